Background: an optimization exercise with open tools, aiming at small area and a short achievable clock period. Do not read the settings as production practice. RTL that was checked went through simulation tests only; none was proved equivalent to the original. Order is by start time. A run may have started before the one above it ended, and the first run may already hold edits. Some runs may be left out. An edit can pass the tests and still lose a function that they never use. For runs 10 and 13 to 16, only the layout was checked, not whether the RTL still works.

File: flow/run.sh
#!/bin/bash
# synth_recipe.tcl (not shown) runs the flow's synth.tcl, then flattens the netlist and writes it again
# the make line also repeats each setting of config.mk as NAME=value (left out here)
make -C /OpenROAD-flow-scripts/flow DESIGN_CONFIG=/design/flow/config.mk WORK_HOME=/design/flow/orfs CLKGATE_MAP_FILE= SYNTH_SCRIPT=/design/flow/synth_recipe.tcl finish
File: flow/config.mk
export PLATFORM = sky130hd
export DESIGN_NAME = md_unit
export DESIGN_NICKNAME = md_unit
export VERILOG_FILES = /design/flow/design.v
export SDC_FILE = /design/flow/constraint.sdc
export NUM_CORES = 4
export LEC_CHECK = 0
export CAP_MARGIN = 20
export CORE_MARGIN = 2
export CORE_UTILIZATION = 40
export SLEW_MARGIN = 20
File: flow/constraint.sdc
create_clock -name core_clock -period 100.0 [get_ports {clk}]
set_input_delay 20.0000 -clock core_clock [delete_from_list [all_inputs] [get_ports {clk}]]
set_output_delay 20.0000 -clock core_clock [all_outputs]
set_load 0.01 [all_outputs]
File: flow/design.v
package md_unit_pkg;
  localparam logic [2:0] MD_MULT  = 3'd0;
  localparam logic [2:0] MD_MULTU = 3'd1;
  localparam logic [2:0] MD_DIV   = 3'd2;
  localparam logic [2:0] MD_DIVU  = 3'd3;
  localparam logic [2:0] MD_MTHI  = 3'd4;
  localparam logic [2:0] MD_MTLO  = 3'd5;
endpackage
import md_unit_pkg::*;
module md_unit (
  input  logic        clk,
  input  logic        reset,
  input  logic        start,
  input  logic [2:0]  md_op,
  input  logic        we_hilo,
  input  logic [31:0] a,
  input  logic [31:0] b,
  output logic        busy,
  output logic [31:0] hi,
  output logic [31:0] lo
);
  logic        busy_q;
  logic [3:0]  cnt_q;
  logic        div_q, sgn_q, negq_q, negr_q, dz_q;
  logic [31:0] m_q;      
  logic [32:0] acc_q;    
  logic [31:0] p_q;      
  logic [31:0] hi_q, lo_q;
  wire accept = !busy_q && start && !md_op[2];
  wire                mul_last = (cnt_q == 4'd4);
  wire signed [32:0]  m_s      = {sgn_q & m_q[31], m_q};
  wire                c_sgn    = mul_last & sgn_q & p_q[3];
  wire signed [7:0]   chunk    = mul_last ? {{4{c_sgn}}, p_q[3:0]} : {1'b0, p_q[6:0]};
  wire signed [32:0]  acc_s    = acc_q;
  wire signed [39:0]  msum     = acc_s + m_s * chunk;
  logic [31:0] r [0:4];
  logic [31:0] q [0:4];
  assign r[0] = acc_q[31:0];
  assign q[0] = p_q;
  for (genvar s = 0; s < 4; s++) begin : g_div
    wire [32:0] x  = {r[s], q[s][31]};
    wire [33:0] df = {1'b0, x} - {2'b0, m_q};
    assign r[s+1] = df[33] ? x[31:0] : df[31:0];
    assign q[s+1] = {q[s][30:0], !df[33]};
  end
  wire [31:0] m_abs = (sgn_q & m_q[31]) ? (32'd0 - m_q) : m_q;
  wire [31:0] p_abs = (sgn_q & p_q[31]) ? (32'd0 - p_q) : p_q;
  wire [31:0] quo   = negq_q ? (32'd0 - p_q) : p_q;
  wire [31:0] rem   = negr_q ? (32'd0 - acc_q[31:0]) : acc_q[31:0];
  wire mul_end = busy_q && !div_q && mul_last;
  wire div_end = busy_q &&  div_q && (cnt_q == 4'd9);
  always_ff @(posedge clk or negedge reset) begin
    if (!reset) begin
      busy_q <= 1'b0;
      hi_q   <= '0;
      lo_q   <= '0;
    end else begin
      if (accept) busy_q <= 1'b1;
      else if (mul_end || div_end) busy_q <= 1'b0;
      if (!busy_q && !start && we_hilo && md_op == MD_MTHI) hi_q <= a;
      else if (mul_end) hi_q <= msum[35:4];
      else if (div_end && !dz_q) hi_q <= rem;
      if (!busy_q && !start && we_hilo && md_op == MD_MTLO) lo_q <= a;
      else if (mul_end) lo_q <= {msum[3:0], p_q[31:4]};
      else if (div_end && !dz_q) lo_q <= quo;
    end
  end
  always_ff @(posedge clk) begin
    if (!busy_q) begin
      cnt_q <= '0;
      div_q <= md_op[1];
      sgn_q <= !md_op[0];
      m_q   <= b;
      p_q   <= a;
      acc_q <= '0;
    end else begin
      cnt_q <= cnt_q + 4'd1;
      if (!div_q) begin
        acc_q <= msum[39:7];
        p_q   <= {msum[6:0], p_q[31:7]};
      end else if (cnt_q == 4'd0) begin
        m_q    <= m_abs;
        p_q    <= p_abs;
        negq_q <= sgn_q & (p_q[31] ^ m_q[31]);
        negr_q <= sgn_q & p_q[31];
        dz_q   <= (m_q == 32'd0);
      end else if (cnt_q != 4'd9) begin
        acc_q <= {1'b0, r[4]};
        p_q   <= q[4];
      end
    end
  end
  assign busy = busy_q;
  assign hi   = hi_q;
  assign lo   = lo_q;
endmodule
==> results of run 1 <==
==> kinds of logic (layout without fill, tap and decap cells) <==
family,after synthesis,count (layout),synth area share
AND/OR/NAND/NOR,984,984,0.164
AO/OA/AOI/OAI,884,884,0.208
buffers and inverters,551,583,0.0761
adder cells (fa/ha/maj),456,456,0.272
XOR/XNOR,260,260,0.0825
flip-flops,171,171,0.161
multiplexers,92,92,0.0363
other,0,2,0
==> path summary, 6_finish.rpt <==
kind | start | endpoint | slack [ns]
worst max-delay path | busy_q | busy | 77.92
min in group asynchronous | reset | lo_q[21] | 19.66
worst min register to register | cnt_q[0] | cnt_q[0] | 0.50
max in group asynchronous | reset | busy_q | 79.66
worst min-delay path | cnt_q[0] | cnt_q[0] | 0.50
worst max register to register | m_q[4] | acc_q[22] | 84.73
==> flip-flops by register name, indices dropped and copies added (netlist names) <==
register	cells
cnt_q	4
sgn_q	1
busy_q	1
negr_q	1
p_q	32
lo_q	32
div_q	1
hi_q	32
m_q	32
dz_q	1
acc_q	33
negq_q	1
==> layout make-up <==
cell class | count | area [um2]
fill | 6962 | 38100
multi-input combinational | 2676 | 21100
sequential | 171 | 4440
timing repair buffer | 184 | 1710
inverter | 367 | 1380
tap | 882 | 1100
clock buffer | 17 | 425
clock inverter | 15 | 146
antenna | 2 | 5.00
==> synth_stat cells (22+ instances only) <==
cell type / count / area (um2)
a211oi_1: 52 / 390
a21o_1: 59 / 443
a21oi_1: 245 / 1230
a221oi_1: 39 / 342
a22oi_1: 22 / 165
a31oi_1: 25 / 156
and2_1: 79 / 494
and3_1: 27 / 169
clkbuf_1: 162 / 608
dfrtp_1: 65 / 1630
dfxtp_1: 37 / 741
edfxtp_1: 69 / 2070
fa_1: 239 / 4780
ha_1: 217 / 2720
inv_1: 367 / 1380
mux2_2: 65 / 732
mux2i_1: 27 / 270
nand2_1: 383 / 1440
nand3_1: 51 / 255
nor2_1: 260 / 976
nor3_1: 43 / 215
o21a_1: 35 / 263
o21ai_0: 177 / 886
o21bai_1: 26 / 195
o22ai_1: 45 / 282
or3_1: 23 / 144
xnor2_1: 181 / 1590
xor2_1: 79 / 692
==> per-layer routing <==
metal,vias up,GRT usage
li1,11767,-
met1,12478,0.388
met2,1002,0.447
met3,212,0.0457
met4,0,0.106
met5,-,0
==> stage by stage <==
stage	utilization	area, um2	instances
global placement	0.435	29800	4280
floorplan	-	27600	3398
CTS	0.443	30300	4312
finish	0.443	30300	4314
global route	0.443	30300	4312
detailed placement	0.435	29800	4280
==> key figures, run 1 <==
Critical path
  – Critical Path Stages: 1
  – Crit path buffers/inverters: 1
  – CP top delay family: flip-flops
  – Biggest cell delay along the critical path: 0.90 ns
  – Setup CP Type: flop to primary output
  – Setup crit end kind: primary output
  – Crit path launch type: flop
  – WP data arrival: 2.08 ns
  – Worst-path fanout max: 39
  – Worst Reg-to-Reg Cells: 47
  – Worst-path cell chain: clkdlybuf4s50_1
  – Critical Path RT: 80.00 ns
  – CP max-delay cell: dfrtp_4

Die
  – Area of the core: 68500 um2
  – DIE AREA: between 70000 and 80000 um2
  – Row count: 96
  – Initial Utilization: 0.403
  – Die Wd: 267 um
  – Chip height: 267 um
  – # IOs: about 140

Synth
  – Syn_nets: 3925
  – Cells after Synth: 3398
  – FF+latch count, synth: roughly 170
  – Ys flop type: edfxtp_1
  – Synth cell types: 78
  – Syn Area/Cell: 8.12 um2
  – Asr flop ratio synth: 0.380
  – Sequential area share after synthesis: 0.161
  – Number of synthesized flops with an enable pin: 69
  – Mapped cell area: 27600 um2
  – Yosys Warn Count: 3

Placed design
  – Gpl congestion: 0.971
  – Port Buffers: ~140
  – DP HPWL: a little under 80000 um
  – Placement Setup Slack: 77.49 ns

Detailed routing
  – DR WL met2: 44900 um
  – Initial DRC Count: around 2500
  – Antenna-violating nets left: 0
  – DR WL met3: 7460 um
  – Wl on met1: 43600 um
  – DR pass1 iterations: 6
  – Final wirelength: 99700 um
  – Top sig layer: met4
  – DR vias/cell: 5.90
  – # DRC: 0
  – Via count: 25459
  – Avg WL per Cell: 23.1 um

Final layout
  – Post-layout nets: 3944
  – Synth-to-Final Area Change: 10.0%
  – Commonest non-fill, non-tap cell in the layout: nand2_1
  – Layout cell share with drive strength beyond 1: 0.0557
  – Most frequent cells in the layout: nand2_1 (381), inv_1 (367), nor2_1 (256)

Global routing
  – GRT Util Overall: 0.283
  – Largest net degree at the start of global routing: 75
  – First-pass GRT wire length: 152000 um
  – GRT overflow: 0
  – Initial antenna violation count: 3
  – Number of global-route vias before repair: roughly 25000

STA
  – Worst slew margin: 0.209
  – Fin crit period: 22.08 ns
  – Final count of negative-setup-slack endpoints: 0
  – Setup TNS: 0 ns
  – Fin Clk Skew: 0.0146 ns
  – Min Hold Slack: 0.497 ns
  – Slew @ Worst Pin: between 1 and 1.5 ns
  – PnR worst setup slack: 77.92 ns
  – Final hold viol count: 0
  – Final period util: 0.221
  – Final Max Slew Viols: 0
  – Fmax: around 0.045 GHz
  – Unrepaired setup endpoints after global routing: false

Min path
  – Worst Hold Path Cells: 1
  – Min-delay worst type: flop to flop

Clock tree
  – H-tree depth: 4
  – Clk buf depth: 2
  – PostCTS Resize Cnt: 0
  – Worst-Skew Late Latency: 0.51 ns
  – Clock Tree Root: clkbuf_16
  – CTS tree: done
  – CTS clk-pin slew, worst paths: roughly 0.070 ns
  – Total CTS buffers: 17
  – Setup Buffers After CTS: 0
  – Num Clock Sinks: 171
  – Hold buffer count at CTS: 0

Run status
  – Outcome: complete, no violations

Job
  – Max Cap Violations: 0
Power of run 1 is not shown: default switching activity piles up to over one toggle a cycle in this logic, so the estimate is an artifact.
==> inputs of run 2 (changes only) <==
==> flow/design.v (replaced) <==
package md_unit_pkg;
  localparam logic [2:0] MD_MULT  = 3'd0;
  localparam logic [2:0] MD_MULTU = 3'd1;
  localparam logic [2:0] MD_DIV   = 3'd2;
  localparam logic [2:0] MD_DIVU  = 3'd3;
  localparam logic [2:0] MD_MTHI  = 3'd4;
  localparam logic [2:0] MD_MTLO  = 3'd5;
endpackage
import md_unit_pkg::*;
module md_unit (
  input  logic        clk,
  input  logic        reset,
  input  logic        start,
  input  logic [2:0]  md_op,
  input  logic        we_hilo,
  input  logic [31:0] a,
  input  logic [31:0] b,
  output logic        busy,
  output logic [31:0] hi,
  output logic [31:0] lo
);
  logic        busy_q;
  logic        busy_o_q;   
  logic [3:0]  cnt_q;
  logic        div_q, sgn_q, negq_q, negr_q, bh_q;
  logic [31:0] m_q;      
  logic [32:0] acc_q;    
  logic [31:0] p_q;      
  logic [31:0] hi_q, lo_q;
  wire first    = (cnt_q == 4'd0);
  wire mul_last = (cnt_q == 4'd4);
  wire div_last = (cnt_q == 4'd9);
  wire        msx = sgn_q & !div_q & m_q[31];
  wire [35:0] mx  = {msx, msx, msx, m_q, 1'b0};    
  wire [8:0]  mb  = mul_last ? {{8{sgn_q & bh_q}}, bh_q} : {p_q[7:0], bh_q};
  logic [34:0] xs [0:3];
  logic [34:0] ss [0:3];
  logic [31:0] rs [0:3];
  logic        ge [0:3];
  assign xs[0] = div_q ? {2'b00, acc_q} : {{2{acc_q[32]}}, acc_q};
  for (genvar i = 0; i < 4; i++) begin : g_st
    wire bm1 = mb[2*i];
    wire b0  = mb[2*i+1];
    wire b1  = mb[2*i+2];
    wire one = div_q | (b0 ^ bm1);
    wire two = !div_q & ((b1 & !b0 & !bm1) | (!b1 & b0 & bm1));
    wire neg = div_q | b1;
    wire [34:0] pp;
    for (genvar j = 0; j < 35; j++) begin : g_pp
      assign pp[j] = ((one & mx[j+1]) | (two & mx[j])) ^ neg;
    end
    assign ss[i] = xs[i] + pp + {34'd0, neg};
    assign ge[i] = !ss[i][34];
    assign rs[i] = ge[i] ? ss[i][31:0] : xs[i][31:0];
    if (i < 3) begin : g_nx
      assign xs[i+1] = div_q ? {2'b00, rs[i], p_q[31-i]} : {{2{ss[i][34]}}, ss[i][34:2]};
    end
  end
  function automatic logic [31:0] cneg(input logic [31:0] v, input logic en);
    logic [31:0] o;
    logic        any;
    any = 1'b0;
    for (int k = 0; k < 32; k++) begin
      o[k] = v[k] ^ (en & any);
      any  = any | v[k];
    end
    cneg = o;
  endfunction
  wire [31:0] n1 = cneg(p_q, first ? (sgn_q & p_q[31]) : negq_q);
  wire [31:0] n2 = cneg(first ? m_q : acc_q[32:1], first ? (sgn_q & m_q[31]) : negr_q);
  wire mul_end = busy_q && !div_q && mul_last;
  wire div_end = busy_q &&  div_q && div_last;
  wire div_wr  = div_end && (m_q != 32'd0);
  always_ff @(posedge clk or negedge reset) begin
    if (!reset) begin
      busy_q   <= 1'b0;
      busy_o_q <= 1'b0;
      hi_q   <= '0;
      lo_q   <= '0;
    end else begin
      if (!busy_q && start && !md_op[2]) busy_q <= 1'b1;
      else if (mul_end || div_end) busy_q <= 1'b0;
      busy_o_q <= busy_q ? !(mul_end || div_end) : (start && !md_op[2]);
      if (!busy_q && !start && we_hilo && md_op == MD_MTHI) hi_q <= a;
      else if (mul_end) hi_q <= ss[0][31:0];
      else if (div_wr) hi_q <= n2;
      if (!busy_q && !start && we_hilo && md_op == MD_MTLO) lo_q <= a;
      else if (mul_end) lo_q <= p_q;
      else if (div_wr) lo_q <= n1;
    end
  end
  always_ff @(posedge clk) begin
    if (!busy_q) begin
      cnt_q <= '0;
      div_q <= md_op[1];
      sgn_q <= !md_op[0];
      bh_q  <= 1'b0;
      m_q   <= b;
      p_q   <= a;
      acc_q <= '0;
    end else begin
      cnt_q <= cnt_q + 4'd1;
      if (!div_q) begin
        acc_q <= ss[3][34:2];
        p_q   <= {ss[3][1:0], ss[2][1:0], ss[1][1:0], ss[0][1:0], p_q[31:8]};
        bh_q  <= p_q[7];
      end else if (first) begin
        m_q    <= n2;
        p_q    <= {n1[30:0], 1'b0};
        acc_q  <= {32'd0, n1[31]};
        negq_q <= sgn_q & (p_q[31] ^ m_q[31]);
        negr_q <= sgn_q & p_q[31];
      end else begin
        acc_q <= {rs[3], p_q[28]};
        p_q   <= {p_q[27:0], ge[0], ge[1], ge[2], ge[3]};
      end
    end
  end
  assign busy = busy_o_q;
  assign hi   = hi_q;
  assign lo   = lo_q;
endmodule
==> run 2 against run 1 <==
Net effect: clock-buffer cell count increased by 1; register-to-register slack got worse by 1.1 ns; hold slack got worse by 0.013 ns; via count decreased by 11%; largest cell class unchanged.
==> key figures, run 2 <==
Placed design
  – Port Buffers: 135 (unchanged)
  – Placed insts: 3465 (-19%)
  – Gpl congestion: 0.978 (+0.70%)
  – DP HPWL: 67700 um (-13%)
  – Placement Setup Slack: 77.51 ns (+0.0220 ns)

Synth
  – Sequential area share after synthesis: 0.195 (+0.0340)
  – Yosys Warn Count: 5 (+2)
  – Post-synth top area share: 0.106 (-0.0673)
  – Top-count cell post-synth: nand2_1
  – Largest cells by area after synthesis: xnor2_1 (11%), ha_1 (8.0%), dfrtp_1 (7.8%)
  – Synth cell types: 96 (+23%)
  – Cells after Synth: 2816 (-17%)
  – Number of synthesized flops with an enable pin: 36 (-48%)
  – FF+latch count, synth: 172 (+0.58%)
  – Synth area leader: xnor2_1
  – Ys flop type: dfxtp_1
  – Asr flop ratio synth: 0.384 (+0.00360)
  – Mapped cell area: 21200 um2 (-23%)
  – Top post-synthesis cells by count: nand2_1 (277), xnor2_1 (257), a21oi_1 (250)
  – Syn Area/Cell: 7.53 um2 (-7.2%)
  – Syn_nets: 3026 (-23%)

Run status
  – Outcome: complete, no violations

Die
  – Row count: 84 (-13%)
  – DIE AREA: 54900 um2 (-23%)
  – Initial Utilization: 0.404 (+0.00142)
  – # IOs: 136 (unchanged)
  – Area of the core: 52400 um2 (-23%)
  – Die Wd: 234 um (-12%)
  – Chip height: 234 um (-12%)

Job
  – Max Cap Violations: 0 (unchanged)

Detailed routing
  – Via count: 22546 (-11%)
  – DR vias/cell: 6.44 (+9.2%)
  – DR pass1 iterations: 7 (+1)
  – Antenna-violating nets left: 0 (unchanged)
  – DR WL met2: 40600 um (-9.5%)
  – Avg WL per Cell: 25.3 um (+9.6%)
  – Initial DRC Count: 2611 (+6.4%)
  – # DRC: 0 (unchanged)
  – Top sig layer: met4
  – Final wirelength: 88600 um (-11%)
  – DR WL met3: 7390 um (-0.91%)
  – Wl on met1: 36900 um (-15%)

STA
  – Fmax: 0.0454 GHz (+0.34%)
  – Fin Clk Skew: 0.0152 ns (+0.000577 ns)
  – Fin crit period: 22.01 ns (-0.0749 ns)
  – Final count of negative-setup-slack endpoints: 0 (unchanged)
  – Unrepaired setup endpoints after global routing: false
  – PnR worst setup slack: 77.99 ns (+0.0749 ns)
  – Worst slew margin: 0.240 (+0.0318)
  – Setup TNS: 0 ns (unchanged)
  – Final hold viol count: 0 (unchanged)
  – Final period util: 0.220 (-0.000749)
  – Final Max Slew Viols: 0 (unchanged)
  – Slew @ Worst Pin: 1.13 ns (-0.0564 ns)

Min path
  – Worst hold endpoint: cnt_q[0]
  – Hold Path Origin: cnt_q[0]
  – Min-delay worst type: flop to flop
  – Worst Hold Path Cells: 1 (unchanged)

Final layout
  – Commonest non-fill, non-tap cell in the layout: nand2_1
  – Non-filler cells, final: 3499 (-19%)
  – Layout cell share with drive strength beyond 1: 0.0552 (-0.000505)
  – Most frequent cells in the layout: nand2_1 (277), xnor2_1 (257), a21oi_1 (247)
  – FF/Latch Area: 4140 um2 (-6.9%)
  – Post-layout nets: 3006 (-24%)
  – FILL cells: 5259 (-24%)
  – Reg with most FFs: acc_q
  – Multi-input gate area: 16100 um2 (-24%)
  – Synth-to-Final Area Change: 11.2%
  – Max reg flops: 33 (unchanged)
  – Finished Core Util: 0.450 (+0.00653)

Clock tree
  – Worst-Skew Late Latency: 0.47 ns (-0.04 ns)
  – Hold buffer count at CTS: 0 (unchanged)
  – Setup Buffers After CTS: 0 (unchanged)
  – H-tree depth: 4 (unchanged)
  – Clock Tree Root: clkbuf_16
  – Num Clock Sinks: 172 (+0.58%)
  – Total CTS buffers: 17 (unchanged)
  – CTS tree: done
  – Clk buf depth: 2 (unchanged)
  – PostCTS Resize Cnt: 0 (unchanged)
  – CTS clk-pin slew, worst paths: 0.08 ns (about the same)

Global routing
  – GRT Util Overall: 0.317 (+0.0340)
  – GRT overflow: 0 (unchanged)
  – Largest net degree at the start of global routing: 68 (-9.3%)
  – First-pass GRT wire length: 133000 um (-13%)
  – Number of global-route vias before repair: 21714 (-12%)
  – Initial antenna violation count: 3 (unchanged)

Critical path
  – RR Endpoint: acc_q[23]
  – Worst-path fanout max: 32 (-18%)
  – Setup crit end kind: flop
  – WP data arrival: 22.34 ns (+20.26 ns)
  – Critical Path RT: 100.33 ns (+20.33 ns)
  – Setup CP Type: primary input to flop
  – Worst Reg-to-Reg Cells: 60 (+28%)
  – Crit path launch type: primary input
  – Reg-to-reg startpoint: cnt_q[0]
  – Flop2flop setup slack: 83.66 ns (-1.07 ns)
[run 2: cell count changes after synthesis, moves of 41 or more]
cell / change
a22oi_1: +147
and2_1: -62
fa_1: -235
ha_1: -82
inv_1: -305
mux2_2: -44
mux2i_1: +41
nand2_1: -106
xnor2_1: +76
[run 2: worst max path at each step]
stage	startpoint	to	slack (ns)
after floorplan	start	lo_q[17]	78.51
final	md_op[2]	lo_q[7]	77.99
after global routing	md_op[2]	lo_q[7]	77.77
after detailed placement	start	hi_q[29]	77.51
after CTS	start	hi_q[29]	77.97
after global placement	md_op[2]	hi_q[29]	77.58
[run 2: kinds of logic (layout without fill, tap and decap cells)]
logic type	Yosys count	count (layout)	synth area share
simple gates	764	764	0.163
fa+ha+maj	139	139	0.0834
other cells	0	2	0
xor+xnor	333	333	0.138
compound gates	1035	1035	0.323
flops	172	172	0.195
buf+inv	281	274	0.0519
mux	92	92	0.0456
[run 2: final cells by class]
| cell class | instances | area share |
|---|---|---|
| inverters | 63 | 0.0101 |
| repair buffers | 179 | 0.0720 |
| flip-flops and latches | 172 | 0.175 |
| well taps | 688 | 0.0365 |
| clock inverters | 14 | 0.00631 |
| clock buffers | 18 | 0.0186 |
| multi-input cells | 2363 | 0.681 |
| diodes | 2 | 0.000212 |
[run 2: through the flow]
| step | instance area (um2) | hold WS, ns |
|---|---|---|
| 3_5_place_dp | 23000 | 0.476 |
| 5_1_grt | 23600 | 0.532 |
| 4_1_cts | 23600 | 0.488 |
| 3_3_place_gp | 23000 | 0.462 |
| 2_1_floorplan | 21200 | 0.445 |
| 6_report | 23600 | 0.484 |
[run 2: worst max-delay path: stages]
cell and delay, ns:
clkdlybuf4s50_1 0.48, nand2_1 0.06, nor4_1 0.43, and2_1 0.20, buf_4 0.33, nor2_2 0.13, buf_4 0.25, a222oi_1 0.33
o31ai_1 0.12
[run 2: routing by layer]
layer  global-route usage  up-vias
met5                    0        -
li1                     -    10321
met3               0.0466      204
met1                0.413    10894
met2                0.522     1127
met4                0.130        0
Power of run 2 is left out for the same reason.
==> inputs of run 3 (changes only) <==
==> flow/flow/run.sh (new file) <==
#!/bin/bash
set -o pipefail
cp standard.sh out/standard.sh.txt 2>/dev/null
export BUFFER_PORTS_ARGS="-buffer_cell sky130_fd_sc_hd__buf_2"
bash standard.sh > standard.log 2>&1
==> flow/standard.sh (new file) <==
#!/bin/bash
# synth_recipe.tcl (not shown) runs the flow's synth.tcl, then flattens the netlist and writes it again
# the make line also repeats each setting of config.mk as NAME=value (left out here)
make -C /OpenROAD-flow-scripts/flow DESIGN_CONFIG=/design/flow/config.mk WORK_HOME=/design/flow/orfs CLKGATE_MAP_FILE= SYNTH_SCRIPT=/design/flow/synth_recipe.tcl "${@:-finish}"
removed: flow/run.sh
==> run 3 against run 2 <==
Net effect: global-route usage decreased by 0.80 points; sequential share of layout area grew 0.54 points; flip-flop and latch count unchanged; cell count barely moved; hold slack better by 0.0095 ns; maximum frequency is 2.0% higher; non-clock buffer count did not move; critical path type unchanged; critical endpoint is now hi_q[29]; largest cell class unchanged.
==> key figures, run 3 <==
Run status
  – Outcome: complete, no violations

Clock tree
  – H-tree depth: 4 (unchanged)
  – PostCTS Resize Cnt: 0 (unchanged)
  – Total CTS buffers: 17 (unchanged)
  – CTS tree: done
  – Setup Buffers After CTS: 0 (unchanged)
  – Worst-Skew Late Latency: 0.47 ns (about the same)
  – Num Clock Sinks: 172 (unchanged)
  – Clk buf depth: 2 (unchanged)
  – Hold buffer count at CTS: 0 (unchanged)
  – CTS clk-pin slew, worst paths: 0.08 ns (about the same)
  – Clock Tree Root: clkbuf_16

Final layout
  – Most frequent cells in the layout: nand2_1 (276), xnor2_1 (257), a21oi_1 (247)
  – Non-filler cells, final: 3498 (-0.029%)
  – Post-layout nets: 3006 (unchanged)
  – Max reg flops: 33 (unchanged)
  – Reg with most FFs: acc_q
  – Layout cell share with drive strength beyond 1: 0.103 (+0.0481)
  – Commonest non-fill, non-tap cell in the layout: nand2_1
  – Finished Core Util: 0.436 (-0.0134)
  – FILL cells: 5298 (+0.74%)
  – Synth-to-Final Area Change: 7.92%

Critical path
  – WP data arrival: 21.89 ns (-0.45 ns)
  – Critical Path RT: 100.31 ns (-0.02 ns)
  – RR Endpoint: acc_q[23]
  – Setup CP Type: primary input to flop
  – Flop2flop setup slack: 83.04 ns (-0.62 ns)
  – Reg-to-reg startpoint: cnt_q[0]
  – Crit path launch type: primary input
  – Crit path capture: hi_q[29]
  – Crit path launch: start
  – Worst-path fanout max: 33 (+3.1%)
  – Worst Reg-to-Reg Cells: 61 (+1.7%)
  – Setup crit end kind: flop

Die
  – Row count: 84 (unchanged)
  – Die Wd: 234 um (unchanged)
  – Initial Utilization: 0.404 (unchanged)
  – DIE AREA: 54900 um2 (unchanged)
  – # IOs: 136 (unchanged)
  – Area of the core: 52400 um2 (unchanged)
  – Chip height: 234 um (unchanged)

Global routing
  – Largest net degree at the start of global routing: 77 (+13%)
  – Initial antenna violation count: 2 (-1)
  – Number of global-route vias before repair: 21528 (-0.86%)
  – First-pass GRT wire length: 130000 um (-1.9%)
  – GRT Util Overall: 0.309 (-0.00803)
  – GRT overflow: 0 (unchanged)

STA
  – Slew @ Worst Pin: 1.14 ns (+0.0102 ns)
  – Fin crit period: 21.58 ns (-0.433 ns)
  – Setup TNS: 0 ns (unchanged)
  – Final period util: 0.216 (-0.00433)
  – Unrepaired setup endpoints after global routing: false
  – Fmax: 0.0463 GHz (+2.0%)
  – Final count of negative-setup-slack endpoints: 0 (unchanged)
  – Fin Clk Skew: 0.0131 ns (-0.00212 ns)
  – Final hold viol count: 0 (unchanged)
  – Worst slew margin: 0.239 (-0.00103)
  – Final Max Slew Viols: 0 (unchanged)

Detailed routing
  – Avg WL per Cell: 24.7 um (-2.4%)
  – DR WL met2: 40000 um (-1.5%)
  – Antenna-violating nets left: 0 (unchanged)
  – Wl on met1: 36600 um (-0.83%)
  – Initial DRC Count: 2319 (-11%)
  – # DRC: 0 (unchanged)
  – DR WL met3: 6310 um (-15%)
  – Final wirelength: 86500 um (-2.4%)
  – DR pass1 iterations: 7 (unchanged)
  – Top sig layer: met4
  – Via count: 22502 (-0.20%)
  – DR vias/cell: 6.43 (-0.17%)

Job
  – Max Cap Violations: 0 (unchanged)

Synth
  – Asr flop ratio synth: 0.384 (unchanged)
  – FF+latch count, synth: 172 (unchanged)
  – Top-count cell post-synth: nand2_1
  – Post-synth top area share: 0.106 (unchanged)
  – Syn_nets: 3026 (unchanged)
  – Number of synthesized flops with an enable pin: 36 (unchanged)
  – Top post-synthesis cells by count: nand2_1 (277), xnor2_1 (257), a21oi_1 (250)
  – Largest cells by area after synthesis: xnor2_1 (11%), ha_1 (8.0%), dfrtp_1 (7.8%)
  – Synth area leader: xnor2_1
  – Sequential area share after synthesis: 0.195 (unchanged)
  – Synth cell types: 96 (unchanged)
  – Ys flop type: dfxtp_1
  – Syn Area/Cell: 7.53 um2 (unchanged)
  – Mapped cell area: 21200 um2 (unchanged)
  – Cells after Synth: 2816 (unchanged)
  – Yosys Warn Count: 5 (unchanged)

Placed design
  – DP HPWL: 65900 um (-2.6%)
  – Port Buffers: 135 (unchanged)
  – Gpl congestion: 0.970 (-0.86%)
  – Placed insts: 3465 (unchanged)

Min path
  – Min-delay worst type: flop to flop
==> run 3: cell counts after synthesis <==
Identical to the previous run, type by type.
==> run 3: area by class of cell <==
type | count | area (um2) | share of cell area
clock buffers | 19 | 433 | 0.0189
multi-input cells | 2363 | 16100 | 0.703
diodes | 1 | 2.50 | 0.000109
repair buffers | 179 | 1010 | 0.0440
well taps | 688 | 861 | 0.0376
flip-flops and latches | 172 | 4140 | 0.181
inverters | 63 | 238 | 0.0104
clock inverters | 13 | 130 | 0.00569
==> run 3: routing by layer <==
metal	vias up	global-route usage
met5	-	0
met4	0	0.139
met3	173	0.0306
met1	10945	0.405
li1	10328	-
met2	1056	0.511
==> run 3: worst min path at each step <==
stage,end,start,cells after the start
after detailed placement,cnt_q[0],cnt_q[0],1
after global routing,lo_q[20],lo_q[20],2
after global placement,cnt_q[0],cnt_q[0],1
after floorplan,cnt_q[0],cnt_q[0],1
after CTS,cnt_q[0],cnt_q[0],1
final,lo_q[9],lo_q[9],2
==> run 3: cell families (layout without fill, tap and decap cells) <==
kind of cell,after synthesis,in the layout,share of synthesized area
compound gates,1035,1035,0.323
fa+ha+maj,139,139,0.0834
flops,172,172,0.195
mux,92,92,0.0456
buf+inv,281,274,0.0519
other cells,0,1,0
simple gates,764,764,0.163
xor+xnor,333,333,0.138
==> run 3: metrics by stage <==
| step | area [um2] | hold slack (ns) | worst slack (ns) |
|---|---|---|---|
| floorplan | 21200 | 0.445 | 78.51 |
| global placement | 22300 | 0.462 | 77.95 |
| detailed placement | 22300 | 0.480 | 77.84 |
| CTS | 22900 | 0.498 | 78.35 |
| global route | 22900 | 0.519 | 78.22 |
| finish | 22900 | 0.494 | 78.42 |
==> run 3: critical path, cell delays in order <==
cell	delay, ns
buf_2	0.11
nor4_1	0.51
and2_1	0.20
buf_4	0.36
nor2_4	0.22
a221oi_1	0.28
o221ai_1	0.16
Power of run 3 is left out for the same reason.
==> inputs of run 4 (changes only) <==
==> flow/design.v (replaced) <==
package md_unit_pkg;
  localparam logic [2:0] MD_MULT  = 3'd0;
  localparam logic [2:0] MD_MULTU = 3'd1;
  localparam logic [2:0] MD_DIV   = 3'd2;
  localparam logic [2:0] MD_DIVU  = 3'd3;
  localparam logic [2:0] MD_MTHI  = 3'd4;
  localparam logic [2:0] MD_MTLO  = 3'd5;
endpackage
import md_unit_pkg::*;
module md_unit (
  input  logic        clk,
  input  logic        reset,
  input  logic        start,
  input  logic [2:0]  md_op,
  input  logic        we_hilo,
  input  logic [31:0] a,
  input  logic [31:0] b,
  output logic        busy,
  output logic [31:0] hi,
  output logic [31:0] lo
);
  logic        busy_q;
  logic        busy_o_q;   
  logic [3:0]  cnt_q;
  logic        div_q, sgn_q, negq_q, negr_q, bh_q;
  logic [31:0] m_q;      
  logic [32:0] acc_q;    
  logic [31:0] p_q;      
  logic [31:0] hi_q, lo_q;
  wire first    = (cnt_q == 4'd0);
  wire mul_last = (cnt_q == 4'd4);
  wire div_last = (cnt_q == 4'd9);
  wire div_fix  = div_q & div_last;    
  function automatic logic [35:0] add35(input logic [34:0] x, input logic [34:0] y, input logic ci);
    logic [34:0] gb, pb, s;
    logic [9:0] g, p;
    logic c, gg, pp;
    for (int i = 0; i < 35; i++) begin gb[i] = x[i] & y[i]; pb[i] = x[i] ^ y[i]; end
    g[0] = ci; p[0] = 1'b0;
    for (int k = 0; k < 9; k++) begin
      gg = 1'b0; pp = 1'b1;
      for (int i = k*4; i < k*4+4 && i < 35; i++) begin gg = gb[i] | (pb[i] & gg); pp = pp & pb[i]; end
      g[k+1] = gg; p[k+1] = pp;
    end
    for (int l = 0; l < 4; l++)
      for (int i = (1 << (l+1)) - 1; i <= 9; i += (1 << (l+1))) begin
        g[i] = g[i] | (p[i] & g[i - (1 << l)]);
        p[i] = p[i] & p[i - (1 << l)];
      end
    for (int l = 2; l >= 0; l--)
      for (int i = 3 * (1 << l) - 1; i <= 9; i += (1 << (l+1))) begin
        g[i] = g[i] | (p[i] & g[i - (1 << l)]);
        p[i] = p[i] & p[i - (1 << l)];
      end
    for (int k = 0; k < 9; k++) begin
      c = g[k];
      for (int i = k*4; i < k*4+4 && i < 35; i++) begin s[i] = pb[i] ^ c; c = gb[i] | (pb[i] & c); end
    end
    add35 = {g[9], s};
  endfunction
  wire        msx  = sgn_q & m_q[31];
  wire        dneg = msx;                               
  wire [35:0] mx   = {msx, msx, msx, m_q, 1'b0};        
  wire [8:0]  mb   = mul_last ? {{8{sgn_q & bh_q}}, bh_q} : {p_q[7:0], bh_q};
  logic [34:0] xs [0:3];
  logic [34:0] ss [0:3];
  logic        sub [0:3];    
  assign xs[0]  = (div_q & !div_last) ? {acc_q[32], acc_q, p_q[31]} : {{2{acc_q[32]}}, acc_q};
  assign sub[0] = !acc_q[32];
  for (genvar i = 0; i < 4; i++) begin : g_st
    wire bm1 = mb[2*i];
    wire b0  = mb[2*i+1];
    wire b1  = mb[2*i+2];
    logic one, two, neg;
    if (i == 0) begin : g_sel0
      assign one = div_fix ? acc_q[32] : (div_q | (b0 ^ bm1));
      assign two = !div_q & ((b1 & !b0 & !bm1) | (!b1 & b0 & bm1));
      assign neg = div_fix ? (acc_q[32] & dneg) : div_q ? (sub[0] ^ dneg) : b1;
    end else begin : g_sel
      assign one = div_q | (b0 ^ bm1);
      assign two = !div_q & ((b1 & !b0 & !bm1) | (!b1 & b0 & bm1));
      assign neg = div_q ? (sub[i] ^ dneg) : b1;
    end
    wire [34:0] pp;
    for (genvar j = 0; j < 35; j++) begin : g_pp
      assign pp[j] = ((one & mx[j+1]) | (two & mx[j])) ^ neg;
    end
    wire [35:0] sm = add35(xs[i], pp, neg);
    assign ss[i] = sm[34:0];
    if (i < 3) begin : g_nx
      assign sub[i+1] = !ss[i][34];
      assign xs[i+1]  = div_q ? {ss[i][32], ss[i][32:0], p_q[30-i]} : {{2{ss[i][34]}}, ss[i][34:2]};
    end
  end
  function automatic logic [31:0] cneg(input logic [31:0] v, input logic en);
    logic [31:0] o;
    logic        any;
    any = 1'b0;
    for (int k = 0; k < 32; k++) begin
      o[k] = v[k] ^ (en & any);
      any  = any | v[k];
    end
    cneg = o;
  endfunction
  wire [31:0] n1 = cneg(p_q, first ? (sgn_q & p_q[31]) : (div_q & negq_q));
  wire [31:0] n2 = cneg(ss[0][31:0], div_q & negr_q);
  wire op_end = busy_q && (div_q ? div_last : mul_last);
  wire res_wr = op_end && (!div_q || m_q != 32'd0);
  always_ff @(posedge clk or negedge reset) begin
    if (!reset) begin
      busy_q   <= 1'b0;
      busy_o_q <= 1'b0;
      hi_q     <= '0;
      lo_q     <= '0;
    end else begin
      if (!busy_q && start && !md_op[2]) busy_q <= 1'b1;
      else if (op_end) busy_q <= 1'b0;
      busy_o_q <= busy_q ? !op_end : (start && !md_op[2]);
      if (!busy_q && !start && we_hilo && md_op == MD_MTHI) hi_q <= a;
      else if (res_wr) hi_q <= n2;
      if (!busy_q && !start && we_hilo && md_op == MD_MTLO) lo_q <= a;
      else if (res_wr) lo_q <= n1;
    end
  end
  always_ff @(posedge clk) begin
    if (!busy_q) begin
      cnt_q <= '0;
      div_q <= md_op[1];
      sgn_q <= !md_op[0];
      bh_q  <= 1'b0;
      m_q   <= b;
      p_q   <= a;
      acc_q <= '0;
    end else begin
      cnt_q <= cnt_q + 4'd1;
      if (!div_q) begin
        acc_q <= ss[3][34:2];
        p_q   <= {ss[3][1:0], ss[2][1:0], ss[1][1:0], ss[0][1:0], p_q[31:8]};
        bh_q  <= p_q[7];
      end else if (first) begin
        p_q    <= n1;
        negq_q <= sgn_q & (p_q[31] ^ m_q[31]);
        negr_q <= sgn_q & p_q[31];
      end else begin
        acc_q <= ss[3][32:0];
        p_q   <= {p_q[27:0], !ss[0][34], !ss[1][34], !ss[2][34], !ss[3][34]};
      end
    end
  end
  assign busy = busy_o_q;
  assign hi   = hi_q;
  assign lo   = lo_q;
endmodule
==> run 4 against run 3 <==
Net effect: still clean on timing, DRC and antenna; via count shrank 26%; area after synthesis shrank 12%; non-clock buffer count shrank 19; synthesized cell count shrank 23%; flip-flop and latch count is the same; critical path depth is the same; global-route usage shrank 4.5 points; wire length shrank 27%; final area shrank 11%; maximum frequency grew 0.62%; setup slack gained 0.13 ns; critical path type unchanged.
==> key figures, run 4 <==
Final layout
  – Post-layout nets: 2476 (-18%)
  – Synth-to-Final Area Change: 8.84%
  – Max reg flops: 33 (unchanged)
  – Finished Cell Area: 20300 um2 (-11%)
  – Most frequent cells in the layout: xnor2_1 (174), nor2_1 (158), a22oi_1 (155)
  – Reg with most FFs: acc_q
  – Layout cell share with drive strength beyond 1: 0.122 (+0.0184)
  – Ant diodes: 0 (-1)
  – Finished Core Util: 0.439 (+0.00241)
  – Commonest non-fill, non-tap cell in the layout: xnor2_1

Critical path
  – Flop2flop setup slack: 78.84 ns (-4.20 ns)
  – Worst Reg-to-Reg Cells: 70 (+15%)
  – WP data arrival: 21.78 ns (-0.11 ns)
  – Crit path capture: hi_q[8]
  – Critical Path RT: 100.34 ns (+0.03 ns)
  – Crit path launch type: primary input
  – Worst-path fanout max: 33 (unchanged)
  – Setup CP Type: primary input to flop
  – Reg-to-reg startpoint: m_q[31]
  – Crit path launch: start
  – RR Endpoint: acc_q[31]
  – Setup crit end kind: flop

STA
  – PnR worst setup slack: 78.56 ns (+0.133 ns)
  – Unrepaired setup endpoints after global routing: false
  – Slew @ Worst Pin: 1.09 ns (-0.0554 ns)
  – Setup TNS: 0 ns (unchanged)
  – Fmax: 0.0466 GHz (+0.62%)
  – Worst slew margin: 0.274 (+0.0342)
  – Final hold viol count: 0 (unchanged)
  – Final count of negative-setup-slack endpoints: 0 (unchanged)
  – Fin Clk Skew: 0.0182 ns (+0.00516 ns)
  – Final period util: 0.214 (-0.00133)
  – Final Max Slew Viols: 0 (unchanged)
  – Fin crit period: 21.44 ns (-0.133 ns)

Synth
  – Yosys Warn Count: 4 (-1)
  – FF+latch count, synth: 172 (unchanged)
  – Syn_nets: 2465 (-19%)
  – Synth area leader: fa_1
  – Post-synth top area share: 0.107 (+0.000967)
  – Top post-synthesis cells by count: xnor2_1 (174), nor2_1 (166), a22oi_1 (155), inv_1 (155), nand2_1 (153)
  – Largest cells by area after synthesis: fa_1 (11%), dfrtp_1 (8.8%), ha_1 (8.8%)
  – Syn Area/Cell: 8.65 um2 (+15%)
  – Cells after Synth: 2162 (-23%)
  – Sequential area share after synthesis: 0.222 (+0.0268)
  – Mapped cell area: 18700 um2 (-12%)
  – Synth cell types: 80 (-17%)
  – Number of synthesized flops with an enable pin: 37 (+2.8%)
  – Top-count cell post-synth: xnor2_1
  – Asr flop ratio synth: 0.384 (unchanged)
  – Ys flop type: dfxtp_1

Min path
  – Min-delay worst type: flop to flop
  – Hold Path Origin: cnt_q[0]

Clock tree
  – Clock Tree Root: clkbuf_16
  – Total CTS buffers: 17 (unchanged)
  – Hold buffer count at CTS: 0 (unchanged)
  – Worst-Skew Late Latency: 0.51 ns (+0.04 ns)
  – CTS tree: done
  – Clk buf depth: 2 (unchanged)
  – Setup Buffers After CTS: 0 (unchanged)
  – H-tree depth: 4 (unchanged)
  – PostCTS Resize Cnt: 0 (unchanged)
  – CTS clk-pin slew, worst paths: 0.07 ns (about the same)
  – Num Clock Sinks: 172 (unchanged)

Die
  – Area of the core: 46400 um2 (-12%)
  – Chip height: 220 um (-6.0%)
  – DIE AREA: 48500 um2 (-12%)
  – # IOs: 136 (unchanged)
  – Die Wd: 220 um (-6.0%)
  – Row count: 79 (-6.0%)
  – Initial Utilization: 0.403 (-0.00118)

Detailed routing
  – Antenna-violating nets left: 0 (unchanged)
  – Wl on met1: 27400 um (-25%)
  – DR WL met2: 29200 um (-27%)
  – DR WL met3: 4680 um (-26%)
  – Via count: 16659 (-26%)
  – DR pass1 iterations: 7 (unchanged)
  – DR vias/cell: 5.96 (-7.3%)
  – Final wirelength: 63500 um (-27%)
  – Avg WL per Cell: 22.7 um (-8.0%)
  – Top sig layer: met4
  – # DRC: 0 (unchanged)
  – Initial DRC Count: 1378 (-41%)

Placed design
  – DP HPWL: 47200 um (-28%)
  – Placement Setup Slack: 77.93 ns (+0.0944 ns)
  – Port Buffers: 135 (unchanged)
  – DP Area: 19700 um2 (-12%)
  – Gpl congestion: 0.930 (-4.1%)

Global routing
  – GRT Util Overall: 0.263 (-0.0454)
  – GRT overflow: 0 (unchanged)
  – Initial antenna violation count: 1 (-1)
  – First-pass GRT wire length: 96500 um (-26%)
  – Largest net degree at the start of global routing: 119 (+55%)
  – Number of global-route vias before repair: 16014 (-26%)

Run status
  – Outcome: complete, no violations

Job
  – Max Cap Violations: 0 (unchanged)
[run 4: logic make-up after synthesis]
kind of cell | Yosys count | share of synthesized area
mux | 113 | 0.0629
flops | 172 | 0.222
fa+ha+maj | 232 | 0.195
simple gates | 462 | 0.114
compound gates | 607 | 0.221
xor+xnor | 252 | 0.118
buf+inv | 324 | 0.0671
[run 4: per-stage QoR]
stage / hold WS, ns / cells
after CTS: 0.481 / 2793
after detailed placement: 0.463 / 2761
final: 0.476 / 2793
after global routing: 0.504 / 2793
after global placement: 0.449 / 2761
after floorplan: 0.430 / 2162
[run 4: worst max-delay path: stages]
cell and delay [ns]:
buf_2 0.10, or4_1 0.60, nor2_2 0.11, buf_4 0.35, nor2_4 0.23, a22oi_1 0.24, o21ai_0 0.12
[run 4: final cells by class]
class                   instances  area (um2)
flip-flops and latches        172        4140
clock buffers                  19         464
clock inverters                13         140
repair buffers                160         876
inverters                     156         588
multi-input cells            1666       13400
well taps                     607         759
fillers                      4567       26000
[run 4: how the worst min path moves through the flow]
stage          endpoint  slack, ns  cells after the start
2_1_floorplan  cnt_q[0]       0.43                      1
3_3_place_gp   cnt_q[0]       0.45                      1
5_1_grt        cnt_q[0]       0.50                      1
4_1_cts        cnt_q[0]       0.48                      1
6_report       cnt_q[0]       0.48                      1
3_5_place_dp   cnt_q[0]       0.46                      1
[run 4: per-layer routing]
| metal | track usage | vias to the layer above |
|---|---|---|
| met5 | 0 | - |
| met4 | 0.106 | 0 |
| met3 | 0.0531 | 120 |
| met2 | 0.424 | 694 |
| met1 | 0.346 | 8192 |
| li1 | - | 7653 |
Power of run 4 is left out for the same reason.
==> inputs of run 5 (changes only) <==
--- a/flow/config.mk
+++ b/flow/config.mk
@@ -5,6 +5,7 @@
 export SDC_FILE = /design/flow/constraint.sdc
 export NUM_CORES = 4
 export LEC_CHECK = 0
+export ABC_AREA = 1
 export CAP_MARGIN = 20
 export CORE_MARGIN = 2
 export CORE_UTILIZATION = 40
==> run 5 against run 4 <==
Net effect: synthesized cell count rose by 11%; critical path depth rose by 105; sequential share of layout area rose by 0.25 points; die area fell by 2.2%; largest cell class unchanged.
==> key figures, run 5 <==
Critical path
  – CP max-delay cell: inv_2
  – Flop2flop setup slack: 77.30 ns (-1.54 ns)
  – Crit path launch type: flop
  – Reg-to-reg startpoint: div_q
  – WP data arrival: 23.06 ns (+1.28 ns)
  – Setup CP Type: flop to flop
  – Critical Path RT: 100.36 ns (+0.02 ns)
  – Most Frequent Cell on Critical Path: a21oi_1
  – RR Endpoint: acc_q[31]
  – Biggest cell delay along the critical path: 0.70 ns (+0.10 ns)
  – Worst Reg-to-Reg Cells: 112 (+60%)
  – Worst-path fanout max: 61 (+85%)
  – Setup crit end kind: flop

STA
  – Final period util: 0.227 (+0.0125)
  – Setup TNS: 0 ns (unchanged)
  – Slew @ Worst Pin: 1.14 ns (+0.0584 ns)
  – Fin crit period: 22.70 ns (+1.25 ns)
  – Final Max Slew Viols: 0 (unchanged)
  – Fmax: 0.0441 GHz (-5.5%)
  – Fin Clk Skew: 0.0195 ns (+0.00123 ns)
  – Final hold viol count: 0 (unchanged)
  – Worst slew margin: 0.237 (-0.0371)
  – Unrepaired setup endpoints after global routing: false
  – Final count of negative-setup-slack endpoints: 0 (unchanged)

Synth
  – FF+latch count, synth: 172 (unchanged)
  – Mapped cell area: 18300 um2 (-2.2%)
  – Synth cell types: 53 (-34%)
  – Post-synth top area share: 0.110 (+0.00244)
  – Syn Area/Cell: 7.63 um2 (-12%)
  – Syn_nets: 2698 (+9.5%)
  – Largest cells by area after synthesis: fa_1 (11%), xor2_1 (10%), dfrtp_1 (9.0%)
  – Number of synthesized flops with an enable pin: 37 (unchanged)
  – Top-count cell post-synth: nand2_1
  – Synth area leader: fa_1
  – Ys flop type: dfxtp_1
  – Sequential area share after synthesis: 0.227 (+0.00505)
  – Top post-synthesis cells by count: nand2_1 (423), inv_1 (382), xor2_1 (210)
  – Cells after Synth: 2395 (+11%)
  – Yosys Warn Count: 4 (unchanged)
  – Asr flop ratio synth: 0.384 (unchanged)

Clock tree
  – H-tree depth: 4 (unchanged)
  – Hold buffer count at CTS: 0 (unchanged)
  – Clock Tree Root: clkbuf_16
  – Clk buf depth: 2 (unchanged)
  – Setup Buffers After CTS: 0 (unchanged)
  – Worst-Skew Late Latency: 0.51 ns (about the same)
  – CTS tree: done
  – Total CTS buffers: 17 (unchanged)
  – CTS clk-pin slew, worst paths: 0.08 ns (about the same)
  – PostCTS Resize Cnt: 0 (unchanged)
  – Num Clock Sinks: 172 (unchanged)

Detailed routing
  – Initial DRC Count: 1884 (+37%)
  – Final wirelength: 62200 um (-2.1%)
  – Via count: 17284 (+3.8%)
  – # DRC: 0 (unchanged)
  – DR pass1 iterations: 6 (-1)
  – Avg WL per Cell: 20.3 um (-11%)
  – DR vias/cell: 5.63 (-5.6%)
  – Antenna-violating nets left: 0 (unchanged)

Min path
  – Hold Path Origin: cnt_q[0]
  – Worst hold endpoint: cnt_q[0]
  – Min-delay worst type: flop to flop
  – Worst Hold Path Cells: 1 (unchanged)

Final layout
  – Ant diodes: 0 (unchanged)
  – Max reg flops: 33 (unchanged)
  – Reg with most FFs: acc_q
  – Layout cell share with drive strength beyond 1: 0.105 (-0.0168)
  – Synth-to-Final Area Change: 9.96%
  – FILL cells: 4620 (+1.2%)
  – Post-layout nets: 2759 (+11%)
  – Finished Core Util: 0.444 (+0.00494)
  – Most frequent cells in the layout: nand2_1 (422), inv_1 (382), xor2_1 (210)
  – Commonest non-fill, non-tap cell in the layout: nand2_1

Placed design
  – DP HPWL: 47800 um (+1.2%)
  – Port Buffers: 135 (unchanged)
  – Gpl congestion: 0.948 (+1.9%)

Die
  – Die Wd: 218 um (-1.1%)
  – Area of the core: 45300 um2 (-2.3%)
  – DIE AREA: 47400 um2 (-2.2%)
  – Initial Utilization: 0.404 (about the same)
  – # IOs: 136 (unchanged)
  – Row count: 78 (-1.3%)
  – Chip height: 218 um (-1.1%)

Global routing
  – Largest net degree at the start of global routing: 90 (-24%)
  – Initial antenna violation count: 0 (-1)
  – Number of global-route vias before repair: 16429 (+2.6%)
  – GRT Util Overall: 0.263 (about the same)
  – First-pass GRT wire length: 94900 um (-1.6%)
  – GRT overflow: 0 (unchanged)

Run status
  – Outcome: complete, no violations

Job
  – Max Cap Violations: 0 (unchanged)
-- run 5: cell types whose count changed after synthesis, moves of 36 or more --
cell	change
nand2_1	+270
inv_1	+227
xnor2_1	-167
a22oi_1	-137
xor2_1	+132
o22ai_1	+126
nor2_1	-88
mux2i_1	-68
o21ai_0	+62
o221ai_1	+42
a21o_1	-39
nand3_1	+38
mux2_2	-36
-- run 5: cell type report --
cell class	count	area, um2	area share
clock buffer	20	458	0.0228
clock inverter	12	119	0.00591
inverter	396	1490	0.0742
multi-input combinational	1708	12300	0.610
sequential	172	4140	0.206
tap	600	751	0.0374
timing repair buffer	161	878	0.0437
-- run 5: how the worst max path moves through the flow --
stage,from,endpoint,slack [ns],depth (start not counted)
floorplan,md_op[2],hi_q[19],78.99,6
global placement,div_q,acc_q[31],77.75,112
detailed placement,div_q,acc_q[31],77.39,112
CTS,div_q,acc_q[31],77.31,112
global route,div_q,acc_q[31],75.25,112
finish,div_q,acc_q[31],77.30,112
-- run 5: routing by layer --
| metal | global-route usage | vias to the layer above | wire length [um] |
|---|---|---|---|
| li1 | - | 8145 | - |
| met3 | 0.0551 | 112 | 5710 |
| met1 | 0.373 | 8196 | 27900 |
| met4 | 0.107 | 0 | 2160 |
| met2 | 0.389 | 831 | 26400 |
| met5 | 0 | - | 0 |
-- run 5: cell families after synthesis --
family / synth area share
AND/OR/NAND/NOR: 0.164
AO/OA/AOI/OAI: 0.194
buffers and inverters: 0.106
adder cells (fa/ha/maj): 0.200
XOR/XNOR: 0.104
flip-flops: 0.227
multiplexers: 0.00493
-- run 5: worst max-delay path: cells and delay by family, from the launching register on --
family | cells | cell delay [ns]
AOI/OAI and AO/OA | 41 | 6.09
buffers and inverters | 22 | 5.17
and+or+nand+nor | 28 | 4.72
adders and majority gates | 13 | 4.24
xor gates and xnor gates | 8 | 1.89
DFF | 1 | 0.36
-- run 5: metrics by stage --
step | std cells | cell area, um2 | setup slack [ns] | hold slack [ns]
2_1_floorplan | 2395 | 18300 | 78.99 | 0.445
3_3_place_gp | 3036 | 19500 | 77.75 | 0.462
3_5_place_dp | 3037 | 19500 | 77.39 | 0.471
4_1_cts | 3069 | 20100 | 77.31 | 0.490
5_1_grt | 3069 | 20100 | 75.25 | 0.516
6_report | 3069 | 20100 | 77.30 | 0.485
Power of run 5 is left out for the same reason.
==> inputs of run 6 (changes only) <==
--- a/flow/config.mk
+++ b/flow/config.mk
@@ -5,8 +5,8 @@
 export SDC_FILE = /design/flow/constraint.sdc
 export NUM_CORES = 4
 export LEC_CHECK = 0
-export ABC_AREA = 1
 export CAP_MARGIN = 20
 export CORE_MARGIN = 2
-export CORE_UTILIZATION = 40
+export CORE_UTILIZATION = 65
+export PLACE_DENSITY = 0.75
 export SLEW_MARGIN = 20
==> run 6 against run 5 <==
Net effect: final area hardly changed; cell count is 16% lower; maximum frequency is 5.1% higher; clock-buffer cell count stayed put; setup slack better by 1.1 ns; via count is 1.7% lower; global-route usage is 13 points higher; wire length is 5.4% lower; critical path type is now primary input to flop; hold slack worse by 0.017 ns; flip-flop and latch count stayed put.
==> key figures, run 6 <==
Final layout
  – Ant diodes: 0 (unchanged)
  – Synth-to-Final Area Change: 7.41%
  – Max reg flops: 33 (unchanged)
  – Commonest non-fill, non-tap cell in the layout: xnor2_1
  – Post-layout nets: 2480 (-10%)
  – FILL cells: 2379 (-49%)
  – Layout cell share with drive strength beyond 1: 0.122 (+0.0170)
  – Reg with most FFs: acc_q
  – Most frequent cells in the layout: xnor2_1 (174), nor2_1 (158), a22oi_1 (155)

Detailed routing
  – Final wirelength: 58900 um (-5.4%)
  – Initial DRC Count: 1683 (-11%)
  – Via count: 16988 (-1.7%)
  – # DRC: 0 (unchanged)
  – Avg WL per Cell: 22.9 um (+13%)
  – DR vias/cell: 6.60 (+17%)
  – DR pass1 iterations: 6 (unchanged)
  – Antenna-violating nets left: 0 (unchanged)

Job
  – Max Cap Violations: 0 (unchanged)

Critical path
  – Setup crit end kind: flop
  – Critical Path RT: 100.28 ns (-0.08 ns)
  – Worst-path fanout max: 33 (-46%)
  – Setup CP Type: primary input to flop
  – Crit path launch type: primary input
  – WP data arrival: 21.88 ns (-1.18 ns)

Synth
  – Largest family of logic cells by synthesized area: compound AO/OA/AOI/OAI gates
  – Largest cells by area after synthesis: fa_1 (11%), dfrtp_1 (8.8%), ha_1 (8.8%)
  – Mapped cell area: 18700 um2 (+2.3%)
  – Cells after Synth: 2162 (-9.7%)
  – Syn_nets: 2465 (-8.6%)
  – FF+latch count, synth: 172 (unchanged)
  – Top-count cell post-synth: xnor2_1
  – Adder-cell share of the synthesized area: 0.195 (-0.00446)
  – Synth cell types: 80 (+51%)
  – Synth area leader: fa_1
  – Yosys Warn Count: 4 (unchanged)
  – Ys flop type: dfxtp_1
  – Compound-cell area share of the yosys netlist: 0.221 (+0.0265)
  – Post-synth top area share: 0.107 (-0.00244)
  – Asr flop ratio synth: 0.384 (unchanged)
  – Top post-synthesis cells by count: xnor2_1 (174), nor2_1 (166), a22oi_1 (155), inv_1 (155), nand2_1 (153)
  – Simple-Gate Fraction of Synth Area: 0.114 (-0.0502)
  – Syn Area/Cell: 8.65 um2 (+13%)
  – Sequential area share after synthesis: 0.222 (-0.00505)
  – Xor/xnor share of the synthesized area: 0.118 (+0.0141)
  – Number of synthesized flops with an enable pin: 37 (unchanged)
  – Mux cell area share after synthesis: 0.0629 (+0.0580)

Clock tree
  – PostCTS Resize Cnt: 0 (unchanged)
  – Total CTS buffers: 17 (unchanged)
  – Worst-Skew Late Latency: 0.47 ns (-0.04 ns)
  – Clk buf depth: 2 (unchanged)
  – Clock Tree Root: clkbuf_16
  – Hold buffer count at CTS: 0 (unchanged)
  – CTS clk-pin slew, worst paths: 0.07 ns (about the same)
  – Setup Buffers After CTS: 0 (unchanged)
  – CTS tree: done
  – H-tree depth: 4 (unchanged)
  – Num Clock Sinks: 172 (unchanged)

STA
  – Unrepaired setup endpoints after global routing: false
  – Worst slew margin: 0.293 (+0.0568)
  – Fmax: 0.0463 GHz (+5.1%)
  – Fin Clk Skew: 0.0208 ns (+0.00130 ns)
  – Slew @ Worst Pin: 1.06 ns (-0.0840 ns)
  – Final hold viol count: 0 (unchanged)
  – Final period util: 0.216 (-0.0110)
  – Setup TNS: 0 ns (unchanged)
  – Final Max Slew Viols: 0 (unchanged)
  – Fin crit period: 21.60 ns (-1.10 ns)
  – Final count of negative-setup-slack endpoints: 0 (unchanged)

Die
  – DIE AREA: 30100 um2 (-36%)
  – Row count: 62 (-21%)
  – Area of the core: 28500 um2 (-37%)
  – Die Wd: 174 um (-20%)
  – Chip height: 174 um (-20%)
  – Initial Utilization: 0.657 (+0.253)
  – # IOs: 136 (unchanged)

Global routing
  – GRT overflow: 0 (unchanged)
  – GRT Util Overall: 0.398 (+0.134)
  – First-pass GRT wire length: 93800 um (-1.1%)
  – Largest net degree at the start of global routing: 85 (-5.6%)
  – Initial antenna violation count: 0 (unchanged)
  – Number of global-route vias before repair: 16940 (+3.1%)

Placed design
  – Port Buffers: 135 (unchanged)
  – DP HPWL: 43700 um (-8.4%)
  – Gpl congestion: 1.01 (+6.2%)

Run status
  – Outcome: complete, no violations

Min path
  – Min-delay worst type: flop to flop
==> run 6: final timing paths <==
path / slack, ns / cells past startpoint / startpoint / end
setup / recovery: 78.40 / 7 / start / hi_q[5]
hold reg to reg: 0.47 / 1 / cnt_q[0] / cnt_q[0]
min in group asynchronous: 19.71 / 2 / reset / lo_q[8]
max in group asynchronous: 79.72 / 2 / reset / hi_q[11]
setup reg to reg: 79.75 / 69 / div_q / acc_q[31]
hold / removal: 0.47 / 1 / cnt_q[0] / cnt_q[0]
==> run 6: logic make-up after synthesis <==
| group | after synthesis |
|---|---|
| simple gates | 462 |
| compound gates | 607 |
| mux | 113 |
| fa+ha+maj | 232 |
| xor+xnor | 252 |
| buf+inv | 324 |
| flops | 172 |
==> run 6: through the flow <==
step	instance area [um2]	utilization	hold slack (ns)	setup WS, ns	std cells
after floorplan	18700	-	0.430	78.51	2162
after global placement	19500	0.684	0.448	77.96	2541
after detailed placement	19500	0.684	0.456	77.92	2541
after CTS	20100	0.705	0.472	78.32	2573
after global routing	20100	0.705	0.508	78.32	2574
final	20100	0.705	0.468	78.40	2574
==> run 6: layout make-up <==
type                       count  area, um2  area share
sequential                   172       4140       0.206
multi-input combinational   1666      13400       0.666
clock inverter                12        163     0.00810
tap                          384        480      0.0239
inverter                     156        588      0.0293
clock buffer                  20        437      0.0217
timing repair buffer         164        893      0.0445
==> run 6: worst max-delay path: stages <==
cell	delay (ns)
buf_2	0.10
or4_1	0.64
nor2_2	0.12
buf_4	0.35
nor2_4	0.22
a22oi_1	0.26
o21ai_0	0.14
==> run 6: per-layer routing <==
layer  up-vias  share of wire  track usage
met4         0          0.061        0.243
met1      8285           0.39        0.499
met3       180          0.083       0.0662
li1       7663              -            -
met5         -              0            0
met2       860           0.46        0.646
Power of run 6 is left out for the same reason.
==> inputs of run 7 (changes only) <==
--- a/flow/config.mk
+++ b/flow/config.mk
@@ -7,6 +7,6 @@
 export LEC_CHECK = 0
 export CAP_MARGIN = 20
 export CORE_MARGIN = 2
-export CORE_UTILIZATION = 65
-export PLACE_DENSITY = 0.75
+export CORE_UTILIZATION = 40
+export CTS_BUF_LIST = sky130_fd_sc_hd__clkbuf_8
 export SLEW_MARGIN = 20
==> run 7 against run 6 <==
Net effect: clock skew up 0.011 ns; final area up 0.40%; non-clock buffer count down 4; via count down 2.4%; synthesized cell count unchanged.
==> key figures, run 7 <==
Die
  – Chip height: 220 um (+27%)
  – Row count: 79 (+27%)
  – DIE AREA: 48500 um2 (+61%)
  – # IOs: 136 (unchanged)
  – Area of the core: 46400 um2 (+63%)
  – Die Wd: 220 um (+27%)
  – Initial Utilization: 0.403 (-0.253)

Detailed routing
  – Via count: 16582 (-2.4%)
  – # DRC: 0 (unchanged)
  – Wl on met1: 27400 um (+19%)
  – DR WL met3: 4500 um (-7.9%)
  – Final wirelength: 63400 um (+7.8%)
  – Top sig layer: met4
  – Initial DRC Count: 1378 (-18%)
  – Antenna-violating nets left: 0 (unchanged)
  – DR vias/cell: 5.94 (-10%)
  – DR pass1 iterations: 6 (unchanged)
  – Avg WL per Cell: 22.7 um (-0.68%)
  – DR WL met2: 29000 um (+6.2%)

Clock tree
  – Setup Buffers After CTS: 0 (unchanged)
  – Clock Tree Root: clkbuf_8
  – PostCTS Resize Cnt: 0 (unchanged)
  – Num Clock Sinks: 172 (unchanged)
  – H-tree depth: 4 (unchanged)
  – Hold buffer count at CTS: 0 (unchanged)
  – CTS clk-pin slew, worst paths: 0.10 ns (+0.03 ns)
  – Worst-Skew Late Latency: 0.58 ns (+0.11 ns)
  – CTS tree: done
  – Total CTS buffers: 17 (unchanged)
  – Clk buf depth: 2 (unchanged)

Final layout
  – Finished Core Util: 0.435 (-0.270)
  – Ant diodes: 0 (unchanged)
  – Finished Cell Area: 20200 um2 (+0.40%)
  – Commonest non-fill, non-tap cell in the layout: xnor2_1
  – Max reg flops: 33 (unchanged)
  – Layout cell share with drive strength beyond 1: 0.122 (-0.000234)
  – Post-layout nets: 2476 (-0.16%)
  – Synth-to-Final Area Change: 7.84%
  – Reg with most FFs: acc_q
  – Most frequent cells in the layout: xnor2_1 (174), nor2_1 (158), a22oi_1 (155)

Synth
  – FF+latch count, synth: 172 (unchanged)
  – Mapped cell area: 18700 um2 (unchanged)
  – Syn Area/Cell: 8.65 um2 (unchanged)
  – Yosys Warn Count: 4 (unchanged)
  – Sequential area share after synthesis: 0.222 (unchanged)
  – Top-count cell post-synth: xnor2_1
  – Synth cell types: 80 (unchanged)
  – Synth area leader: fa_1
  – Ys flop type: dfxtp_1
  – Cells after Synth: 2162 (unchanged)
  – Top post-synthesis cells by count: xnor2_1 (174), nor2_1 (166), a22oi_1 (155), inv_1 (155), nand2_1 (153)
  – Post-synth top area share: 0.107 (unchanged)
  – Syn_nets: 2465 (unchanged)
  – Asr flop ratio synth: 0.384 (unchanged)
  – Largest cells by area after synthesis: fa_1 (11%), dfrtp_1 (8.8%), ha_1 (8.8%)
  – Number of synthesized flops with an enable pin: 37 (unchanged)

STA
  – Unrepaired setup endpoints after global routing: false
  – Fin Clk Skew: 0.0317 ns (+0.0110 ns)
  – Final Max Slew Viols: 0 (unchanged)
  – Slew @ Worst Pin: 1.06 ns (+0.00136 ns)
  – Final period util: 0.214 (-0.00232)
  – Final hold viol count: 0 (unchanged)
  – Fin crit period: 21.36 ns (-0.232 ns)
  – Fmax: 0.0468 GHz (+1.1%)
  – Final count of negative-setup-slack endpoints: 0 (unchanged)
  – Worst slew margin: 0.293 (-0.000905)
  – Setup TNS: 0 ns (unchanged)
  – Min Hold Slack: 0.478 ns (+0.00969 ns)

Placed design
  – DP Area: 19700 um2 (+1.4%)
  – Gpl congestion: 0.930 (-7.6%)
  – DP HPWL: 47200 um (+7.9%)
  – Port Buffers: 135 (unchanged)

Critical path
  – Critical Path RT: 100.42 ns (+0.14 ns)
  – WP data arrival: 21.78 ns (-0.10 ns)
  – Crit path launch type: primary input
  – Worst-path fanout max: 33 (unchanged)
  – Setup CP Type: primary input to flop
  – Setup crit end kind: flop

Global routing
  – Largest net degree at the start of global routing: 119 (+40%)
  – Initial antenna violation count: 0 (unchanged)
  – GRT overflow: 0 (unchanged)
  – GRT Util Overall: 0.263 (-0.135)
  – Number of global-route vias before repair: 16017 (-5.4%)
  – First-pass GRT wire length: 96300 um (+2.6%)

Job
  – Max Cap Violations: 0 (unchanged)

Min path
  – Min-delay worst type: flop to flop

Run status
  – Outcome: complete, no violations
run 7: worst paths after layout:
kind,end,slack (ns),depth (start not counted),startpoint
max reg2reg,acc_q[31],78.77,70,m_q[31]
max in group asynchronous,hi_q[13],79.84,2,reset
min,cnt_q[0],0.48,1,cnt_q[0]
min reg2reg,cnt_q[0],0.48,1,cnt_q[0]
max,hi_q[8],78.64,7,start
min in group asynchronous,lo_q[7],19.58,2,reset
run 7: metrics by stage:
stage               setup slack (ns)  std cells
floorplan                      78.51       2162
global placement               78.01       2761
detailed placement             77.93       2761
CTS                            78.59       2793
global route                   77.76       2793
finish                         78.64       2793
run 7: layer usage:
metal  GRT usage  up-vias
met2       0.418      642
met4       0.115        0
met5           0        -
met1       0.345     8174
met3      0.0542      117
li1            -     7649
run 7: area by class of cell:
type                       instances  area, um2
clock buffer                      18        248
inverter                         156        588
clock inverter                    14        170
sequential                       172       4140
fill                            4590      26200
tap                              607        759
timing repair buffer             160        876
multi-input combinational       1666      13400
run 7: worst max-delay path, cell delays in order:
cell     delay [ns]
buf_2          0.10
or4_1          0.60
nor2_2         0.11
buf_4          0.36
nor2_4         0.23
a22oi_1        0.24
o21ai_0        0.11
run 7: logic make-up after synthesis:
group | synth area share
buffers and inverters | 0.0671
XOR/XNOR | 0.118
multiplexers | 0.0629
adder cells (fa/ha/maj) | 0.195
AO/OA/AOI/OAI | 0.221
AND/OR/NAND/NOR | 0.114
flip-flops | 0.222
Power of run 7 is left out for the same reason.
==> inputs of run 8 (changes only) <==
--- a/flow/design.v
+++ b/flow/design.v
@@ -106,6 +106,11 @@
   wire [31:0] n2 = cneg(ss[0][31:0], div_q & negr_q);
   wire op_end = busy_q && (div_q ? div_last : mul_last);
   wire res_wr = op_end && (!div_q || m_q != 32'd0);
+  wire        wr_mt = !(busy_q | start | !we_hilo | !md_op[2] | md_op[1]);
+  wire        wr_hi = wr_mt & !md_op[0];
+  wire        wr_lo = wr_mt &  md_op[0];
+  wire [31:0] hi_e  = res_wr ? n2 : hi_q;
+  wire [31:0] lo_e  = res_wr ? n1 : lo_q;
   always_ff @(posedge clk or negedge reset) begin
     if (!reset) begin
       busy_q   <= 1'b0;
@@ -116,10 +121,8 @@
       if (!busy_q && start && !md_op[2]) busy_q <= 1'b1;
       else if (op_end) busy_q <= 1'b0;
       busy_o_q <= busy_q ? !op_end : (start && !md_op[2]);
-      if (!busy_q && !start && we_hilo && md_op == MD_MTHI) hi_q <= a;
-      else if (res_wr) hi_q <= n2;
-      if (!busy_q && !start && we_hilo && md_op == MD_MTLO) lo_q <= a;
-      else if (res_wr) lo_q <= n1;
+      hi_q <= wr_hi ? a : hi_e;
+      lo_q <= wr_lo ? a : lo_e;
     end
   end
   always_ff @(posedge clk) begin
--- a/flow/config.mk
+++ b/flow/config.mk
@@ -7,6 +7,6 @@
 export LEC_CHECK = 0
 export CAP_MARGIN = 20
 export CORE_MARGIN = 2
-export CORE_UTILIZATION = 40
-export CTS_BUF_LIST = sky130_fd_sc_hd__clkbuf_8
+export CORE_UTILIZATION = 65
+export PLACE_DENSITY = 0.75
 export SLEW_MARGIN = 20
==> run 8 against run 7 <==
Net effect: register-to-register slack gained 1.2 ns; cell count shrank 7.6%; die area shrank 38%; hold slack gained 0.017 ns; sequential share of layout area is essentially flat; clock-buffer cell count grew 2; wire length shrank 8.2%; first-iteration DRC count grew 26%; synthesized cell count grew 0.56%; clock skew shrank 0.018 ns; critical endpoint is now lo_q[16].
==> key figures, run 8 <==
Synth
  – Ys flop type: dfxtp_1
  – Synth cell types: 74 (-7.5%)
  – Syn_nets: 2477 (+0.49%)
  – Top post-synthesis cells by count: inv_1 (163), nor2_1 (156), a22oi_1 (155)
  – Post-synth top area share: 0.107 (-0.000165)
  – Top-count cell post-synth: inv_1
  – Yosys Warn Count: 4 (unchanged)
  – Syn Area/Cell: 8.61 um2 (-0.40%)
  – Asr flop ratio synth: 0.384 (unchanged)
  – Sequential area share after synthesis: 0.221 (-0.000341)
  – Cells after Synth: 2174 (+0.56%)
  – Number of synthesized flops with an enable pin: 37 (unchanged)
  – Synth area leader: fa_1
  – Largest cells by area after synthesis: fa_1 (11%), dfrtp_1 (8.8%), ha_1 (8.8%)
  – FF+latch count, synth: 172 (unchanged)
  – Mapped cell area: 18700 um2 (+0.15%)

STA
  – Final count of negative-setup-slack endpoints: 0 (unchanged)
  – Fmax: 0.0472 GHz (+0.87%)
  – Final period util: 0.212 (-0.00185)
  – Fin Clk Skew: 0.0141 ns (-0.0176 ns)
  – Setup TNS: 0 ns (unchanged)
  – Final Max Slew Viols: 0 (unchanged)
  – Slew @ Worst Pin: 1.05 ns (-0.00763 ns)
  – Unrepaired setup endpoints after global routing: false
  – Worst slew margin: 0.298 (+0.00509)
  – PnR worst setup slack: 78.82 ns (+0.185 ns)
  – Final hold viol count: 0 (unchanged)
  – Fin crit period: 21.18 ns (-0.185 ns)

Placed design
  – DP Area: 19500 um2 (-1.2%)
  – DP HPWL: 42400 um (-10%)
  – Placement Setup Slack: 77.95 ns (+0.0162 ns)
  – Port Buffers: 135 (unchanged)
  – Gpl congestion: 0.946 (+1.7%)

Final layout
  – Post-layout nets: 2486 (+0.40%)
  – Finished Cell Area: 20100 um2 (-0.20%)
  – Max reg flops: 33 (unchanged)
  – Ant diodes: 0 (unchanged)
  – Most frequent cells in the layout: inv_1 (161), a22oi_1 (155), nor2_1 (151)
  – FILL cells: 2359 (-49%)
  – Reg with most FFs: acc_q
  – Synth-to-Final Area Change: 7.46%
  – Finished Core Util: 0.705 (+0.270)
  – Commonest non-fill, non-tap cell in the layout: inv_1
  – Layout cell share with drive strength beyond 1: 0.122 (about the same)

Job
  – Max Cap Violations: 0 (unchanged)

Critical path
  – Crit path launch: start
  – WP data arrival: 21.54 ns (-0.24 ns)
  – CP max-delay cell: and2_2
  – Setup CP Type: primary input to flop
  – Biggest cell delay along the critical path: 0.59 ns (about the same)
  – Crit path launch type: primary input
  – Setup crit end kind: flop
  – Worst-path cell chain: buf_2 -> nor3b_1 -> and3_1 -> and2_2 -> a22oi_1 -> o21ai_0
  – Reg-to-reg startpoint: cnt_q[0]
  – Critical Path RT: 100.36 ns (-0.06 ns)
  – Worst-path fanout max: 32 (-3.0%)

Detailed routing
  – DR vias/cell: 6.56 (+10%)
  – Antenna-violating nets left: 0 (unchanged)
  – Final wirelength: 58200 um (-8.2%)
  – Initial DRC Count: 1737 (+26%)
  – Via count: 16919 (+2.0%)
  – Avg WL per Cell: 22.6 um (-0.62%)
  – DR pass1 iterations: 6 (unchanged)
  – # DRC: 0 (unchanged)

Clock tree
  – Setup Buffers After CTS: 0 (unchanged)
  – Worst-Skew Late Latency: 0.46 ns (-0.12 ns)
  – H-tree depth: 4 (unchanged)
  – CTS clk-pin slew, worst paths: 0.08 ns (-0.02 ns)
  – Total CTS buffers: 17 (unchanged)
  – PostCTS Resize Cnt: 0 (unchanged)
  – Hold buffer count at CTS: 0 (unchanged)
  – Clk buf depth: 2 (unchanged)
  – CTS tree: done
  – Num Clock Sinks: 172 (unchanged)
  – Clock Tree Root: clkbuf_16

Die
  – Row count: 62 (-22%)
  – DIE AREA: 30200 um2 (-38%)
  – Initial Utilization: 0.656 (+0.253)
  – Chip height: 174 um (-21%)
  – Area of the core: 28500 um2 (-38%)
  – # IOs: 136 (unchanged)
  – Die Wd: 174 um (-21%)

Global routing
  – GRT overflow: 0 (unchanged)
  – GRT Util Overall: 0.390 (+0.127)
  – Largest net degree at the start of global routing: 178 (+50%)
  – Number of global-route vias before repair: 17171 (+7.2%)
  – First-pass GRT wire length: 93000 um (-3.4%)
  – Initial antenna violation count: 0 (unchanged)

Run status
  – Outcome: complete, no violations

Min path
  – Min-delay worst type: flop to flop
  – Hold Path Origin: acc_q[24]
-- run 8: logic make-up after synthesis --
kind of cell / after synthesis / share of synthesized area
compound gates: 619 / 0.223
xor+xnor: 251 / 0.118
flops: 172 / 0.221
mux: 116 / 0.0646
buf+inv: 334 / 0.0679
simple gates: 450 / 0.110
fa+ha+maj: 232 / 0.195
-- run 8: area by class of cell --
cell class | instances | area (um2) | area share
sequential | 172 | 4150 | 0.206
timing repair buffer | 161 | 891 | 0.0443
clock buffer | 20 | 478 | 0.0238
multi-input combinational | 1668 | 13400 | 0.665
inverter | 163 | 614 | 0.0305
tap | 384 | 480 | 0.0239
clock inverter | 12 | 123 | 0.00610
-- run 8: worst max-delay path: cells and delay by family --
family                 cells  cell delay, ns
AND/OR/NAND/NOR            3            1.11
buffers and inverters      1            0.11
AO/OA/AOI/OAI              2            0.30
-- run 8: final timing paths --
| check | slack (ns) | cells after the start | end |
|---|---|---|---|
| setup / recovery | 78.82 | 6 | lo_q[16] |
| hold / removal | 0.49 | 2 | acc_q[24] |
| setup reg to reg | 80.01 | 70 | acc_q[31] |
| hold reg to reg | 0.49 | 2 | acc_q[24] |
| max in group asynchronous | 79.69 | 2 | busy_q |
| min in group asynchronous | 19.73 | 2 | lo_q[3] |
-- run 8: stage by stage --
step,instances,hold slack (ns)
floorplan,2174,0.430
global placement,2547,0.451
detailed placement,2547,0.485
CTS,2579,0.496
global route,2580,0.531
finish,2580,0.495
-- run 8: layer usage --
metal	GRT usage	vias up	wire length [um]
li1	-	7699	-
met1	0.502	8122	23300
met2	0.637	908	26900
met3	0.0645	190	4960
met4	0.196	0	3060
met5	0	-	0
Power of run 8 is left out for the same reason.
==> inputs of run 9 (changes only) <==
--- a/flow/config.mk
+++ b/flow/config.mk
@@ -8,5 +8,6 @@
 export CAP_MARGIN = 20
 export CORE_MARGIN = 2
 export CORE_UTILIZATION = 65
+export CTS_BUF_LIST = sky130_fd_sc_hd__clkbuf_8
 export PLACE_DENSITY = 0.75
 export SLEW_MARGIN = 20
==> run 9 against run 8 <==
Net effect: synthesized cell count unchanged; via count increased by 0.54%; die area unchanged; highest routed layer unchanged.
==> key figures, run 9 <==
Run status
  – Outcome: complete, no violations

Clock tree
  – Hold buffer count at CTS: 0 (unchanged)
  – PostCTS Resize Cnt: 0 (unchanged)
  – Worst-Skew Late Latency: 0.51 ns (+0.05 ns)
  – H-tree depth: 4 (unchanged)
  – Setup Buffers After CTS: 0 (unchanged)
  – Total CTS buffers: 17 (unchanged)
  – CTS tree: done
  – Clock Tree Root: clkbuf_8
  – CTS clk-pin slew, worst paths: 0.11 ns (+0.03 ns)
  – Num Clock Sinks: 172 (unchanged)
  – Clk buf depth: 2 (unchanged)

Die
  – Area of the core: 28500 um2 (unchanged)
  – DIE AREA: 30200 um2 (unchanged)
  – Die Wd: 174 um (unchanged)
  – # IOs: 136 (unchanged)
  – Chip height: 174 um (unchanged)
  – Initial Utilization: 0.656 (unchanged)
  – Row count: 62 (unchanged)

Detailed routing
  – DR pass1 iterations: 9 (+3)
  – # DRC: 0 (unchanged)
  – Final wirelength: 57800 um (-0.68%)
  – Antenna-violating nets left: 0 (unchanged)
  – Avg WL per Cell: 22.4 um (-0.68%)
  – Via count: 17010 (+0.54%)
  – DR vias/cell: 6.59 (+0.54%)
  – Initial DRC Count: 1768 (+1.8%)

STA
  – Fmax: 0.0473 GHz (+0.28%)
  – Final period util: 0.211 (-0.000582)
  – Fin Clk Skew: 0.0193 ns (+0.00518 ns)
  – Setup TNS: 0 ns (unchanged)
  – Unrepaired setup endpoints after global routing: false
  – Worst slew margin: 0.319 (+0.0216)
  – Final hold viol count: 0 (unchanged)
  – Slew @ Worst Pin: 1.02 ns (-0.0324 ns)
  – Fin crit period: 21.12 ns (-0.0582 ns)
  – Final count of negative-setup-slack endpoints: 0 (unchanged)
  – Final Max Slew Viols: 0 (unchanged)

Critical path
  – Critical Path RT: 100.41 ns (+0.05 ns)
  – Worst Reg-to-Reg Cells: 70 (unchanged)
  – Crit path launch type: primary input
  – Worst-path cell chain: buf_2 -> nor3b_1 -> and3_1 -> and2_2 -> a22oi_1 -> o21ai_0
  – CP max-delay cell: and2_2
  – Biggest cell delay along the critical path: 0.59 ns (about the same)
  – Worst-path fanout max: 32 (unchanged)
  – WP data arrival: 21.53 ns (about the same)
  – Setup CP Type: primary input to flop
  – Setup crit end kind: flop

Synth
  – Synth cell types: 74 (unchanged)
  – Syn Area/Cell: 8.61 um2 (unchanged)
  – Mapped cell area: 18700 um2 (unchanged)
  – Largest cells by area after synthesis: fa_1 (11%), dfrtp_1 (8.8%), ha_1 (8.8%)
  – Syn_nets: 2477 (unchanged)
  – Cells after Synth: 2174 (unchanged)
  – Synth area leader: fa_1
  – Ys flop type: dfxtp_1
  – Asr flop ratio synth: 0.384 (unchanged)
  – Post-synth top area share: 0.107 (unchanged)
  – FF+latch count, synth: 172 (unchanged)
  – Yosys Warn Count: 4 (unchanged)
  – Number of synthesized flops with an enable pin: 37 (unchanged)
  – Sequential area share after synthesis: 0.221 (unchanged)
  – Top-count cell post-synth: inv_1
  – Top post-synthesis cells by count: inv_1 (163), nor2_1 (156), a22oi_1 (155)

Placed design
  – DP HPWL: 42400 um (unchanged)
  – Gpl congestion: 0.946 (unchanged)
  – Port Buffers: 135 (unchanged)

Final layout
  – Reg with most FFs: acc_q
  – Post-layout nets: 2486 (unchanged)
  – Multi-input gate area: 13400 um2 (unchanged)
  – Synth-to-Final Area Change: 6.46%
  – FILL cells: 2371 (+0.51%)
  – Most frequent cells in the layout: inv_1 (161), a22oi_1 (155), nor2_1 (151)
  – Layout cell share with drive strength beyond 1: 0.122 (unchanged)
  – Max reg flops: 33 (unchanged)
  – FF/Latch Area: 4150 um2 (unchanged)
  – Ant diodes: 0 (unchanged)
  – Commonest non-fill, non-tap cell in the layout: inv_1

Global routing
  – Initial antenna violation count: 0 (unchanged)
  – GRT overflow: 0 (unchanged)
  – GRT Util Overall: 0.388 (-0.00221)
  – Number of global-route vias before repair: 17037 (-0.78%)
  – Largest net degree at the start of global routing: 178 (unchanged)
  – First-pass GRT wire length: 92600 um (-0.46%)

Job
  – Max Cap Violations: 0 (unchanged)

Min path
  – Worst Hold Path Cells: 2 (unchanged)
  – Min-delay worst type: flop to flop
## run 9: kinds of logic after synthesis
family | share of synthesized area
AO/OA/AOI/OAI | 0.223
AND/OR/NAND/NOR | 0.110
buffers and inverters | 0.0679
XOR/XNOR | 0.118
adder cells (fa/ha/maj) | 0.195
flip-flops | 0.221
multiplexers | 0.0646
## run 9: metrics by stage
stage	hold slack, ns	utilization	area (um2)	setup slack (ns)	instances
finish	0.501	0.698	19900	78.88	2580
global route	0.535	0.698	19900	78.73	2580
CTS	0.502	0.698	19900	78.50	2579
detailed placement	0.485	0.683	19500	77.95	2547
global placement	0.451	0.683	19500	78.04	2547
floorplan	0.430	-	18700	78.76	2174
## run 9: worst paths after layout
kind	startpoint	to	slack, ns
min in group asynchronous	reset	hi_q[5]	19.67
worst max register to register	cnt_q[0]	acc_q[31]	80.01
max in group asynchronous	reset	busy_q	79.76
worst min register to register	acc_q[24]	acc_q[24]	0.50
worst max-delay path	start	lo_q[29]	78.88
worst min-delay path	acc_q[24]	acc_q[24]	0.50
## run 9: critical path, delay by kind of cell
| family | cells | cell delay [ns] |
|---|---|---|
| AO/OA/AOI/OAI | 2 | 0.31 |
| buffers and inverters | 1 | 0.11 |
| AND/OR/NAND/NOR | 3 | 1.10 |
## run 9: routing by layer
layer  GRT usage  part of all wire
met1       0.501              0.40
met2       0.638              0.46
met3      0.0643             0.085
met4       0.181             0.051
met5           0                 0
## run 9: final cells by class
cell class / instances / share of cell area
Clock buffer: 19 / 0.0131
Clock inverter: 13 / 0.00766
Inverter: 163 / 0.0308
Multi-Input combinational cell: 1668 / 0.672
Sequential cell: 172 / 0.208
Tap cell: 384 / 0.0241
Timing Repair Buffer: 161 / 0.0447
Power of run 9 is left out for the same reason.
==> inputs of run 10 (changes only) <==
--- a/flow/design.v
+++ b/flow/design.v
@@ -22,15 +22,14 @@
   logic        busy_q;
   logic        busy_o_q;   
   logic [3:0]  cnt_q;
-  logic        div_q, sgn_q, negq_q, negr_q, bh_q;
+  logic        div_q, sgn_q, negr_q, bh_q;
   logic [31:0] m_q;      
   logic [32:0] acc_q;    
   logic [31:0] p_q;      
   logic [31:0] hi_q, lo_q;
-  wire first    = (cnt_q == 4'd0);
-  wire mul_last = (cnt_q == 4'd4);
-  wire div_last = (cnt_q == 4'd9);
-  wire div_fix  = div_q & div_last;    
+  logic first_q;    
+  logic last_q;     
+  wire  div_fix = div_q & last_q;    
   function automatic logic [35:0] add35(input logic [34:0] x, input logic [34:0] y, input logic ci);
     logic [34:0] gb, pb, s;
     logic [9:0] g, p;
@@ -61,11 +60,11 @@
   wire        msx  = sgn_q & m_q[31];
   wire        dneg = msx;                               
   wire [35:0] mx   = {msx, msx, msx, m_q, 1'b0};        
-  wire [8:0]  mb   = mul_last ? {{8{sgn_q & bh_q}}, bh_q} : {p_q[7:0], bh_q};
+  wire [8:0]  mb   = last_q ? {{8{sgn_q & bh_q}}, bh_q} : {p_q[7:0], bh_q};
   logic [34:0] xs [0:3];
   logic [34:0] ss [0:3];
   logic        sub [0:3];    
-  assign xs[0]  = (div_q & !div_last) ? {acc_q[32], acc_q, p_q[31]} : {{2{acc_q[32]}}, acc_q};
+  assign xs[0]  = (div_q & !last_q) ? {acc_q[32], acc_q, p_q[31]} : {{2{acc_q[32]}}, acc_q};
   assign sub[0] = !acc_q[32];
   for (genvar i = 0; i < 4; i++) begin : g_st
     wire bm1 = mb[2*i];
@@ -102,9 +101,10 @@
     end
     cneg = o;
   endfunction
-  wire [31:0] n1 = cneg(p_q, first ? (sgn_q & p_q[31]) : (div_q & negq_q));
+  wire        negq = negr_q ^ msx;    
+  wire [31:0] n1 = cneg(p_q, first_q ? (sgn_q & p_q[31]) : (div_q & negq));
   wire [31:0] n2 = cneg(ss[0][31:0], div_q & negr_q);
-  wire op_end = busy_q && (div_q ? div_last : mul_last);
+  wire op_end = busy_q && last_q;
   wire res_wr = op_end && (!div_q || m_q != 32'd0);
   wire        wr_mt = !(busy_q | start | !we_hilo | !md_op[2] | md_op[1]);
   wire        wr_hi = wr_mt & !md_op[0];
@@ -126,6 +126,8 @@
     end
   end
   always_ff @(posedge clk) begin
+    first_q <= !busy_q;
+    last_q  <= busy_q && (cnt_q == (div_q ? 4'd8 : 4'd3));
     if (!busy_q) begin
       cnt_q <= '0;
       div_q <= md_op[1];
@@ -140,9 +142,8 @@
         acc_q <= ss[3][34:2];
         p_q   <= {ss[3][1:0], ss[2][1:0], ss[1][1:0], ss[0][1:0], p_q[31:8]};
         bh_q  <= p_q[7];
-      end else if (first) begin
+      end else if (first_q) begin
         p_q    <= n1;
-        negq_q <= sgn_q & (p_q[31] ^ m_q[31]);
         negr_q <= sgn_q & p_q[31];
       end else begin
         acc_q <= ss[3][32:0];
==> flow/flow/run.sh (replaced) <==
#!/bin/bash
set -o pipefail
export BUFFER_PORTS_ARGS="-buffer_cell sky130_fd_sc_hd__buf_2"
export CTS_ARGS="-sink_clustering_enable -repair_clock_nets -root_buf sky130_fd_sc_hd__clkbuf_16 -buf_list sky130_fd_sc_hd__clkbuf_8 -dont_use_dummy_load"
bash standard.sh > standard.log 2>&1
--- a/flow/config.mk
+++ b/flow/config.mk
@@ -8,6 +8,5 @@
 export CAP_MARGIN = 20
 export CORE_MARGIN = 2
 export CORE_UTILIZATION = 65
-export CTS_BUF_LIST = sky130_fd_sc_hd__clkbuf_8
 export PLACE_DENSITY = 0.75
 export SLEW_MARGIN = 20
==> run 10 against run 9 <==
Net effect: wire length shrank 5.7%; global-route usage shrank 2.0 points; still clean; synthesized cell count shrank 3.3%; setup slack lost 0.44 ns; hold slack lost 0.025 ns; sequential share of layout area grew 0.37 points; highest routed layer unchanged; flip-flop and latch count grew 1; critical path depth grew 2.
==> key figures, run 10 <==
Die
  – # IOs: 136 (unchanged)
  – Row count: 61 (-1.6%)
  – Chip height: 173 um (-0.39%)
  – Initial Utilization: 0.665 (+0.00897)
  – DIE AREA: 29900 um2 (-0.79%)
  – Die Wd: 173 um (-0.39%)
  – Area of the core: 27900 um2 (-2.1%)

STA
  – Setup TNS: 0 ns (unchanged)
  – Final count of negative-setup-slack endpoints: 0 (unchanged)
  – Min Hold Slack: 0.475 ns (-0.0254 ns)
  – Worst slew margin: 0.257 (-0.0621)
  – Slew @ Worst Pin: 1.11 ns (+0.0931 ns)
  – Final Max Slew Viols: 0 (unchanged)
  – Final period util: 0.216 (+0.00436)
  – Final hold viol count: 0 (unchanged)
  – Unrepaired setup endpoints after global routing: false
  – Fin crit period: 21.56 ns (+0.436 ns)
  – Fin Clk Skew: 0.0384 ns (+0.0191 ns)
  – Fmax: 0.0464 GHz (-2.0%)

Critical path
  – CP max-delay cell: and2_2
  – Reg-to-reg startpoint: sgn_q
  – Setup crit end kind: flop
  – RR Endpoint: acc_q[31]
  – Crit path launch type: primary input
  – WP data arrival: 21.84 ns (+0.31 ns)
  – Setup CP Type: primary input to flop
  – Flop2flop setup slack: 78.74 ns (-1.27 ns)
  – Crit path buffers/inverters: 2 (+1)
  – CP top delay family: simple AND/OR/NAND/NOR gates
  – Critical Path RT: 100.29 ns (-0.12 ns)
  – Biggest cell delay along the critical path: 0.58 ns (about the same)
  – Worst-path fanout max: 32 (unchanged)
  – Worst Reg-to-Reg Cells: 73 (+4.3%)
  – Worst-path cell chain: buf_2 -> nor3b_1 -> and3_1 -> and2_2 -> nor2_2 -> buf_4 -> a22oi_1 -> o21ai_0

Global routing
  – Number of global-route vias before repair: 16316 (-4.2%)
  – Largest net degree at the start of global routing: 112 (-37%)
  – GRT overflow: 0 (unchanged)
  – First-pass GRT wire length: 88000 um (-4.9%)
  – GRT Util Overall: 0.368 (-0.0198)
  – Initial antenna violation count: 0 (unchanged)

Synth
  – FF+latch count, synth: 173 (+0.58%)
  – Largest cells by area after synthesis: fa_1 (11%), dfrtp_1 (8.9%), xnor2_1 (8.8%)
  – Number of synthesized flops with an enable pin: 36 (-2.7%)
  – Post-synth top area share: 0.108 (+0.000872)
  – Synth area leader: fa_1
  – Asr flop ratio synth: 0.382 (-0.00222)
  – Top post-synthesis cells by count: xnor2_1 (186), inv_1 (168), a22oi_1 (141)
  – Sequential area share after synthesis: 0.224 (+0.00234)
  – Yosys Warn Count: 4 (unchanged)
  – Ys flop type: dfxtp_1
  – Syn Area/Cell: 8.83 um2 (+2.5%)
  – Cells after Synth: 2103 (-3.3%)
  – Top-count cell post-synth: xnor2_1
  – Mapped cell area: 18600 um2 (-0.81%)
  – Synth cell types: 76 (+2.7%)
  – Syn_nets: 2404 (-2.9%)

Clock tree
  – Total CTS buffers: 17 (unchanged)
  – Setup Buffers After CTS: 0 (unchanged)
  – Num Clock Sinks: 173 (+0.58%)
  – Clock Tree Root: clkbuf_16
  – H-tree depth: 4 (unchanged)
  – Hold buffer count at CTS: 0 (unchanged)
  – CTS clk-pin slew, worst paths: 0.10 ns (about the same)
  – Clk buf depth: 2 (unchanged)
  – CTS tree: done
  – Worst-Skew Late Latency: 0.43 ns (-0.08 ns)
  – PostCTS Resize Cnt: 0 (unchanged)

Final layout
  – Commonest non-fill, non-tap cell in the layout: xnor2_1
  – FILL cells: 2350 (-0.89%)
  – Multi-input gate area: 13200 um2 (-1.3%)
  – Layout cell share with drive strength beyond 1: 0.121 (-0.000659)
  – FF/Latch Area: 4160 um2 (+0.33%)
  – Reg with most FFs: acc_q
  – Synth-to-Final Area Change: 5.78%
  – Most frequent cells in the layout: xnor2_1 (186), inv_1 (166), a22oi_1 (141)
  – Ant diodes: 0 (unchanged)
  – Post-layout nets: 2420 (-2.7%)
  – Max reg flops: 33 (unchanged)
  – Non-filler cells, final: 2495 (-3.3%)

Detailed routing
  – Avg WL per Cell: 21.9 um (-2.5%)
  – Top sig layer: met4
  – DR pass1 iterations: 6 (-3)
  – DR vias/cell: 6.50 (-1.4%)
  – Wl on met1: 22700 um (-2.8%)
  – Via count: 16214 (-4.7%)
  – Antenna-violating nets left: 0 (unchanged)
  – # DRC: 0 (unchanged)
  – DR WL met3: 4070 um (-17%)
  – Initial DRC Count: 1743 (-1.4%)
  – Final wirelength: 54500 um (-5.7%)
  – DR WL met2: 25500 um (-4.3%)

Min path
  – Min-delay worst type: flop to flop
  – Hold Path Origin: lo_q[0]
  – Worst hold endpoint: lo_q[0]
  – Worst Hold Path Cells: 2 (unchanged)

Placed design
  – Placed insts: 2478 (-2.7%)
  – Gpl congestion: 0.959 (+1.4%)
  – DP HPWL: 40300 um (-5.0%)
  – Port Buffers: 135 (unchanged)

Job
  – Max Cap Violations: 0 (unchanged)

Run status
  – Outcome: complete, no violations
==> run 10: changes by cell type after synthesis, sizes merged, moves of 10 or more <==
cell	change
nand2	-61
xnor2	+53
xor2	-52
a22o	+21
a21oi	-20
mux2i	+18
nor2	-18
a311oi	-15
a22oi	-14
a221o	-10
a221oi	+10
nand4	-10
==> run 10: area by class of cell <==
type                    count  share of cell area
clock buffers              17              0.0125
inverters                 169              0.0324
multi-input cells        1593               0.673
flip-flops and latches    173               0.212
well taps                 378              0.0241
repair buffers            165              0.0465
==> run 10: tightest hold or removal path, cell delays in order (launching register included) <==
cell and delay, ns:
dfrtp_1 0.34, nand2_1 0.05, nand2_1 0.05
==> run 10: stage by stage <==
stage,worst slack [ns],area (um2),util
5_1_grt,77.70,19600,0.703
3_3_place_gp,77.71,19400,0.694
2_1_floorplan,78.70,18600,-
6_report,78.44,19600,0.703
4_1_cts,78.05,19600,0.703
3_5_place_dp,77.61,19400,0.694
==> run 10: layer usage <==
layer	vias to the layer above	global-route usage
met5	-	0
met4	0	0.169
met3	140	0.0567
met2	714	0.597
met1	7878	0.485
li1	7482	-
==> run 10: kinds of logic (layout without fill, tap and decap cells) <==
| kind of cell | Yosys count | count (layout) | synth area share |
|---|---|---|---|
| AO/OA/AOI/OAI | 614 | 614 | 0.223 |
| XOR/XNOR | 252 | 252 | 0.119 |
| adder cells (fa/ha/maj) | 230 | 230 | 0.195 |
| buffers and inverters | 337 | 351 | 0.0690 |
| flip-flops | 173 | 173 | 0.224 |
| multiplexers | 133 | 133 | 0.0742 |
| AND/OR/NAND/NOR | 364 | 364 | 0.0955 |
==> run 10: worst max path at each step <==
| stage | start | endpoint | slack [ns] | cells past startpoint |
|---|---|---|---|---|
| after floorplan | we_hilo | hi_q[19] | 78.70 | 8 |
| after global placement | start | lo_q[3] | 77.71 | 7 |
| after detailed placement | start | lo_q[28] | 77.61 | 8 |
| after CTS | start | lo_q[30] | 78.05 | 8 |
| after global routing | sgn_q | acc_q[31] | 77.70 | 73 |
| final | start | lo_q[27] | 78.44 | 8 |
Power of run 10 is left out for the same reason.
==> inputs of run 11 (changes only) <==
==> flow/design.v: back to that of run 8 <==
--- a/flow/config.mk
+++ b/flow/config.mk
@@ -9,4 +9,4 @@
 export CORE_MARGIN = 2
 export CORE_UTILIZATION = 65
 export PLACE_DENSITY = 0.75
-export SLEW_MARGIN = 20
+export SLEW_MARGIN = 80
==> run 11 against run 10 <==
Net effect: synthesized cell count is 3.4% higher; final area is 14% higher; flip-flop and latch count is 1 lower; wire length is 13% higher; first-iteration DRC count is 19% higher; clock skew is 0.0099 ns lower; core utilization is 7.9 points higher; highest routed layer unchanged; still clean on timing, DRC and antenna; area after synthesis is 0.82% higher; critical path depth is 1 lower.
==> key figures, run 11 <==
Final layout
  – Synth-to-Final Area Change: 19.3%
  – Post-layout nets: 2624 (+8.4%)
  – FF/Latch Area: 4180 um2 (+0.39%)
  – Layout cell share with drive strength beyond 1: 0.233 (+0.112)
  – Ant diodes: 0 (unchanged)
  – Reg with most FFs: acc_q
  – Max reg flops: 33 (unchanged)
  – Commonest non-fill, non-tap cell in the layout: buf_2
  – Multi-input gate area: 14400 um2 (+9.2%)
  – Finished Cell Area: 22300 um2 (+14%)
  – Most frequent cells in the layout: buf_2 (171), inv_1 (161), a22oi_1 (155)
  – FILL cells: 2041 (-13%)

Clock tree
  – CTS tree: done
  – Hold buffer count at CTS: 0 (unchanged)
  – Clock Tree Root: clkbuf_16
  – PostCTS Resize Cnt: 0 (unchanged)
  – CTS clk-pin slew, worst paths: 0.09 ns (about the same)
  – H-tree depth: 4 (unchanged)
  – Num Clock Sinks: 172 (-0.58%)
  – Setup Buffers After CTS: 0 (unchanged)
  – Clk buf depth: 2 (unchanged)
  – Worst-Skew Late Latency: 0.41 ns (-0.02 ns)
  – Total CTS buffers: 17 (unchanged)

Synth
  – FF+latch count, synth: 172 (-0.58%)
  – Synth cell types: 74 (-2.6%)
  – Mapped cell area: 18700 um2 (+0.82%)
  – Post-synth top area share: 0.107 (-0.000872)
  – Synth area leader: fa_1
  – Syn_nets: 2477 (+3.0%)
  – Yosys Warn Count: 4 (unchanged)
  – Ys flop type: dfxtp_1
  – Syn Area/Cell: 8.61 um2 (-2.5%)
  – Top post-synthesis cells by count: inv_1 (163), nor2_1 (156), a22oi_1 (155)
  – Cells after Synth: 2174 (+3.4%)
  – Asr flop ratio synth: 0.384 (+0.00222)
  – Sequential area share after synthesis: 0.221 (-0.00234)
  – Largest cells by area after synthesis: fa_1 (11%), dfrtp_1 (8.8%), ha_1 (8.8%)
  – Number of synthesized flops with an enable pin: 37 (+2.8%)
  – Top-count cell post-synth: inv_1

Placed design
  – Gpl congestion: 0.946 (-1.3%)
  – DP Area: 21400 um2 (+10%)
  – DP HPWL: 47200 um (+17%)
  – Placement Setup Slack: 78.57 ns (+0.961 ns)
  – Port Buffers: 135 (unchanged)

Detailed routing
  – DR vias/cell: 6.64 (+2.2%)
  – Avg WL per Cell: 22.8 um (+4.2%)
  – Initial DRC Count: 2079 (+19%)
  – # DRC: 0 (unchanged)
  – Final wirelength: 61600 um (+13%)
  – Antenna-violating nets left: 0 (unchanged)
  – DR pass1 iterations: 7 (+1)
  – Via count: 17947 (+11%)

Critical path
  – CP top delay family: simple AND/OR/NAND/NOR gates
  – Biggest cell delay along the critical path: 0.29 ns (-0.29 ns)
  – Setup crit end kind: flop
  – WP data arrival: 21.35 ns (-0.49 ns)
  – Critical Path Stages: 7 (-1)
  – Worst-path fanout max: 17 (-47%)
  – Worst Reg-to-Reg Cells: 83 (+14%)
  – CP max-delay cell: and2_4
  – Setup CP Type: primary input to flop
  – Critical Path RT: 100.33 ns (+0.04 ns)
  – Crit path launch type: primary input
  – Worst-path cell chain: buf_2 -> nor3b_1 -> and3_1 -> and2_4 -> buf_6 -> a22oi_1 -> o21ai_0
  – Crit path buffers/inverters: 2 (unchanged)
  – Flop2flop setup slack: 80.75 ns (+2.01 ns)

STA
  – Final hold viol count: 0 (unchanged)
  – Fin crit period: 21.02 ns (-0.534 ns)
  – Final count of negative-setup-slack endpoints: 0 (unchanged)
  – Fmax: 0.0476 GHz (+2.5%)
  – Fin Clk Skew: 0.0285 ns (-0.00987 ns)
  – Min Hold Slack: 0.477 ns (+0.00188 ns)
  – PnR worst setup slack: 78.98 ns (+0.534 ns)
  – Slew @ Worst Pin: 0.360 ns (-0.755 ns)
  – Final period util: 0.210 (-0.00534)
  – Worst slew margin: 0.759 (+0.502)
  – Unrepaired setup endpoints after global routing: false
  – Final Max Slew Viols: 0 (unchanged)
  – Setup TNS: 0 ns (unchanged)

Global routing
  – Met3 usage: 0.0594 (+0.00270)
  – Initial antenna violation count: 0 (unchanged)
  – GR peak layer: met2
  – Met1 GRT Util: 0.514 (+0.0289)
  – Number of global-route vias before repair: 17828 (+9.3%)
  – GRT Util Overall: 0.401 (+0.0333)
  – Largest net degree at the start of global routing: 38 (-66%)
  – GR Util met2: 0.664 (+0.0668)
  – GRT overflow: 0 (unchanged)
  – First-pass GRT wire length: 96200 um (+9.3%)

Job
  – Max Cap Violations: 0 (unchanged)

Die
  – Die Wd: 174 um (+0.40%)
  – Chip height: 174 um (+0.40%)
  – Row count: 62 (+1.6%)
  – # IOs: 136 (unchanged)
  – Initial Utilization: 0.656 (-0.00897)
  – Area of the core: 28500 um2 (+2.2%)
  – DIE AREA: 30200 um2 (+0.79%)

Min path
  – Worst Hold Path Cells: 1 (-1)
  – Min-delay worst type: flop to flop

Run status
  – Outcome: complete, no violations
## run 11: cell count changes in the layout (fill, tap and decap cells not counted), moves of 19 or more
cell	delta
a22o_1	-21
buf_2	+36
buf_4	-23
clkdlybuf4s18_2	+28
dfxtp_1	-21
fa_1	-19
fa_2	+19
mux2i_1	-41
mux2i_2	+19
nand2_1	+59
xnor2_1	-93
xnor2_2	+39
xor2_1	+41
## run 11: layout make-up
type	instances	area share
Sequential cell	172	0.187
Multi-Input combinational cell	1668	0.646
Tap cell	384	0.0215
Inverter	163	0.0285
Timing Repair Buffer	299	0.106
Clock buffer	17	0.0110
## run 11: worst paths after layout
kind	from	endpoint
max in group asynchronous	reset	hi_q[30]
hold / removal	cnt_q[0]	cnt_q[0]
min in group asynchronous	reset	lo_q[1]
setup / recovery	start	lo_q[16]
hold reg to reg	cnt_q[0]	cnt_q[0]
setup reg to reg	cnt_q[0]	acc_q[31]
## run 11: worst register-to-register path: cells and delay by family, from the launching register on
family | cells | cell delay (ns)
AO/OA/AOI/OAI | 27 | 5.98
adder cells (fa/ha/maj) | 14 | 5.14
buffers and inverters | 17 | 3.28
AND/OR/NAND/NOR | 16 | 2.48
XOR/XNOR | 6 | 1.30
multiplexers | 3 | 0.54
flip-flops | 1 | 0.41
## run 11: cells by family after synthesis
kind of cell | after synthesis | synth area share
adders and majority gates | 232 | 0.195
and+or+nand+nor | 450 | 0.110
buffers and inverters | 334 | 0.0679
DFF | 172 | 0.221
xor gates and xnor gates | 251 | 0.118
AOI/OAI and AO/OA | 619 | 0.223
muxes | 116 | 0.0646
## run 11: per-stage QoR
stage / std cells / utilization
floorplan: 2174 / -
global placement: 2547 / 0.683
detailed placement: 2672 / 0.751
CTS: 2689 / 0.759
global route: 2703 / 0.782
finish: 2703 / 0.782
## run 11: layer usage
layer  up-vias  share of wire  routed length (um)
met5         -              0                   0
li1       7947              -                   -
met1      8706           0.39               24000
met3       226          0.087                5340
met4         0          0.052                3220
met2      1068           0.47               29000
Power of run 11 is left out for the same reason.
==> inputs of run 12 (changes only) <==
--- a/flow/config.mk
+++ b/flow/config.mk
@@ -9,4 +9,4 @@
 export CORE_MARGIN = 2
 export CORE_UTILIZATION = 65
 export PLACE_DENSITY = 0.75
-export SLEW_MARGIN = 80
+export SLEW_MARGIN = 20
==> run 12 against run 11 <==
Net effect: critical endpoint unchanged; cell count decreased by 5.1%; die area unchanged; register-to-register slack got worse by 0.69 ns; highest routed layer unchanged; via count decreased by 5.5%; hold slack improved by 0.019 ns; non-clock buffer count decreased by 138; area after synthesis unchanged; maximum frequency decreased by 0.96%; global-route usage decreased by 1.4 points; flip-flop and latch count unchanged; final area decreased by 11%; clock-buffer cell count unchanged; largest cell class unchanged.
==> key figures, run 12 <==
Global routing
  – First-pass GRT wire length: 92400 um (-4.0%)
  – Largest net degree at the start of global routing: 178 (+370%)
  – GR Util met2: 0.636 (-0.0278)
  – Initial antenna violation count: 0 (unchanged)
  – GRT Util Overall: 0.387 (-0.0142)
  – GRT overflow: 0 (unchanged)
  – Number of global-route vias before repair: 17008 (-4.6%)
  – Met1 GRT Util: 0.500 (-0.0144)
  – Met3 usage: 0.0721 (+0.0127)
  – GR peak layer: met2

Min path
  – Min-delay worst type: flop to flop
  – Hold Path Origin: acc_q[24]
  – Worst Hold Path Cells: 2 (+1)
  – Worst hold endpoint: acc_q[24]

STA
  – Unrepaired setup endpoints after global routing: false
  – Fin Clk Skew: 0.0300 ns (+0.00149 ns)
  – Final period util: 0.212 (+0.00203)
  – Final Max Slew Viols: 0 (unchanged)
  – Setup TNS: 0 ns (unchanged)
  – Final hold viol count: 0 (unchanged)
  – Worst slew margin: 0.314 (-0.445)
  – Slew @ Worst Pin: 1.03 ns (+0.669 ns)
  – Fin crit period: 21.22 ns (+0.203 ns)
  – Final count of negative-setup-slack endpoints: 0 (unchanged)
  – Fmax: 0.0471 GHz (-0.96%)

Clock tree
  – Clk buf depth: 2 (unchanged)
  – PostCTS Resize Cnt: 0 (unchanged)
  – Num Clock Sinks: 172 (unchanged)
  – CTS clk-pin slew, worst paths: 0.09 ns (about the same)
  – CTS tree: done
  – Hold buffer count at CTS: 0 (unchanged)
  – Setup Buffers After CTS: 0 (unchanged)
  – Worst-Skew Late Latency: 0.41 ns (about the same)
  – Clock Tree Root: clkbuf_16
  – H-tree depth: 4 (unchanged)
  – Total CTS buffers: 17 (unchanged)

Synth
  – Ys flop type: dfxtp_1
  – Cells after Synth: 2174 (unchanged)
  – Largest family of logic cells by synthesized area: compound AO/OA/AOI/OAI gates
  – Post-synth top area share: 0.107 (unchanged)
  – Syn_nets: 2477 (unchanged)
  – Number of synthesized flops with an enable pin: 37 (unchanged)
  – Xor/xnor share of the synthesized area: 0.118 (unchanged)
  – Asr flop ratio synth: 0.384 (unchanged)
  – Compound-cell area share of the yosys netlist: 0.223 (unchanged)
  – Synth cell types: 74 (unchanged)
  – Mapped cell area: 18700 um2 (unchanged)
  – Simple-Gate Fraction of Synth Area: 0.110 (unchanged)
  – Adder-cell share of the synthesized area: 0.195 (unchanged)
  – Synth area leader: fa_1
  – Sequential area share after synthesis: 0.221 (unchanged)
  – Yosys Warn Count: 4 (unchanged)
  – Top-count cell post-synth: inv_1
  – Top post-synthesis cells by count: inv_1 (163), nor2_1 (156), a22oi_1 (155)
  – FF+latch count, synth: 172 (unchanged)
  – Syn Area/Cell: 8.61 um2 (unchanged)
  – Largest cells by area after synthesis: fa_1 (11%), dfrtp_1 (8.8%), ha_1 (8.8%)
  – Mux cell area share after synthesis: 0.0646 (unchanged)

Critical path
  – Worst Reg-to-Reg Cells: 70 (-16%)
  – Worst-path fanout max: 32 (+15)
  – WP data arrival: 21.53 ns (+0.18 ns)
  – Critical Path RT: 100.31 ns (-0.02 ns)
  – Crit path launch type: primary input
  – Reg-to-reg startpoint: cnt_q[0]
  – RR Endpoint: acc_q[31]
  – Setup crit end kind: flop
  – Setup CP Type: primary input to flop
  – Flop2flop setup slack: 80.06 ns (-0.69 ns)

Final layout
  – Reg with most FFs: acc_q
  – Max reg flops: 33 (unchanged)
  – FILL cells: 2407 (+18%)
  – Layout cell share with drive strength beyond 1: 0.116 (-0.118)
  – Synth-to-Final Area Change: 5.56%
  – Most frequent cells in the layout: inv_1 (161), a22oi_1 (155), nor2_1 (151)
  – Ant diodes: 0 (unchanged)
  – Commonest non-fill, non-tap cell in the layout: inv_1
  – Post-layout nets: 2486 (-5.3%)

Detailed routing
  – DR pass1 iterations: 6 (-1)
  – Via count: 16953 (-5.5%)
  – Antenna-violating nets left: 0 (unchanged)
  – Final wirelength: 57700 um (-6.2%)
  – DR vias/cell: 6.61 (-0.46%)
  – # DRC: 0 (unchanged)
  – Avg WL per Cell: 22.5 um (-1.2%)
  – Initial DRC Count: 1745 (-16%)

Die
  – Row count: 62 (unchanged)
  – Die Wd: 174 um (unchanged)
  – # IOs: 136 (unchanged)
  – Area of the core: 28500 um2 (unchanged)
  – Initial Utilization: 0.656 (unchanged)
  – DIE AREA: 30200 um2 (unchanged)
  – Chip height: 174 um (unchanged)

Placed design
  – DP HPWL: 42400 um (-10%)
  – Port Buffers: 135 (unchanged)
  – Gpl congestion: 0.946 (unchanged)

Run status
  – Outcome: complete, no violations

Job
  – Max Cap Violations: 0 (unchanged)
## run 12: cell counts after synthesis
No cell type changed its count.
## run 12: area by class of cell
class / count / area (um2) / share of cell area
clock buffer: 17 / 245 / 0.0124
inverter: 163 / 614 / 0.0311
multi-input combinational: 1668 / 13400 / 0.677
sequential: 172 / 4150 / 0.210
tap: 384 / 480 / 0.0243
timing repair buffer: 161 / 891 / 0.0451
## run 12: logic make-up after synthesis
kind of cell / count (synthesis)
AO/OA/AOI/OAI: 619
AND/OR/NAND/NOR: 450
buffers and inverters: 334
XOR/XNOR: 251
adder cells (fa/ha/maj): 232
flip-flops: 172
multiplexers: 116
## run 12: worst max-delay path by stage
| stage | slack, ns | start | end |
|---|---|---|---|
| 3_5_place_dp | 77.95 | start | lo_q[16] |
| 3_3_place_gp | 78.04 | start | lo_q[17] |
| 4_1_cts | 78.38 | start | lo_q[16] |
| 5_1_grt | 78.62 | start | lo_q[16] |
| 2_1_floorplan | 78.76 | we_hilo | lo_q[2] |
| 6_report | 78.78 | start | lo_q[16] |
## run 12: layer usage
layer | wire, um | vias to the layer above | share of wire
met4 | 2620 | 0 | 0.045
met1 | 23200 | 8172 | 0.40
met5 | 0 | - | 0
li1 | - | 7685 | -
met2 | 26800 | 920 | 0.46
met3 | 5070 | 176 | 0.088
## run 12: metrics by stage
step                      hold WS [ns]  setup slack, ns  utilization  cells  instance area [um2]
after floorplan                  0.430            78.76            -   2174                18700
after global placement           0.451            78.04        0.683   2547                19500
after detailed placement         0.485            77.95        0.683   2547                19500
after CTS                        0.497            78.38        0.692   2564                19700
after global routing             0.532            78.62        0.692   2565                19800
final                            0.497            78.78        0.692   2565                19800
## run 12: critical path, cell delays in order
cell     delay, ns
buf_2         0.11
nor3b_1       0.22
and3_1        0.28
and2_2        0.60
a22oi_1       0.19
o21ai_0       0.11
Power of run 12 is left out for the same reason.
==> inputs of run 13 (changes only) <==
--- a/flow/design.v
+++ b/flow/design.v
@@ -22,15 +22,18 @@
   logic        busy_q;
   logic        busy_o_q;   
   logic [3:0]  cnt_q;
-  logic        div_q, sgn_q, negq_q, negr_q, bh_q;
+  logic        first_q;    
+  logic        fix_q;      
+  logic        last_q;     
+  logic        div_q, sgn_q, bh_q;
+  logic        aneg_q;     
+  logic        kept_q;     
+  logic        dig_q;      
   logic [31:0] m_q;      
   logic [32:0] acc_q;    
   logic [31:0] p_q;      
   logic [31:0] hi_q, lo_q;
-  wire first    = (cnt_q == 4'd0);
-  wire mul_last = (cnt_q == 4'd4);
-  wire div_last = (cnt_q == 4'd9);
-  wire div_fix  = div_q & div_last;    
+  wire iter = div_q & !fix_q & !last_q;
   function automatic logic [35:0] add35(input logic [34:0] x, input logic [34:0] y, input logic ci);
     logic [34:0] gb, pb, s;
     logic [9:0] g, p;
@@ -61,26 +64,27 @@
   wire        msx  = sgn_q & m_q[31];
   wire        dneg = msx;                               
   wire [35:0] mx   = {msx, msx, msx, m_q, 1'b0};        
-  wire [8:0]  mb   = mul_last ? {{8{sgn_q & bh_q}}, bh_q} : {p_q[7:0], bh_q};
+  wire [8:0]  mb   = last_q ? {{8{sgn_q & bh_q}}, bh_q} : {p_q[7:0], bh_q};
   logic [34:0] xs [0:3];
   logic [34:0] ss [0:3];
   logic        sub [0:3];    
-  assign xs[0]  = (div_q & !div_last) ? {acc_q[32], acc_q, p_q[31]} : {{2{acc_q[32]}}, acc_q};
+  logic        dig [0:3];    
+  assign xs[0]  = iter ? {acc_q[32], acc_q, p_q[31]} : {{2{acc_q[32]}}, acc_q};
   assign sub[0] = !acc_q[32];
   for (genvar i = 0; i < 4; i++) begin : g_st
     wire bm1 = mb[2*i];
     wire b0  = mb[2*i+1];
     wire b1  = mb[2*i+2];
     logic one, two, neg;
+    assign dig[i] = sub[i] ^ dneg;
     if (i == 0) begin : g_sel0
-      assign one = div_fix ? acc_q[32] : (div_q | (b0 ^ bm1));
-      assign two = !div_q & ((b1 & !b0 & !bm1) | (!b1 & b0 & bm1));
-      assign neg = div_fix ? (acc_q[32] & dneg) : div_q ? (sub[0] ^ dneg) : b1;
+      assign one = div_q ? !(last_q & kept_q) : (b0 ^ bm1);
+      assign neg = div_q ? (last_q ? !dig_q : dig[0]) : b1;
     end else begin : g_sel
       assign one = div_q | (b0 ^ bm1);
-      assign two = !div_q & ((b1 & !b0 & !bm1) | (!b1 & b0 & bm1));
-      assign neg = div_q ? (sub[i] ^ dneg) : b1;
+      assign neg = div_q ? dig[i] : b1;
     end
+    assign two = !div_q & ((b1 & !b0 & !bm1) | (!b1 & b0 & bm1));
     wire [34:0] pp;
     for (genvar j = 0; j < 35; j++) begin : g_pp
       assign pp[j] = ((one & mx[j+1]) | (two & mx[j])) ^ neg;
@@ -92,25 +96,27 @@
       assign xs[i+1]  = div_q ? {ss[i][32], ss[i][32:0], p_q[30-i]} : {{2{ss[i][34]}}, ss[i][34:2]};
     end
   end
-  function automatic logic [31:0] cneg(input logic [31:0] v, input logic en);
-    logic [31:0] o;
-    logic        any;
-    any = 1'b0;
-    for (int k = 0; k < 32; k++) begin
-      o[k] = v[k] ^ (en & any);
-      any  = any | v[k];
+  wire zt  = (ss[0] == 35'd0);
+  wire zr  = (acc_q == 33'd0);
+  wire fix = zt | (aneg_q ? (!acc_q[32] & !zr) : acc_q[32]);
+  function automatic logic [30:0] inc31(input logic [30:0] v);
+    logic [30:0] o;
+    logic        all;
+    all = 1'b1;
+    for (int k = 0; k < 31; k++) begin
+      o[k] = v[k] ^ all;
+      all  = all & v[k];
     end
-    cneg = o;
+    inc31 = o;
   endfunction
-  wire [31:0] n1 = cneg(p_q, first ? (sgn_q & p_q[31]) : (div_q & negq_q));
-  wire [31:0] n2 = cneg(ss[0][31:0], div_q & negr_q);
-  wire op_end = busy_q && (div_q ? div_last : mul_last);
+  wire [31:0] quo = {(fix & dig[0]) ? inc31(p_q[30:0]) : p_q[30:0], !fix};
+  wire op_end = busy_q && last_q;
   wire res_wr = op_end && (!div_q || m_q != 32'd0);
   wire        wr_mt = !(busy_q | start | !we_hilo | !md_op[2] | md_op[1]);
   wire        wr_hi = wr_mt & !md_op[0];
   wire        wr_lo = wr_mt &  md_op[0];
-  wire [31:0] hi_e  = res_wr ? n2 : hi_q;
-  wire [31:0] lo_e  = res_wr ? n1 : lo_q;
+  wire [31:0] hi_e  = res_wr ? ss[0][31:0] : hi_q;
+  wire [31:0] lo_e  = res_wr ? p_q : lo_q;
   always_ff @(posedge clk or negedge reset) begin
     if (!reset) begin
       busy_q   <= 1'b0;
@@ -126,6 +132,9 @@
     end
   end
   always_ff @(posedge clk) begin
+    first_q <= !busy_q;
+    fix_q   <= busy_q && div_q && (cnt_q == 4'd7);
+    last_q  <= busy_q && (cnt_q == (div_q ? 4'd8 : 4'd3));
     if (!busy_q) begin
       cnt_q <= '0;
       div_q <= md_op[1];
@@ -133,21 +142,23 @@
       bh_q  <= 1'b0;
       m_q   <= b;
       p_q   <= a;
-      acc_q <= '0;
+      acc_q <= {33{a[31] & md_op[1] & !md_op[0]}};
     end else begin
       cnt_q <= cnt_q + 4'd1;
       if (!div_q) begin
         acc_q <= ss[3][34:2];
         p_q   <= {ss[3][1:0], ss[2][1:0], ss[1][1:0], ss[0][1:0], p_q[31:8]};
         bh_q  <= p_q[7];
-      end else if (first) begin
-        p_q    <= n1;
-        negq_q <= sgn_q & (p_q[31] ^ m_q[31]);
-        negr_q <= sgn_q & p_q[31];
+      end else if (fix_q) begin
+        acc_q  <= ss[0][32:0];
+        p_q    <= quo;
+        kept_q <= fix;
+        dig_q  <= dig[0];
       end else begin
         acc_q <= ss[3][32:0];
-        p_q   <= {p_q[27:0], !ss[0][34], !ss[1][34], !ss[2][34], !ss[3][34]};
+        p_q   <= {p_q[27:0], dig[0], dig[1], dig[2], dig[3]};
       end
+      if (first_q) aneg_q <= sgn_q & p_q[31];
     end
   end
   assign busy = busy_o_q;
==> run 13 against run 12 <==
Net effect: maximum frequency is 3.4% lower; cell count shrank 4.6%; global-route usage is 1.5 points lower; first-iteration DRC count down 11%; clock-buffer cell count is the same; flip-flop and latch count increased by 4; critical path depth shrank 1; via count shrank 4.5%; sequential share of layout area rose by 0.66 points; register-to-register slack got worse by 0.06 ns; clock skew up 0.015 ns; synthesized cell count is 5.7% lower; critical endpoint is now hi_q[13]; highest routed layer unchanged.
==> key figures, run 13 <==
Run status
  – Outcome: complete, no violations

Synth
  – Top post-synthesis cells by count: inv_1 (177), ha_1 (158), mux2i_1 (142)
  – Yosys Warn Count: 5 (+1)
  – Cells after Synth: 2049 (-5.7%)
  – Asr flop ratio synth: 0.375 (-0.00872)
  – Synth area leader: fa_1
  – Synth cell types: 78 (+5.4%)
  – Ys flop type: dfxtp_1
  – Sequential area share after synthesis: 0.228 (+0.00619)
  – FF+latch count, synth: 176 (+2.3%)
  – Syn_nets: 2378 (-4.0%)
  – Syn Area/Cell: 9.06 um2 (+5.2%)
  – Post-synth top area share: 0.108 (+0.000908)
  – Top-count cell post-synth: inv_1
  – Number of synthesized flops with an enable pin: 37 (unchanged)
  – Mapped cell area: 18600 um2 (-0.84%)
  – Largest cells by area after synthesis: fa_1 (11%), ha_1 (11%), dfrtp_1 (8.9%)

Clock tree
  – Num Clock Sinks: 176 (+2.3%)
  – CTS tree: done
  – Clk buf depth: 2 (unchanged)
  – PostCTS Resize Cnt: 0 (unchanged)
  – Total CTS buffers: 17 (unchanged)
  – CTS clk-pin slew, worst paths: 0.10 ns (about the same)
  – Hold buffer count at CTS: 0 (unchanged)
  – Setup Buffers After CTS: 0 (unchanged)
  – Worst-Skew Late Latency: 0.42 ns (about the same)
  – Clock Tree Root: clkbuf_16
  – H-tree depth: 4 (unchanged)

Global routing
  – First-pass GRT wire length: 87200 um (-5.5%)
  – GRT overflow: 0 (unchanged)
  – GRT Util Overall: 0.372 (-0.0150)
  – Initial antenna violation count: 0 (unchanged)
  – Largest net degree at the start of global routing: 98 (-45%)
  – Number of global-route vias before repair: 15760 (-7.3%)

Critical path
  – WP data arrival: 22.27 ns (+0.74 ns)
  – Setup crit end kind: flop
  – Critical Path RT: 100.28 ns (-0.03 ns)
  – Worst-path cell chain: buf_2 -> nand4bb_1 -> or3_1 -> nand2_1 -> o221a_2
  – Worst-path fanout max: 21 (-34%)
  – Biggest cell delay along the critical path: 0.76 ns (+0.16 ns)
  – Setup CP Type: primary input to flop
  – CP max-delay cell: nand2_1
  – Crit path launch type: primary input
  – CP top delay family: simple AND/OR/NAND/NOR gates
  – Crit path buffers/inverters: 1 (unchanged)

Placed design
  – Port Buffers: 135 (unchanged)
  – Gpl congestion: 0.948 (+0.25%)
  – DP HPWL: 41500 um (-2.1%)

STA
  – Final period util: 0.220 (+0.00757)
  – Final hold viol count: 0 (unchanged)
  – Unrepaired setup endpoints after global routing: false
  – Fmax: 0.0455 GHz (-3.4%)
  – Fin crit period: 21.98 ns (+0.757 ns)
  – Fin Clk Skew: 0.0446 ns (+0.0146 ns)
  – Worst slew margin: 0.318 (+0.00361)
  – Final Max Slew Viols: 0 (unchanged)
  – Setup TNS: 0 ns (unchanged)
  – Final count of negative-setup-slack endpoints: 0 (unchanged)
  – Slew @ Worst Pin: 1.01 ns (-0.0186 ns)

Final layout
  – Max reg flops: 33 (unchanged)
  – Commonest non-fill, non-tap cell in the layout: inv_1
  – Reg with most FFs: acc_q
  – Post-layout nets: 2399 (-3.5%)
  – Ant diodes: 0 (unchanged)
  – FILL cells: 2253 (-6.4%)
  – Most frequent cells in the layout: inv_1 (175), ha_1 (158), mux2i_1 (142)
  – Synth-to-Final Area Change: 5.22%
  – Layout cell share with drive strength beyond 1: 0.129 (+0.0136)

Die
  – Area of the core: 27900 um2 (-2.1%)
  – Initial Utilization: 0.665 (+0.00875)
  – DIE AREA: 29900 um2 (-0.82%)
  – Row count: 61 (-1.6%)
  – Die Wd: 173 um (-0.41%)
  – # IOs: 136 (unchanged)
  – Chip height: 173 um (-0.41%)

Detailed routing
  – Initial DRC Count: 1550 (-11%)
  – Avg WL per Cell: 22.8 um (+1.5%)
  – # DRC: 0 (unchanged)
  – DR pass1 iterations: 7 (+1)
  – Via count: 16186 (-4.5%)
  – DR vias/cell: 6.62 (+0.12%)
  – Final wirelength: 55900 um (-3.2%)
  – Antenna-violating nets left: 0 (unchanged)

Job
  – Max Cap Violations: 0 (unchanged)

Min path
  – Min-delay worst type: flop to flop
[run 13: cell type report]
cell class / instances / area [um2] / area share
inverters: 177 / 666 / 0.0341
well taps: 378 / 473 / 0.0242
flip-flops and latches: 176 / 4230 / 0.216
multi-input cells: 1535 / 13000 / 0.667
repair buffers: 163 / 890 / 0.0455
clock buffers: 17 / 245 / 0.0126
[run 13: logic make-up after synthesis]
kind of cell	share of synthesized area
buffers and inverters	0.0743
AOI/OAI and AO/OA	0.206
muxes	0.0990
adders and majority gates	0.214
xor gates and xnor gates	0.0902
DFF	0.228
and+or+nand+nor	0.0882
[run 13: worst reg2reg max path: cells and delay by family, from the launching register on]
kind            cells  cell delay (ns)
compound gates     33             7.46
xor+xnor            6             2.06
fa+ha+maj          13             5.05
buf+inv             7             2.57
flops               1             0.57
mux                 1             0.08
simple gates        9             2.08
[run 13: per-layer routing]
layer  routed length [um]  global-route usage  up-vias
met2                25000               0.593      877
met5                    0                   0        -
met1                22600               0.491     7822
met4                 2720               0.177        0
met3                 5520              0.0671      168
li1                     -                   -     7319
[run 13: stage by stage]
stage	instance area, um2	utilization	cells	worst slack (ns)	hold slack, ns
finish	19500	0.699	2446	78.02	0.463
global route	19500	0.699	2446	77.94	0.490
CTS	19500	0.699	2446	78.11	0.474
detailed placement	19300	0.690	2429	77.69	0.459
global placement	19300	0.690	2429	77.71	0.443
floorplan	18600	-	2049	78.74	0.426
[run 13: path summary, 6_finish.rpt]
path	startpoint	end	slack, ns	cells after the start
min in group asynchronous	reset	lo_q[11]	19.76	2
setup reg to reg	div_q	acc_q[31]	80.00	69
setup / recovery	md_op[1]	hi_q[13]	78.02	5
hold reg to reg	cnt_q[2]	last_q	0.46	1
hold / removal	cnt_q[2]	last_q	0.46	1
max in group asynchronous	reset	busy_q	79.66	2
Power of run 13 is left out for the same reason.
==> inputs of run 14 (changes only) <==
--- a/flow/config.mk
+++ b/flow/config.mk
@@ -5,6 +5,7 @@
 export SDC_FILE = /design/flow/constraint.sdc
 export NUM_CORES = 4
 export LEC_CHECK = 0
+export ABC_AREA = 1
 export CAP_MARGIN = 20
 export CORE_MARGIN = 2
 export CORE_UTILIZATION = 65
==> run 14 against run 13 <==
Net effect: still clean on timing, DRC and antenna; final area decreased by 0.17%; wire length increased by 10%; setup slack improved by 0.0054 ns; critical path depth is 2 higher; cell count increased by 18%; register-to-register slack gained 1.4 ns; hold slack barely moved; sequential share of layout area is essentially flat; non-clock buffer count shrank 2; die area is 0.65% lower; global-route usage rose by 4.7 points.
==> key figures, run 14 <==
Synth
  – Syn Area/Cell: 7.49 um2 (-17%)
  – Largest cells by area after synthesis: fa_1 (11%), ha_1 (11%), dfrtp_1 (9.0%)
  – Synth area leader: fa_1
  – Cells after Synth: 2462 (+20%)
  – Adder-cell share of the synthesized area: 0.216 (+0.00143)
  – Top post-synthesis cells by count: nand2_1 (408), inv_1 (324), o21ai_0 (207)
  – Syn_nets: 2791 (+17%)
  – Ys flop type: dfxtp_1
  – Sequential area share after synthesis: 0.229 (+0.00151)
  – Yosys Warn Count: 5 (unchanged)
  – Simple-Gate Fraction of Synth Area: 0.167 (+0.0788)
  – Post-synth top area share: 0.109 (+0.000717)
  – Mapped cell area: 18400 um2 (-0.66%)
  – Xor/xnor share of the synthesized area: 0.0788 (-0.0113)
  – Synth cell types: 54 (-31%)
  – Compound-cell area share of the yosys netlist: 0.197 (-0.00948)
  – Mux cell area share after synthesis: 0.00814 (-0.0909)
  – FF+latch count, synth: 176 (unchanged)
  – Top-count cell post-synth: nand2_1
  – Largest family of logic cells by synthesized area: adder cells
  – Asr flop ratio synth: 0.375 (unchanged)
  – Number of synthesized flops with an enable pin: 37 (unchanged)

STA
  – Final count of negative-setup-slack endpoints: 0 (unchanged)
  – Final hold viol count: 0 (unchanged)
  – Unrepaired setup endpoints after global routing: false
  – Slew @ Worst Pin: 0.917 ns (-0.0933 ns)
  – Setup TNS: 0 ns (unchanged)
  – Worst slew margin: 0.389 (+0.0710)
  – Final period util: 0.220 (about the same)
  – Fin crit period: 21.98 ns (-0.00540 ns)
  – Fmax: 0.0455 GHz (about the same)
  – Final Max Slew Viols: 0 (unchanged)
  – Fin Clk Skew: 0.0379 ns (-0.00672 ns)

Critical path
  – Reg-to-reg startpoint: last_q
  – RR Endpoint: acc_q[27]
  – Setup crit end kind: flop
  – Setup CP Type: primary input to flop
  – WP data arrival: 22.26 ns (about the same)
  – Worst-path fanout max: 34 (+62%)
  – Flop2flop setup slack: 81.43 ns (+1.43 ns)
  – Critical Path RT: 100.28 ns (about the same)
  – Crit path launch type: primary input
  – Worst Reg-to-Reg Cells: 77 (+12%)

Min path
  – Hold Path Origin: cnt_q[3]
  – Min-delay worst type: flop to flop
  – Worst Hold Path Cells: 1 (unchanged)
  – Worst hold endpoint: fix_q

Final layout
  – Post-layout nets: 2839 (+18%)
  – FF/Latch Area: 4230 um2 (about the same)
  – Layout cell share with drive strength beyond 1: 0.0941 (-0.0350)
  – Synth-to-Final Area Change: 5.73%
  – Max reg flops: 33 (unchanged)
  – Most frequent cells in the layout: nand2_1 (407), inv_1 (323), o21ai_0 (206)
  – Multi-input gate area: 12300 um2 (-5.5%)
  – Ant diodes: 0 (unchanged)
  – FILL cells: 2435 (+8.1%)
  – Commonest non-fill, non-tap cell in the layout: nand2_1
  – Reg with most FFs: acc_q

Placed design
  – Port Buffers: 135 (unchanged)
  – DP HPWL: 45400 um (+9.4%)
  – Gpl congestion: 0.982 (+3.5%)

Clock tree
  – Total CTS buffers: 17 (unchanged)
  – Clock Tree Root: clkbuf_16
  – CTS tree: done
  – Setup Buffers After CTS: 0 (unchanged)
  – H-tree depth: 4 (unchanged)
  – Worst-Skew Late Latency: 0.42 ns (about the same)
  – Num Clock Sinks: 176 (unchanged)
  – Clk buf depth: 2 (unchanged)
  – Hold buffer count at CTS: 0 (unchanged)
  – PostCTS Resize Cnt: 0 (unchanged)
  – CTS clk-pin slew, worst paths: 0.09 ns (about the same)

Global routing
  – First-pass GRT wire length: 94900 um (+8.8%)
  – GRT overflow: 0 (unchanged)
  – Number of global-route vias before repair: 17587 (+12%)
  – Initial antenna violation count: 0 (unchanged)
  – GRT Util Overall: 0.419 (+0.0474)
  – Largest net degree at the start of global routing: 87 (-11%)

Detailed routing
  – Antenna-violating nets left: 0 (unchanged)
  – DR pass1 iterations: 6 (-1)
  – DR vias/cell: 6.37 (-3.7%)
  – Initial DRC Count: 2117 (+37%)
  – Avg WL per Cell: 21.3 um (-6.7%)
  – Final wirelength: 61500 um (+10%)
  – # DRC: 0 (unchanged)
  – Via count: 18382 (+14%)

Die
  – Area of the core: 27900 um2 (-0.27%)
  – Chip height: 172 um (-0.32%)
  – Row count: 61 (unchanged)
  – Initial Utilization: 0.662 (-0.00258)
  – # IOs: 136 (unchanged)
  – DIE AREA: 29700 um2 (-0.65%)
  – Die Wd: 172 um (-0.32%)

Job
  – Max Cap Violations: 0 (unchanged)

Run status
  – Outcome: complete, no violations
run 14: changes by cell type after synthesis, sizes merged, moves of 64 or more:
cell / before / now
nand2: 135 / 414
inv: 177 / 335
o22ai: 23 / 163
mux2i: 142 / 15
xnor2: 92 / 5
o21ai: 152 / 231
nand3: 16 / 89
a22oi: 80 / 8
xor2: 97 / 161
run 14: metal layers:
metal / part of all wire / track usage / vias to the layer above
li1: - / - / 8340
met1: 0.37 / 0.517 / 8574
met4: 0.075 / 0.272 / 0
met3: 0.11 / 0.104 / 286
met5: 0 / 0 / -
met2: 0.44 / 0.654 / 1182
run 14: worst max-delay path by stage:
stage,from,endpoint,slack (ns),cells past startpoint
finish,md_op[0],hi_q[6],78.02,7
global route,md_op[0],hi_q[6],77.97,7
CTS,md_op[0],hi_q[6],78.12,7
detailed placement,md_op[0],hi_q[6],77.75,7
global placement,md_op[0],hi_q[9],77.93,7
floorplan,md_op[1],lo_q[12],78.78,5
run 14: cell type report:
type / count / area share
timing repair buffer: 161 / 0.0457
tap: 378 / 0.0243
sequential: 176 / 0.217
multi-input combinational: 1797 / 0.632
inverter: 357 / 0.0689
clock buffer: 17 / 0.0126
run 14: cells by family (layout without fill, tap and decap cells):
group                    count (synthesis)  count (layout)
XOR/XNOR                               166             166
adder cells (fa/ha/maj)                258             258
AO/OA/AOI/OAI                          626             626
multiplexers                            15              15
flip-flops                             176             176
buffers and inverters                  489             535
AND/OR/NAND/NOR                        732             732
run 14: per-stage QoR:
stage	hold WS (ns)	cells	cell area, um2	util	setup WS [ns]
2_1_floorplan	0.421	2462	18400	-	78.78
3_3_place_gp	0.442	2868	19200	0.690	77.93
3_5_place_dp	0.445	2868	19200	0.690	77.75
4_1_cts	0.458	2885	19500	0.699	78.12
5_1_grt	0.497	2886	19500	0.700	77.97
6_report	0.463	2886	19500	0.700	78.02
run 14: worst max-delay path: stages:
cell     delay (ns)
buf_2          0.51
inv_1          0.17
nand2_1        0.11
buf_4          0.36
nand2_1        0.57
o22ai_1        0.41
a21oi_1        0.10
Power of run 14 is left out for the same reason.
==> inputs of run 15 (changes only) <==
--- a/flow/config.mk
+++ b/flow/config.mk
@@ -5,9 +5,8 @@
 export SDC_FILE = /design/flow/constraint.sdc
 export NUM_CORES = 4
 export LEC_CHECK = 0
-export ABC_AREA = 1
 export CAP_MARGIN = 20
 export CORE_MARGIN = 2
 export CORE_UTILIZATION = 65
 export PLACE_DENSITY = 0.75
-export SLEW_MARGIN = 20
+export SLEW_MARGIN = 60
==> run 15 against run 14 <==
Net effect: critical path type unchanged; first-iteration DRC count down 26%; non-clock buffer count up 7; clock-buffer cell count unchanged; highest routed layer is now met5.
==> key figures, run 15 <==
STA
  – Fmax: 0.0465 GHz (+2.3%)
  – Final hold viol count: 0 (unchanged)
  – Fin crit period: 21.49 ns (-0.487 ns)
  – Setup TNS: 0 ns (unchanged)
  – Worst slew margin: 0.583 (+0.195)
  – Final Max Slew Viols: 0 (unchanged)
  – Fin Clk Skew: 0.0409 ns (+0.00300 ns)
  – Unrepaired setup endpoints after global routing: false
  – Final period util: 0.215 (-0.00487)
  – Final count of negative-setup-slack endpoints: 0 (unchanged)
  – Slew @ Worst Pin: 0.623 ns (-0.294 ns)

Detailed routing
  – Via count: 16272 (-11%)
  – # DRC: 0 (unchanged)
  – DR pass1 iterations: 6 (unchanged)
  – Avg WL per Cell: 22.8 um (+6.9%)
  – Initial DRC Count: 1569 (-26%)
  – DR vias/cell: 6.64 (+4.2%)
  – Final wirelength: 55900 um (-9.2%)
  – Antenna-violating nets left: 0 (unchanged)

Final layout
  – Layout cell share with drive strength beyond 1: 0.138 (+0.0443)
  – Commonest non-fill, non-tap cell in the layout: inv_1
  – Max reg flops: 33 (unchanged)
  – Ant diodes: 0 (unchanged)
  – Post-layout nets: 2404 (-15%)
  – Reg with most FFs: acc_q
  – FILL cells: 2234 (-8.3%)
  – Synth-to-Final Area Change: 6.39%
  – Non-filler cells, final: 2451 (-15%)
  – Multi-input gate area: 13100 um2 (+6.5%)
  – Most frequent cells in the layout: inv_1 (175), ha_1 (158), mux2i_1 (142)
  – FF/Latch Area: 4230 um2 (+0.12%)

Synth
  – Sequential area share after synthesis: 0.228 (-0.00151)
  – Number of synthesized flops with an enable pin: 37 (unchanged)
  – Synth area leader: fa_1
  – Largest cells by area after synthesis: fa_1 (11%), ha_1 (11%), dfrtp_1 (8.9%)
  – Syn Area/Cell: 9.06 um2 (+21%)
  – Syn_nets: 2378 (-15%)
  – Synth cell types: 78 (+44%)
  – Cells after Synth: 2049 (-17%)
  – Asr flop ratio synth: 0.375 (unchanged)
  – Yosys Warn Count: 5 (unchanged)
  – Ys flop type: dfxtp_1
  – Top post-synthesis cells by count: inv_1 (177), ha_1 (158), mux2i_1 (142)
  – Mapped cell area: 18600 um2 (+0.66%)
  – Top-count cell post-synth: inv_1
  – FF+latch count, synth: 176 (unchanged)
  – Post-synth top area share: 0.108 (-0.000717)

Die
  – # IOs: 136 (unchanged)
  – Row count: 61 (unchanged)
  – Area of the core: 27900 um2 (+0.27%)
  – Die Wd: 173 um (+0.32%)
  – DIE AREA: 29900 um2 (+0.65%)
  – Chip height: 173 um (+0.32%)
  – Initial Utilization: 0.665 (+0.00258)

Global routing
  – Number of global-route vias before repair: 16005 (-9.0%)
  – Initial antenna violation count: 3 (+3)
  – GRT Util Overall: 0.374 (-0.0450)
  – Largest net degree at the start of global routing: 73 (-16%)
  – GRT overflow: 0 (unchanged)
  – First-pass GRT wire length: 88100 um (-7.1%)

Placed design
  – Port Buffers: 135 (unchanged)
  – DP HPWL: 41700 um (-8.1%)
  – Placed insts: 2432 (-15%)
  – Gpl congestion: 0.948 (-3.4%)

Critical path
  – Critical Path RT: 100.34 ns (+0.06 ns)
  – WP data arrival: 21.83 ns (-0.43 ns)
  – Worst-path fanout max: 21 (-38%)
  – Setup crit end kind: flop
  – Setup CP Type: primary input to flop
  – Crit path launch type: primary input

Clock tree
  – H-tree depth: 4 (unchanged)
  – Num Clock Sinks: 176 (unchanged)
  – PostCTS Resize Cnt: 0 (unchanged)
  – Clk buf depth: 2 (unchanged)
  – Hold buffer count at CTS: 0 (unchanged)
  – Setup Buffers After CTS: 0 (unchanged)
  – CTS clk-pin slew, worst paths: 0.08 ns (about the same)
  – Worst-Skew Late Latency: 0.41 ns (about the same)
  – CTS tree: done
  – Clock Tree Root: clkbuf_16
  – Total CTS buffers: 17 (unchanged)

Job
  – Max Cap Violations: 0 (unchanged)

Min path
  – Min-delay worst type: flop to flop

Run status
  – Outcome: complete, no violations
==> run 15: changes by cell type in the layout (fill, tap and decap cells not counted), moves of 72 or more <==
| cell | change |
|---|---|
| inv_1 | -148 |
| xnor2_1 | +86 |
| o21ai_0 | -78 |
| mux2i_1 | +127 |
| a22oi_1 | +72 |
| nand2_1 | -275 |
| nand3_1 | -73 |
| o22ai_1 | -140 |
==> run 15: path summary, 6_finish.rpt <==
check / start / endpoint / slack [ns] / cells past startpoint
max in group asynchronous: reset / busy_q / 79.98 / 2
min in group asynchronous: reset / lo_q[4] / 19.62 / 2
setup / recovery: md_op[1] / hi_q[5] / 78.51 / 5
hold / removal: cnt_q[0] / cnt_q[0] / 0.47 / 1
hold reg to reg: cnt_q[0] / cnt_q[0] / 0.47 / 1
setup reg to reg: div_q / acc_q[31] / 80.85 / 69
==> run 15: critical path, stage by stage <==
cell and delay [ns]:
buf_2 0.11, nand4bb_1 0.23, or3_2 0.71, nand2_2 0.48, o221a_2 0.29
==> run 15: area by class of cell <==
cell class	instances	share of cell area
timing repair buffer	168	0.0515
inverter	177	0.0337
multi-input combinational	1535	0.664
sequential	176	0.214
tap	378	0.0239
clock buffer	17	0.0124
==> run 15: metrics by stage <==
stage | utilization | hold WS [ns] | setup WS (ns) | cell area, um2
2_1_floorplan | - | 0.426 | 78.74 | 18600
3_3_place_gp | 0.690 | 0.443 | 77.71 | 19300
3_5_place_dp | 0.696 | 0.465 | 78.12 | 19400
4_1_cts | 0.705 | 0.476 | 78.53 | 19700
5_1_grt | 0.707 | 0.498 | 78.42 | 19700
6_report | 0.707 | 0.473 | 78.51 | 19700
==> run 15: routing by layer <==
metal	part of all wire	vias up	track usage
met5	0.00039	-	0
met4	0.052	4	0.190
met3	0.097	176	0.0627
met2	0.45	898	0.600
met1	0.40	7873	0.490
li1	-	7321	-
==> run 15: kinds of logic after synthesis <==
| family | count (synthesis) | synth area share |
|---|---|---|
| AOI/OAI and AO/OA | 551 | 0.206 |
| and+or+nand+nor | 358 | 0.0882 |
| buffers and inverters | 338 | 0.0743 |
| adders and majority gates | 258 | 0.214 |
| xor gates and xnor gates | 189 | 0.0902 |
| muxes | 179 | 0.0990 |
| DFF | 176 | 0.228 |
Power of run 15 is left out for the same reason.
==> inputs of run 16 (changes only) <==
--- a/flow/config.mk
+++ b/flow/config.mk
@@ -5,6 +5,7 @@
 export SDC_FILE = /design/flow/constraint.sdc
 export NUM_CORES = 4
 export LEC_CHECK = 0
+export ABC_AREA = 1
 export CAP_MARGIN = 20
 export CORE_MARGIN = 2
 export CORE_UTILIZATION = 65
==> run 16 against run 15 <==
Net effect: setup slack lost 0.066 ns; first-iteration DRC count grew 47%; clock skew shrank 0.0013 ns; via count grew 13%; area after synthesis shrank 0.66%; die area shrank 0.65%; critical path depth grew 3; cell count grew 18%; largest cell class unchanged.
==> key figures, run 16 <==
Clock tree
  – Worst-Skew Late Latency: 0.42 ns (about the same)
  – Hold buffer count at CTS: 0 (unchanged)
  – PostCTS Resize Cnt: 0 (unchanged)
  – CTS tree: done
  – Total CTS buffers: 17 (unchanged)
  – Setup Buffers After CTS: 0 (unchanged)
  – CTS clk-pin slew, worst paths: 0.09 ns (about the same)
  – Num Clock Sinks: 176 (unchanged)
  – Clock Tree Root: clkbuf_16
  – Clk buf depth: 2 (unchanged)
  – H-tree depth: 4 (unchanged)

Synth
  – Cells after Synth: 2462 (+20%)
  – Synth cell types: 54 (-31%)
  – FF+latch count, synth: 176 (unchanged)
  – Sequential area share after synthesis: 0.229 (+0.00151)
  – Mapped cell area: 18400 um2 (-0.66%)
  – Top-count cell post-synth: nand2_1
  – Number of synthesized flops with an enable pin: 37 (unchanged)
  – Syn Area/Cell: 7.49 um2 (-17%)
  – Top post-synthesis cells by count: nand2_1 (408), inv_1 (324), o21ai_0 (207)
  – Asr flop ratio synth: 0.375 (unchanged)
  – Syn_nets: 2791 (+17%)
  – Synth area leader: fa_1
  – Post-synth top area share: 0.109 (+0.000717)
  – Ys flop type: dfxtp_1
  – Largest cells by area after synthesis: fa_1 (11%), ha_1 (11%), dfrtp_1 (9.0%)
  – Yosys Warn Count: 5 (unchanged)

Final layout
  – Synth-to-Final Area Change: 6.39% (about the same)
  – Most frequent cells in the layout: nand2_1 (405), inv_1 (322), o21ai_0 (205)
  – Reg with most FFs: acc_q
  – Layout cell share with drive strength beyond 1: 0.0987 (-0.0397)
  – FILL cells: 2467 (+10%)
  – Non-filler cells, final: 2890 (+18%)
  – Finished Core Util: 0.704 (-0.00273)
  – Finished Cell Area: 19600 um2 (-0.66%)
  – Post-layout nets: 2843 (+18%)
  – Ant diodes: 0 (unchanged)
  – Commonest non-fill, non-tap cell in the layout: nand2_1
  – Max reg flops: 33 (unchanged)

Detailed routing
  – Final wirelength: 61200 um (+9.6%)
  – DR pass1 iterations: 6 (unchanged)
  – DR vias/cell: 6.34 (-4.6%)
  – # DRC: 0 (unchanged)
  – Initial DRC Count: 2302 (+47%)
  – Via count: 18311 (+13%)
  – Avg WL per Cell: 21.2 um (-7.1%)
  – Antenna-violating nets left: 0 (unchanged)

Global routing
  – GRT overflow: 0 (unchanged)
  – Initial antenna violation count: 0 (-3)
  – First-pass GRT wire length: 94900 um (+7.6%)
  – Number of global-route vias before repair: 17563 (+9.7%)
  – Largest net degree at the start of global routing: 87 (+19%)
  – GRT Util Overall: 0.420 (+0.0459)

Die
  – # IOs: 136 (unchanged)
  – Initial Utilization: 0.662 (-0.00258)
  – Die Wd: 172 um (-0.32%)
  – Chip height: 172 um (-0.32%)
  – DIE AREA: 29700 um2 (-0.65%)
  – Row count: 61 (unchanged)
  – Area of the core: 27900 um2 (-0.27%)

STA
  – Final count of negative-setup-slack endpoints: 0 (unchanged)
  – Fin Clk Skew: 0.0395 ns (-0.00135 ns)
  – Setup TNS: 0 ns (unchanged)
  – Fin crit period: 21.56 ns (+0.0658 ns)
  – Worst slew margin: 0.584 (+0.000959)
  – Final Max Slew Viols: 0 (unchanged)
  – Final period util: 0.216 (+0.000658)
  – Fmax: 0.0464 GHz (-0.31%)
  – Slew @ Worst Pin: 0.619 ns (-0.00377 ns)
  – Unrepaired setup endpoints after global routing: false
  – Final hold viol count: 0 (unchanged)

Critical path
  – Setup crit end kind: flop
  – Worst-path fanout max: 34 (+62%)
  – Critical Path RT: 100.33 ns (about the same)
  – WP data arrival: 21.88 ns (+0.05 ns)
  – Setup CP Type: primary input to flop
  – Crit path launch type: primary input

Run status
  – Outcome: complete, no violations

Job
  – Max Cap Violations: 0 (unchanged)

Placed design
  – Gpl congestion: 0.982 (+3.5%)
  – DP HPWL: 45600 um (+9.5%)
  – Placed insts: 2872 (+18%)
  – DP Area: 19300 um2 (-0.61%)
  – Port Buffers: 135 (unchanged)

Min path
  – Min-delay worst type: flop to flop
[run 16: changes by cell type after synthesis, moves of 53 or more]
cell and change:
inv_1 +147, o21ai_0 +79, nand3_1 +72, xor2_1 +64
mux2i_1 -127, nor2_1 +53, a22oi_1 -72, xnor2_1 -86
o22ai_1 +140, a21oi_1 +55, a21o_1 -59, nand2_1 +275
[run 16: worst paths after layout]
path,slack (ns),depth (start not counted),startpoint,to
setup reg to reg,82.17,79,sgn_q,acc_q[27]
hold reg to reg,0.46,1,cnt_q[3],fix_q
setup / recovery,78.44,8,md_op[1],hi_q[2]
min in group asynchronous,19.61,2,reset,lo_q[6]
max in group asynchronous,79.99,2,reset,hi_q[18]
hold / removal,0.46,1,cnt_q[3],fix_q
[run 16: logic make-up (layout without fill, tap and decap cells)]
group	Yosys count	in the layout	synth area share
AO/OA/AOI/OAI	626	626	0.197
multiplexers	15	15	0.00814
adder cells (fa/ha/maj)	258	258	0.216
AND/OR/NAND/NOR	732	732	0.167
flip-flops	176	176	0.229
XOR/XNOR	166	166	0.0788
buffers and inverters	489	539	0.104
[run 16: final cells by class]
type,count,area [um2],share of cell area
multi-input combinational,1797,12400,0.630
sequential,176,4230,0.215
inverter,357,1350,0.0689
timing repair buffer,165,961,0.0490
tap,378,473,0.0241
clock buffer,17,245,0.0125
[run 16: through the flow]
step / worst slack [ns] / hold WS [ns]
final: 78.44 / 0.457
after global routing: 78.36 / 0.486
after CTS: 78.52 / 0.459
after detailed placement: 78.14 / 0.442
after global placement: 77.93 / 0.442
after floorplan: 78.78 / 0.421
[run 16: worst max-delay path, cell delays in order]
cell and delay (ns):
buf_2 0.13, nor4_4 0.24, buf_4 0.37, nand2_1 0.09, buf_4 0.27, nand2_2 0.40, o22ai_1 0.17, a21oi_1 0.18
[run 16: layer usage]
layer / track usage / vias up / part of all wire
li1: - / 8353 / -
met1: 0.524 / 8553 / 0.38
met4: 0.268 / 0 / 0.071
met5: 0 / - / 0
met2: 0.659 / 1147 / 0.44
met3: 0.0938 / 258 / 0.11
Power of run 16 is left out for the same reason.
==> inputs of run 17 (changes only) <==
--- a/flow/design.v
+++ b/flow/design.v
@@ -21,6 +21,8 @@
 );
   logic        busy_q;
   logic        busy_o_q;   
+  logic        idle_q;     
+  logic        res_q;      
   logic [3:0]  cnt_q;
   logic        first_q;    
   logic        fix_q;      
@@ -111,22 +113,25 @@
   endfunction
   wire [31:0] quo = {(fix & dig[0]) ? inc31(p_q[30:0]) : p_q[30:0], !fix};
   wire op_end = busy_q && last_q;
-  wire res_wr = op_end && (!div_q || m_q != 32'd0);
-  wire        wr_mt = !(busy_q | start | !we_hilo | !md_op[2] | md_op[1]);
+  wire        wr_mt = idle_q & !start & we_hilo & md_op[2] & !md_op[1];
   wire        wr_hi = wr_mt & !md_op[0];
   wire        wr_lo = wr_mt &  md_op[0];
-  wire [31:0] hi_e  = res_wr ? ss[0][31:0] : hi_q;
-  wire [31:0] lo_e  = res_wr ? p_q : lo_q;
+  wire [31:0] hi_e  = res_q ? ss[0][31:0] : hi_q;
+  wire [31:0] lo_e  = res_q ? p_q : lo_q;
   always_ff @(posedge clk or negedge reset) begin
     if (!reset) begin
       busy_q   <= 1'b0;
       busy_o_q <= 1'b0;
+      idle_q   <= 1'b1;
+      res_q    <= 1'b0;
       hi_q     <= '0;
       lo_q     <= '0;
     end else begin
       if (!busy_q && start && !md_op[2]) busy_q <= 1'b1;
       else if (op_end) busy_q <= 1'b0;
       busy_o_q <= busy_q ? !op_end : (start && !md_op[2]);
+      idle_q   <= busy_q ? op_end : !(start && !md_op[2]);
+      res_q    <= busy_q && !last_q && (cnt_q == (div_q ? 4'd8 : 4'd3)) && (!div_q || m_q != 32'd0);
       hi_q <= wr_hi ? a : hi_e;
       lo_q <= wr_lo ? a : lo_e;
     end
--- a/flow/config.mk
+++ b/flow/config.mk
@@ -10,4 +10,4 @@
 export CORE_MARGIN = 2
 export CORE_UTILIZATION = 65
 export PLACE_DENSITY = 0.75
-export SLEW_MARGIN = 60
+export SLEW_MARGIN = 20
==> run 17 against run 16 <==
Net effect: still clean on timing, DRC and antenna; critical path depth rose by 2; via count fell by 0.13%; cell count rose by 0.52%; area after synthesis rose by 0.79%; largest cell class unchanged.
==> key figures, run 17 <==
Run status
  – Outcome: complete, no violations

STA
  – Worst slew margin: 0.300 (-0.285)
  – Slew @ Worst Pin: 1.04 ns (+0.425 ns)
  – Setup TNS: 0 ns (unchanged)
  – Fin crit period: 22.09 ns (+0.538 ns)
  – Unrepaired setup endpoints after global routing: false
  – Fin Clk Skew: 0.0422 ns (+0.00267 ns)
  – Final Max Slew Viols: 0 (unchanged)
  – Final period util: 0.221 (+0.00538)
  – Final hold viol count: 0 (unchanged)
  – Fmax: 0.0453 GHz (-2.4%)
  – Final count of negative-setup-slack endpoints: 0 (unchanged)

Global routing
  – First-pass GRT wire length: 94700 um (-0.14%)
  – GRT Util Overall: 0.402 (-0.0184)
  – Number of global-route vias before repair: 17396 (-0.95%)
  – Initial antenna violation count: 0 (unchanged)
  – Largest net degree at the start of global routing: 92 (+5.7%)
  – GRT overflow: 0 (unchanged)

Critical path
  – Critical Path RT: 100.24 ns (-0.09 ns)
  – Worst-path fanout max: 45 (+32%)
  – Setup crit end kind: flop
  – Setup CP Type: primary input to flop
  – Biggest cell delay along the critical path: 0.61 ns (+0.21 ns)
  – Crit path launch type: primary input
  – Worst-path cell chain: buf_2 -> inv_1 -> nand4_1 -> nor2_1 -> nand2_1 -> buf_4 -> inv_1 -> nor2_4 -> nand2_1 -> o311ai_0
  – WP data arrival: 22.33 ns (+0.45 ns)
  – CP max-delay cell: nor2_1

Final layout
  – Max reg flops: 33 (unchanged)
  – Post-layout nets: 2858 (+0.53%)
  – Synth-to-Final Area Change: 5.69%
  – Reg with most FFs: acc_q
  – Commonest non-fill, non-tap cell in the layout: nand2_1
  – Multi-input gate area: 12300 um2 (-0.10%)
  – Layout cell share with drive strength beyond 1: 0.0902 (-0.00850)
  – FF/Latch Area: 4280 um2 (+1.2%)
  – Ant diodes: 0 (unchanged)
  – Most frequent cells in the layout: nand2_1 (394), inv_1 (372), o21ai_0 (207)
  – FILL cells: 2432 (-1.4%)

Clock tree
  – CTS tree: done
  – Setup Buffers After CTS: 0 (unchanged)
  – Hold buffer count at CTS: 0 (unchanged)
  – Clock Tree Root: clkbuf_16
  – PostCTS Resize Cnt: 0 (unchanged)
  – Total CTS buffers: 17 (unchanged)
  – CTS clk-pin slew, worst paths: 0.10 ns (about the same)
  – H-tree depth: 4 (unchanged)
  – Clk buf depth: 2 (unchanged)
  – Num Clock Sinks: 178 (+1.1%)
  – Worst-Skew Late Latency: 0.41 ns (about the same)

Die
  – # IOs: 136 (unchanged)
  – Row count: 61 (unchanged)
  – Chip height: 173 um (+0.39%)
  – Area of the core: 27900 um2 (+0.27%)
  – DIE AREA: 30000 um2 (+0.78%)
  – Die Wd: 173 um (+0.39%)
  – Initial Utilization: 0.665 (+0.00343)

Synth
  – Synth area leader: fa_1
  – Top-count cell post-synth: nand2_1
  – Post-synth top area share: 0.108 (-0.000855)
  – Top post-synthesis cells by count: nand2_1 (397), inv_1 (374), o21ai_0 (208)
  – Synth cell types: 46 (-15%)
  – Yosys Warn Count: 5 (unchanged)
  – Cells after Synth: 2489 (+1.1%)
  – Ys flop type: dfxtp_1
  – Largest cells by area after synthesis: fa_1 (11%), ha_1 (11%), dfrtp_1 (9.0%)
  – Number of synthesized flops with an enable pin: 37 (unchanged)
  – Sequential area share after synthesis: 0.230 (+0.000956)
  – Mapped cell area: 18600 um2 (+0.79%)
  – Asr flop ratio synth: 0.382 (+0.00702)
  – FF+latch count, synth: 178 (+1.1%)
  – Syn Area/Cell: 7.47 um2 (-0.30%)
  – Syn_nets: 2818 (+0.97%)

Job
  – Max Cap Violations: 0 (unchanged)

Placed design
  – Port Buffers: 135 (unchanged)
  – DP HPWL: 46400 um (+1.6%)
  – Gpl congestion: 0.988 (+0.60%)

Detailed routing
  – Initial DRC Count: 2379 (+3.3%)
  – DR vias/cell: 6.30 (-0.65%)
  – DR pass1 iterations: 6 (unchanged)
  – # DRC: 0 (unchanged)
  – Antenna-violating nets left: 0 (unchanged)
  – Via count: 18287 (-0.13%)
  – Final wirelength: 60300 um (-1.5%)
  – Avg WL per Cell: 20.8 um (-2.0%)

Min path
  – Min-delay worst type: flop to flop
run 17: cell type report:
cell class | count | share of cell area
multi-input combinational | 1791 | 0.629
sequential | 178 | 0.218
inverter | 380 | 0.0727
timing repair buffer | 161 | 0.0443
tap | 378 | 0.0241
clock buffer | 17 | 0.0125
run 17: routing by layer:
metal	up-vias	GRT usage	share of wire	wire length, um
met3	164	0.0908	0.12	7530
li1	8413	-	-	-
met1	8580	0.556	0.41	24400
met5	-	0	0	0
met2	1130	0.604	0.42	25600
met4	0	0.177	0.046	2750
run 17: logic make-up after synthesis:
group | Yosys count | synth area share
buffers and inverters | 520 | 0.109
multiplexers | 13 | 0.00700
AO/OA/AOI/OAI | 592 | 0.187
AND/OR/NAND/NOR | 762 | 0.175
adder cells (fa/ha/maj) | 258 | 0.214
flip-flops | 178 | 0.230
XOR/XNOR | 166 | 0.0782
run 17: path summary, 6_finish.rpt:
check / slack, ns / to / cells after the start / start
worst max-delay path: 77.91 / hi_q[29] / 10 / start
worst min-delay path: 0.48 / fix_q / 1 / cnt_q[3]
max in group asynchronous: 79.60 / busy_q / 2 / reset
min in group asynchronous: 19.78 / lo_q[18] / 2 / reset
worst max register to register: 80.52 / acc_q[27] / 81 / div_q
worst min register to register: 0.48 / fix_q / 1 / cnt_q[3]
run 17: per-stage QoR:
step	setup WS, ns	instances	utilization	hold slack, ns	area [um2]
finish	77.91	2905	0.703	0.484	19600
detailed placement	77.34	2888	0.694	0.448	19400
CTS	77.73	2905	0.703	0.485	19600
global placement	77.51	2888	0.694	0.438	19400
global route	77.62	2905	0.703	0.520	19600
floorplan	78.86	2489	-	0.422	18600
run 17: critical path, delay by kind of cell:
kind	cells	cell delay, ns
AND/OR/NAND/NOR	5	1.21
buffers and inverters	4	0.94
AO/OA/AOI/OAI	1	0.14
Power of run 17 is left out for the same reason.
==> inputs of run 18 (changes only) <==
--- a/flow/config.mk
+++ b/flow/config.mk
@@ -9,5 +9,6 @@
 export CAP_MARGIN = 20
 export CORE_MARGIN = 2
 export CORE_UTILIZATION = 65
+export GPL_TIMING_DRIVEN = 0
 export PLACE_DENSITY = 0.75
 export SLEW_MARGIN = 20
==> run 18 against run 17 <==
Net effect: flip-flop and latch count unchanged; first-iteration DRC count increased by 40%; synthesized cell count unchanged; maximum frequency increased by 2.9%; critical endpoint is now hi_q[5]; largest cell class unchanged.
==> key figures, run 18 <==
Critical path
  – Setup crit end kind: flop
  – Worst-path cell chain: buf_2 -> inv_1 -> nand4_1 -> nor2_1 -> nand2_1 -> inv_1 -> nor2_1 -> clkbuf_1 -> nand2_1 -> o311ai_0
  – CP top delay family: simple AND/OR/NAND/NOR gates
  – CP max-delay cell: nand2_1
  – Setup CP Type: primary input to flop
  – Critical Path RT: 100.25 ns (about the same)
  – Biggest cell delay along the critical path: 0.35 ns (-0.26 ns)
  – Crit path buffers/inverters: 4 (unchanged)
  – Flop2flop setup slack: 81.13 ns (+0.61 ns)
  – Worst-path fanout max: 10 (-78%)
  – Crit path launch type: primary input
  – WP data arrival: 21.73 ns (-0.60 ns)

Global routing
  – Initial antenna violation count: 1 (+1)
  – Largest net degree at the start of global routing: 53 (-42%)
  – First-pass GRT wire length: 110000 um (+16%)
  – GRT Util Overall: 0.480 (+0.0783)
  – GRT overflow: 0 (unchanged)
  – Number of global-route vias before repair: 19016 (+9.3%)

Final layout
  – Post-layout nets: 2973 (+4.0%)
  – Layout cell share with drive strength beyond 1: 0.0844 (-0.00582)
  – Finished Core Util: 0.717 (+0.0133)
  – Max reg flops: 33 (unchanged)
  – Commonest non-fill, non-tap cell in the layout: nand2_1
  – Most frequent cells in the layout: nand2_1 (397), inv_1 (374), o21ai_0 (208)
  – Synth-to-Final Area Change: 7.69%
  – Finished Cell Area: 20000 um2 (+1.9%)
  – Reg with most FFs: acc_q
  – Non-filler cells, final: 3021 (+4.0%)

Clock tree
  – Hold buffer count at CTS: 0 (unchanged)
  – Clock Tree Root: clkbuf_16
  – H-tree depth: 4 (unchanged)
  – Worst-Skew Late Latency: 0.42 ns (about the same)
  – PostCTS Resize Cnt: 0 (unchanged)
  – Setup Buffers After CTS: 0 (unchanged)
  – Clk buf depth: 2 (unchanged)
  – CTS clk-pin slew, worst paths: 0.11 ns (about the same)
  – CTS tree: done
  – Num Clock Sinks: 178 (unchanged)
  – Total CTS buffers: 17 (unchanged)

Detailed routing
  – Final wirelength: 72700 um (+21%)
  – # DRC: 0 (unchanged)
  – DR vias/cell: 6.62 (+5.2%)
  – DR pass1 iterations: 9 (+3)
  – Initial DRC Count: 3336 (+40%)
  – Antenna-violating nets left: 0 (unchanged)
  – Via count: 19998 (+9.4%)
  – Avg WL per Cell: 24.1 um (+16%)

STA
  – Final count of negative-setup-slack endpoints: 0 (unchanged)
  – Unrepaired setup endpoints after global routing: false
  – Final Max Slew Viols: 0 (unchanged)
  – Setup TNS: 0 ns (unchanged)
  – Fmax: 0.0466 GHz (+2.9%)
  – Fin crit period: 21.48 ns (-0.615 ns)
  – Fin Clk Skew: 0.0463 ns (+0.00407 ns)
  – Final hold viol count: 0 (unchanged)
  – Final period util: 0.215 (-0.00615)
  – Worst slew margin: 0.357 (+0.0571)
  – Slew @ Worst Pin: 0.961 ns (-0.0831 ns)

Synth
  – Syn_nets: 2818 (unchanged)
  – Top-count cell post-synth: nand2_1
  – Synth cell types: 46 (unchanged)
  – Post-synth top area share: 0.108 (unchanged)
  – Top post-synthesis cells by count: nand2_1 (397), inv_1 (374), o21ai_0 (208)
  – Largest cells by area after synthesis: fa_1 (11%), ha_1 (11%), dfrtp_1 (9.0%)
  – Number of synthesized flops with an enable pin: 37 (unchanged)
  – Sequential area share after synthesis: 0.230 (unchanged)
  – Yosys Warn Count: 5 (unchanged)
  – FF+latch count, synth: 178 (unchanged)
  – Syn Area/Cell: 7.47 um2 (unchanged)
  – Mapped cell area: 18600 um2 (unchanged)
  – Ys flop type: dfxtp_1
  – Cells after Synth: 2489 (unchanged)
  – Synth area leader: fa_1
  – Asr flop ratio synth: 0.382 (unchanged)

Placed design
  – Port Buffers: 135 (unchanged)
  – Placed insts: 3003 (+4.0%)
  – DP HPWL: 59000 um (+27%)
  – Gpl congestion: 1.07 (+8.3%)
  – DP Area: 19800 um2 (+1.9%)

Die
  – Chip height: 173 um (unchanged)
  – Die Wd: 173 um (unchanged)
  – Area of the core: 27900 um2 (unchanged)
  – Row count: 61 (unchanged)
  – # IOs: 136 (unchanged)
  – Initial Utilization: 0.665 (unchanged)
  – DIE AREA: 30000 um2 (unchanged)

Run status
  – Outcome: complete, no violations

Min path
  – Min-delay worst type: flop to flop

Job
  – Max Cap Violations: 0 (unchanged)
## run 18: area by class of cell
class | count | area, um2
inverters | 380 | 1430
flip-flops and latches | 178 | 4280
well taps | 378 | 473
fillers | 2370 | 7920
diodes | 1 | 2.50
clock buffers | 17 | 245
plain buffers | 140 | 596
repair buffers | 136 | 706
multi-input cells | 1791 | 12300
## run 18: cells by family (layout without fill, tap and decap cells)
| family | after synthesis | in the layout | share of synthesized area |
|---|---|---|---|
| mux | 13 | 13 | 0.00700 |
| fa+ha+maj | 258 | 258 | 0.214 |
| other cells | 0 | 1 | 0 |
| buf+inv | 520 | 673 | 0.109 |
| xor+xnor | 166 | 166 | 0.0782 |
| simple gates | 762 | 762 | 0.175 |
| flops | 178 | 178 | 0.230 |
| compound gates | 592 | 592 | 0.187 |
## run 18: per-stage QoR
stage	hold WS (ns)	setup slack, ns
finish	0.488	78.52
global route	0.524	78.42
CTS	0.490	78.59
detailed placement	0.444	78.18
global placement	0.432	78.22
floorplan	0.422	78.86
## run 18: path summary, 6_finish.rpt
kind,from,end,depth (start not counted)
setup / recovery,start,hi_q[5],10
hold / removal,cnt_q[3],fix_q,1
setup reg to reg,sgn_q,acc_q[27],81
hold reg to reg,cnt_q[3],fix_q,1
max in group asynchronous,reset,hi_q[21],2
min in group asynchronous,reset,lo_q[18],1
## run 18: routing by layer
layer / vias to the layer above / global-route usage / routed length [um]
li1: 8648 / - / -
met1: 9304 / 0.626 / 26300
met2: 1690 / 0.705 / 29800
met3: 356 / 0.140 / 11300
met4: 0 / 0.293 / 5290
met5: - / 0 / 0
## run 18: worst register-to-register path: cells and delay by family (launching register included)
kind                       cells  cell delay [ns]
adders and majority gates     13             4.88
AOI/OAI and AO/OA             22             4.45
and+or+nand+nor               25             3.20
xor gates and xnor gates       8             3.10
buffers and inverters         13             2.58
DFF                            1             0.54
Power of run 18 is left out for the same reason.
==> inputs of run 19 (changes only) <==
--- a/flow/config.mk
+++ b/flow/config.mk
@@ -5,10 +5,8 @@
 export SDC_FILE = /design/flow/constraint.sdc
 export NUM_CORES = 4
 export LEC_CHECK = 0
-export ABC_AREA = 1
 export CAP_MARGIN = 20
 export CORE_MARGIN = 2
 export CORE_UTILIZATION = 65
-export GPL_TIMING_DRIVEN = 0
 export PLACE_DENSITY = 0.75
 export SLEW_MARGIN = 20
==> run 19 against run 18 <==
Net effect: non-clock buffer count fell by 118; highest routed layer unchanged; sequential share of layout area is 0.34 points higher; critical path depth shrank 5; final area down 1.4%; core utilization shrank 2.5 points.
==> key figures, run 19 <==
Run status
  – Outcome: complete, no violations

Final layout
  – FF/Latch Area: 4280 um2 (+0.12%)
  – Synth-to-Final Area Change: 5.34%
  – Ant diodes: 0 (-1)
  – Reg with most FFs: acc_q
  – Max reg flops: 33 (unchanged)
  – FILL cells: 2433 (+2.7%)
  – Finished Cell Area: 19700 um2 (-1.4%)
  – Post-layout nets: 2446 (-18%)
  – Layout cell share with drive strength beyond 1: 0.119 (+0.0347)
  – Most frequent cells in the layout: mux2i_1 (175), inv_1 (175), nor2_1 (170)
  – Multi-input gate area: 13200 um2 (+7.2%)

Detailed routing
  – Final wirelength: 56600 um (-22%)
  – DR vias/cell: 6.47 (-2.2%)
  – DR pass1 iterations: 6 (-3)
  – Antenna-violating nets left: 0 (unchanged)
  – # DRC: 0 (unchanged)
  – Via count: 16179 (-19%)
  – Avg WL per Cell: 22.7 um (-5.9%)
  – Initial DRC Count: 1634 (-51%)

Synth
  – FF+latch count, synth: 178 (unchanged)
  – Syn Area/Cell: 8.93 um2 (+20%)
  – Asr flop ratio synth: 0.382 (unchanged)
  – Mux cell area share after synthesis: 0.116 (+0.109)
  – Syn_nets: 2427 (-14%)
  – Top post-synthesis cells by count: inv_1 (176), mux2i_1 (175), nor2_1 (171)
  – Synth cell types: 77 (+67%)
  – Simple-Gate Fraction of Synth Area: 0.0911 (-0.0838)
  – Largest cells by area after synthesis: fa_1 (11%), ha_1 (11%), mux2i_1 (9.4%)
  – Xor/xnor share of the synthesized area: 0.0892 (+0.0110)
  – Sequential area share after synthesis: 0.228 (-0.00177)
  – Yosys Warn Count: 5 (unchanged)
  – Largest family of logic cells by synthesized area: adder cells
  – Top-count cell post-synth: inv_1
  – Compound-cell area share of the yosys netlist: 0.190 (+0.00290)
  – Mapped cell area: 18700 um2 (+0.77%)
  – Synth area leader: fa_1
  – Post-synth top area share: 0.107 (-0.000827)
  – Cells after Synth: 2098 (-16%)
  – Adder-cell share of the synthesized area: 0.212 (-0.00164)
  – Number of synthesized flops with an enable pin: 37 (unchanged)
  – Ys flop type: dfxtp_1

Placed design
  – DP Area: 19400 um2 (-1.7%)
  – DP HPWL: 41500 um (-30%)
  – Placement Setup Slack: 78.21 ns (+0.0290 ns)
  – Port Buffers: 135 (unchanged)
  – Gpl congestion: 0.951 (-11%)

STA
  – Final hold viol count: 0 (unchanged)
  – Final Max Slew Viols: 0 (unchanged)
  – Fin Clk Skew: 0.0393 ns (-0.00701 ns)
  – Final count of negative-setup-slack endpoints: 0 (unchanged)
  – Fin crit period: 21.12 ns (-0.358 ns)
  – Setup TNS: 0 ns (unchanged)
  – Final period util: 0.211 (-0.00358)
  – Worst slew margin: 0.259 (-0.0979)
  – Slew @ Worst Pin: 1.11 ns (+0.151 ns)
  – Fmax: 0.0473 GHz (+1.7%)
  – Unrepaired setup endpoints after global routing: false
  – PnR worst setup slack: 78.88 ns (+0.358 ns)

Clock tree
  – Clock Tree Root: clkbuf_16
  – Num Clock Sinks: 178 (unchanged)
  – CTS clk-pin slew, worst paths: 0.10 ns (about the same)
  – Worst-Skew Late Latency: 0.42 ns (about the same)
  – H-tree depth: 4 (unchanged)
  – CTS tree: done
  – Setup Buffers After CTS: 0 (unchanged)
  – Clk buf depth: 2 (unchanged)
  – Hold buffer count at CTS: 0 (unchanged)
  – PostCTS Resize Cnt: 0 (unchanged)
  – Total CTS buffers: 17 (unchanged)

Critical path
  – Crit path launch type: primary input
  – Setup crit end kind: flop
  – Critical Path RT: 100.28 ns (+0.03 ns)
  – Setup CP Type: primary input to flop
  – Worst-path fanout max: 63 (+53)
  – WP data arrival: 21.40 ns (-0.33 ns)

Min path
  – Min-delay worst type: flop to flop

Global routing
  – GRT Util Overall: 0.379 (-0.101)
  – Largest net degree at the start of global routing: 90 (+70%)
  – First-pass GRT wire length: 89300 um (-19%)
  – Number of global-route vias before repair: 15955 (-16%)
  – GRT overflow: 0 (unchanged)
  – Initial antenna violation count: 0 (-1)

Die
  – Die Wd: 174 um (+0.38%)
  – # IOs: 136 (unchanged)
  – DIE AREA: 30200 um2 (+0.76%)
  – Chip height: 174 um (+0.38%)
  – Initial Utilization: 0.656 (-0.00925)
  – Area of the core: 28500 um2 (+2.2%)
  – Row count: 62 (+1.6%)

Job
  – Max Cap Violations: 0 (unchanged)
-- run 19: cell count changes after synthesis, moves of 49 or more --
cell / change
a22oi_1: +72
xor2_1: -65
a21o_1: +49
xnor2_1: +88
nand2_1: -295
inv_1: -198
nand3_1: -136
o22ai_1: -120
o21ai_0: -103
mux2i_1: +162
-- run 19: layer usage --
layer,global-route usage,vias up,wire (um)
li1,-,7389,-
met1,0.513,7857,23600
met2,0.586,784,25300
met3,0.0697,149,4860
met4,0.186,0,2800
met5,0,-,0
-- run 19: cells by family (layout without fill, tap and decap cells) --
kind of cell | count (synthesis) | in the layout
muxes | 213 | 213
DFF | 178 | 178
buffers and inverters | 336 | 353
xor gates and xnor gates | 190 | 190
and+or+nand+nor | 381 | 381
AOI/OAI and AO/OA | 542 | 542
adders and majority gates | 258 | 258
-- run 19: layout make-up --
type	instances	share of cell area
Sequential cell	178	0.217
Clock buffer	17	0.0124
Multi-Input combinational cell	1584	0.668
Timing Repair Buffer	158	0.0441
Tap cell	384	0.0244
Inverter	178	0.0339
-- run 19: per-stage QoR --
step	hold WS, ns	utilization	cells
after floorplan	0.426	-	2098
after global placement	0.450	0.681	2481
after detailed placement	0.457	0.681	2481
after CTS	0.441	0.690	2498
after global routing	0.469	0.691	2499
final	0.449	0.691	2499
-- run 19: worst max-delay path: stages --
cell      delay [ns]
buf_2           0.10
nand4b_1        0.16
nor2_1          0.30
nand2_4         0.41
mux2_2          0.42
-- run 19: worst paths after layout --
kind / from / slack, ns / cells after the start / to
min in group asynchronous: reset / 19.69 / 1 / lo_q[1]
min: cnt_q[3] / 0.45 / 1 / fix_q
min reg2reg: cnt_q[3] / 0.45 / 1 / fix_q
max: start / 78.88 / 5 / hi_q[0]
max in group asynchronous: reset / 79.67 / 1 / res_q
max reg2reg: div_q / 79.29 / 72 / acc_q[31]
Power of run 19 is left out for the same reason.
==> inputs of run 20 (changes only) <==
--- a/flow/design.v
+++ b/flow/design.v
@@ -37,31 +37,23 @@
   logic [31:0] hi_q, lo_q;
   wire iter = div_q & !fix_q & !last_q;
   function automatic logic [35:0] add35(input logic [34:0] x, input logic [34:0] y, input logic ci);
-    logic [34:0] gb, pb, s;
-    logic [9:0] g, p;
-    logic c, gg, pp;
-    for (int i = 0; i < 35; i++) begin gb[i] = x[i] & y[i]; pb[i] = x[i] ^ y[i]; end
+    logic [35:0] g, p, p0, s;
     g[0] = ci; p[0] = 1'b0;
-    for (int k = 0; k < 9; k++) begin
-      gg = 1'b0; pp = 1'b1;
-      for (int i = k*4; i < k*4+4 && i < 35; i++) begin gg = gb[i] | (pb[i] & gg); pp = pp & pb[i]; end
-      g[k+1] = gg; p[k+1] = pp;
-    end
-    for (int l = 0; l < 4; l++)
-      for (int i = (1 << (l+1)) - 1; i <= 9; i += (1 << (l+1))) begin
+    for (int i = 0; i < 35; i++) begin g[i+1] = x[i] & y[i]; p[i+1] = x[i] ^ y[i]; end
+    p0 = p;
+    for (int l = 0; l < 6; l++)
+      for (int i = (1 << (l+1)) - 1; i < 36; i += (1 << (l+1))) begin
         g[i] = g[i] | (p[i] & g[i - (1 << l)]);
         p[i] = p[i] & p[i - (1 << l)];
       end
-    for (int l = 2; l >= 0; l--)
-      for (int i = 3 * (1 << l) - 1; i <= 9; i += (1 << (l+1))) begin
+    for (int l = 4; l >= 0; l--)
+      for (int i = 3 * (1 << l) - 1; i < 36; i += (1 << (l+1))) begin
         g[i] = g[i] | (p[i] & g[i - (1 << l)]);
         p[i] = p[i] & p[i - (1 << l)];
       end
-    for (int k = 0; k < 9; k++) begin
-      c = g[k];
-      for (int i = k*4; i < k*4+4 && i < 35; i++) begin s[i] = pb[i] ^ c; c = gb[i] | (pb[i] & c); end
-    end
-    add35 = {g[9], s};
+    for (int i = 0; i < 35; i++) s[i] = p0[i+1] ^ g[i];
+    s[35] = g[35];
+    add35 = s;
   endfunction
   wire        msx  = sgn_q & m_q[31];
   wire        dneg = msx;                               
==> run 20 against run 19 <==
Net effect: highest routed layer unchanged; core utilization increased by 1.1 points; still clean; register-to-register slack improved by 1.1 ns; maximum frequency increased by 0.17%; synthesized cell count increased by 3.4%.
==> key figures, run 20 <==
Critical path
  – Biggest cell delay along the critical path: 0.42 ns (about the same)
  – CP max-delay cell: mux2_2
  – Worst-path cell chain: buf_2 -> nand4b_1 -> nor2_1 -> nand2_4 -> mux2_2
  – CP top delay family: simple AND/OR/NAND/NOR gates
  – Crit path buffers/inverters: 1 (unchanged)
  – Worst-path fanout max: 62 (-1.6%)
  – Crit path launch type: primary input
  – Flop2flop setup slack: 80.38 ns (+1.09 ns)
  – WP data arrival: 21.39 ns (about the same)
  – Critical Path RT: 100.30 ns (+0.02 ns)
  – Setup crit end kind: flop
  – Setup CP Type: primary input to flop

STA
  – Worst slew margin: 0.298 (+0.0389)
  – Final Max Slew Viols: 0 (unchanged)
  – Final hold viol count: 0 (unchanged)
  – Final period util: 0.211 (-0.000366)
  – Slew @ Worst Pin: 1.05 ns (-0.0583 ns)
  – PnR worst setup slack: 78.92 ns (+0.0366 ns)
  – Fin Clk Skew: 0.0399 ns (+0.000641 ns)
  – Final count of negative-setup-slack endpoints: 0 (unchanged)
  – Fmax: 0.0474 GHz (+0.17%)
  – Fin crit period: 21.08 ns (-0.0366 ns)
  – Setup TNS: 0 ns (unchanged)
  – Unrepaired setup endpoints after global routing: false
  – Min Hold Slack: 0.479 ns (+0.0301 ns)

Synth
  – Yosys Warn Count: 5 (unchanged)
  – Largest family of logic cells by synthesized area: compound AO/OA/AOI/OAI gates
  – Ys flop type: dfxtp_1
  – Mux cell area share after synthesis: 0.0923 (-0.0241)
  – Asr flop ratio synth: 0.382 (unchanged)
  – Top-count cell post-synth: nor2_1
  – Top post-synthesis cells by count: nor2_1 (200), a21oi_1 (160), ha_1 (158)
  – Largest cells by area after synthesis: ha_1 (11%), dfrtp_1 (9.0%), dfxtp_1 (7.9%)
  – Post-synth top area share: 0.107 (-0.000253)
  – Compound-cell area share of the yosys netlist: 0.226 (+0.0362)
  – Simple-Gate Fraction of Synth Area: 0.105 (+0.0136)
  – Syn_nets: 2466 (+1.6%)
  – Mapped cell area: 18500 um2 (-1.0%)
  – Cells after Synth: 2169 (+3.4%)
  – Synth area leader: ha_1
  – Syn Area/Cell: 8.55 um2 (-4.3%)
  – Adder-cell share of the synthesized area: 0.180 (-0.0324)
  – Number of synthesized flops with an enable pin: 37 (unchanged)
  – FF+latch count, synth: 178 (unchanged)
  – Synth cell types: 74 (-3.9%)
  – Xor/xnor share of the synthesized area: 0.101 (+0.0114)
  – Sequential area share after synthesis: 0.231 (+0.00234)

Clock tree
  – Hold buffer count at CTS: 0 (unchanged)
  – Num Clock Sinks: 178 (unchanged)
  – Clock Tree Root: clkbuf_16
  – Worst-Skew Late Latency: 0.42 ns (about the same)
  – CTS clk-pin slew, worst paths: 0.09 ns (about the same)
  – CTS tree: done
  – H-tree depth: 4 (unchanged)
  – PostCTS Resize Cnt: 0 (unchanged)
  – Setup Buffers After CTS: 0 (unchanged)
  – Total CTS buffers: 17 (unchanged)
  – Clk buf depth: 2 (unchanged)

Detailed routing
  – Top sig layer: met4
  – Initial DRC Count: 1811 (+11%)
  – DR vias/cell: 6.56 (+1.3%)
  – DR pass1 iterations: 6 (unchanged)
  – Via count: 16821 (+4.0%)
  – DR WL met3: 5670 um (+17%)
  – Wl on met1: 23900 um (+1.1%)
  – Final wirelength: 57300 um (+1.3%)
  – # DRC: 0 (unchanged)
  – Avg WL per Cell: 22.4 um (-1.3%)
  – Antenna-violating nets left: 0 (unchanged)
  – DR WL met2: 25400 um (+0.30%)

Final layout
  – Reg with most FFs: acc_q
  – Layout cell share with drive strength beyond 1: 0.120 (+0.00122)
  – FF/Latch Area: 4280 um2 (unchanged)
  – Max reg flops: 33 (unchanged)
  – Synth-to-Final Area Change: 5.78%
  – FILL cells: 2357 (-3.1%)
  – Post-layout nets: 2484 (+1.6%)
  – Multi-input gate area: 13100 um2 (-0.49%)
  – Non-filler cells, final: 2564 (+2.6%)
  – Commonest non-fill, non-tap cell in the layout: nor2_1
  – Most frequent cells in the layout: nor2_1 (200), a21oi_1 (160), ha_1 (158)

Die
  – DIE AREA: 29900 um2 (-0.99%)
  – Chip height: 173 um (-0.50%)
  – Area of the core: 27900 um2 (-2.1%)
  – Die Wd: 173 um (-0.50%)
  – # IOs: 136 (unchanged)
  – Initial Utilization: 0.664 (+0.00759)
  – Row count: 61 (-1.6%)

Placed design
  – DP HPWL: 42400 um (+2.2%)
  – Gpl congestion: 0.939 (-1.3%)
  – Port Buffers: 135 (unchanged)
  – Placed insts: 2546 (+2.6%)
  – Placement Setup Slack: 78.25 ns (+0.0407 ns)

Global routing
  – GRT overflow: 0 (unchanged)
  – Number of global-route vias before repair: 16393 (+2.7%)
  – Initial antenna violation count: 1 (+1)
  – GRT Util Overall: 0.381 (+0.00269)
  – Largest net degree at the start of global routing: 72 (-20%)
  – First-pass GRT wire length: 90800 um (+1.7%)

Min path
  – Min-delay worst type: flop to flop

Job
  – Max Cap Violations: 0 (unchanged)

Run status
  – Outcome: complete, no violations
-- run 20: cell types whose count changed in the layout (fill, tap and decap cells not counted), moves of 13 or more --
cell	change
buf_4	+13
a21o_1	+24
fa_1	-32
inv_1	-31
xor2_1	-17
xnor2_1	+41
nor2_1	+30
mux2i_1	-54
o21ai_0	+20
a21oi_1	+27
-- run 20: final cells by class --
type,instances,area share
tap,378,0.0241
multi-input combinational,1674,0.669
sequential,178,0.218
timing repair buffer,170,0.0480
clock buffer,17,0.0125
antenna,1,0.000128
inverter,146,0.0281
-- run 20: final timing paths --
| path | from | end | depth (start not counted) |
|---|---|---|---|
| setup reg to reg | div_q | acc_q[32] | 70 |
| min in group asynchronous | reset | hi_q[5] | 1 |
| setup / recovery | start | hi_q[2] | 5 |
| hold / removal | cnt_q[0] | cnt_q[0] | 1 |
| hold reg to reg | cnt_q[0] | cnt_q[0] | 1 |
| max in group asynchronous | reset | res_q | 1 |
-- run 20: metal layers --
layer / up-vias / GRT usage
met2: 883 / 0.586
met4: 0 / 0.169
li1: 7687 / -
met3: 138 / 0.0576
met5: - / 0
met1: 8113 / 0.534
-- run 20: worst register-to-register path, delay by kind of cell (launching register included) --
| family | cells | cell delay [ns] |
|---|---|---|
| and+or+nand+nor | 6 | 0.72 |
| DFF | 1 | 0.48 |
| xor gates and xnor gates | 8 | 1.78 |
| AOI/OAI and AO/OA | 44 | 11.20 |
| adders and majority gates | 8 | 3.38 |
| buffers and inverters | 4 | 1.97 |
-- run 20: logic make-up after synthesis --
family                     after synthesis
adders and majority gates              226
xor gates and xnor gates               213
and+or+nand+nor                        434
muxes                                  165
buffers and inverters                  317
DFF                                    178
AOI/OAI and AO/OA                      636
-- run 20: through the flow --
step,util,instance area [um2]
floorplan,-,18500
CTS,0.702,19600
global route,0.702,19600
finish,0.702,19600
global placement,0.693,19400
detailed placement,0.693,19400
Power of run 20 is left out for the same reason.

[port drivers added, routing unchanged]
In the flow no input, the clock included, has a driving cell. The finished layouts below were timed again as built, in two steps. Step 1 sets driving cells, clkbuf_16 on the clock port and buf_2 on the other inputs (assumed; they add their load-dependent delay and slew). Step 2, shift: input delay + t, output delay - t, t = (earliest + latest rising clock arrival at the registers) / 2. This alone moves slack from input paths to output paths. Slacks: ideal / step 1 / step 2; pairs: ideal / step 1.
run	shift t [ns]	setup WS [ns]	worst hold slack (ns)	latest minus earliest clock arrival (ns)	worst register clock-pin slew, ns
run 1	0.568	77.916 / 77.850 / 77.471	0.497 / 0.497 / 0.497	0.017 / 0.016	0.09 / 0.09
run 2	0.520	77.991 / 78.025 / 77.505	0.484 / 0.484 / 0.484	0.015 / 0.015	0.08 / 0.08
run 3	0.510	78.424 / 78.455 / 77.945	0.494 / 0.494 / 0.494	0.013 / 0.013	0.08 / 0.08
run 4	0.558	78.557 / 78.591 / 78.033	0.476 / 0.476 / 0.476	0.018 / 0.018	0.09 / 0.09
run 5	0.548	77.303 / 77.303 / 77.303	0.485 / 0.485 / 0.485	0.020 / 0.019	0.09 / 0.09
run 6	0.512	78.405 / 78.438 / 77.925	0.468 / 0.468 / 0.468	0.021 / 0.021	0.08 / 0.08
run 7	0.622	78.637 / 78.669 / 78.047	0.478 / 0.478 / 0.478	0.032 / 0.032	0.12 / 0.12
run 8	0.505	78.822 / 78.855 / 78.350	0.495 / 0.495 / 0.495	0.014 / 0.014	0.09 / 0.09
run 9	0.550	78.880 / 78.883 / 78.357	0.501 / 0.501 / 0.501	0.020 / 0.020	0.12 / 0.12
run 10	0.468	78.444 / 78.478 / 78.010	0.475 / 0.475 / 0.475	0.038 / 0.039	0.11 / 0.11
run 11	0.452	78.978 / 78.973 / 78.553	0.477 / 0.477 / 0.477	0.029 / 0.029	0.11 / 0.11
run 12	0.444	78.775 / 78.806 / 78.362	0.497 / 0.497 / 0.497	0.030 / 0.030	0.10 / 0.10
run 13	0.454	78.018 / 78.048 / 77.595	0.463 / 0.463 / 0.463	0.045 / 0.045	0.11 / 0.11
run 14	0.456	78.023 / 78.052 / 77.596	0.463 / 0.463 / 0.463	0.038 / 0.038	0.11 / 0.11
run 15	0.447	78.510 / 78.541 / 78.095	0.473 / 0.473 / 0.473	0.041 / 0.041	0.11 / 0.11
run 16	0.457	78.444 / 78.475 / 78.018	0.457 / 0.457 / 0.457	0.039 / 0.039	0.10 / 0.10
run 17	0.447	77.906 / 77.941 / 77.494	0.484 / 0.484 / 0.484	0.042 / 0.042	0.11 / 0.11
run 18	0.460	78.521 / 78.549 / 78.089	0.488 / 0.488 / 0.488	0.046 / 0.046	0.11 / 0.11
run 19	0.458	78.879 / 78.909 / 78.457	0.449 / 0.449 / 0.449	0.040 / 0.039	0.11 / 0.11
run 20	0.457	78.916 / 78.894 / 78.493	0.479 / 0.479 / 0.479	0.040 / 0.040	0.11 / 0.11
After both steps every run listed still meets setup and hold. The setup slack of run 7, which loses most, moves by +0.032 ns with the drivers and by -0.590 ns with both steps.
